This is an optimization exercise on Yosys and OpenROAD, whose aim is small area, a short achievable clock period and few clock cycles per item, not a production implementation.
At most, simulation tests tie the RTL to the original design; equivalence was not proved.
Runs are listed by start time; runs that overlapped did not see each other's results, and the first one shown may already differ from the original design.
Not every run is shown, and edits may drop behaviour that the tests do not exercise.
For runs 2 to 7, 17 and 20, only the layout was checked, not whether the RTL still works.
No activity file was given, so power comes from the tool's default toggle rates.

==> flow/config.mk <==
export PLATFORM = sky130hd
export DESIGN_NAME = lbm_moments
export DESIGN_NICKNAME = lbm_moments
export VERILOG_FILES = /design/flow/design.v
export SDC_FILE = /design/flow/constraint.sdc
export NUM_CORES = 4
export LEC_CHECK = 0
export CAP_MARGIN = 20
export CORE_MARGIN = 2
export CORE_UTILIZATION = 40
export SLEW_MARGIN = 20
==> flow/constraint.sdc <==
create_clock -name core_clock -period 8.0 [get_ports {clock_50}]
set_input_delay 1.6000 -clock core_clock [delete_from_list [all_inputs] [get_ports {clock_50}]]
set_output_delay 1.6000 -clock core_clock [all_outputs]
set_load 0.01 [all_outputs]
==> flow/design.v <==
`default_nettype none
package lbm_pkg;
  localparam int q_dirs = 9;
  function automatic int dir_cx(input int i);
    case (i)
      1, 5, 8: dir_cx = 1;
      3, 6, 7: dir_cx = -1;
      default: dir_cx = 0;
    endcase
  endfunction
  function automatic int dir_cy(input int i);
    case (i)
      2, 5, 6: dir_cy = 1;
      4, 7, 8: dir_cy = -1;
      default: dir_cy = 0;
    endcase
  endfunction
  typedef enum logic [1:0] {
    st_idle,
    st_sum,
    st_div,
    st_ack
  } ctrl_state_e;
endpackage
`default_nettype wire
`default_nettype none
module moment_sum #(
  parameter int DATA_WIDTH = 32
) (
  input  logic                           clock_50,
  input  logic                           arst_n,
  input  logic                           load,
  input  logic [lbm_pkg::q_dirs*DATA_WIDTH-1:0]   fin,
  output logic signed [DATA_WIDTH-1:0]   rho_sum,
  output logic signed [DATA_WIDTH-1:0]   px_sum,
  output logic signed [DATA_WIDTH-1:0]   py_sum
);
  logic signed [DATA_WIDTH-1:0] rho_next;
  logic signed [DATA_WIDTH-1:0] px_next;
  logic signed [DATA_WIDTH-1:0] py_next;
  always_comb begin
    logic signed [DATA_WIDTH-1:0] val;
    rho_next = '0;
    px_next  = '0;
    py_next  = '0;
    val      = '0;
    for (int i = 0; i < lbm_pkg::q_dirs; i++) begin
      val      = fin[i*DATA_WIDTH +: DATA_WIDTH];
      rho_next = rho_next + val;
      if (lbm_pkg::dir_cx(i) > 0) begin
        px_next = px_next + val;
      end else if (lbm_pkg::dir_cx(i) < 0) begin
        px_next = px_next - val;
      end
      if (lbm_pkg::dir_cy(i) > 0) begin
        py_next = py_next + val;
      end else if (lbm_pkg::dir_cy(i) < 0) begin
        py_next = py_next - val;
      end
    end
  end
  always_ff @(posedge clock_50 or negedge arst_n) begin
    if (!arst_n) begin
      rho_sum <= '0;
      px_sum  <= '0;
      py_sum  <= '0;
    end else if (load) begin
      rho_sum <= rho_next;
      px_sum  <= px_next;
      py_sum  <= py_next;
    end
  end
endmodule
`default_nettype wire
`default_nettype none
module fp_divider #(
  parameter int DATA_WIDTH = 32,
  parameter int FRAC_BITS  = 24
) (
  input  logic                         clock_50,
  input  logic                         arst_n,
  input  logic                         start,
  input  logic signed [DATA_WIDTH-1:0] dividend,
  input  logic signed [DATA_WIDTH-1:0] divisor,
  output logic                         done,
  output logic signed [DATA_WIDTH-1:0] quotient,
  output logic                         dbz,
  output logic                         ovf
);
  localparam int steps = DATA_WIDTH + FRAC_BITS;
  localparam int cnt_w = $clog2(steps + 1);
  localparam logic [steps-1:0] pos_max = {{FRAC_BITS{1'b0}}, 1'b0, {(DATA_WIDTH-1){1'b1}}};
  localparam logic [steps-1:0] neg_max = {{FRAC_BITS{1'b0}}, 1'b1, {(DATA_WIDTH-1){1'b0}}};
  logic                  busy;
  logic [cnt_w-1:0]      cnt;
  logic [steps-1:0]      num;
  logic [DATA_WIDTH-1:0] den;
  logic [DATA_WIDTH:0]   rem;
  logic [steps-1:0]      quo;
  logic                  neg;
  logic                  zero_div;
  logic [DATA_WIDTH-1:0] dividend_mag;
  logic [DATA_WIDTH-1:0] divisor_mag;
  logic [DATA_WIDTH:0]   rem_shift;
  logic [DATA_WIDTH:0]   rem_trial;
  logic                  fits;
  logic                  too_big;
  logic [DATA_WIDTH-1:0] q_mag;
  logic [DATA_WIDTH-1:0] q_signed;
  assign dividend_mag = dividend[DATA_WIDTH-1] ? DATA_WIDTH'(-dividend) : dividend;
  assign divisor_mag  = divisor[DATA_WIDTH-1] ? DATA_WIDTH'(-divisor) : divisor;
  assign rem_shift = {rem[DATA_WIDTH-1:0], num[steps-1]};
  assign rem_trial = rem_shift - {1'b0, den};
  assign fits      = rem_shift >= {1'b0, den};
  assign too_big  = neg ? (quo > neg_max) : (quo > pos_max);
  assign q_mag    = quo[DATA_WIDTH-1:0];
  assign q_signed = neg ? -q_mag : q_mag;
  always_ff @(posedge clock_50 or negedge arst_n) begin
    if (!arst_n) begin
      busy     <= 1'b0;
      cnt      <= '0;
      done     <= 1'b0;
      quotient <= '0;
      dbz      <= 1'b0;
      ovf      <= 1'b0;
    end else begin
      done <= 1'b0;
      if (start) begin
        busy <= 1'b1;
        cnt  <= '0;
      end else if (busy) begin
        if (cnt == cnt_w'(steps)) begin
          busy <= 1'b0;
          done <= 1'b1;
          dbz  <= zero_div;
          ovf  <= !zero_div && too_big;
          if (zero_div || too_big) begin
            quotient <= '0;
          end else begin
            quotient <= q_signed;
          end
        end else begin
          cnt <= cnt + 1'b1;
        end
      end
    end
  end
  always_ff @(posedge clock_50) begin
    if (start) begin
      num      <= {dividend_mag, {FRAC_BITS{1'b0}}};
      den      <= divisor_mag;
      rem      <= '0;
      quo      <= '0;
      neg      <= dividend[DATA_WIDTH-1] ^ divisor[DATA_WIDTH-1];
      zero_div <= (divisor == '0);
    end else if (busy && cnt != cnt_w'(steps)) begin
      num <= {num[steps-2:0], 1'b0};
      quo <= {quo[steps-2:0], fits};
      rem <= fits ? rem_trial : rem_shift;
    end
  end
endmodule
`default_nettype wire
`default_nettype none
module moment_ctrl (
  input  logic clock_50,
  input  logic arst_n,
  input  logic req,
  input  logic div_done,
  output logic load,
  output logic div_start,
  output logic ack
);
  lbm_pkg::ctrl_state_e state;
  always_ff @(posedge clock_50 or negedge arst_n) begin
    if (!arst_n) begin
      state     <= lbm_pkg::st_idle;
      load      <= 1'b0;
      div_start <= 1'b0;
      ack       <= 1'b0;
    end else begin
      load      <= 1'b0;
      div_start <= 1'b0;
      case (state)
        lbm_pkg::st_idle: begin
          if (req) begin
            load  <= 1'b1;
            state <= lbm_pkg::st_sum;
          end
        end
        lbm_pkg::st_sum: begin
          div_start <= 1'b1;
          state     <= lbm_pkg::st_div;
        end
        lbm_pkg::st_div: begin
          if (div_done) begin
            ack   <= 1'b1;
            state <= lbm_pkg::st_ack;
          end
        end
        lbm_pkg::st_ack: begin
          if (!req) begin
            ack   <= 1'b0;
            state <= lbm_pkg::st_idle;
          end
        end
        default: begin
          ack   <= 1'b0;
          state <= lbm_pkg::st_idle;
        end
      endcase
    end
  end
endmodule
`default_nettype wire
`default_nettype none
module lbm_moments #(
  parameter int DATA_WIDTH = 32,
  parameter int FRAC_BITS  = 24
) (
  input  logic                          clock_50,
  input  logic                          arst_n,
  input  logic                          req,
  input  logic [lbm_pkg::q_dirs*DATA_WIDTH-1:0]  fin,
  output logic                          ack,
  output logic signed [DATA_WIDTH-1:0]  rho,
  output logic signed [DATA_WIDTH-1:0]  ux,
  output logic signed [DATA_WIDTH-1:0]  uy,
  output logic                          dbz,
  output logic                          ovf_x,
  output logic                          ovf_y
);
  logic                         load;
  logic                         div_start;
  logic                         div_done;
  logic signed [DATA_WIDTH-1:0] rho_sum;
  logic signed [DATA_WIDTH-1:0] px_sum;
  logic signed [DATA_WIDTH-1:0] py_sum;
  assign rho = rho_sum;
  moment_sum #(
    .DATA_WIDTH (DATA_WIDTH)
  ) i_sum (
    .clock_50 (clock_50),
    .arst_n   (arst_n),
    .load     (load),
    .fin      (fin),
    .rho_sum  (rho_sum),
    .px_sum   (px_sum),
    .py_sum   (py_sum)
  );
  fp_divider #(
    .DATA_WIDTH (DATA_WIDTH),
    .FRAC_BITS  (FRAC_BITS)
  ) div_ux (
    .clock_50 (clock_50),
    .arst_n   (arst_n),
    .start    (div_start),
    .dividend (px_sum),
    .divisor  (rho_sum),
    .done     (div_done),
    .quotient (ux),
    .dbz      (dbz),
    .ovf      (ovf_x)
  );
  fp_divider #(
    .DATA_WIDTH (DATA_WIDTH),
    .FRAC_BITS  (FRAC_BITS)
  ) div_uy (
    .clock_50 (clock_50),
    .arst_n   (arst_n),
    .start    (div_start),
    .dividend (py_sum),
    .divisor  (rho_sum),
    .done     (),
    .quotient (uy),
    .dbz      (),
    .ovf      (ovf_y)
  );
  moment_ctrl i_ctrl (
    .clock_50  (clock_50),
    .arst_n    (arst_n),
    .req       (req),
    .div_done  (div_done),
    .load      (load),
    .div_start (div_start),
    .ack       (ack)
  );
endmodule
`default_nettype wire
==> flow/run.sh <==
#!/bin/bash
# synth_recipe.tcl (not shown) runs the flow's synth.tcl, then flattens the netlist and writes it again
# the make line also repeats each setting of config.mk as NAME=value (left out here)
make -C /OpenROAD-flow-scripts/flow DESIGN_CONFIG=/design/flow/config.mk WORK_HOME=/design/flow/orfs CLKGATE_MAP_FILE= SYNTH_SCRIPT=/design/flow/synth_recipe.tcl finish
==> run_results.csv, run 1 <==
group,metric,value,unit
status,status,"finished clean",
synth,ys_ff_latch,458,
synth,synth_area,39200,um^2
detailed_routing,wirelength,99200,um
timing,layout_min_cycle_time,7.24,ns
timing,setup_ws,0.761,ns
place,hpwl,80200,um
grt,grt-ovfl-total,0,
synth,avgSynthCellArea,9.74,um^2
flow_run,maxCapViolations,0,
synth,ys_warn_count,3,
synth,synth-async-reset-ratio,40.0,%
timing,grt_setup_unrepaired,"false",
synth,synth_cell_type_count,86,
cts,clk-insertion-delay-late,0.60,ns
power,power_density,384,nW/um^2
power,p_leak,20.5,nW
floorplan,io_pins,391,
detailed_routing,drtPass1Iterations,5,
cts,numClockSinks,458,
grt,antenna_found_initial,1,
hold_path,worstHoldPathCells,2,
cells_and_area,layout_commonest_cell,"inv_1",
detailed_routing,drt_iter0_markers,1585,
grt,grt_usage,20.0,%
place,portBuffers,390,
critical_path,worst_path_largest_cell_delay,0.65,ns
detailed_routing,wl_per_cell,17.5,um
timing,drv_slew,0,
timing,finalClockSkew,0.0286,ns
detailed_routing,detail-route-antenna-nets,0,
synth,synthCells,4029,
cells_and_area,drive_gt1_share,4.78,%
hold_path,min_from,"div_ux.quotient[5]",
power,sequentialPowerShare,21.7,%
critical_path,crit_buf_inv,6,
power,vdd_drop_max,0.000217,V
floorplan,initial_core_util,40.5,%
timing,fmax,0.138,GHz
cts,cts_max_path_buffers,3,
synth,synth_fp_nets,4956,
cells_and_area,largestRegisters,"div_ux.quo x56, div_uy.quo x56",
timing,worst_pin_slew,1.04,ns
cells_and_area,layout_common_cells,"inv_1 (706), fa_1 (461), clkdlybuf4s50_1 (389)",
floorplan,core,97000,um^2
cts,cts_tree,"built",
cts,ctsHoldBuffers,0,
cells_and_area,fill_cells,9221,
power,p_switching,8.23,mW
cts,cts_resized,0,
floorplan,die_h,317,um
cells_and_area,antenna_cells,0,
critical_path,reg2reg_to,"div_ux.rem[18]",
floorplan,rows,114,
cts,cts_buffers,50,
power,internal-power,9.45,mW
cts,cts_root_buffer,"clkbuf_16",
hold_path,min_to,"div_ux.quotient[5]",
critical_path,ff2ff_path_depth,13,
detailed_routing,via_per_inst,5.12,
power,switching_share,46.6,%
timing,final-hold-violation-count,0,
cells_and_area,fin_nets,5281,
detailed_routing,drc,0,
critical_path,path_cells,"clkdlybuf4s50_1 -> inv_1 -> fa_1 -> inv_1 -> fa_1 -> fa_1 -> inv_1 -> fa_1 -> inv_1 -> ha_1 -> a211oi_1 -> o21ai_0 -> a221oi_1 -> o21ba_2 -> o21ai_0 -> a221oi_1 -> buf_4 -> o21ai_0 -> xnor2_1 -> mux2_2",
timing,finalSetupViolCount,0,
critical_path,critPathCaptureType,"flop",
grt,grt_pass1_wl,161000,um
critical_path,worst_setup_path_start_kind,"primary input",
cts,path_clk_slew,0.06,ns
timing,fin_crit_sh,90.5,%
synth,synth_edf_count,99,
timing,slew-limit-headroom,30.5,%
critical_path,reg2reg_slack,3.85,ns
cts,htreeDepth,2,
critical_path,slowest_stage,"a221oi_1",
floorplan,die_w,317,um
synth,synth_ff_type,"dfrtp_1",
critical_path,crit_family,"adder cells",
place,gp_congestion,0.916,
grt,grt_max_degree,96,
detailed_routing,vias,29000,
critical_path,crit_required,8.46,ns
grt,first_global_vias,30100,
timing,fin_tns_setup,0,ns
synth,synth_seq_area_share,28.2,%
place,preCtsSetupSlack,0.176,ns
cells_and_area,area_growth,17.2,%
critical_path,rr_startpoint,"div_uy.den[4]",
critical_path,cp.arrival,7.70,ns
cts,post_cts_buffers,0,
power,comb_power_share,65.7,%
hold_path,hold_class,"reg -> reg",
critical_path,critPathKind,"in -> reg",
critical_path,crit_path_max_fanout,3,
power,power_frac_clock,12.6,%
floorplan,die_area,101000,um^2
synth_stat cells (all sizes together) (45+ instances only):
cell type | number | area (um^2)
o21ai | 260 | 1300
o31ai | 62 | 479
or3 | 46 | 329
dfxtp | 176 | 3520
mux2i | 45 | 450
edfxtp | 99 | 2970
a21oi | 192 | 961
a22o | 109 | 957
ha | 175 | 2190
nand2 | 275 | 1030
clkbuf | 123 | 463
xnor2 | 143 | 1250
mux2 | 62 | 698
a21o | 63 | 473
nor2 | 166 | 623
fa | 461 | 9230
xor2 | 156 | 1370
dfrtp | 183 | 4580
inv | 708 | 2660
logic make-up after synthesis:
logic type | Yosys count | share of synthesized area (%)
compound gates | 913 | 15.3
fa+ha+maj | 636 | 29.1
simple gates | 765 | 9.58
flops | 458 | 28.2
mux | 107 | 2.93
xor+xnor | 299 | 6.67
buf+inv | 851 | 8.18
power groups by stage:
stage          logic (mW)  registers (mW)  clock network, mW
2_1_floorplan        8.47            3.65                  0
3_5_place_dp         11.6            3.87                  0
6_report             11.6            3.83               2.23
3_3_place_gp         11.5            3.85                  0
5_1_grt              13.1            3.94               2.40
4_1_cts              11.7            3.84               2.30
through the flow:
stage / utilization [%] / total power, mW / hold slack [ns] / std cells / cell area, um^2
finish: 47.4 / 17.7 / 0.474 / 5672 / 46000
global placement: 45.8 / 15.4 / 0.454 / 5578 / 44400
CTS: 47.4 / 17.8 / 0.471 / 5672 / 46000
detailed placement: 45.8 / 15.5 / 0.466 / 5578 / 44400
global route: 47.4 / 19.4 / 0.497 / 5672 / 46000
floorplan: - / 12.1 / 0.437 / 4029 / 39200
worst reg2reg max path: stages (launching register included):
cell      delay (ns)
edfxtp_1        0.36
inv_1           0.16
ha_1            0.32
a21o_1          0.22
a31o_2          0.23
o31ai_1         0.43
a211oi_1        0.21
o211a_1         0.27
o31ai_1         0.23
buf_4           0.19
and2_1          0.43
buf_4           0.47
nand2b_1        0.34
o21ai_0         0.16
layout make-up:
cell class                      instances  area [um^2]  area share (%)
Inverter                              709         2660            5.79
Multi-Input combinational cell       2720        25000            54.3
Clock buffer                           77         1450            3.16
Timing Repair Buffer                  415         4100            8.91
Sequential cell                       458        11100            24.1
Tap cell                             1276         1600            3.47
Clock inverter                         17          111           0.242
routing by layer:
| layer | share of wire, % | vias up | track usage, % |
|---|---|---|---|
| li1 | - | 14100 | - |
| met1 | 45 | 14300 | 27.2 |
| met2 | 49 | 526 | 34.5 |
| met3 | 4.1 | 101 | 2.45 |
| met4 | 1.5 | 0 | 3.56 |
| met5 | 0 | - | 0 |
worst max path at each step:
| stage | start | cells after the start | to |
|---|---|---|---|
| floorplan | fin[3] | 18 | i_sum.rho_sum[31] |
| global placement | fin[35] | 20 | i_sum.rho_sum[31] |
| detailed placement | fin[35] | 20 | i_sum.rho_sum[31] |
| global route | fin[67] | 20 | i_sum.rho_sum[31] |
| finish | fin[35] | 20 | i_sum.rho_sum[31] |
| CTS | fin[35] | 20 | i_sum.rho_sum[31] |
Testbench counts, summed over its fixed seeds: cycles 23,800, items 384.
==> inputs of run 2 (changes only) <==
==> flow/design.v (replaced) <==
`default_nettype none
package lbm_pkg;
  localparam int q_dirs = 9;
endpackage
`default_nettype wire
`default_nettype none
module moment_add #(
  parameter int W = 33
) (
  input  logic [W-1:0] a,
  input  logic [W-1:0] b,
  input  logic         cin,
  output logic [W-1:0] s,
  output logic         cout
);
  localparam int N  = W + 1;
  localparam int LV = $clog2(N);
  logic [N-1:0] gi, pi;
  logic [N-1:0] g, p;
  logic [N-1:0] gn, pn;
  always_comb begin
    gi = {a & b, cin};
    pi = {a ^ b, 1'b0};
    g  = gi;
    p  = pi;
    for (int l = 1; l <= LV; l++) begin
      gn = g;
      pn = p;
      for (int i = 0; i < N; i++) begin
        if (((i + 1) % (1 << l)) == 0) begin
          gn[i] = g[i] | (p[i] & g[i - (1 << (l - 1))]);
          pn[i] = p[i] & p[i - (1 << (l - 1))];
        end
      end
      g = gn;
      p = pn;
    end
    for (int l = LV - 1; l >= 1; l--) begin
      gn = g;
      pn = p;
      for (int i = 0; i < N; i++) begin
        if (((i + 1) % (1 << l)) == (1 << (l - 1)) && i >= (1 << l)) begin
          gn[i] = g[i] | (p[i] & g[i - (1 << (l - 1))]);
          pn[i] = p[i] & p[i - (1 << (l - 1))];
        end
      end
      g = gn;
      p = pn;
    end
    s    = pi[N-1:1] ^ g[N-2:0];
    cout = g[N-1];
  end
endmodule
`default_nettype wire
`default_nettype none
module fp_divider (
  input  logic               clock_50,
  input  logic               m_idle,
  input  logic               m_acc,
  input  logic               m_abs,
  input  logic               m_step,
  input  logic               m_fin,
  input  logic               first,      
  input  logic               fast,       
  input  logic               hi_en,      
  input  logic               zero_div,
  input  logic               acc_en,     
  input  logic               acc_sub,    
  input  logic [31:0]        term,
  input  logic signed [31:0] rho,
  output logic               fast_ok,
  output logic               neg,        
  output logic               ovf,
  output logic [31:0]        quotient
);
  logic [31:0] rem;
  logic [32:0] low;
  logic        qprev;      
  logic        mag_small;  
  logic        sgn;
  logic        hi;
  logic [32:0] op_a;
  logic [32:0] op_b;
  logic        cin;
  logic [32:0] sum;
  logic        cout;
  logic        qbit;
  logic        sub_d;
  logic        flip;
  logic        inv;
  logic        too_big;
  logic        keep_rem;
  logic        keep_low;
  assign neg = sgn ^ rho[31];
  assign keep_rem = !first || fast;
  assign keep_low = !first || !fast;
  assign sub_d    = qprev || !keep_rem;
  assign flip     = sub_d ^ rho[31];
  assign inv      = (m_abs && low[31]) || (m_fin && neg);
  always_comb begin
    op_a = '0;
    op_b = '0;
    cin  = 1'b0;
    if (m_acc) begin
      op_a = {1'b0, low[31:0]};
      op_b = ({term[31], term} & {33{acc_en}}) ^ {33{acc_sub}};
      cin  = acc_sub;
    end else if (m_step) begin
      op_a = {rem & {32{keep_rem}}, low[32] & keep_low};
      op_b = {sub_d, rho ^ {32{flip}}};
      cin  = flip;
    end else begin
      op_a = '0;
      op_b = low ^ {33{inv}};
      cin  = inv;
    end
  end
  moment_add #(.W(33)) i_add (
    .a    (op_a),
    .b    (op_b),
    .cin  (cin),
    .s    (sum),
    .cout (cout)
  );
  assign qbit    = ~sum[32];
  assign fast_ok = mag_small && !qbit;
  assign too_big = hi || low[32] || (low[31] && (!neg || (low[30:0] != '0)));
  always_ff @(posedge clock_50) begin
    if (m_abs) rem <= {sum[27:0], 4'b0};
    else       rem <= sum[31:0];
    if (m_idle || (m_fin && (zero_div || too_big))) begin
      low <= '0;
    end else if (m_step) begin
      low <= {low[31:1] & {31{keep_low}}, low[0] & keep_low & !first, qbit};
    end else begin
      low <= {1'b0, sum[31:0]};
    end
    if (m_step) qprev <= qbit;
    else        qprev <= 1'b1;
    if (m_abs) begin
      sgn       <= low[31];
      mag_small <= (sum[31:27] == 5'b0);
    end
    if (m_abs) hi <= 1'b0;
    else if (m_step && hi_en && qbit) hi <= 1'b1;
    if (m_idle) ovf <= 1'b0;
    else if (m_fin) ovf <= !zero_div && too_big;
  end
  assign quotient = low[31:0];
endmodule
`default_nettype wire
`default_nettype none
module lbm_moments #(
  parameter int DATA_WIDTH = 32,
  parameter int FRAC_BITS  = 24
) (
  input  logic                          clock_50,
  input  logic                          arst_n,
  input  logic                          req,
  input  logic [lbm_pkg::q_dirs*DATA_WIDTH-1:0]  fin,
  output logic                          ack,
  output logic signed [DATA_WIDTH-1:0]  rho,
  output logic signed [DATA_WIDTH-1:0]  ux,
  output logic signed [DATA_WIDTH-1:0]  uy,
  output logic                          dbz,
  output logic                          ovf_x,
  output logic                          ovf_y
);
  logic        m_idle, m_acc, m_abs, m_step, m_fin, m_ack;
  logic        first;
  logic        fast;
  logic [5:0]  cnt;
  logic [8:1]  tsel;
  logic [8:1]  nsel;
  logic [31:0] term;
  logic        px_en, px_sub, py_en, py_sub;
  logic [31:0] rho_r;
  logic        dbz_r;
  logic        fast_x, fast_y;
  logic        neg_x, neg_y;
  logic        last_step;
  logic        hi_en;
  logic [31:0] term_next;
  logic [31:0] ux_q, uy_q;
  assign rho = rho_r;
  assign dbz = dbz_r;
  assign ux  = ux_q;
  assign uy  = uy_q;
  assign nsel = m_idle ? 8'b0000_0001 : {tsel[7:1], 1'b0};
  always_comb begin
    term_next = '0;
    for (int i = 1; i <= 8; i++) begin
      term_next = term_next | (fin[32*i +: 32] & {32{nsel[i]}});
    end
  end
  assign last_step = fast ? (cnt == 6'd19) : (cnt == 6'd56);
  assign hi_en     = !fast && (cnt != 6'd0) && (cnt <= 6'd23);
  fp_divider div_ux (
    .clock_50  (clock_50),
    .m_idle    (m_idle),
    .m_acc     (m_acc),
    .m_abs     (m_abs),
    .m_step    (m_step),
    .m_fin     (m_fin),
    .first     (first),
    .fast      (fast),
    .hi_en     (hi_en),
    .zero_div  (dbz_r),
    .acc_en    (px_en),
    .acc_sub   (px_sub),
    .term      (term),
    .rho       (rho_r),
    .fast_ok   (fast_x),
    .neg       (neg_x),
    .ovf       (ovf_x),
    .quotient  (ux_q)
  );
  fp_divider div_uy (
    .clock_50  (clock_50),
    .m_idle    (m_idle),
    .m_acc     (m_acc),
    .m_abs     (m_abs),
    .m_step    (m_step),
    .m_fin     (m_fin),
    .first     (first),
    .fast      (fast),
    .hi_en     (hi_en),
    .zero_div  (dbz_r),
    .acc_en    (py_en),
    .acc_sub   (py_sub),
    .term      (term),
    .rho       (rho_r),
    .fast_ok   (fast_y),
    .neg       (neg_y),
    .ovf       (ovf_y),
    .quotient  (uy_q)
  );
  always_ff @(posedge clock_50) begin
    if (m_idle) rho_r <= fin[0 +: 32];
    else        rho_r <= rho_r + term;
    term <= term_next;
    if (m_abs) dbz_r <= (rho_r == '0);
  end
  always_ff @(posedge clock_50 or negedge arst_n) begin
    if (!arst_n) begin
      m_idle <= 1'b1;
      m_acc  <= 1'b0;
      m_abs  <= 1'b0;
      m_step <= 1'b0;
      m_fin  <= 1'b0;
      m_ack  <= 1'b0;
      ack    <= 1'b0;
      first  <= 1'b0;
      fast   <= 1'b0;
      cnt    <= '0;
      tsel   <= '0;
      px_en  <= 1'b0;
      px_sub <= 1'b0;
      py_en  <= 1'b0;
      py_sub <= 1'b0;
    end else begin
      tsel   <= nsel;
      px_en  <= nsel[1] | nsel[3] | nsel[5] | nsel[6] | nsel[7] | nsel[8];
      px_sub <= nsel[3] | nsel[6] | nsel[7];
      py_en  <= nsel[2] | nsel[4] | nsel[5] | nsel[6] | nsel[7] | nsel[8];
      py_sub <= nsel[4] | nsel[7] | nsel[8];
      first <= 1'b0;
      if (m_idle) begin
        if (req) begin
          m_idle <= 1'b0;
          m_acc  <= 1'b1;
        end
      end
      if (m_acc && tsel[8]) begin
        m_acc <= 1'b0;
        m_abs <= 1'b1;
      end
      if (m_abs) begin
        m_abs  <= 1'b0;
        m_step <= 1'b1;
        cnt    <= '0;
      end
      if (m_step) begin
        cnt <= cnt + 6'd1;
        if (cnt == 6'd0) begin
          fast  <= fast_x && fast_y;
          first <= 1'b1;
        end else if (last_step) begin
          m_step <= 1'b0;
          if (fast && !neg_x && !neg_y) begin
            ack   <= 1'b1;
            m_ack <= 1'b1;
          end else begin
            m_fin <= 1'b1;
          end
        end
      end
      if (m_fin) begin
        m_fin <= 1'b0;
        ack   <= 1'b1;
        m_ack <= 1'b1;
      end
      if (m_ack && !req) begin
        m_ack  <= 1'b0;
        ack    <= 1'b0;
        m_idle <= 1'b1;
      end
    end
  end
endmodule
`default_nettype wire
--- a/flow/config.mk
+++ b/flow/config.mk
@@ -7,2 +7,3 @@
 export LEC_CHECK = 0
+export ABC_CLOCK_PERIOD_IN_PS = 3000
 export CAP_MARGIN = 20
@@ -10,2 +11,3 @@
 export CORE_UTILIZATION = 40
+export SETUP_SLACK_MARGIN = 5
 export SLEW_MARGIN = 20
==> run_results.csv, run 2 <==
group,metric,value,unit
status,status,"finished clean",
critical_path,worst_setup_path_start_kind,"flop",
cells_and_area,fin_nets,2951,
cells_and_area,area_growth,44.1,%
critical_path,critPathCaptureType,"flop",
timing,grt_setup_unrepaired,"true",
detailed_routing,drt_iter0_markers,1831,
timing,layout_min_cycle_time,4.57,ns
cts,cts_buffers,27,
detailed_routing,detail-route-antenna-nets,0,
cells_and_area,utilization,58.4,%
detailed_routing,wl_met2,38000,um
synth,synth-async-reset-ratio,11.3,%
power,p_leak,10.4,nW
hold_path,hold_class,"reg -> reg",
timing,setup_ws,3.43,ns
cts,cts_root_buffer,"clkbuf_16",
floorplan,die_area,45400,um^2
synth,synth_common_cells,"xor2_1 (223), dfxtp_1 (200), nor2_1 (197), nand2_1 (186), a21oi_1 (154)",
cts,cts_max_path_buffers,3,
cells_and_area,multi_input_area,12400,um^2
timing,fin_crit_sh,57.1,%
timing,final-hold-violation-count,0,
detailed_routing,top_layer,"met4",
timing,finalSetupViolCount,0,
floorplan,rows,76,
critical_path,cp.arrival,5.06,ns
cells_and_area,fill_cells,3911,
synth,ys_warn_count,3,
timing,drv_slew,0,
place,gp_congestion,0.972,
place,hpwl,59100,um
cells_and_area,drive_gt1_share,21.6,%
critical_path,crit_path_max_fanout,4,
timing,fmax,0.219,GHz
floorplan,core,43200,um^2
cts,cts_tree,"built",
grt,grt_max_degree,78,
synth,synth_top_area_cell,"dfxtp_1",
timing,holdWs,0.445,ns
synth,synth_seq_area_share,27.5,%
place,place_area,21700,um^2
cells_and_area,postLayoutCellArea,25200,um^2
detailed_routing,wl_met1,30300,um
synth,synth_fp_nets,2545,
place,portBuffers,390,
grt,grt-ovfl-total,0,
critical_path,critPathKind,"reg -> reg",
synth,synth_area,17500,um^2
synth,synthCells,2126,
synth,synth_ff_type,"dfxtp_1",
detailed_routing,drtPass1Iterations,6,
cts,clk-insertion-delay-late,0.58,ns
detailed_routing,wirelength,82500,um
synth,avgSynthCellArea,8.23,um^2
grt,grt_pass1_wl,118000,um
timing,slew-limit-headroom,41.2,%
detailed_routing,wl_per_cell,26.3,um
grt,grt_usage,35.6,%
timing,finalClockSkew,0.0287,ns
critical_path,crit_required,8.49,ns
cells_and_area,layout_common_cells,"clkdlybuf4s50_1 (290), xor2_1 (196), nor2_1 (188)",
flow_run,maxCapViolations,0,
synth,synth_edf_count,5,
synth,synth_top_area_share,22.9,%
floorplan,initial_core_util,40.5,%
detailed_routing,vias,18300,
synth,ys_ff_latch,231,
grt,first_global_vias,18100,
floorplan,io_pins,391,
power,power_density,446,nW/um^2
cts,path_clk_slew,0.07,ns
timing,worst_pin_slew,0.877,ns
cells_and_area,seqCellArea,5070,um^2
synth,synth_cell_type_count,67,
grt,antenna_found_initial,7,
cts,numClockSinks,231,
power,vdd_drop_max,0.000222,V
place,preCtsSetupSlack,2.37,ns
synth,post-synth-top-count-cell,"xor2_1",
cells_and_area,largestRegisters,"div_ux.low x33, div_uy.low x33",
floorplan,die_w,213,um
cts,htreeDepth,1,
detailed_routing,via_per_inst,5.82,
floorplan,die_h,213,um
detailed_routing,met3_length,7480,um
timing,fin_tns_setup,0,ns
cells_and_area,layout_commonest_cell,"clkdlybuf4s50_1",
detailed_routing,drc,0,
synth,synth_area_leaders,"dfxtp_1 (23%), xor2_1 (11%), ha_1 (6.7%), a21oi_1 (4.4%), a22o_1 (4.3%)",
==> run 2: cell types whose count changed in the layout (fill, tap and decap cells not counted), moves of 94 or more <==
cell             delta
dfrtp_1           -159
xnor2_1           -127
o21ai_0           -204
inv_1             -637
edfxtp_1           -94
fa_1              -457
clkdlybuf4s50_1    -99
buf_4             +110
==> run 2: area by class of cell <==
| cell class | count | area share (%) |
|---|---|---|
| inverters | 77 | 1.15 |
| flip-flops and latches | 231 | 20.1 |
| multi-input cells | 1611 | 49.3 |
| clock buffers | 34 | 3.16 |
| diodes | 8 | 0.0794 |
| repair buffers | 584 | 22.6 |
| well taps | 585 | 2.90 |
| clock inverters | 13 | 0.749 |
==> run 2: cell families after synthesis <==
kind of cell    count (synthesis)  synth area share [%]
buf+inv                       286                  7.61
mux                            65                  3.78
xor+xnor                      251                  12.6
fa+ha+maj                     128                  10.7
compound gates                621                  24.1
simple gates                  544                  13.8
flops                         231                  27.5
==> run 2: path summary, 6_finish.rpt <==
kind / from / endpoint / slack [ns] / cells after the start
min in group asynchronous: arst_n / m_ack / 1.43 / 2
max: div_ux.sgn / fast / 3.43 / 25
min reg2reg: tsel[8] / m_acc / 0.45 / 1
max in group asynchronous: arst_n / m_step / 6.26 / 2
max reg2reg: div_ux.sgn / fast / 3.43 / 25
min: tsel[8] / m_acc / 0.45 / 1
==> run 2: metal layers <==
layer	track usage [%]	vias up
li1	-	8322
met1	42.3	8695
met2	58.9	1023
met3	6.49	248
met4	23.8	0
met5	0	-
==> run 2: through the flow <==
stage / power [mW] / std cells
after detailed placement: 8.14 / 2922
after global routing: 11.9 / 3140
after CTS: 10.5 / 3096
after floorplan: 6.27 / 2126
after global placement: 8.06 / 2922
final: 11.2 / 3143
==> run 2: worst max-delay path: stages (launching register included) <==
cell and delay, ns:
edfxtp_1 0.50, xor2_4 0.19, a22oi_2 0.08, buf_6 0.16
buf_12 0.13, buf_6 0.11, buf_12 0.12, xor2_2 0.13
nand2_1 0.05, o21ai_1 0.07, mux2i_2 0.34, ha_1 0.32
a21o_1 0.18, a21oi_2 0.15, nand2_2 0.10, a41oi_2 0.22
inv_2 0.08, a21oi_4 0.16, o21ai_2 0.09, a41oi_2 0.19
a21oi_2 0.10, fa_2 0.38, xnor2_2 0.16, xnor2_2 0.20
nand4_1 0.14, o21ai_1 0.15
==> run 2: what timing repair did <==
item	in CTS	in global routing
hold buffers	0	0
setup buffers	120	39
resized for setup	395	84
pin swaps	80	55
cloned	7	0
endpoints found under the setup margin	241	143
==> run 2: report_power, final <==
group	switching (mW)	internal, mW
registers	0.799	1.80
clock network	0.544	0.832
logic	3.76	3.50
total	5.10	6.13
==> inputs of run 3 (changes only) <==
--- a/flow/config.mk
+++ b/flow/config.mk
@@ -7,3 +7,3 @@
 export LEC_CHECK = 0
-export ABC_CLOCK_PERIOD_IN_PS = 3000
+export ABC_CLOCK_PERIOD_IN_PS = 3500
 export CAP_MARGIN = 20
@@ -11,3 +11,3 @@
 export CORE_UTILIZATION = 40
-export SETUP_SLACK_MARGIN = 5
+export SETUP_SLACK_MARGIN = 4.5
 export SLEW_MARGIN = 20
==> run_results.csv, run 3 <==
group,metric,value,unit
place,dpl.cell_count,2917,
grt,grt_max_degree,109,
synth,synthCells,2126,
floorplan,initial_core_util,40.5,%
status,status,"finished clean",
synth,ys_warn_count,3,
timing,final-hold-violation-count,0,
cells_and_area,multi_input_area,12500,um^2
timing,drv_slew,0,
timing,layout_min_cycle_time,4.56,ns
floorplan,rows,76,
place,gp_congestion,0.974,
floorplan,core,43200,um^2
cts,cts_root_buffer,"clkbuf_16",
synth,synth-async-reset-ratio,11.3,%
critical_path,reg2reg_slack,3.44,ns
power,p_leak,10.3,nW
grt,antenna_found_initial,11,
critical_path,rr_startpoint,"div_ux.sgn",
grt,grt_pass1_wl,120000,um
cells_and_area,stdcell_count,3157,
synth,synth_ff_type,"dfxtp_1",
cells_and_area,seqCellArea,4850,um^2
cts,path_clk_slew,0.06,ns
power,power,11.7,mW
critical_path,critPathKind,"reg -> reg",
cells_and_area,drive_gt1_share,19.4,%
place,hpwl,59300,um
hold_path,worstHoldPathCells,1,
cts,cts_buffers,29,
cts,cts_max_path_buffers,3,
detailed_routing,detail-route-antenna-nets,0,
hold_path,min_to,"m_acc",
grt,grt-ovfl-total,0,
detailed_routing,wirelength,84800,um
synth,synth_top_area_share,22.9,%
synth,post-synth-top-count-cell,"xor2_1",
synth,avgSynthCellArea,8.23,um^2
synth,synth_edf_count,5,
detailed_routing,drc,0,
synth,synth_common_cells,"xor2_1 (223), dfxtp_1 (200), nor2_1 (197), nand2_1 (186), a21oi_1 (154)",
critical_path,worst_setup_path_start_kind,"flop",
synth,ys_ff_latch,231,
power,power_density,459,nW/um^2
timing,finalSetupViolCount,0,
cts,htreeDepth,1,
cells_and_area,area_growth,45.0,%
detailed_routing,drt_iter0_markers,1689,
grt,grt_usage,36.3,%
critical_path,reg2reg_to,"div_ux.low[0]",
floorplan,die_h,213,um
timing,grt_setup_unrepaired,"true",
cells_and_area,fill_cells,3857,
synth,synth_fp_nets,2545,
cells_and_area,largestRegisters,"div_ux.low x33, div_uy.low x33",
timing,fmax,0.219,GHz
cells_and_area,fin_nets,2961,
timing,slew-limit-headroom,21.5,%
timing,setup_ws,3.44,ns
detailed_routing,drtPass1Iterations,5,
detailed_routing,vias,18500,
detailed_routing,via_per_inst,5.86,
cts,numClockSinks,231,
floorplan,io_pins,391,
critical_path,crit_path_max_fanout,5,
critical_path,critPathCaptureType,"flop",
timing,worst_pin_slew,1.18,ns
synth,synth_cell_type_count,67,
synth,synth_top_area_cell,"dfxtp_1",
cts,clk-insertion-delay-late,0.59,ns
cells_and_area,layout_common_cells,"clkdlybuf4s50_1 (389), xor2_1 (194), nor2_1 (187)",
cells_and_area,postLayoutCellArea,25400,um^2
synth,synth_area_leaders,"dfxtp_1 (23%), xor2_1 (11%), ha_1 (6.7%), a21oi_1 (4.4%), a22o_1 (4.3%)",
power,vdd_drop_max,0.000208,V
floorplan,die_area,45400,um^2
timing,fin_crit_sh,57.0,%
cells_and_area,layout_commonest_cell,"clkdlybuf4s50_1",
place,portBuffers,390,
cts,ctsHoldBuffers,0,
place,place_area,21700,um^2
timing,finalClockSkew,0.0235,ns
critical_path,ff2ff_path_depth,23,
cts,cts_tree,"built",
synth,synth_area,17500,um^2
critical_path,crit_required,8.46,ns
hold_path,hold_class,"reg -> reg",
timing,fin_tns_setup,0,ns
flow_run,maxCapViolations,0,
detailed_routing,wl_per_cell,26.9,um
hold_path,min_from,"tsel[8]",
floorplan,die_w,213,um
critical_path,cp.arrival,5.02,ns
synth,synth_seq_area_share,27.5,%
place,preCtsSetupSlack,2.50,ns
grt,first_global_vias,18100,
run 3: worst max path at each step:
stage | end | startpoint
floorplan | div_ux.low[0] | div_ux.sgn
global placement | div_ux.low[0] | m_step
detailed placement | div_uy.low[0] | m_step
CTS | div_ux.low[0] | div_ux.sgn
global route | fast | div_ux.sgn
finish | div_ux.low[0] | div_ux.sgn
run 3: kinds of logic after synthesis:
family | Yosys count | share of synthesized area [%]
XOR/XNOR | 251 | 12.6
flip-flops | 231 | 27.5
multiplexers | 65 | 3.78
AND/OR/NAND/NOR | 544 | 13.8
adder cells (fa/ha/maj) | 128 | 10.7
buffers and inverters | 286 | 7.61
AO/OA/AOI/OAI | 621 | 24.1
run 3: metrics by stage:
stage,utilization (%),hold slack [ns]
6_report,58.8,0.445
5_1_grt,58.8,0.478
4_1_cts,57.1,0.446
3_5_place_dp,50.2,0.436
3_3_place_gp,50.2,0.437
2_1_floorplan,-,0.418
run 3: timing repair:
action,CTS,global route
setup buffers,133,38
pin swaps,102,62
cloned,8,0
setup endpoints to repair,153,121
gates resized for setup,164,90
run 3: layout make-up:
type	count	area share (%)
tap	585	2.88
multi-input combinational	1611	49.4
inverter	77	1.17
timing repair buffer	592	23.3
clock buffer	37	3.38
clock inverter	15	0.656
sequential	231	19.1
antenna	9	0.0888
run 3: report_power, final:
| part | internal [mW] | switching, mW |
|---|---|---|
| Sequential | 1.70 | 0.870 |
| Combinational | 3.84 | 3.84 |
| Clock | 0.850 | 0.563 |
run 3: routing by layer:
metal,track usage [%],wire length (um)
met3,7.35,7520
met5,0,0
met2,59.7,39900
met4,23.0,5770
met1,43.3,31700
run 3: critical path: stages (launching register included):
cell	delay, ns
edfxtp_1	0.49
xor2_4	0.20
a22oi_2	0.14
buf_6	0.15
buf_12	0.11
buf_16	0.11
xor2_1	0.16
nand2_1	0.09
o21ai_0	0.11
mux2i_1	0.22
ha_1	0.30
a21o_1	0.18
a221o_1	0.32
a41oi_2	0.23
inv_2	0.08
a21oi_4	0.17
o21ai_2	0.09
a41oi_2	0.19
a21oi_2	0.10
fa_2	0.36
xnor2_2	0.15
xnor2_2	0.20
nand2_1	0.10
nor3b_2	0.16
==> inputs of run 4 (changes only) <==
==> flow/design.v (replaced) <==
`default_nettype none
package lbm_pkg;
  localparam int q_dirs = 9;
endpackage
`default_nettype wire
`default_nettype none
module moment_add #(
  parameter int W = 33
) (
  input  logic [W-1:0] a,
  input  logic [W-1:0] b,
  input  logic         cin,
  output logic [W-1:0] s,
  output logic         cout
);
  localparam int N  = W + 1;
  localparam int LV = $clog2(N);
  logic [N-1:0] gi, pi;
  logic [N-1:0] g, p;
  logic [N-1:0] gn, pn;
  always_comb begin
    gi = {a & b, cin};
    pi = {a ^ b, 1'b0};
    g  = gi;
    p  = pi;
    for (int l = 1; l <= LV; l++) begin
      gn = g;
      pn = p;
      for (int i = 0; i < N; i++) begin
        if (((i + 1) % (1 << l)) == 0) begin
          gn[i] = g[i] | (p[i] & g[i - (1 << (l - 1))]);
          pn[i] = p[i] & p[i - (1 << (l - 1))];
        end
      end
      g = gn;
      p = pn;
    end
    for (int l = LV - 1; l >= 1; l--) begin
      gn = g;
      pn = p;
      for (int i = 0; i < N; i++) begin
        if (((i + 1) % (1 << l)) == (1 << (l - 1)) && i >= (1 << l)) begin
          gn[i] = g[i] | (p[i] & g[i - (1 << (l - 1))]);
          pn[i] = p[i] & p[i - (1 << (l - 1))];
        end
      end
      g = gn;
      p = pn;
    end
    s    = pi[N-1:1] ^ g[N-2:0];
    cout = g[N-1];
  end
endmodule
`default_nettype wire
`default_nettype none
module fp_divider (
  input  logic               clock_50,
  input  logic               m_idle,
  input  logic               m_abs,
  input  logic               m_step,
  input  logic               m_fin,
  input  logic               testing,    
  input  logic               first,      
  input  logic               fast,       
  input  logic               fast_next,  
  input  logic               hi_en,      
  input  logic               zero_div,
  input  logic               sa_low,     
  input  logic               sa_rem,     
  input  logic               sa_lb,      
  input  logic               sb_term,    
  input  logic               sb_rho,     
  input  logic               sb_low,     
  input  logic               acc_sub_next,
  input  logic               fin_next,
  input  logic [31:0]        term,
  input  logic signed [31:0] rho,
  output logic               fast_ok,
  output logic               neg,        
  output logic               ovf,
  output logic [31:0]        quotient
);
  logic [31:0] rem;
  logic [32:0] low;
  logic        fl;         
  logic        xr;         
  logic        mag_small;  
  logic        sgn;
  logic        hi;
  logic [32:0] op_a;
  logic [32:0] op_b;
  logic        x;
  logic [32:0] sum;
  logic        cout;
  logic        qbit;
  logic        too_big;
  logic        keep_low;
  assign neg = sgn ^ rho[31];
  assign x = xr || (m_abs && low[31]) || (m_step && fl);
  assign op_a = ({1'b0, low[31:0]} & {33{sa_low}})
              | ({rem, 1'b0}       & {33{sa_rem}})
              | ({32'b0, low[32]}  & {33{sa_lb}});
  assign op_b = (({term[31], term} & {33{sb_term}})
              |  ({rho[31], rho}   & {33{sb_rho}})
              |  (low              & {33{sb_low}})) ^ {33{x}};
  moment_add #(.W(33)) i_add (
    .a    (op_a),
    .b    (op_b),
    .cin  (x),
    .s    (sum),
    .cout (cout)
  );
  assign qbit    = ~sum[32];
  assign fast_ok = mag_small && !qbit;
  assign too_big  = hi || low[32] || (low[31] && (!neg || (low[30:0] != '0)));
  assign keep_low = !(first && fast);
  always_ff @(posedge clock_50) begin
    if (m_abs) rem <= {sum[27:0], 4'b0};
    else       rem <= sum[31:0];
    if (m_idle || (m_fin && (zero_div || too_big))) begin
      low <= '0;
    end else if (m_step) begin
      low <= {low[31:1] & {31{keep_low}}, low[0] && keep_low && !first, qbit};
    end else begin
      low <= {1'b0, sum[31:0]};
    end
    if (m_abs) fl <= !rho[31];
    else       fl <= (qbit || (testing && !fast_next)) ^ rho[31];
    xr <= (acc_sub_next || (fin_next && neg));
    if (m_abs) begin
      sgn       <= low[31];
      mag_small <= (sum[31:27] == 5'b0);
    end
    if (m_abs) hi <= 1'b0;
    else if (m_step && hi_en && qbit) hi <= 1'b1;
    if (m_idle) ovf <= 1'b0;
    else if (m_fin) ovf <= !zero_div && too_big;
  end
  assign quotient = low[31:0];
endmodule
`default_nettype wire
`default_nettype none
module lbm_moments #(
  parameter int DATA_WIDTH = 32,
  parameter int FRAC_BITS  = 24
) (
  input  logic                          clock_50,
  input  logic                          arst_n,
  input  logic                          req,
  input  logic [lbm_pkg::q_dirs*DATA_WIDTH-1:0]  fin,
  output logic                          ack,
  output logic signed [DATA_WIDTH-1:0]  rho,
  output logic signed [DATA_WIDTH-1:0]  ux,
  output logic signed [DATA_WIDTH-1:0]  uy,
  output logic                          dbz,
  output logic                          ovf_x,
  output logic                          ovf_y
);
  logic        m_idle, m_acc, m_abs, m_step, m_fin, m_ack;
  logic        n_idle, n_acc, n_abs, n_step, n_fin, n_ack;
  logic        testing, first, fast;
  logic [5:0]  cnt;
  logic        last_step;
  logic        done_fast;
  logic        sa_low, sa_rem, sa_lb, sb_rho, sb_low;
  logic        sbt_x, sbt_y;
  logic [8:1]  tsel;
  logic [8:1]  nsel;
  logic [31:0] term;
  logic [31:0] term_next;
  logic        px_en_n, px_sub_n, py_en_n, py_sub_n;
  logic [31:0] rho_r;
  logic        dbz_r;
  logic        fast_x, fast_y, fast_next;
  logic        neg_x, neg_y;
  logic        hi_en;
  logic [31:0] ux_q, uy_q;
  assign ack = m_ack;
  assign rho = rho_r;
  assign dbz = dbz_r;
  assign ux  = ux_q;
  assign uy  = uy_q;
  assign nsel = m_idle ? 8'b0000_0001 : {tsel[7:1], 1'b0};
  always_comb begin
    term_next = '0;
    for (int i = 1; i <= 8; i++) begin
      term_next = term_next | (fin[32*i +: 32] & {32{nsel[i]}});
    end
  end
  assign px_en_n  = nsel[1] | nsel[3] | nsel[5] | nsel[6] | nsel[7] | nsel[8];
  assign px_sub_n = nsel[3] | nsel[6] | nsel[7];
  assign py_en_n  = nsel[2] | nsel[4] | nsel[5] | nsel[6] | nsel[7] | nsel[8];
  assign py_sub_n = nsel[4] | nsel[7] | nsel[8];
  assign fast_next = fast_x && fast_y;
  assign last_step = !testing && (fast ? (cnt == 6'd19) : (cnt == 6'd56));
  assign done_fast = fast && !neg_x && !neg_y;
  assign hi_en     = !fast && !testing && (cnt <= 6'd23);
  always_comb begin
    n_idle = m_idle && !req || m_ack && !req;
    n_acc  = m_idle && req || m_acc && !tsel[8];
    n_abs  = m_acc && tsel[8];
    n_step = m_abs || m_step && !last_step;
    n_fin  = m_step && last_step && !done_fast;
    n_ack  = m_step && last_step && done_fast || m_fin || m_ack && req;
  end
  fp_divider div_ux (
    .clock_50     (clock_50),
    .m_idle       (m_idle),
    .m_abs        (m_abs),
    .m_step       (m_step),
    .m_fin        (m_fin),
    .testing      (testing),
    .first        (first),
    .fast         (fast),
    .fast_next    (fast_next),
    .hi_en        (hi_en),
    .zero_div     (dbz_r),
    .sa_low       (sa_low),
    .sa_rem       (sa_rem),
    .sa_lb        (sa_lb),
    .sb_term      (sbt_x),
    .sb_rho       (sb_rho),
    .sb_low       (sb_low),
    .acc_sub_next (n_acc && px_sub_n),
    .fin_next     (n_fin),
    .term         (term),
    .rho          (rho_r),
    .fast_ok      (fast_x),
    .neg          (neg_x),
    .ovf          (ovf_x),
    .quotient     (ux_q)
  );
  fp_divider div_uy (
    .clock_50     (clock_50),
    .m_idle       (m_idle),
    .m_abs        (m_abs),
    .m_step       (m_step),
    .m_fin        (m_fin),
    .testing      (testing),
    .first        (first),
    .fast         (fast),
    .fast_next    (fast_next),
    .hi_en        (hi_en),
    .zero_div     (dbz_r),
    .sa_low       (sa_low),
    .sa_rem       (sa_rem),
    .sa_lb        (sa_lb),
    .sb_term      (sbt_y),
    .sb_rho       (sb_rho),
    .sb_low       (sb_low),
    .acc_sub_next (n_acc && py_sub_n),
    .fin_next     (n_fin),
    .term         (term),
    .rho          (rho_r),
    .fast_ok      (fast_y),
    .neg          (neg_y),
    .ovf          (ovf_y),
    .quotient     (uy_q)
  );
  always_ff @(posedge clock_50) begin
    if (m_idle) rho_r <= fin[0 +: 32];
    else        rho_r <= rho_r + term;
    term <= term_next;
    tsel <= nsel;
    if (m_abs) dbz_r <= (rho_r == '0);
    if (m_abs) cnt <= '0;
    else       cnt <= cnt + 6'd1;
    testing <= m_abs;
    first   <= testing;
    if (testing) fast <= fast_next;
    sa_low <= n_acc;
    sa_rem <= n_step && (!testing || fast_next);
    sa_lb  <= n_step && (!testing || !fast_next);
    sb_rho <= n_step;
    sb_low <= n_abs || n_fin || n_ack;
    sbt_x  <= n_acc && px_en_n;
    sbt_y  <= n_acc && py_en_n;
  end
  always_ff @(posedge clock_50 or negedge arst_n) begin
    if (!arst_n) begin
      m_idle <= 1'b1;
      m_acc  <= 1'b0;
      m_abs  <= 1'b0;
      m_step <= 1'b0;
      m_fin  <= 1'b0;
      m_ack  <= 1'b0;
    end else begin
      m_idle <= n_idle;
      m_acc  <= n_acc;
      m_abs  <= n_abs;
      m_step <= n_step;
      m_fin  <= n_fin;
      m_ack  <= n_ack;
    end
  end
endmodule
`default_nettype wire
--- a/flow/config.mk
+++ b/flow/config.mk
@@ -7,3 +7,3 @@
 export LEC_CHECK = 0
-export ABC_CLOCK_PERIOD_IN_PS = 3500
+export ABC_CLOCK_PERIOD_IN_PS = 3000
 export CAP_MARGIN = 20
@@ -11,3 +11,3 @@
 export CORE_UTILIZATION = 40
-export SETUP_SLACK_MARGIN = 4.5
+export SETUP_SLACK_MARGIN = 5
 export SLEW_MARGIN = 20
==> run_results.csv, run 4 <==
group,metric,value,unit
synth,synth_cell_type_count,66,
flow_run,maxCapViolations,0,
cells_and_area,postLayoutCellArea,22800,um^2
timing,finalSetupViolCount,0,
place,hpwl,53400,um
cells_and_area,multi_input_area,10600,um^2
grt,grt_pass1_wl,108000,um
cts,path_clk_slew,0.07,ns
timing,worst_pin_slew,1.29,ns
cells_and_area,drive_gt1_share,22.9,%
synth,synthCells,1756,
power,sequentialPowerShare,23.0,%
place,portBuffers,390,
synth,ys_warn_count,3,
cts,clk-insertion-delay-late,0.57,ns
grt,grt_usage,35.9,%
grt,antenna_found_initial,5,
detailed_routing,detail-route-antenna-nets,0,
place,dpl.cell_count,2515,
critical_path,crit_path_max_fanout,5,
place,preCtsSetupSlack,1.81,ns
power,power_density,545,nW/um^2
cells_and_area,layout_common_cells,"clkdlybuf4s50_1 (290), nor2_1 (153), dfxtp_1 (124)",
power,power_frac_clock,10.7,%
power,internal-power,6.65,mW
power,comb_power_share,66.3,%
synth,synth_top_area_share,29.1,%
floorplan,core,38500,um^2
floorplan,io_pins,391,
cts,cts_buffers,27,
detailed_routing,wirelength,75900,um
place,place_area,19700,um^2
synth,synth_fp_nets,2172,
power,vdd_drop_max,0.000299,V
timing,setup_ws,3.10,ns
floorplan,die_area,40300,um^2
timing,holdWs,0.461,ns
grt,grt_max_degree,86,
cells_and_area,fin_nets,2566,
synth,synth-async-reset-ratio,2.53,%
cells_and_area,stdcell_count,2690,
timing,layout_min_cycle_time,4.90,ns
cts,cts_tree,"built",
cells_and_area,area_growth,47.0,%
synth,synth_edf_count,6,
hold_path,worstHoldPathCells,0,
cells_and_area,utilization,59.2,%
timing,drv_slew,0,
synth,synth_top_area_cell,"dfxtp_1",
cells_and_area,fill_cells,3460,
synth,ys_ff_latch,237,
synth,post-synth-top-count-cell,"dfxtp_1",
timing,fin_crit_sh,61.3,%
synth,synth_area_leaders,"dfxtp_1 (29%), ha_1 (7.4%), xor2_1 (5.5%), a22o_1 (5.4%), a22oi_1 (4.4%)",
cts,ctsHoldBuffers,0,
critical_path,ff2ff_path_depth,23,
cts,cts_max_path_buffers,3,
floorplan,die_w,201,um
timing,slew-limit-headroom,14.2,%
timing,finalClockSkew,0.0217,ns
detailed_routing,wl_per_cell,28.2,um
synth,synth_area,15500,um^2
synth,synth_seq_area_share,31.2,%
status,status,"finished clean",
hold_path,hold_class,"reg -> reg",
critical_path,slowest_stage,"dfrtp_4",
grt,grt-ovfl-total,0,
critical_path,critPathMostFrequentCell,"a21o_1",
critical_path,path_cells,"a221oi_4 -> buf_4 -> buf_12 -> buf_4 -> xor2_1 -> ha_2 -> a21o_1 -> a21o_1 -> a21oi_2 -> nor2b_1 -> a21oi_1 -> o21ai_2 -> o41a_1 -> a41oi_2 -> a21oi_2 -> fa_2 -> xor2_2 -> xnor2_2 -> xnor2_2 -> or3_4 -> a21o_1 -> nor2_1 -> xnor2_1",
critical_path,worst_path_largest_cell_delay,0.52,ns
critical_path,critPathKind,"reg -> reg",
synth,avgSynthCellArea,8.82,um^2
timing,fin_tns_setup,0,ns
floorplan,initial_core_util,40.3,%
power,p_switching,5.75,mW
critical_path,worst_setup_path_start_kind,"flop",
cts,cts_root_buffer,"clkbuf_16",
detailed_routing,vias,16500,
critical_path,critPathCaptureType,"flop",
timing,fmax,0.204,GHz
cells_and_area,layout_commonest_cell,"clkdlybuf4s50_1",
cells_and_area,seqCellArea,5070,um^2
cts,numClockSinks,237,
synth,synth_common_cells,"dfxtp_1 (225), nor2_1 (160), a21oi_1 (125), xor2_1 (97), a22o_1 (96)",
critical_path,cp.arrival,5.40,ns
power,power,12.4,mW
cts,htreeDepth,1,
timing,grt_setup_unrepaired,"true",
power,p_leak,9.21,nW
floorplan,rows,72,
timing,final-hold-violation-count,0,
cells_and_area,largestRegisters,"div_ux.low x33, div_uy.low x33",
detailed_routing,drc,0,
place,gp_congestion,0.963,
detailed_routing,drtPass1Iterations,10,
grt,first_global_vias,16300,
critical_path,crit_required,8.50,ns
detailed_routing,via_per_inst,6.13,
synth,synth_ff_type,"dfxtp_1",
power,switching_share,46.4,%
detailed_routing,drt_iter0_markers,1911,
floorplan,die_h,201,um
[run 4: cell count changes after synthesis, sizes merged, moves of 30 or more]
cell | previous run | this run
a211oi | 48 | 8
a21oi | 155 | 125
a222oi | 0 | 62
nand2 | 186 | 72
nor2 | 197 | 161
o21ai | 99 | 68
xor2 | 223 | 97
[run 4: logic make-up (layout without fill, tap and decap cells)]
kind of cell	after synthesis	after routing	synth area share, %
AO/OA/AOI/OAI	567	568	27.1
AND/OR/NAND/NOR	398	398	11.8
buffers and inverters	251	664	7.69
adder cells (fa/ha/maj)	125	125	11.7
multiplexers	45	45	3.01
other	0	2	0
XOR/XNOR	133	133	7.52
flip-flops	237	237	31.2
[run 4: power groups by stage]
stage	registers (mW)	clock network, mW	logic (mW)
6_report	2.85	1.33	8.23
5_1_grt	2.85	1.39	8.89
4_1_cts	2.78	1.34	7.51
3_5_place_dp	2.78	0	6.34
3_3_place_gp	2.78	0	6.25
2_1_floorplan	2.20	0	4.69
[run 4: layout make-up]
cell class	instances	area share [%]
multi-input combinational	1269	46.6
timing repair buffer	539	23.0
sequential	237	22.3
clock buffer	39	3.48
tap	518	2.85
inverter	76	1.25
clock inverter	10	0.594
antenna	2	0.0220
[run 4: worst paths after layout]
path	start	end	slack [ns]
max in group asynchronous	arst_n	m_abs	6.29
worst min-delay path	testing	first	0.46
worst min register to register	testing	first	0.46
min in group asynchronous	arst_n	m_step	1.35
worst max register to register	m_abs	div_uy.fl	3.10
worst max-delay path	m_abs	div_uy.fl	3.10
[run 4: layer usage]
layer	wire length, um	global-route usage [%]
met2	35200	58.8
met4	3400	14.1
met5	47	0
met3	7680	9.48
met1	29600	45.1
[run 4: repair_timing]
action                                  in CTS  in global routing
pin swaps                                   74                 51
cloned                                       1                  3
setup buffers                               91                 29
endpoints found under the setup margin     249                139
resized for setup                          357                 79
[run 4: worst max-delay path, delay by kind of cell, from the launching register on]
family	cells	cell delay [ns]
AO/OA/AOI/OAI	10	1.93
XOR/XNOR	5	0.72
adder cells (fa/ha/maj)	2	0.60
AND/OR/NAND/NOR	3	0.58
flip-flops	1	0.52
buffers and inverters	3	0.46
==> inputs of run 5 (changes only) <==
==> flow/flow/run.sh (new file) <==
#!/bin/bash
set -e
cp standard.sh standard.sh.txt
export BUFFER_PORTS_ARGS="-buffer_cell sky130_fd_sc_hd__buf_1"
bash standard.sh > standard.log 2>&1
==> flow/standard.sh (new file) <==
#!/bin/bash
# synth_recipe.tcl (not shown) runs the flow's synth.tcl, then flattens the netlist and writes it again
# the make line also repeats each setting of config.mk as NAME=value (left out here)
make -C /OpenROAD-flow-scripts/flow DESIGN_CONFIG=/design/flow/config.mk WORK_HOME=/design/flow/orfs CLKGATE_MAP_FILE= SYNTH_SCRIPT=/design/flow/synth_recipe.tcl "${@:-finish}"
removed: flow/run.sh
==> run_results.csv, run 5 <==
group,metric,value,unit
status,status,"finished clean",
critical_path,crit_path_max_fanout,29,
hold_path,hold_class,"reg -> reg",
power,switching_share,47.7,%
hold_path,min_to,"first",
critical_path,crit_family,"compound AO/OA/AOI/OAI gates",
cts,cts_tree,"built",
cells_and_area,fin_nets,2559,
floorplan,die_h,201,um
synth,synth_cell_type_count,66,
detailed_routing,drtPass1Iterations,8,
power,power_frac_clock,10.5,%
power,vdd_drop_max,0.000258,V
cts,cts_root_buffer,"clkbuf_16",
cts,numClockSinks,237,
synth,synth_area_leaders,"dfxtp_1 (29%), ha_1 (7.4%), xor2_1 (5.5%), a22o_1 (5.4%), a22oi_1 (4.4%)",
timing,fmax,0.203,GHz
critical_path,reg2reg_slack,3.07,ns
grt,grt-ovfl-total,0,
critical_path,ff2ff_path_depth,22,
power,power,12.0,mW
critical_path,cp.arrival,5.39,ns
synth,avgSynthCellArea,8.82,um^2
flow_run,maxCapViolations,0,
timing,finalSetupViolCount,0,
critical_path,worst_setup_path_start_kind,"flop",
cts,cts_buffers,28,
critical_path,rr_startpoint,"sb_rho",
power,internal-power,6.29,mW
synth,ys_ff_latch,237,
power,sequentialPowerShare,23.4,%
timing,final-hold-violation-count,0,
grt,antenna_found_initial,2,
critical_path,critPathCaptureType,"flop",
hold_path,min_from,"testing",
hold_path,worstHoldPathCells,0,
floorplan,core,38500,um^2
grt,grt_max_degree,89,
power,comb_power_share,66.2,%
critical_path,worst_path_largest_cell_delay,0.51,ns
synth,synth_edf_count,6,
cts,cts_max_path_buffers,3,
power,power_density,594,nW/um^2
grt,first_global_vias,16000,
synth,synth_top_area_share,29.1,%
synth,synth_area,15500,um^2
cells_and_area,area_growth,30.8,%
detailed_routing,detail-route-antenna-nets,0,
floorplan,die_w,201,um
critical_path,slowest_stage,"a222oi_1",
synth,synth_common_cells,"dfxtp_1 (225), nor2_1 (160), a21oi_1 (125), xor2_1 (97), a22o_1 (96)",
floorplan,rows,72,
synth,synth_top_area_cell,"dfxtp_1",
critical_path,crit_required,8.46,ns
timing,drv_slew,0,
power,p_leak,7.90,nW
cts,htreeDepth,1,
synth,synth-async-reset-ratio,2.53,%
timing,grt_setup_unrepaired,"true",
synth,synthCells,1756,
synth,synth_ff_type,"dfxtp_1",
detailed_routing,wl_per_cell,26.9,um
power,p_switching,5.75,mW
detailed_routing,drt_iter0_markers,1977,
floorplan,initial_core_util,40.3,%
timing,fin_crit_sh,61.6,%
timing,fin_tns_setup,0,ns
cts,clk-insertion-delay-late,0.58,ns
synth,ys_warn_count,3,
critical_path,path_cells,"buf_12 -> buf_6 -> a222oi_1 -> xor2_2 -> ha_1 -> a21o_1 -> a21o_1 -> a21oi_1 -> o21ai_1 -> a21oi_2 -> o21ai_4 -> o41a_1 -> a41oi_2 -> a21oi_2 -> fa_2 -> xor2_2 -> xnor2_2 -> xnor2_2 -> or3_4 -> a21o_1 -> nor2_2 -> xnor2_1",
place,hpwl,51400,um
critical_path,critPathMostFrequentCell,"a21o_1",
grt,grt_usage,34.3,%
synth,synth_seq_area_share,31.2,%
synth,post-synth-top-count-cell,"dfxtp_1",
timing,layout_min_cycle_time,4.93,ns
floorplan,die_area,40300,um^2
cells_and_area,utilization,52.7,%
cells_and_area,layout_common_cells,"buf_1 (390), dfxtp_1 (194), nor2_1 (148)",
detailed_routing,vias,16500,
synth,synth_fp_nets,2172,
cells_and_area,drive_gt1_share,19.8,%
cells_and_area,layout_commonest_cell,"buf_1",
grt,grt_pass1_wl,104000,um
critical_path,cp.depth,22,
critical_path,critPathKind,"reg -> reg",
floorplan,io_pins,391,
timing,worst_pin_slew,1.15,ns
cts,ctsHoldBuffers,0,
place,gp_congestion,0.964,
timing,slew-limit-headroom,23.4,%
detailed_routing,drc,0,
cells_and_area,largestRegisters,"div_ux.low x33, div_uy.low x33",
detailed_routing,wirelength,72300,um
critical_path,reg2reg_to,"div_ux.fl",
critical_path,crit_buf_inv,2,
detailed_routing,via_per_inst,6.15,
place,portBuffers,390,
cts,path_clk_slew,0.06,ns
timing,holdWs,0.454,ns
timing,finalClockSkew,0.0136,ns
[run 5: worst max-delay path by stage]
stage | from | endpoint
2_1_floorplan | m_abs | div_ux.fl
3_3_place_gp | m_step | div_ux.fl
3_5_place_dp | m_step | div_ux.fl
4_1_cts | m_abs | div_uy.fl
5_1_grt | sb_rho | div_uy.fl
6_report | sb_rho | div_ux.fl
[run 5: what timing repair did]
action | CTS | global route
gates cloned | 1 | 1
setup buffers | 78 | 40
pin swaps | 81 | 69
resized for setup | 150 | 94
setup endpoints to repair | 166 | 140
[run 5: power by group through the flow]
stage | combinational [mW] | sequential [mW] | clock [mW]
4_1_cts | 7.09 | 2.74 | 1.27
5_1_grt | 8.62 | 2.81 | 1.31
2_1_floorplan | 4.69 | 2.20 | 0
6_report | 7.96 | 2.81 | 1.26
3_5_place_dp | 5.93 | 2.77 | 0
3_3_place_gp | 5.83 | 2.78 | 0
[run 5: worst reg2reg max path, delay by kind of cell, from the launching register on]
kind,cells,cell delay (ns)
AOI/OAI and AO/OA,11,2.26
xor gates and xnor gates,5,0.70
adders and majority gates,2,0.66
buffers and inverters,2,0.33
DFF,1,0.35
and+or+nand+nor,2,0.50
[run 5: cell families after synthesis]
family / Yosys count / synth area share [%]
AO/OA/AOI/OAI: 567 / 27.1
AND/OR/NAND/NOR: 398 / 11.8
buffers and inverters: 251 / 7.69
flip-flops: 237 / 31.2
XOR/XNOR: 133 / 7.52
adder cells (fa/ha/maj): 125 / 11.7
multiplexers: 45 / 3.01
[run 5: routing by layer]
metal  wire (um)  GRT usage [%]  vias up
li1            -              -     7221
met4        3320           14.0        0
met1       29600           45.7     8171
met5           0              0        -
met3        6970           6.98      169
met2       32400           54.3      963
[run 5: final cells by class]
class                           instances  area [um^2]
Clock inverter                         12          104
Fill cell                            3632        18200
Antenna cell                            6         15.0
Tap cell                              518          648
Timing Repair Buffer                  531         2820
Multi-Input combinational cell       1269        10700
Sequential cell                       237         4900
Clock buffer                           37          786
Inverter                               76          285
[run 5: per-stage QoR]
step           area, um^2  setup WS, ns  cells
6_report            20300          3.07   2686
5_1_grt             20300          2.87   2681
4_1_cts             19400          3.13   2639
3_5_place_dp        17200          1.92   2511
3_3_place_gp        17200          2.11   2511
2_1_floorplan       15900          3.22   1756
==> inputs of run 6 (changes only) <==
--- a/flow/design.v
+++ b/flow/design.v
@@ -61,6 +61,3 @@
   input  logic               m_fin,
-  input  logic               testing,    
-  input  logic               first,      
-  input  logic               fast,       
-  input  logic               fast_next,  
+  input  logic               full,       
   input  logic               hi_en,      
@@ -68,4 +65,3 @@
   input  logic               sa_low,     
-  input  logic               sa_rem,     
-  input  logic               sa_lb,      
+  input  logic               sa_step,    
   input  logic               sb_term,    
@@ -77,3 +73,3 @@
   input  logic signed [31:0] rho,
-  output logic               fast_ok,
+  output logic               short_ok,   
   output logic               neg,        
@@ -89,2 +85,3 @@
   logic        hi;
+  logic        r_ovf;      
   logic [32:0] op_a;
@@ -96,3 +93,2 @@
   logic        too_big;
-  logic        keep_low;
   assign neg = sgn ^ rho[31];
@@ -100,4 +96,3 @@
   assign op_a = ({1'b0, low[31:0]} & {33{sa_low}})
-              | ({rem, 1'b0}       & {33{sa_rem}})
-              | ({32'b0, low[32]}  & {33{sa_lb}});
+              | ({rem, low[32]}    & {33{sa_step}});
   assign op_b = (({term[31], term} & {33{sb_term}})
@@ -112,13 +107,12 @@
   );
-  assign qbit    = ~sum[32];
-  assign fast_ok = mag_small && !qbit;
+  assign qbit     = ~sum[32];
+  assign short_ok = mag_small && !r_ovf && (low[17:0] != '1);
   assign too_big  = hi || low[32] || (low[31] && (!neg || (low[30:0] != '0)));
-  assign keep_low = !(first && fast);
   always_ff @(posedge clock_50) begin
-    if (m_abs) rem <= {sum[27:0], 4'b0};
+    if (m_abs) rem <= full ? 32'b0 : {sum[26:0], 5'b0};
     else       rem <= sum[31:0];
-    if (m_idle || (m_fin && (zero_div || too_big))) begin
+    if (m_idle || (m_abs && !full) || (m_fin && (zero_div || too_big))) begin
       low <= '0;
     end else if (m_step) begin
-      low <= {low[31:1] & {31{keep_low}}, low[0] && keep_low && !first, qbit};
+      low <= {low[31:0], qbit};
     end else begin
@@ -127,3 +121,3 @@
     if (m_abs) fl <= !rho[31];
-    else       fl <= (qbit || (testing && !fast_next)) ^ rho[31];
+    else       fl <= qbit ^ rho[31];
     xr <= (acc_sub_next || (fin_next && neg));
@@ -131,4 +125,6 @@
       sgn       <= low[31];
-      mag_small <= (sum[31:27] == 5'b0);
-    end
+      mag_small <= (sum[31:26] == 6'b0);
+    end
+    if (m_abs) r_ovf <= 1'b0;
+    else if (m_step && (sum[32] != sum[31])) r_ovf <= 1'b1;
     if (m_abs) hi <= 1'b0;
@@ -160,7 +156,8 @@
   logic        n_idle, n_acc, n_abs, n_step, n_fin, n_ack;
-  logic        testing, first, fast;
+  logic        full;
   logic [5:0]  cnt;
   logic        last_step;
-  logic        done_fast;
-  logic        sa_low, sa_rem, sa_lb, sb_rho, sb_low;
+  logic        redo;
+  logic        done_pos;
+  logic        sa_low, sa_step, sb_rho, sb_low;
   logic        sbt_x, sbt_y;
@@ -173,3 +170,3 @@
   logic        dbz_r;
-  logic        fast_x, fast_y, fast_next;
+  logic        ok_x, ok_y;
   logic        neg_x, neg_y;
@@ -193,8 +190,8 @@
   assign py_sub_n = nsel[4] | nsel[7] | nsel[8];
-  assign fast_next = fast_x && fast_y;
-  assign last_step = !testing && (fast ? (cnt == 6'd19) : (cnt == 6'd56));
-  assign done_fast = fast && !neg_x && !neg_y;
-  assign hi_en     = !fast && !testing && (cnt <= 6'd23);
+  assign last_step = full ? (cnt == 6'd57) : (cnt == 6'd19);
+  assign redo      = !full && !(ok_x && ok_y);
+  assign done_pos  = !full && !neg_x && !neg_y;
+  assign hi_en     = full && (cnt <= 6'd24);
   always_comb begin
-    n_idle = m_idle && !req || m_ack && !req;
+    n_idle = m_idle && !req || m_ack && !req || m_step && last_step && redo;
     n_acc  = m_idle && req || m_acc && !tsel[8];
@@ -202,4 +199,4 @@
     n_step = m_abs || m_step && !last_step;
-    n_fin  = m_step && last_step && !done_fast;
-    n_ack  = m_step && last_step && done_fast || m_fin || m_ack && req;
+    n_fin  = m_step && last_step && !redo && !done_pos;
+    n_ack  = m_step && last_step && !redo && done_pos || m_fin || m_ack && req;
   end
@@ -211,6 +208,3 @@
     .m_fin        (m_fin),
-    .testing      (testing),
-    .first        (first),
-    .fast         (fast),
-    .fast_next    (fast_next),
+    .full         (full),
     .hi_en        (hi_en),
@@ -218,4 +212,3 @@
     .sa_low       (sa_low),
-    .sa_rem       (sa_rem),
-    .sa_lb        (sa_lb),
+    .sa_step      (sa_step),
     .sb_term      (sbt_x),
@@ -227,3 +220,3 @@
     .rho          (rho_r),
-    .fast_ok      (fast_x),
+    .short_ok     (ok_x),
     .neg          (neg_x),
@@ -238,6 +231,3 @@
     .m_fin        (m_fin),
-    .testing      (testing),
-    .first        (first),
-    .fast         (fast),
-    .fast_next    (fast_next),
+    .full         (full),
     .hi_en        (hi_en),
@@ -245,4 +235,3 @@
     .sa_low       (sa_low),
-    .sa_rem       (sa_rem),
-    .sa_lb        (sa_lb),
+    .sa_step      (sa_step),
     .sb_term      (sbt_y),
@@ -254,3 +243,3 @@
     .rho          (rho_r),
-    .fast_ok      (fast_y),
+    .short_ok     (ok_y),
     .neg          (neg_y),
@@ -265,14 +254,10 @@
     if (m_abs) dbz_r <= (rho_r == '0);
-    if (m_abs) cnt <= '0;
+    if (m_abs) cnt <= 6'd1;
     else       cnt <= cnt + 6'd1;
-    testing <= m_abs;
-    first   <= testing;
-    if (testing) fast <= fast_next;
-    sa_low <= n_acc;
-    sa_rem <= n_step && (!testing || fast_next);
-    sa_lb  <= n_step && (!testing || !fast_next);
-    sb_rho <= n_step;
-    sb_low <= n_abs || n_fin || n_ack;
-    sbt_x  <= n_acc && px_en_n;
-    sbt_y  <= n_acc && py_en_n;
+    sa_low  <= n_acc;
+    sa_step <= n_step;
+    sb_rho  <= n_step;
+    sb_low  <= n_abs || n_fin || n_ack;
+    sbt_x   <= n_acc && px_en_n;
+    sbt_y   <= n_acc && py_en_n;
   end
@@ -286,2 +271,3 @@
       m_ack  <= 1'b0;
+      full   <= 1'b0;
     end else begin
@@ -293,2 +279,3 @@
       m_ack  <= n_ack;
+      if (m_step && last_step) full <= redo;
     end
==> run_results.csv, run 6 <==
group,metric,value,unit
timing,fmax,0.226,GHz
critical_path,crit_family,"compound AO/OA/AOI/OAI gates",
synth,synthCells,1794,
grt,grt_max_degree,97,
timing,layout_min_cycle_time,4.43,ns
hold_path,hold_class,"reg -> reg",
place,preCtsSetupSlack,2.57,ns
detailed_routing,drt_iter0_markers,1896,
cells_and_area,area_growth,31.3,%
detailed_routing,wl_per_cell,27.0,um
critical_path,cp.arrival,4.87,ns
timing,slew-limit-headroom,25.0,%
grt,grt_pass1_wl,105000,um
flow_run,maxCapViolations,0,
grt,first_global_vias,16000,
synth,synth_top_area_cell,"dfxtp_1",
cells_and_area,fill_cells,3623,
detailed_routing,drc,0,
critical_path,worst_path_largest_cell_delay,0.73,ns
timing,final-hold-violation-count,0,
cells_and_area,drive_gt1_share,18.5,%
timing,grt_setup_unrepaired,"true",
synth,post-synth-top-count-cell,"dfxtp_1",
power,power,12.7,mW
critical_path,crit_path_max_fanout,6,
critical_path,worst_setup_path_start_kind,"flop",
floorplan,die_area,40100,um^2
cts,path_clk_slew,0.06,ns
cells_and_area,layout_commonest_cell,"buf_1",
critical_path,crit_buf_inv,2,
floorplan,die_h,200,um
power,vdd_drop_max,0.000260,V
cts,cts_tree,"built",
detailed_routing,via_per_inst,6.13,
timing,holdWs,0.435,ns
floorplan,initial_core_util,40.7,%
floorplan,io_pins,391,
cts,cts_buffers,27,
cells_and_area,layout_common_cells,"buf_1 (390), dfxtp_1 (200), nor2_1 (169)",
floorplan,rows,71,
critical_path,slowest_stage,"a222oi_1",
synth,avgSynthCellArea,8.59,um^2
grt,grt-ovfl-total,0,
synth,synth_area_leaders,"dfxtp_1 (29%), ha_1 (7.6%), xor2_1 (6.1%), a22o_1 (5.4%), nor2_1 (4.4%)",
place,hpwl,53900,um
critical_path,critPathCaptureType,"flop",
critical_path,path_cells,"buf_12 -> a222oi_1 -> xor2_4 -> ha_4 -> nand4_1 -> nor2_2 -> a31oi_4 -> nor4_2 -> a211o_1 -> a41oi_2 -> a211o_1 -> fa_2 -> xnor2_2 -> xnor2_2 -> xnor2_2 -> buf_4 -> nor2_4 -> xnor2_2",
synth,synth_seq_area_share,31.1,%
power,p_leak,8.10,nW
place,portBuffers,390,
timing,worst_pin_slew,1.12,ns
timing,drv_slew,0,
detailed_routing,wirelength,73500,um
status,status,"finished clean",
synth,ys_ff_latch,235,
timing,fin_crit_sh,55.3,%
synth,ys_warn_count,3,
timing,fin_tns_setup,0,ns
synth,synth_top_area_share,29.0,%
timing,finalSetupViolCount,0,
place,gp_congestion,0.996,
synth,synth-async-reset-ratio,2.98,%
timing,finalClockSkew,0.0174,ns
cells_and_area,fin_nets,2601,
power,power_density,628,nW/um^2
synth,synth_edf_count,5,
grt,antenna_found_initial,7,
grt,grt_usage,34.7,%
detailed_routing,vias,16700,
cts,cts_max_path_buffers,3,
synth,synth_fp_nets,2211,
timing,setup_ws,3.57,ns
floorplan,core,37800,um^2
synth,synth_cell_type_count,63,
critical_path,critPathMostFrequentCell,"xnor2_2",
floorplan,die_w,200,um
synth,synth_area,15400,um^2
synth,synth_common_cells,"dfxtp_1 (223), nor2_1 (179), a21oi_1 (122), xor2_1 (107), clkbuf_1 (96)",
detailed_routing,drtPass1Iterations,10,
cts,ctsHoldBuffers,0,
cts,numClockSinks,235,
detailed_routing,detail-route-antenna-nets,0,
cells_and_area,largestRegisters,"div_ux.low x33, div_uy.low x33",
cts,cts_root_buffer,"clkbuf_16",
synth,synth_ff_type,"dfxtp_1",
critical_path,critPathKind,"reg -> reg",
cts,clk-insertion-delay-late,0.57,ns
cts,htreeDepth,1,
critical_path,crit_required,8.45,ns
==> run 6: cell count changes after synthesis, sizes merged, moves of 14 or more <==
cell | previous run | this run
o22ai | 2 | 44
mux2i | 32 | 7
a22oi | 91 | 69
nor2 | 161 | 179
a21o | 27 | 43
nand4 | 11 | 25
==> run 6: area by class of cell <==
| type | count | area [um^2] | share of cell area [%] |
|---|---|---|---|
| well taps | 511 | 639 | 3.16 |
| repair buffers | 542 | 3020 | 14.9 |
| multi-input cells | 1290 | 10400 | 51.5 |
| clock buffers | 40 | 816 | 4.03 |
| inverters | 88 | 330 | 1.63 |
| clock inverters | 8 | 148 | 0.729 |
| diodes | 6 | 15.0 | 0.0742 |
| flip-flops and latches | 235 | 4840 | 23.9 |
==> run 6: final timing paths <==
check,startpoint,to,slack [ns],depth (start not counted)
min,cnt[0],cnt[0],0.44,1
min reg2reg,cnt[0],cnt[0],0.44,1
max in group asynchronous,arst_n,m_step,6.67,1
min in group asynchronous,arst_n,m_ack,0.96,1
max,sb_low,div_uy.fl,3.57,18
max reg2reg,sb_low,div_uy.fl,3.57,18
==> run 6: worst register-to-register path: stages (launching register included) <==
cell and delay (ns):
dfxtp_4 0.39, buf_12 0.15, a222oi_1 0.74, xor2_4 0.15
ha_4 0.35, nand4_1 0.17, nor2_2 0.18, a31oi_4 0.11
nor4_2 0.16, a211o_1 0.19, a41oi_2 0.14, a211o_1 0.29
fa_2 0.36, xnor2_2 0.16, xnor2_2 0.15, xnor2_2 0.24
buf_4 0.18, nor2_4 0.04, xnor2_2 0.17
==> run 6: report_power, final <==
group / switching, mW / internal [mW]
Combinational: 4.54 / 3.94
Sequential: 1.02 / 1.85
Clock: 0.534 / 0.831
==> run 6: metrics by stage <==
stage | cells | util (%) | instance area (um^2)
after floorplan | 1794 | - | 15700
after global placement | 2535 | 44.9 | 17000
after detailed placement | 2535 | 44.9 | 17000
after CTS | 2678 | 51.8 | 19600
after global routing | 2720 | 53.5 | 20200
final | 2720 | 53.5 | 20200
==> run 6: logic make-up (layout without fill, tap and decap cells) <==
logic type / Yosys count / in the layout / synth area share [%]
flip-flops: 235 / 235 / 31.1
adder cells (fa/ha/maj): 126 / 126 / 11.8
other: 0 / 6 / 0
AND/OR/NAND/NOR: 423 / 423 / 12.5
XOR/XNOR: 135 / 135 / 7.67
buffers and inverters: 269 / 678 / 8.14
multiplexers: 10 / 10 / 0.674
AO/OA/AOI/OAI: 596 / 596 / 28.1
==> run 6: timing repair <==
item	4_1_cts	5_1_grt
pin swaps	89	69
gates resized for setup	158	80
endpoints found under the setup margin	136	138
cloned	7	2
setup buffers	88	34
==> run 6: per-layer routing <==
| metal | global-route usage (%) | up-vias | share of wire, % |
|---|---|---|---|
| met2 | 58.9 | 967 | 48 |
| met5 | 0 | - | 0 |
| li1 | - | 7345 | - |
| met4 | 20.8 | 0 | 7.0 |
| met1 | 41.5 | 8110 | 37 |
| met3 | 5.40 | 240 | 7.9 |
==> inputs of run 7 (changes only) <==
--- a/flow/design.v
+++ b/flow/design.v
@@ -17,5 +17,3 @@
   localparam int LV = $clog2(N);
-  logic [N-1:0] gi, pi;
-  logic [N-1:0] g, p;
-  logic [N-1:0] gn, pn;
+  logic [N-1:0] gi, pi, g, p, gn, pn;
   always_comb begin
@@ -25,3 +23,3 @@
     p  = pi;
-    for (int l = 1; l <= LV; l++) begin
+    for (int l = 0; l < LV; l++) begin
       gn = g;
@@ -29,17 +27,5 @@
       for (int i = 0; i < N; i++) begin
-        if (((i + 1) % (1 << l)) == 0) begin
-          gn[i] = g[i] | (p[i] & g[i - (1 << (l - 1))]);
-          pn[i] = p[i] & p[i - (1 << (l - 1))];
-        end
-      end
-      g = gn;
-      p = pn;
-    end
-    for (int l = LV - 1; l >= 1; l--) begin
-      gn = g;
-      pn = p;
-      for (int i = 0; i < N; i++) begin
-        if (((i + 1) % (1 << l)) == (1 << (l - 1)) && i >= (1 << l)) begin
-          gn[i] = g[i] | (p[i] & g[i - (1 << (l - 1))]);
-          pn[i] = p[i] & p[i - (1 << (l - 1))];
+        if (i >= (1 << l)) begin
+          gn[i] = g[i] | (p[i] & g[i - (1 << l)]);
+          pn[i] = p[i] & p[i - (1 << l)];
         end
@@ -61,2 +47,6 @@
   input  logic               m_fin,
+  input  logic               n_acc,      
+  input  logic               n_abs,
+  input  logic               n_step,
+  input  logic               n_fin,
   input  logic               full,       
@@ -69,4 +59,3 @@
   input  logic               sb_low,     
-  input  logic               acc_sub_next,
-  input  logic               fin_next,
+  input  logic               acc_sub_next,  
   input  logic [31:0]        term,
@@ -80,4 +69,3 @@
   logic [32:0] low;
-  logic        fl;         
-  logic        xr;         
+  logic        x;          
   logic        mag_small;  
@@ -88,3 +76,2 @@
   logic [32:0] op_b;
-  logic        x;
   logic [32:0] sum;
@@ -94,3 +81,2 @@
   assign neg = sgn ^ rho[31];
-  assign x = xr || (m_abs && low[31]) || (m_step && fl);
   assign op_a = ({1'b0, low[31:0]} & {33{sa_low}})
@@ -120,8 +106,9 @@
     end
-    if (m_abs) fl <= !rho[31];
-    else       fl <= qbit ^ rho[31];
-    xr <= (acc_sub_next || (fin_next && neg));
+    x <= (n_acc && acc_sub_next)
+      || (n_abs && sum[31])
+      || (n_step && (m_abs ? !rho[31] : qbit ^ rho[31]))
+      || (n_fin && neg);
     if (m_abs) begin
       sgn       <= low[31];
-      mag_small <= (sum[31:26] == 6'b0);
+      mag_small <= (low[31:26] == 6'b0) || (low[31:25] == 7'h7f);
     end
@@ -208,2 +195,6 @@
     .m_fin        (m_fin),
+    .n_acc        (n_acc),
+    .n_abs        (n_abs),
+    .n_step       (n_step),
+    .n_fin        (n_fin),
     .full         (full),
@@ -216,4 +207,3 @@
     .sb_low       (sb_low),
-    .acc_sub_next (n_acc && px_sub_n),
-    .fin_next     (n_fin),
+    .acc_sub_next (px_sub_n),
     .term         (term),
@@ -231,2 +221,6 @@
     .m_fin        (m_fin),
+    .n_acc        (n_acc),
+    .n_abs        (n_abs),
+    .n_step       (n_step),
+    .n_fin        (n_fin),
     .full         (full),
@@ -239,4 +233,3 @@
     .sb_low       (sb_low),
-    .acc_sub_next (n_acc && py_sub_n),
-    .fin_next     (n_fin),
+    .acc_sub_next (py_sub_n),
     .term         (term),
==> run_results.csv, run 7 <==
group,metric,value,unit
synth,synth_fp_nets,2385,
detailed_routing,drc,0,
grt,grt-ovfl-total,0,
critical_path,ff2ff_path_depth,14,
timing,finalSetupViolCount,0,
grt,antenna_found_initial,7,
place,portBuffers,390,
grt,first_global_vias,18300,
floorplan,core,40600,um^2
place,hpwl,62800,um
cells_and_area,largestRegisters,"div_ux.low x33, div_uy.low x33",
cells_and_area,layout_commonest_cell,"buf_1",
critical_path,reg2reg_slack,4.32,ns
flow_run,maxCapViolations,0,
detailed_routing,drt_iter0_markers,2224,
status,status,"finished clean",
synth,synth_top_area_cell,"dfxtp_1",
synth,synth_area,16400,um^2
critical_path,worst_setup_path_start_kind,"flop",
cts,path_clk_slew,0.06,ns
synth,ys_ff_latch,233,
timing,layout_min_cycle_time,3.68,ns
timing,fin_tns_setup,0,ns
floorplan,rows,74,
synth,synthCells,1996,
detailed_routing,vias,19200,
grt,grt_max_degree,78,
synth,synth_common_cells,"dfxtp_1 (221), nor2_1 (162), nand2_1 (139), a21oi_1 (133), xnor2_1 (115)",
hold_path,min_to,"cnt[0]",
timing,worst_pin_slew,1.13,ns
cts,cts_tree,"built",
place,gp_congestion,1.00,
timing,fmax,0.272,GHz
timing,finalClockSkew,0.0332,ns
cells_and_area,fill_cells,3767,
detailed_routing,detail-route-antenna-nets,0,
timing,holdWs,0.439,ns
critical_path,cp.arrival,4.15,ns
cts,cts_buffers,28,
synth,post-synth-top-count-cell,"dfxtp_1",
synth,synth_area_leaders,"dfxtp_1 (27%), ha_1 (7.4%), xnor2_1 (6.1%), a22o_1 (5.2%), a21oi_1 (4.1%)",
timing,grt_setup_unrepaired,"true",
synth,synth_top_area_share,27.0,%
synth,synth_cell_type_count,76,
hold_path,hold_class,"reg -> reg",
critical_path,crit_path_max_fanout,8,
hold_path,min_from,"cnt[0]",
synth,synth_seq_area_share,29.0,%
detailed_routing,wirelength,88300,um
critical_path,critPathKind,"reg -> reg",
critical_path,critPathCaptureType,"flop",
detailed_routing,wl_per_cell,29.7,um
cts,numClockSinks,233,
grt,grt_usage,39.6,%
floorplan,die_w,206,um
cells_and_area,fin_nets,2806,
cells_and_area,drive_gt1_share,22.0,%
power,power_density,596,nW/um^2
timing,final-hold-violation-count,0,
cts,cts_root_buffer,"clkbuf_16",
floorplan,io_pins,391,
synth,synth_edf_count,5,
cells_and_area,area_growth,37.0,%
cts,htreeDepth,1,
synth,avgSynthCellArea,8.22,um^2
timing,fin_crit_sh,45.9,%
power,vdd_drop_max,0.000238,V
floorplan,initial_core_util,40.3,%
cts,ctsHoldBuffers,0,
timing,drv_slew,0,
cts,clk-insertion-delay-late,0.58,ns
detailed_routing,drtPass1Iterations,13,
synth,ys_warn_count,3,
timing,slew-limit-headroom,24.8,%
detailed_routing,via_per_inst,6.46,
floorplan,die_h,206,um
grt,grt_pass1_wl,123000,um
critical_path,crit_required,8.47,ns
synth,synth-async-reset-ratio,3.00,%
hold_path,worstHoldPathCells,1,
critical_path,rr_startpoint,"sa_step",
floorplan,die_area,42600,um^2
critical_path,reg2reg_to,"div_ux.x",
cells_and_area,layout_common_cells,"buf_1 (390), dfxtp_1 (188), nor2_1 (150)",
synth,synth_ff_type,"dfxtp_1",
power,p_leak,8.70,nW
cts,cts_max_path_buffers,3,
[run 7: stage by stage]
stage,total power [mW],worst slack (ns),util [%],std cells,instance area (um^2)
final,13.4,4.32,55.3,2976,22500
after floorplan,7.20,4.49,-,1996,16700
after detailed placement,9.14,3.78,44.2,2742,18000
after global routing,14.0,4.23,55.3,2976,22500
after CTS,12.0,4.41,51.8,2897,21000
after global placement,9.09,3.86,44.2,2742,18000
[run 7: cell type report]
| cell class | count | area, um^2 | share of cell area, % |
|---|---|---|---|
| diodes | 5 | 12.5 | 0.0557 |
| clock buffers | 39 | 845 | 3.76 |
| clock inverters | 13 | 150 | 0.668 |
| inverters | 33 | 128 | 0.568 |
| multi-input cells | 1535 | 12400 | 55.0 |
| flip-flops and latches | 233 | 4820 | 21.5 |
| well taps | 532 | 666 | 2.96 |
| repair buffers | 586 | 3490 | 15.5 |
[run 7: layer usage]
layer	vias to the layer above	track usage [%]	routed length [um]
met4	2	28.6	7450
met2	1193	64.9	40900
li1	8398	-	-
met3	321	7.00	8090
met5	-	0	13
met1	9309	46.5	31800
[run 7: how the worst max path moves through the flow]
stage,start,to,slack [ns]
floorplan,sa_step,div_ux.x,4.49
global placement,sa_step,div_uy.x,3.86
detailed placement,sa_step,div_uy.x,3.78
CTS,sa_step,div_ux.r_ovf,4.41
global route,sbt_x,div_ux.x,4.23
finish,sa_step,div_ux.x,4.32
[run 7: timing repair]
| item | in CTS | in global routing |
|---|---|---|
| pin swaps | 136 | 142 |
| gates resized for setup | 233 | 156 |
| setup endpoints to repair | 149 | 131 |
| cloned | 7 | 4 |
| setup buffers | 96 | 70 |
[run 7: critical path, stage by stage (launching register included)]
cell and delay, ns:
dfxtp_4 0.42, buf_12 0.17, a222oi_1 0.42, xnor2_1 0.11, ha_1 0.32, and3_4 0.21, o211a_4 0.19, nand4_1 0.24
a211oi_2 0.34, o211ai_1 0.14, buf_4 0.16, a211oi_2 0.28, a211oi_4 0.07, or3b_4 0.39, o2111ai_1 0.10
[run 7: report_power, final]
| group | switching (mW) | internal [mW] | total, mW | leakage [nW] |
|---|---|---|---|---|
| Combinational | 4.95 | 4.19 | 9.14 | 6.23 |
| Clock | 0.541 | 0.831 | 1.37 | 0.495 |
| Sequential | 1.07 | 1.81 | 2.87 | 1.98 |
[run 7: cell families (layout without fill, tap and decap cells)]
group / Yosys count / count (layout) / synth area share, %
AO/OA/AOI/OAI: 738 / 738 / 32.5
multiplexers: 8 / 8 / 0.519
flip-flops: 233 / 233 / 29.0
AND/OR/NAND/NOR: 534 / 534 / 15.4
other: 0 / 5 / 0
XOR/XNOR: 157 / 157 / 8.39
buffers and inverters: 228 / 671 / 6.69
adder cells (fa/ha/maj): 98 / 98 / 7.52
==> inputs of run 8 (changes only) <==
--- a/flow/design.v
+++ b/flow/design.v
@@ -39,2 +39,49 @@
 endmodule
+module moment_add_bk #(
+  parameter int W = 33
+) (
+  input  logic [W-1:0] a,
+  input  logic [W-1:0] b,
+  input  logic         cin,
+  output logic [W-1:0] s,
+  output logic         cout
+);
+  localparam int N  = W + 1;
+  localparam int LV = $clog2(N);
+  logic [N-1:0] gi, pi;
+  logic [N-1:0] g, p;
+  logic [N-1:0] gn, pn;
+  always_comb begin
+    gi = {a & b, cin};
+    pi = {a ^ b, 1'b0};
+    g  = gi;
+    p  = pi;
+    for (int l = 1; l <= LV; l++) begin
+      gn = g;
+      pn = p;
+      for (int i = 0; i < N; i++) begin
+        if (((i + 1) % (1 << l)) == 0) begin
+          gn[i] = g[i] | (p[i] & g[i - (1 << (l - 1))]);
+          pn[i] = p[i] & p[i - (1 << (l - 1))];
+        end
+      end
+      g = gn;
+      p = pn;
+    end
+    for (int l = LV - 1; l >= 1; l--) begin
+      gn = g;
+      pn = p;
+      for (int i = 0; i < N; i++) begin
+        if (((i + 1) % (1 << l)) == (1 << (l - 1)) && i >= (1 << l)) begin
+          gn[i] = g[i] | (p[i] & g[i - (1 << (l - 1))]);
+          pn[i] = p[i] & p[i - (1 << (l - 1))];
+        end
+      end
+      g = gn;
+      p = pn;
+    end
+    s    = pi[N-1:1] ^ g[N-2:0];
+    cout = g[N-1];
+  end
+endmodule
 `default_nettype wire
@@ -161,2 +208,3 @@
   logic [31:0] ux_q, uy_q;
+  logic [31:0] rho_sum;
   assign ack = m_ack;
@@ -241,5 +289,12 @@
   );
+  moment_add_bk #(.W(32)) i_rho_add (
+    .a    (rho_r),
+    .b    (term),
+    .cin  (1'b0),
+    .s    (rho_sum),
+    .cout ()
+  );
   always_ff @(posedge clock_50) begin
     if (m_idle) rho_r <= fin[0 +: 32];
-    else        rho_r <= rho_r + term;
+    else        rho_r <= rho_sum;
     term <= term_next;
==> run_results.csv, run 8 <==
group,metric,value,unit
synth,synth_common_cells,"dfxtp_1 (221), nor2_1 (144), a21oi_1 (124), xnor2_1 (115), clkbuf_1 (104)",
critical_path,critPathKind,"reg -> reg",
timing,layout_min_cycle_time,3.71,ns
hold_path,hold_class,"reg -> reg",
detailed_routing,via_per_inst,6.26,
grt,grt_pass1_wl,106000,um
cts,path_clk_slew,0.06,ns
detailed_routing,wirelength,75000,um
grt,first_global_vias,16600,
synth,ys_warn_count,4,
hold_path,min_to,"div_uy.hi",
cts,cts_max_path_buffers,3,
detailed_routing,drt_iter0_markers,2161,
power,vdd_drop_max,0.000244,V
floorplan,die_h,202,um
critical_path,worst_setup_path_start_kind,"flop",
synth,synth_area,15800,um^2
detailed_routing,wl_per_cell,26.9,um
power,power,12.4,mW
synth,post-synth-top-count-cell,"dfxtp_1",
cells_and_area,fin_nets,2650,
critical_path,reg2reg_to,"div_uy.r_ovf",
synth,synth_edf_count,5,
critical_path,critPathCaptureType,"flop",
place,gp_congestion,0.997,
cells_and_area,fill_cells,3652,
timing,drv_slew,0,
power,power_density,580,nW/um^2
cts,cts_buffers,27,
synth,synth_top_area_share,28.1,%
cells_and_area,utilization,55.1,%
synth,synth_top_area_cell,"dfxtp_1",
critical_path,crit_required,8.43,ns
critical_path,crit_path_max_fanout,8,
synth,synthCells,1833,
synth,synth-simple-area-share,13.4,%
grt,grt_usage,34.1,%
detailed_routing,drc,0,
timing,fin_tns_setup,0,ns
cts,htreeDepth,1,
cts,clk-insertion-delay-late,0.57,ns
synth,synth-async-reset-ratio,3.00,%
cells_and_area,drive_gt1_share,23.1,%
flow_run,maxCapViolations,0,
timing,finalClockSkew,0.0111,ns
synth,synth_compound_area_share,30.2,%
timing,fmax,0.269,GHz
cells_and_area,layout_common_cells,"buf_1 (390), dfxtp_1 (180), nor2_1 (138), buf_4 (138), a22o_1 (100)",
synth,synth_area_leaders,"dfxtp_1 (28%), ha_1 (7.7%), xnor2_1 (6.4%), a22o_1 (5.6%), a21oi_1 (3.9%)",
cells_and_area,largestRegisters,"div_ux.low x33, div_uy.low x33",
timing,worst_pin_slew,1.08,ns
floorplan,core,38700,um^2
grt,antenna_found_initial,4,
critical_path,rr_startpoint,"sa_step",
grt,grt-ovfl-total,0,
floorplan,die_w,202,um
cts,cts_root_buffer,"clkbuf_16",
detailed_routing,detail-route-antenna-nets,0,
floorplan,initial_core_util,40.7,%
grt,grt_max_degree,71,
synth,synth_ff_type,"dfxtp_1",
synth,synth-adder-area-share,9.61,%
place,hpwl,52000,um
synth,synth_seq_area_share,30.1,%
cts,numClockSinks,233,
floorplan,die_area,41000,um^2
timing,grt_setup_unrepaired,"true",
floorplan,io_pins,391,
critical_path,cp.arrival,4.14,ns
hold_path,min_from,"div_uy.hi",
cells_and_area,area_growth,35.4,%
timing,setup_ws,4.29,ns
critical_path,ff2ff_path_depth,20,
synth,avgSynthCellArea,8.60,um^2
detailed_routing,drtPass1Iterations,8,
cts,ctsHoldBuffers,0,
synth,synth_cell_type_count,72,
floorplan,rows,72,
critical_path,reg2reg_slack,4.29,ns
timing,final-hold-violation-count,0,
detailed_routing,vias,17400,
synth,synth_fp_nets,2236,
place,portBuffers,390,
synth,synth_comb_area_leader,"compound AO/OA/AOI/OAI gates",
synth,synth_xor_area_share,8.66,%
timing,slew-limit-headroom,27.5,%
timing,fin_crit_sh,46.4,%
timing,finalSetupViolCount,0,
power,p_leak,8.45,nW
place,preCtsSetupSlack,3.32,ns
synth,synthMuxAreaShare,1.21,%
status,status,"finished clean",
cts,cts_tree,"built",
hold_path,worstHoldPathCells,2,
cells_and_area,layout_commonest_cell,"buf_1",
synth,ys_ff_latch,233,
==> run 8: cell types whose count changed after synthesis, moves of 9 or more <==
cell	before	now
a211oi_1	20	8
a21o_1	45	54
a21oi_1	133	124
fa_1	1	15
mux2_2	4	17
nand2_1	139	100
nor2_1	162	144
o21a_1	33	15
o21ai_0	90	52
o21ai_1	0	10
o22ai_1	53	66
==> run 8: worst max path at each step <==
| stage | startpoint | end | slack, ns | cells past startpoint |
|---|---|---|---|---|
| 2_1_floorplan | sa_step | div_ux.x | 4.55 | 15 |
| 3_3_place_gp | sa_step | div_uy.x | 3.41 | 14 |
| 3_5_place_dp | sa_step | div_uy.x | 3.32 | 14 |
| 4_1_cts | sa_step | div_ux.x | 4.35 | 14 |
| 5_1_grt | sa_step | div_ux.rem[21] | 4.17 | 16 |
| 6_report | sa_step | div_uy.r_ovf | 4.29 | 20 |
==> run 8: repair_timing <==
| item | in CTS | in global routing |
|---|---|---|
| gates resized for setup | 202 | 168 |
| pin swaps | 105 | 144 |
| cloned | 5 | 2 |
| setup buffers | 90 | 70 |
| setup endpoints to repair | 144 | 135 |
==> run 8: where the power goes <==
group | switching (mW) | total, mW | internal [mW] | leakage [nW]
registers | 1.00 | 2.81 | 1.81 | 1.99
logic | 4.42 | 8.31 | 3.89 | 6.02
clock network | 0.530 | 1.26 | 0.731 | 0.441
==> run 8: final cells by class <==
| class | count | area (um^2) | area share, % |
|---|---|---|---|
| multi-input combinational | 1382 | 11700 | 54.6 |
| sequential | 233 | 4830 | 22.6 |
| timing repair buffer | 575 | 3210 | 15.0 |
| clock buffer | 38 | 808 | 3.79 |
| tap | 518 | 648 | 3.04 |
| inverter | 28 | 105 | 0.492 |
| clock inverter | 8 | 76.3 | 0.358 |
| antenna | 2 | 5.00 | 0.0234 |
==> run 8: metrics by stage <==
stage          cells  hold slack, ns  area, um^2
3_5_place_dp    2569           0.456       17300
6_report        2784           0.481       21300
5_1_grt         2784           0.501       21300
2_1_floorplan   1833           0.424       16000
3_3_place_gp    2569           0.451       17300
4_1_cts         2710           0.471       20000
==> run 8: kinds of logic after synthesis <==
kind of cell    after synthesis
compound gates              656
xor+xnor                    155
fa+ha+maj                   112
buf+inv                     218
flops                       233
mux                          17
simple gates                442
==> run 8: routing by layer <==
layer,global-route usage (%),vias to the layer above,share of wire (%)
met3,4.77,246,9.2
met5,0,-,0.016
met1,43.8,8329,38
li1,-,7735,-
met4,16.7,2,6.0
met2,56.4,1110,47
==> run 8: critical path: stages, from the launching register on <==
cell,delay [ns]
dfxtp_4,0.37
buf_12,0.14
buf_12,0.14
buf_4,0.15
buf_16,0.15
a222oi_1,0.26
xnor2_1,0.12
ha_1,0.36
nand2_1,0.08
buf_4,0.13
o21ai_1,0.30
a41oi_4,0.08
nand3_1,0.13
nand3_2,0.13
buf_6,0.15
o31ai_4,0.24
a21oi_2,0.11
xor2_2,0.17
buf_6,0.14
nand3b_1,0.07
o221ai_1,0.12
Testbench counts for the RTL of run 8, summed over its fixed seeds: cycles 11,803, items 384.
==> inputs of run 9 (changes only) <==
--- a/flow/config.mk
+++ b/flow/config.mk
@@ -13 +13,2 @@
 export SLEW_MARGIN = 20
+export TNS_END_PERCENT = 20
==> run_results.csv, run 9 <==
group,metric,value,unit
detailed_routing,vias,17000,
timing,worst_pin_slew,0.876,ns
cts,ctsHoldBuffers,0,
grt,grt_pass1_wl,105000,um
cells_and_area,area_growth,27.6,%
synth,synth_area,15800,um^2
cts,htreeDepth,1,
floorplan,io_pins,391,
timing,grt_setup_unrepaired,"true",
grt,grt_usage,33.7,%
timing,layout_min_cycle_time,3.73,ns
cells_and_area,largestRegisters,"div_ux.low x33, div_uy.low x33",
detailed_routing,drtPass1Iterations,10,
detailed_routing,wirelength,72300,um
cells_and_area,layout_common_cells,"buf_1 (390), dfxtp_1 (201), nor2_1 (142)",
floorplan,die_h,202,um
critical_path,crit_required,8.42,ns
grt,grt-ovfl-total,0,
cells_and_area,drive_gt1_share,15.7,%
status,status,"finished clean",
place,gp_congestion,0.942,
cts,cts_root_buffer,"clkbuf_16",
floorplan,die_w,202,um
synth,ys_warn_count,4,
timing,final-hold-violation-count,0,
grt,grt_most_used_layer,"met2",
synth,synth_comb_area_leader,"compound AO/OA/AOI/OAI gates",
critical_path,critPathKind,"reg -> reg",
synth,synth_compound_area_share,30.2,%
synth,synth_common_cells,"dfxtp_1 (221), nor2_1 (144), a21oi_1 (124), xnor2_1 (115), clkbuf_1 (104)",
synth,synth_top_area_cell,"dfxtp_1",
synth,synth-simple-area-share,13.4,%
detailed_routing,via_per_inst,6.28,
cts,cts_tree,"built",
synth,synth-async-reset-ratio,3.00,%
synth,synthMuxAreaShare,1.21,%
cells_and_area,fin_nets,2574,
power,power,11.2,mW
cts,path_clk_slew,0.06,ns
synth,synth-adder-area-share,9.61,%
synth,synth_ff_type,"dfxtp_1",
detailed_routing,detail-route-antenna-nets,0,
critical_path,crit_path_max_fanout,10,
cts,clk-insertion-delay-late,0.58,ns
timing,fin_crit_sh,46.7,%
timing,finalSetupViolCount,0,
timing,slew-limit-headroom,41.5,%
floorplan,die_area,41000,um^2
grt,first_global_vias,16600,
synth,synth_cell_type_count,72,
grt,grt_max_degree,69,
critical_path,cp.arrival,4.16,ns
synth,avgSynthCellArea,8.60,um^2
cts,numClockSinks,233,
power,p_leak,7.95,nW
floorplan,initial_core_util,40.7,%
synth,post-synth-top-count-cell,"dfxtp_1",
timing,fmax,0.268,GHz
grt,grt_use_met1,43.0,%
detailed_routing,drc,0,
floorplan,core,38700,um^2
cells_and_area,layout_commonest_cell,"buf_1",
synth,synth_edf_count,5,
critical_path,critPathCaptureType,"flop",
detailed_routing,wl_per_cell,26.7,um
synth,ys_ff_latch,233,
floorplan,rows,72,
timing,drv_slew,0,
grt,grt_use_met2,54.6,%
place,hpwl,52600,um
synth,synth_top_area_share,28.1,%
cts,cts_buffers,27,
power,power_density,558,nW/um^2
grt,antenna_found_initial,3,
grt,use_met3,5.35,%
cts,cts_max_path_buffers,3,
synth,synthCells,1833,
timing,finalClockSkew,0.0385,ns
hold_path,hold_class,"reg -> reg",
critical_path,worst_setup_path_start_kind,"flop",
place,portBuffers,390,
synth,synth_area_leaders,"dfxtp_1 (28%), ha_1 (7.7%), xnor2_1 (6.4%), a22o_1 (5.6%), a21oi_1 (3.9%)",
timing,fin_tns_setup,0,ns
synth,synth_seq_area_share,30.1,%
power,vdd_drop_max,0.000187,V
synth,synth_xor_area_share,8.66,%
flow_run,maxCapViolations,0,
synth,synth_fp_nets,2236,
detailed_routing,drt_iter0_markers,1623,
run 9: changes by cell type in the layout (fill, tap and decap cells not counted), moves of 11 or more:
cell and delta:
buf_4 -59, buf_6 -22, dfxtp_1 +21, dfxtp_2 -20, nand2_1 +11, xnor2_1 +15, xor2_1 +14
run 9: report_power, final:
group	internal, mW	total [mW]	switching (mW)	leakage, nW
Combinational	3.08	6.98	3.90	5.46
Clock	0.912	1.46	0.545	0.506
Sequential	1.79	2.80	1.01	1.98
Total	5.78	11.2	5.45	7.95
run 9: worst paths after layout:
path                               from        to  slack [ns]  cells after the start
worst min register to register   cnt[0]    cnt[0]        0.48                      1
worst min-delay path             cnt[0]    cnt[0]        0.48                      1
min in group asynchronous        arst_n     m_acc        0.95                      1
worst max register to register  sa_step  div_ux.x        4.27                     15
max in group asynchronous        arst_n    m_step        6.68                      1
worst max-delay path            sa_step  div_ux.x        4.27                     15
run 9: area by class of cell:
type	instances	area (um^2)
antenna	3	7.51
clock buffer	34	774
clock inverter	16	272
fill	3714	18600
inverter	28	105
multi-input combinational	1382	10900
sequential	233	4800
tap	518	648
timing repair buffer	499	2620
run 9: cells by family (layout without fill, tap and decap cells):
family          Yosys count  after routing
other cells               0              3
simple gates            442            442
fa+ha+maj               112            112
flops                   233            233
compound gates          656            656
mux                      17             17
xor+xnor                155            155
buf+inv                 218            577
run 9: stage by stage:
| step | setup slack (ns) | std cells | hold WS, ns | instance area (um^2) | utilization [%] |
|---|---|---|---|---|---|
| floorplan | 4.55 | 1833 | 0.424 | 16000 | - |
| global placement | 3.30 | 2568 | 0.454 | 17200 | 44.4 |
| detailed placement | 3.25 | 2568 | 0.463 | 17200 | 44.4 |
| CTS | 4.32 | 2683 | 0.478 | 19400 | 50.1 |
| global route | 4.13 | 2713 | 0.505 | 20100 | 51.9 |
| finish | 4.27 | 2713 | 0.478 | 20100 | 51.9 |
run 9: worst max-delay path, stage by stage (launching register included):
cell,delay [ns]
dfxtp_4,0.39
buf_12,0.16
a222oi_1,0.40
xnor2_1,0.14
ha_1,0.36
a21o_1,0.21
buf_4,0.15
a21oi_4,0.13
o2111ai_2,0.16
nand3_2,0.17
a21oi_4,0.08
a211o_1,0.34
a21oi_2,0.19
xor2_2,0.24
nor2_1,0.07
or4_1,0.39
run 9: layer usage:
metal,share of wire [%],vias to the layer above
met2,46,1031
met1,39,8148
met5,0,-
met4,6.3,0
li1,-,7611
met3,9.1,249
run 9: timing repair:
| item | 4_1_cts | 5_1_grt |
|---|---|---|
| pin swaps | 103 | 84 |
| endpoints found under the hold margin | 0 | 0 |
| gates cloned | 5 | 3 |
| setup endpoints to repair | 157 | 142 |
| setup buffers | 60 | 24 |
| gates resized for setup | 104 | 97 |
==> inputs of run 10 (changes only) <==
==> flow/flow/run.sh (replaced) <==
#!/bin/bash
set -e
cp standard.sh standard.sh.txt
export BUFFER_PORTS_ARGS="-buffer_cell sky130_fd_sc_hd__buf_1"
export CTS_ARGS="-sink_clustering_enable -repair_clock_nets -dont_use_dummy_load -sink_clustering_size 24 -sink_clustering_max_diameter 120"
bash standard.sh > standard.log 2>&1
--- a/flow/config.mk
+++ b/flow/config.mk
@@ -13,2 +13 @@
 export SLEW_MARGIN = 20
-export TNS_END_PERCENT = 20
==> run_results.csv, run 10 <==
group,metric,value,unit
synth,synth_top_area_share,28.1,%
timing,fin_tns_setup,0,ns
critical_path,crit_path_max_fanout,7,
timing,final-hold-violation-count,0,
timing,finalClockSkew,0.0527,ns
power,comb_power_share,71.7,%
cts,htreeDepth,1,
grt,first_global_vias,16600,
critical_path,critPathCaptureType,"flop",
detailed_routing,drtPass1Iterations,9,
place,preCtsSetupSlack,3.32,ns
cts,cts_buffers,13,
cells_and_area,area_growth,38.0,%
cts,cts_max_path_buffers,3,
timing,layout_min_cycle_time,3.68,ns
grt,grt_usage,34.6,%
place,gp_congestion,0.997,
place,portBuffers,390,
critical_path,path_cells,"buf_12 -> buf_12 -> a222oi_1 -> xnor2_1 -> ha_1 -> and4_4 -> and2_4 -> a21o_1 -> a21oi_4 -> a211oi_2 -> o21ai_1 -> nand3_2 -> xnor2_4 -> nor3b_1 -> or4_1",
critical_path,crit_buf_inv,2,
synth,synth_common_cells,"dfxtp_1 (221), nor2_1 (144), a21oi_1 (124), xnor2_1 (115), clkbuf_1 (104)",
critical_path,crit_family,"simple AND/OR/NAND/NOR gates",
synth,synth_fp_nets,2236,
floorplan,core,38700,um^2
timing,grt_setup_unrepaired,"true",
synth,ys_ff_latch,233,
synth,synth_ff_type,"dfxtp_1",
synth,synth_cell_type_count,72,
cts,numClockSinks,233,
detailed_routing,vias,17800,
cells_and_area,fin_nets,2688,
cts,ctsHoldBuffers,0,
cells_and_area,layout_common_cells,"buf_1 (390), dfxtp_1 (189), buf_4 (140)",
synth,synth_edf_count,5,
power,vdd_drop_max,0.000194,V
cells_and_area,fill_cells,3566,
floorplan,rows,72,
power,p_leak,8.58,nW
place,dpl.cell_count,2569,
power,power_frac_clock,5.8,%
power,internal-power,6.38,mW
critical_path,worst_path_largest_cell_delay,0.49,ns
flow_run,maxCapViolations,0,
critical_path,crit_required,8.41,ns
hold_path,hold_class,"reg -> reg",
detailed_routing,wl_per_cell,27.4,um
timing,drv_slew,0,
floorplan,initial_core_util,40.7,%
power,p_switching,6.06,mW
timing,finalSetupViolCount,0,
synth,synth-async-reset-ratio,3.00,%
detailed_routing,drc,0,
critical_path,slowest_stage,"or4_1",
cts,path_clk_slew,0.11,ns
synth,synth_seq_area_share,30.1,%
cells_and_area,layout_commonest_cell,"buf_1",
floorplan,die_h,202,um
floorplan,die_w,202,um
grt,grt-ovfl-total,0,
timing,fmax,0.272,GHz
timing,worst_pin_slew,1.11,ns
cells_and_area,largestRegisters,"div_ux.low x33, div_uy.low x33",
critical_path,critPathMostFrequentCell,"buf_12",
timing,setup_ws,4.32,ns
synth,synth_area_leaders,"dfxtp_1 (28%), ha_1 (7.7%), xnor2_1 (6.4%), a22o_1 (5.6%), a21oi_1 (3.9%)",
grt,antenna_found_initial,4,
cts,cts_tree,"built",
grt,grt_max_degree,71,
grt,grt_pass1_wl,107000,um
detailed_routing,drt_iter0_markers,2104,
detailed_routing,wirelength,76900,um
power,sequentialPowerShare,22.6,%
synth,ys_warn_count,4,
critical_path,critPathKind,"reg -> reg",
detailed_routing,via_per_inst,6.33,
synth,synth_top_area_cell,"dfxtp_1",
critical_path,cp.arrival,4.09,ns
timing,slew-limit-headroom,25.6,%
synth,synth_area,15800,um^2
cts,clk-insertion-delay-late,0.53,ns
timing,fin_crit_sh,46.0,%
place,hpwl,52000,um
critical_path,worst_setup_path_start_kind,"flop",
synth,synthCells,1833,
floorplan,die_area,41000,um^2
status,status,"finished clean",
cts,cts_root_buffer,"clkbuf_16",
cells_and_area,drive_gt1_share,24.8,%
synth,avgSynthCellArea,8.60,um^2
floorplan,io_pins,391,
power,switching_share,48.7,%
cells_and_area,stdcell_count,2803,
synth,post-synth-top-count-cell,"dfxtp_1",
power,power_density,572,nW/um^2
detailed_routing,detail-route-antenna-nets,0,
-- run 10: worst reg2reg max path, delay by kind of cell (launching register included) --
kind,cells,cell delay (ns)
adders and majority gates,1,0.30
and+or+nand+nor,5,1.20
DFF,1,0.42
xor gates and xnor gates,2,0.37
AOI/OAI and AO/OA,5,1.00
buffers and inverters,2,0.30
-- run 10: layout make-up --
type / count / area [um^2] / share of cell area, %
Multi-Input combinational cell: 1382 / 11900 / 54.6
Sequential cell: 233 / 4830 / 22.2
Timing Repair Buffer: 627 / 3960 / 18.2
Tap cell: 518 / 648 / 2.98
Clock buffer: 13 / 325 / 1.50
Inverter: 28 / 105 / 0.483
Antenna cell: 2 / 5.00 / 0.0230
-- run 10: kinds of logic (layout without fill, tap and decap cells) --
family          after synthesis  after routing  synth area share (%)
compound gates              656            656                  30.2
xor+xnor                    155            155                  8.66
fa+ha+maj                   112            112                  9.61
buf+inv                     218            668                  6.78
flops                       233            233                  30.1
mux                          17             17                  1.21
other cells                   0              2                     0
simple gates                442            442                  13.4
-- run 10: power by group through the flow --
stage | logic, mW | clock network [mW] | registers [mW]
3_3_place_gp | 5.57 | 0 | 2.79
6_report | 8.92 | 0.715 | 2.81
2_1_floorplan | 4.53 | 0 | 2.22
5_1_grt | 9.45 | 0.759 | 2.82
4_1_cts | 7.36 | 0.716 | 2.74
3_5_place_dp | 5.63 | 0 | 2.79
-- run 10: repair_timing --
action / in CTS / in global routing
setup buffers: 119 / 86
cloned: 12 / 2
endpoints found under the setup margin: 143 / 135
pin swaps: 111 / 158
gates resized for setup: 256 / 193
-- run 10: final timing paths --
| kind | depth (start not counted) | endpoint | from | slack, ns |
|---|---|---|---|---|
| setup / recovery | 15 | div_ux.x | sa_step | 4.32 |
| hold / removal | 1 | cnt[0] | cnt[0] | 0.49 |
| hold reg to reg | 1 | cnt[0] | cnt[0] | 0.49 |
| setup reg to reg | 15 | div_ux.x | sa_step | 4.32 |
| max in group asynchronous | 1 | m_idle | arst_n | 6.68 |
| min in group asynchronous | 1 | m_step | arst_n | 0.98 |
-- run 10: through the flow --
| step | power [mW] | hold slack [ns] | instance area (um^2) | utilization [%] |
|---|---|---|---|---|
| after floorplan | 6.74 | 0.424 | 16000 | - |
| after global placement | 8.36 | 0.451 | 17300 | 44.5 |
| after detailed placement | 8.42 | 0.456 | 17300 | 44.5 |
| after CTS | 10.8 | 0.480 | 20100 | 51.8 |
| after global routing | 13.0 | 0.509 | 21700 | 56.1 |
| final | 12.4 | 0.486 | 21700 | 56.1 |
-- run 10: per-layer routing --
| metal | part of all wire [%] | vias up | GRT usage [%] | routed length (um) |
|---|---|---|---|---|
| li1 | - | 7793 | - | - |
| met1 | 38 | 8545 | 45.0 | 29200 |
| met2 | 46 | 1149 | 57.2 | 35700 |
| met3 | 9.7 | 265 | 4.69 | 7440 |
| met4 | 5.9 | 2 | 15.2 | 4540 |
| met5 | 0.016 | - | 0 | 12 |
==> inputs of run 11 (changes only) <==
==> flow/flow/run.sh (replaced) <==
#!/bin/bash
set -e
cp standard.sh standard.sh.txt
export BUFFER_PORTS_ARGS="-buffer_cell sky130_fd_sc_hd__buf_1"
bash standard.sh > standard.log 2>&1
--- a/flow/config.mk
+++ b/flow/config.mk
@@ -13 +13,2 @@
 export SLEW_MARGIN = 20
+export TNS_END_PERCENT = 5
==> run_results.csv, run 11 <==
group,metric,value,unit
cells_and_area,postLayoutCellArea,19200,um^2
critical_path,crit_family,"simple AND/OR/NAND/NOR gates",
cells_and_area,drive_gt1_share,11.5,%
grt,antenna_found_initial,5,
synth,post-synth-top-count-cell,"dfxtp_1",
timing,drv_slew,0,
floorplan,die_w,202,um
critical_path,path_cells,"buf_6 -> a22o_1 -> ha_1 -> and4_2 -> a221oi_2 -> nor3b_2 -> a211oi_2 -> o21ai_1 -> nand3_2 -> xnor2_2 -> nor3_1 -> or4_1",
cts,cts_max_path_buffers,3,
critical_path,crit_buf_inv,1,
floorplan,core,38700,um^2
cells_and_area,fin_nets,2548,
detailed_routing,wirelength,71000,um
critical_path,slowest_stage,"or4_1",
cts,cts_buffers,28,
synth,ys_warn_count,4,
critical_path,worst_path_largest_cell_delay,0.51,ns
detailed_routing,detail-route-antenna-nets,0,
timing,fmax,0.269,GHz
floorplan,io_pins,391,
cells_and_area,layout_common_cells,"buf_1 (390), dfxtp_1 (203), nor2_1 (142)",
critical_path,worst_setup_path_start_kind,"flop",
critical_path,cp.arrival,4.16,ns
synth,synth-async-reset-ratio,3.00,%
synth,synth_top_area_share,28.1,%
cts,cts_root_buffer,"clkbuf_16",
cells_and_area,fill_cells,3871,
detailed_routing,vias,16800,
critical_path,crit_required,8.44,ns
power,comb_power_share,60.6,%
floorplan,die_h,202,um
timing,fin_crit_sh,46.4,%
critical_path,critPathCaptureType,"flop",
power,power_frac_clock,12.9,%
timing,layout_min_cycle_time,3.71,ns
synth,ys_ff_latch,233,
synth,synth_common_cells,"dfxtp_1 (221), nor2_1 (144), a21oi_1 (124), xnor2_1 (115), clkbuf_1 (104)",
critical_path,critPathKind,"reg -> reg",
cts,numClockSinks,233,
synth,synth_area,15800,um^2
place,place_area,17200,um^2
timing,fin_tns_setup,0,ns
power,power,10.5,mW
cts,htreeDepth,1,
synth,avgSynthCellArea,8.60,um^2
detailed_routing,wl_per_cell,26.4,um
timing,setup_ws,4.29,ns
floorplan,die_area,41000,um^2
power,power_density,545,nW/um^2
cells_and_area,multi_input_area,10400,um^2
grt,grt_usage,33.3,%
cells_and_area,seqCellArea,4800,um^2
power,p_switching,5.16,mW
grt,grt_max_degree,65,
place,gp_congestion,0.962,
synth,synth_cell_type_count,72,
detailed_routing,drt_iter0_markers,1726,
cts,ctsHoldBuffers,0,
place,hpwl,52400,um
critical_path,crit_path_max_fanout,64,
place,preCtsSetupSlack,3.38,ns
power,p_leak,7.68,nW
floorplan,initial_core_util,40.7,%
grt,grt-ovfl-total,0,
synth,synth_seq_area_share,30.1,%
timing,slew-limit-headroom,41.4,%
power,switching_share,49.3,%
cts,path_clk_slew,0.06,ns
floorplan,rows,72,
cells_and_area,area_growth,21.8,%
power,internal-power,5.31,mW
timing,finalClockSkew,0.0190,ns
hold_path,hold_class,"reg -> reg",
synth,synth_fp_nets,2236,
synth,synthCells,1833,
cts,cts_tree,"built",
detailed_routing,via_per_inst,6.24,
grt,grt_pass1_wl,103000,um
synth,synth_area_leaders,"dfxtp_1 (28%), ha_1 (7.7%), xnor2_1 (6.4%), a22o_1 (5.6%), a21oi_1 (3.9%)",
detailed_routing,drc,0,
synth,synth_top_area_cell,"dfxtp_1",
cts,clk-insertion-delay-late,0.57,ns
timing,finalSetupViolCount,0,
place,portBuffers,390,
timing,final-hold-violation-count,0,
timing,grt_setup_unrepaired,"true",
synth,synth_ff_type,"dfxtp_1",
cells_and_area,largestRegisters,"div_ux.low x33, div_uy.low x33",
status,status,"finished clean",
detailed_routing,drtPass1Iterations,9,
cells_and_area,layout_commonest_cell,"buf_1",
power,sequentialPowerShare,26.5,%
power,vdd_drop_max,0.000178,V
synth,synth_edf_count,5,
grt,first_global_vias,16100,
flow_run,maxCapViolations,0,
timing,worst_pin_slew,0.876,ns
[run 11: per-layer routing]
metal  vias to the layer above  GRT usage, %  share of wire [%]
li1                       7548             -                  -
met1                      8083          42.6                 40
met2                       966          55.0                 46
met3                       186          4.83                8.0
met4                         0          16.2                5.0
met5                         -             0                  0
[run 11: power by group through the flow]
stage	Sequential (mW)	Clock, mW	Combinational (mW)
final	2.78	1.35	6.34
after global routing	2.81	1.41	6.91
after CTS	2.74	1.37	6.09
after detailed placement	2.81	0	5.53
after global placement	2.81	0	5.47
after floorplan	2.21	0	4.46
[run 11: worst reg2reg max path, cell delays in order, from the launching register on]
cell and delay [ns]:
dfxtp_2 0.32, buf_6 0.47, a22o_1 0.31, ha_1 0.32, and4_2 0.33, a221oi_2 0.32
nor3b_2 0.27, a211oi_2 0.11, o21ai_1 0.16, nand3_2 0.13, xnor2_2 0.27, nor3_1 0.07
or4_1 0.51
[run 11: metrics by stage]
stage,util (%),std cells,hold WS (ns)
detailed placement,44.3,2572,0.467
global placement,44.3,2572,0.454
global route,49.6,2689,0.531
CTS,48.9,2675,0.484
finish,49.6,2689,0.489
floorplan,-,1833,0.424
[run 11: logic make-up after synthesis]
group / share of synthesized area, %
compound gates: 30.2
simple gates: 13.4
flops: 30.1
buf+inv: 6.78
xor+xnor: 8.66
fa+ha+maj: 9.61
mux: 1.21
[run 11: path summary, 6_finish.rpt]
check / from / cells past startpoint / endpoint / slack (ns)
setup / recovery: sa_low / 12 / div_ux.x / 4.29
hold / removal: div_ux.hi / 2 / div_ux.hi / 0.49
setup reg to reg: sa_low / 12 / div_ux.x / 4.29
hold reg to reg: div_ux.hi / 2 / div_ux.hi / 0.49
max in group asynchronous: arst_n / 1 / m_step / 6.56
min in group asynchronous: arst_n / 1 / m_acc / 1.01
[run 11: final cells by class]
type	instances	area share, %
multi-input combinational	1382	54.2
sequential	233	25.0
timing repair buffer	472	11.8
clock buffer	45	4.35
tap	518	3.38
clock inverter	7	0.671
inverter	28	0.548
antenna	4	0.0521
[run 11: repair_timing]
item,CTS,global route
setup buffers,48,10
gates resized for setup,68,43
gates cloned,3,0
pin swaps,47,29
endpoints found under the setup margin,149,142
==> inputs of run 12 (changes only) <==
--- a/flow/config.mk
+++ b/flow/config.mk
@@ -13,2 +13,2 @@
 export SLEW_MARGIN = 20
-export TNS_END_PERCENT = 5
+export TNS_END_PERCENT = 0
==> run_results.csv, run 12 <==
group,metric,value,unit
grt,grt_use_met1,44.0,%
critical_path,critPathCaptureType,"flop",
cells_and_area,largestRegisters,"div_ux.low x33, div_uy.low x33",
synth,post-synth-top-count-cell,"dfxtp_1",
timing,slew-limit-headroom,31.4,%
cts,htreeDepth,1,
cts,cts_buffers,28,
power,power_density,551,nW/um^2
cells_and_area,fin_nets,2528,
grt,antenna_found_initial,4,
detailed_routing,drt_iter0_markers,1830,
synth,synth_top_area_share,28.1,%
cts,cts_tree,"built",
cells_and_area,utilization,48.9,%
critical_path,slowest_stage,"ha_1",
critical_path,reg2reg_slack,4.33,ns
hold_path,min_to,"div_ux.hi",
timing,drv_slew,0,
timing,worst_pin_slew,1.03,ns
detailed_routing,wl_per_cell,28.3,um
cts,clk-insertion-delay-late,0.58,ns
cts,cts_root_buffer,"clkbuf_16",
cells_and_area,area_growth,20.2,%
synth,synth_area_leaders,"dfxtp_1 (28%), ha_1 (7.7%), xnor2_1 (6.4%), a22o_1 (5.6%), a21oi_1 (3.9%)",
floorplan,io_pins,391,
cells_and_area,drive_gt1_share,10.2,%
floorplan,die_h,202,um
synth,avgSynthCellArea,8.60,um^2
floorplan,die_area,41000,um^2
cells_and_area,layout_common_cells,"buf_1 (390), dfxtp_1 (206), nor2_1 (143)",
synth,synth_area,15800,um^2
synth,synthCells,1833,
floorplan,die_w,202,um
synth,synth_fp_nets,2236,
detailed_routing,wirelength,75400,um
grt,use_met3,5.81,%
power,p_leak,7.56,nW
cells_and_area,stdcell_count,2669,
critical_path,cp.arrival,4.09,ns
detailed_routing,vias,17000,
synth,synth_compound_area_share,30.2,%
timing,final-hold-violation-count,0,
synth,synth_cell_type_count,72,
floorplan,rows,72,
critical_path,rr_startpoint,"sa_step",
detailed_routing,detail-route-antenna-nets,0,
synth,synth_comb_area_leader,"compound AO/OA/AOI/OAI gates",
synth,synthMuxAreaShare,1.21,%
hold_path,hold_class,"reg -> reg",
critical_path,crit_buf_inv,3,
synth,synth-adder-area-share,9.61,%
synth,ys_ff_latch,233,
status,status,"finished clean",
critical_path,crit_required,8.42,ns
place,place_area,17200,um^2
synth,synth_ff_type,"dfxtp_1",
cts,cts_max_path_buffers,3,
cells_and_area,layout_commonest_cell,"buf_1",
critical_path,crit_family,"compound AO/OA/AOI/OAI gates",
detailed_routing,via_per_inst,6.35,
synth,synth_common_cells,"dfxtp_1 (221), nor2_1 (144), a21oi_1 (124), xnor2_1 (115), clkbuf_1 (104)",
place,gp_congestion,0.985,
detailed_routing,drc,0,
synth,ys_warn_count,4,
grt,grt_use_met2,58.6,%
grt,grt_pass1_wl,109000,um
flow_run,maxCapViolations,0,
grt,grt_most_used_layer,"met2",
timing,layout_min_cycle_time,3.67,ns
place,portBuffers,390,
timing,finalClockSkew,0.0114,ns
synth,synth-async-reset-ratio,3.00,%
critical_path,crit_path_max_fanout,34,
cts,numClockSinks,233,
grt,first_global_vias,16400,
critical_path,ff2ff_path_depth,16,
synth,synth_edf_count,5,
cts,path_clk_slew,0.06,ns
critical_path,critPathKind,"reg -> reg",
timing,grt_setup_unrepaired,"true",
place,dpl.cell_count,2571,
place,hpwl,55900,um
critical_path,worst_setup_path_start_kind,"flop",
timing,fmax,0.272,GHz
grt,grt_usage,35.6,%
synth,synth_xor_area_share,8.66,%
synth,synth_seq_area_share,30.1,%
floorplan,core,38700,um^2
critical_path,path_cells,"buf_12 -> buf_16 -> a222oi_1 -> xnor2_1 -> ha_1 -> a21o_1 -> a21o_1 -> a21oi_1 -> o21ai_0 -> nand3_2 -> or2_4 -> nand2b_1 -> a31oi_1 -> xor2_1 -> buf_4 -> o22ai_1",
timing,holdWs,0.482,ns
power,vdd_drop_max,0.000196,V
critical_path,reg2reg_to,"div_uy.rem[30]",
synth,synth-simple-area-share,13.4,%
floorplan,initial_core_util,40.7,%
grt,grt-ovfl-total,0,
timing,fin_tns_setup,0,ns
grt,grt_max_degree,72,
detailed_routing,drtPass1Iterations,10,
critical_path,worst_path_largest_cell_delay,0.42,ns
hold_path,worstHoldPathCells,2,
cells_and_area,postLayoutCellArea,18900,um^2
timing,fin_crit_sh,45.9,%
hold_path,min_from,"div_ux.hi",
timing,finalSetupViolCount,0,
critical_path,critPathMostFrequentCell,"a21o_1",
synth,synth_top_area_cell,"dfxtp_1",
## run 12: final cells by class
class	instances	area, um^2
inverter	28	105
clock inverter	15	169
fill	3872	19800
tap	518	648
clock buffer	37	806
sequential	233	4790
timing repair buffer	452	2100
multi-input combinational	1382	10300
antenna	4	10.0
## run 12: worst max path at each step
stage,depth (start not counted),from,end,slack [ns]
finish,16,sa_step,div_uy.rem[30],4.33
global route,14,sa_step,div_ux.x,4.23
CTS,14,sa_step,div_ux.x,4.39
detailed placement,14,sa_step,div_uy.x,3.33
global placement,12,sb_low,div_ux.low[26],3.45
floorplan,15,sa_step,div_ux.x,4.55
## run 12: kinds of logic after synthesis
group / Yosys count
compound gates: 656
xor+xnor: 155
fa+ha+maj: 112
buf+inv: 218
flops: 233
mux: 17
simple gates: 442
## run 12: metrics by stage
stage | power [mW] | setup slack [ns]
floorplan | 6.64 | 4.55
global placement | 8.28 | 3.45
detailed placement | 8.35 | 3.33
CTS | 10.1 | 4.39
global route | 11.1 | 4.23
finish | 10.4 | 4.33
## run 12: power by group
part	internal, mW	switching [mW]	leakage [nW]	total [mW]
combinational	2.66	3.61	5.10	6.27
sequential	1.79	1.03	1.98	2.82
clock	0.806	0.556	0.485	1.36
total	5.25	5.19	7.56	10.4
## run 12: repair_timing
item                                    4_1_cts  5_1_grt
hold endpoints to repair                      0        0
setup buffers                                30       10
resized for setup                            65       29
endpoints found under the setup margin      161      138
gates cloned                                  2        0
pin swaps                                    45       42
hold buffers                                  0        0
## run 12: worst min-delay path: stages, from the launching register on
cell     delay [ns]
dfxtp_1        0.33
a21oi_1        0.04
nor2_1         0.07
## run 12: per-layer routing
| metal | vias to the layer above | wire length (um) |
|---|---|---|
| met5 | - | 0 |
| met4 | 0 | 5040 |
| met3 | 189 | 7470 |
| met2 | 1041 | 34600 |
| met1 | 8184 | 28400 |
| li1 | 7538 | - |
==> inputs of run 13 (changes only) <==
==> flow/flow/run.sh (replaced) <==
#!/bin/bash
set -e
cp standard.sh standard.sh.txt
export BUFFER_PORTS_ARGS="-buffer_cell sky130_fd_sc_hd__buf_1"
bash standard.sh MATCH_CELL_FOOTPRINT=0 finish > standard.log 2>&1
==> run_results.csv, run 13 <==
group,metric,value,unit
status,status,"finished clean",
critical_path,cp.arrival,4.15,ns
synth,synth_top_area_share,28.1,%
detailed_routing,wl_met2,34400,um
synth,synthCells,1833,
cells_and_area,fin_nets,2519,
floorplan,io_pins,391,
floorplan,die_w,202,um
timing,layout_min_cycle_time,3.71,ns
critical_path,ff2ff_path_depth,14,
timing,fin_tns_setup,0,ns
floorplan,rows,72,
critical_path,critPathKind,"reg -> reg",
power,power,10.2,mW
synth,synth_seq_area_share,30.1,%
synth,post-synth-top-count-cell,"dfxtp_1",
detailed_routing,vias,16900,
power,power_density,541,nW/um^2
timing,finalClockSkew,0.0101,ns
power,p_leak,7.47,nW
cells_and_area,area_growth,19.1,%
power,switching_share,50.1,%
critical_path,crit_path_max_fanout,10,
timing,fin_crit_sh,46.4,%
critical_path,worst_path_largest_cell_delay,0.49,ns
floorplan,die_area,41000,um^2
cts,cts_max_path_buffers,3,
synth,synth_common_cells,"dfxtp_1 (221), nor2_1 (144), a21oi_1 (124), xnor2_1 (115), clkbuf_1 (104)",
floorplan,die_h,202,um
timing,finalSetupViolCount,0,
place,dpl.cell_count,2571,
cells_and_area,stdcell_count,2657,
synth,synth_ff_type,"dfxtp_1",
grt,grt_usage,35.2,%
critical_path,crit_required,8.43,ns
synth,ys_ff_latch,233,
timing,worst_pin_slew,0.978,ns
synth,synth_fp_nets,2236,
synth,synth_edf_count,5,
cts,cts_root_buffer,"clkbuf_16",
detailed_routing,wirelength,74900,um
critical_path,critPathCaptureType,"flop",
synth,synth_area_leaders,"dfxtp_1 (28%), ha_1 (7.7%), xnor2_1 (6.4%), a22o_1 (5.6%), a21oi_1 (3.9%)",
place,hpwl,56200,um
grt,antenna_found_initial,7,
power,comb_power_share,60.0,%
detailed_routing,drt_iter0_markers,1766,
place,portBuffers,390,
critical_path,rr_startpoint,"sa_step",
power,internal-power,5.07,mW
critical_path,critPathMostFrequentCell,"a21o_1",
cells_and_area,postLayoutCellArea,18800,um^2
cells_and_area,layout_common_cells,"buf_1 (390), dfxtp_1 (208), nor2_1 (144)",
cells_and_area,layout_commonest_cell,"buf_1",
timing,slew-limit-headroom,34.7,%
critical_path,worst_setup_path_start_kind,"flop",
power,power_frac_clock,12.5,%
detailed_routing,top_layer,"met4",
place,place_area,17200,um^2
place,gp_congestion,0.989,
grt,grt-ovfl-total,0,
critical_path,path_cells,"buf_6 -> a222oi_1 -> xnor2_1 -> ha_1 -> a21o_1 -> a21o_4 -> a21o_1 -> a21oi_4 -> a211oi_2 -> o21ai_1 -> nand3_1 -> xnor2_2 -> nor3b_1 -> or4_1",
hold_path,hold_class,"reg -> reg",
critical_path,reg2reg_slack,4.29,ns
cts,clk-insertion-delay-late,0.56,ns
synth,synth-async-reset-ratio,3.00,%
critical_path,slowest_stage,"a222oi_1",
floorplan,initial_core_util,40.7,%
synth,synth_cell_type_count,72,
detailed_routing,via_per_inst,6.35,
flow_run,maxCapViolations,0,
timing,final-hold-violation-count,0,
synth,ys_warn_count,4,
detailed_routing,drtPass1Iterations,9,
synth,avgSynthCellArea,8.60,um^2
detailed_routing,drc,0,
cts,cts_tree,"built",
detailed_routing,wl_per_cell,28.2,um
power,sequentialPowerShare,27.5,%
cts,cts_buffers,28,
synth,synth_area,15800,um^2
critical_path,cp-startpoint,"sa_step",
grt,grt_max_degree,75,
cells_and_area,largestRegisters,"div_ux.low x33, div_uy.low x33",
power,vdd_drop_max,0.000214,V
timing,drv_slew,0,
cts,numClockSinks,233,
cts,path_clk_slew,0.06,ns
floorplan,core,38700,um^2
critical_path,reg2reg_to,"div_ux.x",
critical_path,critPathCapture,"div_ux.x",
power,p_switching,5.09,mW
cts,htreeDepth,1,
detailed_routing,wl_met1,28300,um
timing,fmax,0.269,GHz
synth,synth_top_area_cell,"dfxtp_1",
grt,grt_pass1_wl,107000,um
cts,ctsHoldBuffers,0,
cells_and_area,drive_gt1_share,9.27,%
detailed_routing,detail-route-antenna-nets,0,
timing,grt_setup_unrepaired,"true",
grt,first_global_vias,16200,
detailed_routing,met3_length,6080,um
run 13: cell counts after synthesis:
No cell type changed its count.
run 13: kinds of logic after synthesis:
logic type,share of synthesized area (%)
flip-flops,30.1
buffers and inverters,6.78
XOR/XNOR,8.66
multiplexers,1.21
AND/OR/NAND/NOR,13.4
adder cells (fa/ha/maj),9.61
AO/OA/AOI/OAI,30.2
run 13: timing repair:
item	CTS	global route
resized for setup	49	26
setup buffers	26	6
cloned	1	0
pin swaps	26	27
setup endpoints to repair	156	141
run 13: layer usage:
layer	GRT usage (%)	vias to the layer above
met2	57.2	940
li1	-	7501
met5	0	-
met3	5.12	206
met4	25.7	0
met1	42.7	8215
run 13: per-stage QoR:
stage / util (%) / setup slack, ns / hold WS [ns]
6_report: 48.4 / 4.29 / 0.476
5_1_grt: 48.4 / 4.14 / 0.502
3_3_place_gp: 44.4 / 3.58 / 0.452
4_1_cts: 48.0 / 4.35 / 0.468
3_5_place_dp: 44.4 / 3.44 / 0.454
2_1_floorplan: - / 4.62 / 0.424
run 13: area by class of cell:
cell class | instances | area [um^2]
Antenna cell | 4 | 10.0
Timing Repair Buffer | 443 | 2010
Sequential cell | 233 | 4790
Inverter | 28 | 105
Clock buffer | 43 | 870
Multi-Input combinational cell | 1382 | 10300
Fill cell | 3910 | 20000
Clock inverter | 6 | 32.5
Tap cell | 518 | 648
run 13: how the worst min path moves through the flow:
stage,from,end,slack (ns),depth (start not counted)
floorplan,m_idle,tsel[1],0.42,0
global placement,cnt[0],cnt[0],0.45,1
detailed placement,cnt[0],cnt[0],0.45,1
CTS,cnt[0],cnt[0],0.47,1
global route,tsel[1],tsel[2],0.50,1
finish,cnt[0],cnt[0],0.48,1
run 13: power by group through the flow:
stage	Clock (mW)	Combinational [mW]	Sequential [mW]
global placement	0	5.47	2.83
floorplan	0	4.45	2.21
detailed placement	0	5.53	2.83
global route	1.33	6.67	2.82
finish	1.27	6.09	2.79
CTS	1.28	5.89	2.76
run 13: critical path, delay by kind of cell (launching register included):
kind,cells,cell delay [ns]
buffers and inverters,1,0.17
flip-flops,1,0.38
AND/OR/NAND/NOR,3,0.79
XOR/XNOR,2,0.37
AO/OA/AOI/OAI,7,1.59
adder cells (fa/ha/maj),1,0.27
==> inputs of run 14 (changes only) <==
==> flow/flow/run.sh (replaced) <==
#!/bin/bash
set -e
cp standard.sh standard.sh.txt
export BUFFER_PORTS_ARGS="-buffer_cell sky130_fd_sc_hd__buf_1"
export CTS_ARGS="-sink_clustering_enable -repair_clock_nets -dont_use_dummy_load"
bash standard.sh > standard.log 2>&1
--- a/flow/config.mk
+++ b/flow/config.mk
@@ -11,2 +11,3 @@
 export CORE_UTILIZATION = 40
+export PLACE_DENSITY = 0.8
 export SETUP_SLACK_MARGIN = 5
==> run_results.csv, run 14 <==
group,metric,value,unit
cts,cts_tree,"built",
place,hpwl,52800,um
critical_path,critPathCaptureType,"flop",
detailed_routing,met3_length,8460,um
detailed_routing,detail-route-antenna-nets,0,
timing,finalClockSkew,0.0577,ns
timing,holdWs,0.475,ns
timing,fmax,0.260,GHz
grt,grt_pass1_wl,103000,um
timing,worst_pin_slew,1.14,ns
hold_path,hold_class,"reg -> reg",
timing,fin_tns_setup,0,ns
cts,numClockSinks,233,
power,internal-power,5.07,mW
timing,fin_crit_sh,48.1,%
timing,slew-limit-headroom,23.6,%
synth,ys_warn_count,4,
timing,final-hold-violation-count,0,
synth,post-synth-top-count-cell,"dfxtp_1",
cells_and_area,seqCellArea,4780,um^2
grt,grt_max_degree,87,
place,gp_congestion,0.985,
synth,synth_edf_count,5,
synth,synthCells,1833,
cells_and_area,multi_input_area,10300,um^2
detailed_routing,wl_per_cell,26.8,um
power,power_frac_clock,10.7,%
synth,avgSynthCellArea,8.60,um^2
synth,synth_top_area_cell,"dfxtp_1",
floorplan,io_pins,391,
synth,synth-async-reset-ratio,3.00,%
synth,synth_fp_nets,2236,
detailed_routing,wirelength,71100,um
critical_path,crit_family,"compound AO/OA/AOI/OAI gates",
hold_path,min_from,"cnt[0]",
detailed_routing,via_per_inst,6.51,
critical_path,crit_buf_inv,0,
critical_path,worst_setup_path_start_kind,"flop",
synth,ys_ff_latch,233,
cts,htreeDepth,1,
critical_path,crit_required,8.47,ns
power,power_density,544,nW/um^2
critical_path,cp-startpoint,"rho_r[19]",
timing,finalSetupViolCount,0,
synth,synth_ff_type,"dfxtp_1",
critical_path,slowest_stage,"dfxtp_1",
cells_and_area,fill_cells,3777,
power,sequentialPowerShare,27.8,%
synth,synth_area,15800,um^2
power,comb_power_share,61.5,%
cts,path_clk_slew,0.06,ns
critical_path,cp.depth,10,
power,switching_share,50.2,%
floorplan,die_h,202,um
detailed_routing,drtPass1Iterations,8,
grt,grt-ovfl-total,0,
critical_path,path_cells,"ha_1 -> nand4_1 -> nor2b_1 -> nand2_1 -> o41a_1 -> o21ba_2 -> a21oi_1 -> a31oi_1 -> xnor2_1 -> mux2_2",
grt,first_global_vias,16400,
detailed_routing,top_layer,"met5",
critical_path,crit_path_max_fanout,6,
critical_path,critPathKind,"reg -> reg",
synth,synth_common_cells,"dfxtp_1 (221), nor2_1 (144), a21oi_1 (124), xnor2_1 (115), clkbuf_1 (104)",
critical_path,reg2reg_slack,4.15,ns
timing,grt_setup_unrepaired,"true",
cells_and_area,layout_commonest_cell,"buf_1",
grt,antenna_found_initial,7,
grt,grt_usage,33.1,%
timing,layout_min_cycle_time,3.85,ns
critical_path,rr_startpoint,"rho_r[19]",
floorplan,rows,72,
cts,cts_root_buffer,"clkbuf_16",
floorplan,core,38700,um^2
critical_path,worst_path_largest_cell_delay,0.71,ns
power,vdd_drop_max,0.000232,V
hold_path,worstHoldPathCells,1,
synth,synth_cell_type_count,72,
critical_path,cp.arrival,4.32,ns
status,status,"finished clean",
synth,synth_top_area_share,28.1,%
place,portBuffers,390,
cells_and_area,drive_gt1_share,9.53,%
synth,synth_area_leaders,"dfxtp_1 (28%), ha_1 (7.7%), xnor2_1 (6.4%), a22o_1 (5.6%), a21oi_1 (3.9%)",
detailed_routing,drt_iter0_markers,2167,
synth,synth_seq_area_share,30.1,%
floorplan,die_w,202,um
cells_and_area,fin_nets,2535,
cells_and_area,area_growth,18.6,%
floorplan,initial_core_util,40.7,%
power,p_switching,5.10,mW
critical_path,ff2ff_path_depth,10,
detailed_routing,vias,17300,
detailed_routing,drc,0,
cells_and_area,largestRegisters,"div_ux.low x33, div_uy.low x33",
detailed_routing,wl_met2,31800,um
detailed_routing,wl_met1,25500,um
floorplan,die_area,41000,um^2
cts,cts_buffers,28,
flow_run,maxCapViolations,0,
cells_and_area,layout_common_cells,"buf_1 (390), dfxtp_1 (211), nor2_1 (143)",
power,p_leak,7.45,nW
timing,drv_slew,0,
cts,clk-insertion-delay-late,0.58,ns
cts,cts_max_path_buffers,3,
## run 14: cell counts after synthesis
No cell type changed its count.
## run 14: repair_timing
action,4_1_cts,5_1_grt
pin swaps,55,36
gates cloned,1,0
hold buffers,0,0
gates resized for setup,68,21
hold endpoints to repair,0,0
setup buffers,41,7
endpoints found under the setup margin,148,138
## run 14: metrics by stage
stage               std cells  setup slack (ns)  utilization, %  total power, mW  cell area (um^2)
floorplan                1833              4.55               -             6.64             15900
global placement         2571              3.67            44.2             8.16             17100
detailed placement       2571              3.53            44.2             8.30             17100
CTS                      2641              4.37            47.8             9.87             18500
global route             2652              4.16            48.2             10.8             18700
finish                   2654              4.15            48.2             10.2             18700
## run 14: area by class of cell
type	count	share of cell area, %
repair buffers	459	11.3
inverters	28	0.562
diodes	6	0.0803
multi-input cells	1382	55.2
clock buffers	28	3.75
flip-flops and latches	233	25.6
well taps	518	3.47
## run 14: path summary, 6_finish.rpt
path / to
min in group asynchronous: m_step
setup / recovery: rho_r[31]
hold / removal: cnt[0]
setup reg to reg: rho_r[31]
max in group asynchronous: m_abs
hold reg to reg: cnt[0]
## run 14: logic make-up after synthesis
| logic type | Yosys count | share of synthesized area [%] |
|---|---|---|
| AND/OR/NAND/NOR | 442 | 13.4 |
| AO/OA/AOI/OAI | 656 | 30.2 |
| XOR/XNOR | 155 | 8.66 |
| flip-flops | 233 | 30.1 |
| adder cells (fa/ha/maj) | 112 | 9.61 |
| buffers and inverters | 218 | 6.78 |
| multiplexers | 17 | 1.21 |
## run 14: routing by layer
metal  vias to the layer above  GRT usage [%]
li1                       7500              -
met1                      8192           40.2
met2                      1300           53.9
met3                       280           7.21
met4                         2           19.7
met5                         -              0
## run 14: power by group through the flow
stage,registers [mW],logic (mW),clock network (mW)
floorplan,2.21,4.43,0
global placement,2.86,5.30,0
detailed placement,2.86,5.44,0
CTS,2.77,6.01,1.09
global route,2.85,6.77,1.14
finish,2.83,6.25,1.09
==> inputs of run 15 (changes only) <==
--- a/flow/config.mk
+++ b/flow/config.mk
@@ -11,3 +11,2 @@
 export CORE_UTILIZATION = 40
-export PLACE_DENSITY = 0.8
 export SETUP_SLACK_MARGIN = 5
==> run_results.csv, run 15 <==
group,metric,value,unit
synth,synth-async-reset-ratio,3.00,%
timing,slew-limit-headroom,30.8,%
critical_path,worst_setup_path_start_kind,"flop",
critical_path,crit_buf_inv,0,
power,vdd_drop_max,0.000197,V
cts,cts_buffers,28,
floorplan,die_w,202,um
place,dpl.cell_count,2571,
synth,synth_top_area_cell,"dfxtp_1",
synth,synth_top_area_share,28.1,%
cts,cts_max_path_buffers,3,
detailed_routing,drc,0,
timing,final-hold-violation-count,0,
cells_and_area,stdcell_count,2630,
cells_and_area,layout_common_cells,"buf_1 (390), dfxtp_1 (210), nor2_1 (143)",
detailed_routing,drt_iter0_markers,2049,
critical_path,crit_path_max_fanout,5,
synth,avgSynthCellArea,8.60,um^2
cells_and_area,largestRegisters,"div_ux.low x33, div_uy.low x33",
synth,synth_area_leaders,"dfxtp_1 (28%), ha_1 (7.7%), xnor2_1 (6.4%), a22o_1 (5.6%), a21oi_1 (3.9%)",
floorplan,die_area,41000,um^2
synth,synth_area,15800,um^2
critical_path,critPathCaptureType,"flop",
floorplan,rows,72,
critical_path,crit_family,"simple AND/OR/NAND/NOR gates",
timing,fin_crit_sh,46.4,%
cts,htreeDepth,1,
power,power,9.91,mW
cells_and_area,seqCellArea,4790,um^2
place,hpwl,55900,um
grt,grt-ovfl-total,0,
critical_path,cp.arrival,4.14,ns
synth,ys_warn_count,4,
detailed_routing,drtPass1Iterations,8,
detailed_routing,detail-route-antenna-nets,0,
timing,fmax,0.270,GHz
cells_and_area,fill_cells,3931,
synth,post-synth-top-count-cell,"dfxtp_1",
synth,synthCells,1833,
floorplan,io_pins,391,
timing,worst_pin_slew,1.04,ns
grt,grt_pass1_wl,108000,um
cells_and_area,area_growth,16.4,%
synth,ys_ff_latch,233,
critical_path,crit_required,8.43,ns
cts,ctsHoldBuffers,0,
synth,synth_seq_area_share,30.1,%
critical_path,critPathMostFrequentCell,"nand3_1",
flow_run,maxCapViolations,0,
cts,clk-insertion-delay-late,0.57,ns
floorplan,die_h,202,um
cells_and_area,postLayoutCellArea,18300,um^2
cells_and_area,drive_gt1_share,7.54,%
cts,cts_tree,"built",
cells_and_area,fin_nets,2513,
synth,synth_common_cells,"dfxtp_1 (221), nor2_1 (144), a21oi_1 (124), xnor2_1 (115), clkbuf_1 (104)",
detailed_routing,wl_per_cell,28.4,um
place,portBuffers,390,
cells_and_area,multi_input_area,10200,um^2
critical_path,path_cells,"a222oi_1 -> xnor2_1 -> ha_1 -> and4_1 -> nand3_1 -> o22ai_2 -> a21oi_4 -> a211oi_2 -> o21ai_1 -> nand3_1 -> xnor2_2 -> nor3_1 -> or4_1",
cells_and_area,layout_commonest_cell,"buf_1",
detailed_routing,wirelength,74800,um
hold_path,hold_class,"reg -> reg",
detailed_routing,vias,16900,
critical_path,worst_path_largest_cell_delay,0.70,ns
power,power_density,540,nW/um^2
cts,path_clk_slew,0.06,ns
timing,layout_min_cycle_time,3.71,ns
critical_path,slowest_stage,"dfxtp_1",
grt,first_global_vias,16200,
power,p_leak,7.32,nW
synth,synth_edf_count,5,
timing,finalSetupViolCount,0,
cells_and_area,utilization,47.3,%
synth,synth_ff_type,"dfxtp_1",
synth,synth_cell_type_count,72,
timing,finalClockSkew,0.0287,ns
place,gp_congestion,0.985,
detailed_routing,via_per_inst,6.42,
floorplan,initial_core_util,40.7,%
synth,synth_fp_nets,2236,
grt,antenna_found_initial,4,
status,status,"finished clean",
timing,grt_setup_unrepaired,"true",
cts,numClockSinks,233,
critical_path,critPathKind,"reg -> reg",
grt,grt_usage,35.4,%
grt,grt_max_degree,72,
floorplan,core,38700,um^2
cts,cts_root_buffer,"clkbuf_16",
timing,drv_slew,0,
place,place_area,17200,um^2
timing,fin_tns_setup,0,ns
==> run 15: worst reg2reg max path, cell delays in order, from the launching register on <==
cell and delay, ns:
dfxtp_1 0.70, a222oi_1 0.25, xnor2_1 0.17, ha_1 0.41, and4_1 0.30, nand3_1 0.15, o22ai_2 0.26, a21oi_4 0.08
a211oi_2 0.29, o21ai_1 0.10, nand3_1 0.14, xnor2_2 0.16, nor3_1 0.07, or4_1 0.49
==> run 15: kinds of logic after synthesis <==
kind of cell             after synthesis  synth area share [%]
buffers and inverters                218                  6.78
AND/OR/NAND/NOR                      442                  13.4
adder cells (fa/ha/maj)              112                  9.61
AO/OA/AOI/OAI                        656                  30.2
XOR/XNOR                             155                  8.66
multiplexers                          17                  1.21
flip-flops                           233                  30.1
==> run 15: final timing paths <==
kind                            from        to  slack (ns)  cells after the start
max                        rho_r[16]  div_ux.x        4.29                     13
min                           cnt[0]    cnt[0]        0.48                      1
max reg2reg                rho_r[16]  div_ux.x        4.29                     13
min reg2reg                   cnt[0]    cnt[0]        0.48                      1
max in group asynchronous     arst_n    m_idle        6.71                      1
min in group asynchronous     arst_n     m_acc        0.94                      1
==> run 15: metrics by stage <==
step | setup WS (ns) | hold slack, ns
after floorplan | 4.55 | 0.424
after global placement | 3.45 | 0.451
after detailed placement | 3.33 | 0.460
after CTS | 4.36 | 0.475
after global routing | 4.14 | 0.512
final | 4.29 | 0.479
==> run 15: what timing repair did <==
item,4_1_cts,5_1_grt
cloned,1,0
setup buffers,24,2
pin swaps,20,10
hold endpoints to repair,0,0
setup endpoints to repair,161,140
gates resized for setup,42,7
==> run 15: layout make-up <==
class	instances	share of cell area, %
Inverter	28	0.573
Clock buffer	28	3.82
Tap cell	518	3.53
Sequential cell	233	26.1
Antenna cell	4	0.0546
Multi-Input combinational cell	1382	55.5
Timing Repair Buffer	437	10.4
==> run 15: routing by layer <==
| layer | GRT usage (%) | part of all wire [%] | vias to the layer above |
|---|---|---|---|
| li1 | - | - | 7470 |
| met1 | 44.2 | 38 | 8149 |
| met4 | 20.4 | 6.6 | 2 |
| met2 | 58.3 | 46 | 1065 |
| met3 | 5.06 | 9.2 | 186 |
| met5 | 0 | 0.017 | - |
==> run 15: where the power goes <==
group          internal (mW)  switching, mW  total, mW
Combinational           2.50           3.49       5.99
Clock                  0.607          0.486       1.09
Sequential              1.79           1.04       2.82
==> inputs of run 16 (changes only) <==
--- a/flow/config.mk
+++ b/flow/config.mk
@@ -10,3 +10,3 @@
 export CORE_MARGIN = 2
-export CORE_UTILIZATION = 40
+export CORE_UTILIZATION = 47
 export SETUP_SLACK_MARGIN = 5
==> run_results.csv, run 16 <==
group,metric,value,unit
floorplan,core,33300,um^2
synth,synthCells,1833,
timing,grt_setup_unrepaired,"true",
synth,avgSynthCellArea,8.60,um^2
synth,ys_ff_latch,233,
grt,grt_max_degree,86,
cts,clk-insertion-delay-late,0.58,ns
timing,layout_min_cycle_time,3.69,ns
timing,finalClockSkew,0.0478,ns
synth,synth_fp_nets,2236,
synth,synth_cell_type_count,72,
cts,cts_max_path_buffers,3,
power,vdd_drop_max,0.000283,V
timing,fin_tns_setup,0,ns
detailed_routing,drtPass1Iterations,9,
power,power_frac_clock,11.0,%
critical_path,crit_path_max_fanout,8,
flow_run,maxCapViolations,0,
synth,synth_seq_area_share,30.1,%
power,power_density,546,nW/um^2
power,sequentialPowerShare,28.3,%
critical_path,slowest_stage,"ha_1",
floorplan,die_w,187,um
synth,synth_area,15800,um^2
place,gp_congestion,1.03,
synth,synth_edf_count,5,
cts,cts_buffers,28,
timing,holdWs,0.452,ns
critical_path,crit_required,8.45,ns
critical_path,critPathMostFrequentCell,"o21ai_0",
critical_path,critPathKind,"reg -> reg",
place,hpwl,57700,um
grt,first_global_vias,16300,
timing,fin_crit_sh,46.2,%
critical_path,worst_path_largest_cell_delay,0.42,ns
cells_and_area,layout_common_cells,"buf_1 (390), dfxtp_1 (211), nor2_1 (143)",
floorplan,rows,67,
power,internal-power,4.92,mW
power,comb_power_share,60.8,%
critical_path,path_cells,"buf_12 -> buf_4 -> a222oi_1 -> xnor2_1 -> ha_1 -> o21ai_0 -> o21ai_0 -> a31oi_1 -> o21ai_2 -> a21oi_2 -> nand3_2 -> a31oi_4 -> xnor2_2 -> mux2_2 -> o221ai_1",
cts,ctsHoldBuffers,0,
grt,grt_usage,43.0,%
floorplan,die_h,187,um
place,portBuffers,390,
synth,synth-async-reset-ratio,3.00,%
detailed_routing,drt_iter0_markers,2111,
critical_path,worst_setup_path_start_kind,"flop",
timing,setup_ws,4.31,ns
cells_and_area,area_growth,16.5,%
detailed_routing,via_per_inst,6.63,
grt,grt_pass1_wl,111000,um
grt,antenna_found_initial,11,
floorplan,io_pins,391,
synth,ys_warn_count,4,
floorplan,die_area,35000,um^2
timing,final-hold-violation-count,0,
detailed_routing,detail-route-antenna-nets,0,
place,preCtsSetupSlack,3.38,ns
cts,cts_root_buffer,"clkbuf_16",
detailed_routing,wirelength,77600,um
cts,cts_tree,"built",
cells_and_area,layout_commonest_cell,"buf_1",
synth,post-synth-top-count-cell,"dfxtp_1",
synth,synth_top_area_share,28.1,%
power,switching_share,50.9,%
synth,synth_top_area_cell,"dfxtp_1",
cts,numClockSinks,233,
hold_path,hold_class,"reg -> reg",
status,status,"finished clean",
floorplan,initial_core_util,47.4,%
detailed_routing,vias,17100,
cells_and_area,largestRegisters,"div_ux.low x33, div_uy.low x33",
power,p_leak,7.35,nW
detailed_routing,drc,0,
grt,grt-ovfl-total,0,
timing,worst_pin_slew,1.09,ns
timing,drv_slew,0,
synth,synth_area_leaders,"dfxtp_1 (28%), ha_1 (7.7%), xnor2_1 (6.4%), a22o_1 (5.6%), a21oi_1 (3.9%)",
cells_and_area,drive_gt1_share,8.07,%
cells_and_area,fin_nets,2524,
synth,synth_ff_type,"dfxtp_1",
timing,slew-limit-headroom,27.3,%
critical_path,critPathCaptureType,"flop",
power,p_switching,5.11,mW
critical_path,cp.arrival,4.15,ns
detailed_routing,wl_per_cell,30.1,um
synth,synth_common_cells,"dfxtp_1 (221), nor2_1 (144), a21oi_1 (124), xnor2_1 (115), clkbuf_1 (104)",
cts,path_clk_slew,0.06,ns
timing,finalSetupViolCount,0,
cts,htreeDepth,1,
timing,fmax,0.271,GHz
-- run 16: cell counts after synthesis --
Identical to the previous run, type by type.
-- run 16: metrics by stage --
step           cell area [um^2]  power (mW)  std cells  utilization, %
2_1_floorplan             15900        6.64       1833               -
4_1_cts                   18300        9.79       2563            54.9
3_3_place_gp              17100        8.35       2503            51.4
5_1_grt                   18400        10.6       2575            55.2
3_5_place_dp              17100        8.40       2503            51.4
6_report                  18400        10.0       2575            55.2
-- run 16: path summary, 6_finish.rpt --
kind                       startpoint        to  slack [ns]  depth (start not counted)
max                           sa_step  div_uy.x        4.31                         15
min                           tsel[5]   tsel[6]        0.45                          1
max reg2reg                   sa_step  div_uy.x        4.31                         15
min reg2reg                   tsel[5]   tsel[6]        0.45                          1
max in group asynchronous      arst_n    m_step        6.74                          1
min in group asynchronous      arst_n     m_acc        0.94                          1
-- run 16: kinds of logic (layout without fill, tap and decap cells) --
kind of cell,Yosys count,in the layout,synth area share [%]
compound gates,656,656,30.2
flops,233,233,30.1
buf+inv,218,504,6.78
fa+ha+maj,112,112,9.61
mux,17,17,1.21
xor+xnor,155,155,8.66
other cells,0,8,0
simple gates,442,442,13.4
-- run 16: routing by layer --
metal | vias up | part of all wire (%) | global-route usage (%)
li1 | 7486 | - | -
met1 | 8229 | 39 | 54.7
met2 | 1133 | 43 | 66.3
met3 | 211 | 11 | 10.4
met4 | 6 | 6.8 | 25.6
met5 | - | 0.054 | 0
-- run 16: critical path: cells and delay by family (launching register included) --
family	cells	cell delay (ns)
xor+xnor	2	0.42
mux	1	0.37
buf+inv	2	0.29
flops	1	0.39
compound gates	8	1.51
fa+ha+maj	1	0.42
simple gates	1	0.15
-- run 16: repair_timing --
item                       4_1_cts  5_1_grt
pin swaps                       22       19
setup buffers                   32        4
cloned                           0        0
setup endpoints to repair      161      146
gates resized for setup         45        8
-- run 16: cell type report --
cell class | instances | area [um^2]
timing repair buffer | 448 | 1990
tap | 448 | 561
fill | 3270 | 14900
multi-input combinational | 1382 | 10200
sequential | 233 | 4780
clock buffer | 28 | 701
antenna | 8 | 20.0
inverter | 28 | 105
-- run 16: power groups by stage --
stage | combinational (mW) | clock, mW | sequential, mW
after floorplan | 4.43 | 0 | 2.21
after global placement | 5.52 | 0 | 2.84
after detailed placement | 5.56 | 0 | 2.84
after CTS | 5.91 | 1.10 | 2.78
after global routing | 6.62 | 1.15 | 2.85
final | 6.09 | 1.10 | 2.83
==> inputs of run 17 (changes only) <==
--- a/flow/design.v
+++ b/flow/design.v
@@ -195,4 +195,4 @@
   logic        done_pos;
-  logic        sa_low, sa_step, sb_rho, sb_low;
-  logic        sbt_x, sbt_y;
+  logic        sa_low_x, sa_step_x, sb_rho_x, sb_low_x, sbt_x;
+  logic        sa_low_y, sa_step_y, sb_rho_y, sb_low_y, sbt_y;
   logic [8:1]  tsel;
@@ -250,7 +250,7 @@
     .zero_div     (dbz_r),
-    .sa_low       (sa_low),
-    .sa_step      (sa_step),
+    .sa_low       (sa_low_x),
+    .sa_step      (sa_step_x),
     .sb_term      (sbt_x),
-    .sb_rho       (sb_rho),
-    .sb_low       (sb_low),
+    .sb_rho       (sb_rho_x),
+    .sb_low       (sb_low_x),
     .acc_sub_next (px_sub_n),
@@ -276,7 +276,7 @@
     .zero_div     (dbz_r),
-    .sa_low       (sa_low),
-    .sa_step      (sa_step),
+    .sa_low       (sa_low_y),
+    .sa_step      (sa_step_y),
     .sb_term      (sbt_y),
-    .sb_rho       (sb_rho),
-    .sb_low       (sb_low),
+    .sb_rho       (sb_rho_y),
+    .sb_low       (sb_low_y),
     .acc_sub_next (py_sub_n),
@@ -304,8 +304,12 @@
     else       cnt <= cnt + 6'd1;
-    sa_low  <= n_acc;
-    sa_step <= n_step;
-    sb_rho  <= n_step;
-    sb_low  <= n_abs || n_fin || n_ack;
-    sbt_x   <= n_acc && px_en_n;
-    sbt_y   <= n_acc && py_en_n;
+    sa_low_x  <= n_acc;
+    sa_step_x <= n_step;
+    sb_rho_x  <= n_step || n_idle && !m_idle;
+    sb_low_x  <= n_abs || n_fin || n_ack;
+    sbt_x     <= n_acc && px_en_n;
+    sa_low_y  <= n_acc || n_idle;
+    sa_step_y <= n_step || n_idle;
+    sb_rho_y  <= n_step || n_idle && m_idle;
+    sb_low_y  <= n_abs || n_fin || n_ack || n_idle;
+    sbt_y     <= n_acc && py_en_n;
   end
--- a/flow/config.mk
+++ b/flow/config.mk
@@ -10,3 +10,3 @@
 export CORE_MARGIN = 2
-export CORE_UTILIZATION = 47
+export CORE_UTILIZATION = 40
 export SETUP_SLACK_MARGIN = 5
==> run_results.csv, run 17 <==
group,metric,value,unit
synth,synth_fp_nets,2222,
grt,use_met3,4.54,%
critical_path,cp.arrival,4.32,ns
grt,grt-ovfl-total,0,
timing,grt_setup_unrepaired,"true",
cts,ctsHoldBuffers,0,
status,status,"finished clean",
synth,synth_area,15800,um^2
detailed_routing,drt_iter0_markers,1778,
cells_and_area,area_growth,17.3,%
cells_and_area,drive_gt1_share,8.13,%
synth,synth_top_area_cell,"dfxtp_1",
floorplan,die_area,41000,um^2
timing,finalClockSkew,0.0182,ns
cts,cts_tree,"built",
grt,grt_use_met1,40.9,%
cells_and_area,postLayoutCellArea,18500,um^2
detailed_routing,vias,16500,
synth,ys_warn_count,4,
timing,worst_pin_slew,0.917,ns
cts,cts_buffers,28,
synth,synth_ff_type,"dfxtp_1",
grt,grt_usage,33.6,%
critical_path,crit_path_max_fanout,6,
synth,post-synth-top-count-cell,"dfxtp_1",
place,preCtsSetupSlack,3.30,ns
floorplan,core,38800,um^2
synth,synthCells,1819,
grt,grt_max_degree,71,
detailed_routing,via_per_inst,6.26,
place,place_area,17200,um^2
critical_path,worst_setup_path_start_kind,"flop",
cts,htreeDepth,1,
synth,synth_seq_area_share,30.8,%
cts,clk-insertion-delay-late,0.56,ns
timing,fmax,0.257,GHz
grt,grt_most_used_layer,"met2",
timing,final-hold-violation-count,0,
power,power_density,507,nW/um^2
grt,grt_use_met2,56.8,%
timing,fin_crit_sh,48.6,%
grt,antenna_found_initial,9,
detailed_routing,wl_per_cell,27.3,um
critical_path,crit_required,8.43,ns
cells_and_area,fin_nets,2508,
grt,first_global_vias,16000,
cts,numClockSinks,238,
timing,setup_ws,4.11,ns
synth,ys_ff_latch,238,
critical_path,ff2ff_path_depth,14,
detailed_routing,drtPass1Iterations,10,
cts,cts_root_buffer,"clkbuf_16",
cts,cts_max_path_buffers,3,
timing,drv_slew,0,
synth,synth_cell_type_count,71,
place,portBuffers,390,
cells_and_area,fill_cells,3866,
timing,slew-limit-headroom,38.7,%
power,vdd_drop_max,0.000179,V
synth,synth_top_area_share,28.7,%
grt,grt_pass1_wl,104000,um
floorplan,io_pins,391,
detailed_routing,wirelength,71700,um
place,gp_congestion,0.945,
detailed_routing,drc,0,
critical_path,critPathKind,"reg -> reg",
cts,path_clk_slew,0.06,ns
floorplan,die_w,203,um
place,hpwl,55000,um
synth,avgSynthCellArea,8.67,um^2
timing,fin_tns_setup,0,ns
timing,layout_min_cycle_time,3.89,ns
critical_path,critPathCaptureType,"flop",
floorplan,rows,72,
detailed_routing,detail-route-antenna-nets,0,
timing,finalSetupViolCount,0,
synth,synth_edf_count,5,
power,p_leak,7.44,nW
synth,synth-async-reset-ratio,2.94,%
hold_path,hold_class,"reg -> reg",
cells_and_area,layout_common_cells,"buf_1 (390), dfxtp_1 (211), nor2_1 (153)",
cells_and_area,largestRegisters,"div_ux.low x33, div_uy.low x33",
synth,synth_area_leaders,"dfxtp_1 (29%), ha_1 (7.7%), xnor2_1 (6.4%), a22o_1 (5.4%), a222oi_1 (3.9%)",
synth,synth_common_cells,"dfxtp_1 (226), nor2_1 (153), xnor2_1 (116), a21oi_1 (108), clkbuf_1 (105)",
flow_run,maxCapViolations,0,
floorplan,initial_core_util,40.6,%
hold_path,worstHoldPathCells,1,
timing,holdWs,0.452,ns
cells_and_area,layout_commonest_cell,"buf_1",
floorplan,die_h,203,um
## run 17: cell types whose count changed after synthesis, sizes merged, moves of 5 or more
| cell | before | now |
|---|---|---|
| a21o | 54 | 49 |
| a21oi | 126 | 108 |
| buf | 86 | 79 |
| dfxtp | 221 | 226 |
| inv | 28 | 36 |
| mux2i | 0 | 6 |
| nand2 | 100 | 89 |
| nand3b | 7 | 2 |
| nor2 | 144 | 153 |
| o211ai | 9 | 4 |
| o21a | 15 | 23 |
| o22ai | 66 | 53 |
## run 17: metrics by stage
| step | power (mW) | utilization [%] | std cells |
|---|---|---|---|
| after global routing | 9.98 | 47.6 | 2630 |
| final | 9.37 | 47.6 | 2632 |
| after CTS | 9.18 | 47.1 | 2612 |
| after detailed placement | 7.88 | 44.3 | 2565 |
| after global placement | 7.83 | 44.3 | 2565 |
| after floorplan | 6.24 | - | 1819 |
## run 17: where the power goes
part	switching [mW]	leakage, nW	total, mW	internal (mW)
Sequential	1.07	2.02	2.86	1.80
Clock	0.484	0.345	1.09	0.608
Combinational	3.11	5.07	5.42	2.30
Total	4.66	7.44	9.37	4.71
## run 17: what timing repair did
item,4_1_cts,5_1_grt
setup endpoints to repair,152,142
setup buffers,18,9
pin swaps,29,32
gates resized for setup,49,24
cloned,1,0
## run 17: area by class of cell
cell class | instances | area, um^2 | share of cell area, %
diodes | 11 | 27.5 | 0.149
clock buffers | 28 | 701 | 3.79
inverters | 36 | 135 | 0.731
multi-input cells | 1361 | 10200 | 55.0
flip-flops and latches | 238 | 4900 | 26.5
well taps | 518 | 648 | 3.50
repair buffers | 440 | 1910 | 10.3
## run 17: per-layer routing
metal / vias up / wire length (um)
met5: - / 0
met4: 0 / 4460
met3: 188 / 5520
met2: 855 / 34000
met1: 8016 / 27800
li1: 7421 / -
## run 17: final timing paths
path                                 to  startpoint  slack [ns]
min in group asynchronous          full      arst_n        0.98
max reg2reg                div_ux.r_ovf       sbt_x        4.11
max in group asynchronous        m_step      arst_n        6.63
min reg2reg                      cnt[0]      cnt[0]        0.45
max                        div_ux.r_ovf       sbt_x        4.11
min                              cnt[0]      cnt[0]        0.45
## run 17: logic make-up after synthesis
kind of cell               share of synthesized area (%)
AOI/OAI and AO/OA                                   29.9
xor gates and xnor gates                            8.72
adders and majority gates                           9.60
buffers and inverters                               6.76
DFF                                                 30.8
muxes                                               1.45
and+or+nand+nor                                     12.9
## run 17: worst max-delay path, cell delays in order, from the launching register on
cell and delay [ns]:
dfxtp_4 0.38, buf_6 0.14, a222oi_1 0.37, xnor2_1 0.14, ha_2 0.42, and3_4 0.24, a311oi_4 0.14, o31ai_4 0.29
a41oi_2 0.17, a211o_1 0.39, o41ai_4 0.40, buf_4 0.19, xor2_2 0.16, nor3_2 0.06, a221o_1 0.25
==> inputs of run 18 (changes only) <==
--- a/flow/design.v
+++ b/flow/design.v
@@ -195,4 +195,4 @@
   logic        done_pos;
-  logic        sa_low_x, sa_step_x, sb_rho_x, sb_low_x, sbt_x;
-  logic        sa_low_y, sa_step_y, sb_rho_y, sb_low_y, sbt_y;
+  logic        sa_low, sa_step, sb_rho, sb_low;
+  logic        sbt_x, sbt_y;
   logic [8:1]  tsel;
@@ -250,7 +250,7 @@
     .zero_div     (dbz_r),
-    .sa_low       (sa_low_x),
-    .sa_step      (sa_step_x),
+    .sa_low       (sa_low),
+    .sa_step      (sa_step),
     .sb_term      (sbt_x),
-    .sb_rho       (sb_rho_x),
-    .sb_low       (sb_low_x),
+    .sb_rho       (sb_rho),
+    .sb_low       (sb_low),
     .acc_sub_next (px_sub_n),
@@ -276,7 +276,7 @@
     .zero_div     (dbz_r),
-    .sa_low       (sa_low_y),
-    .sa_step      (sa_step_y),
+    .sa_low       (sa_low),
+    .sa_step      (sa_step),
     .sb_term      (sbt_y),
-    .sb_rho       (sb_rho_y),
-    .sb_low       (sb_low_y),
+    .sb_rho       (sb_rho),
+    .sb_low       (sb_low),
     .acc_sub_next (py_sub_n),
@@ -304,12 +304,8 @@
     else       cnt <= cnt + 6'd1;
-    sa_low_x  <= n_acc;
-    sa_step_x <= n_step;
-    sb_rho_x  <= n_step || n_idle && !m_idle;
-    sb_low_x  <= n_abs || n_fin || n_ack;
-    sbt_x     <= n_acc && px_en_n;
-    sa_low_y  <= n_acc || n_idle;
-    sa_step_y <= n_step || n_idle;
-    sb_rho_y  <= n_step || n_idle && m_idle;
-    sb_low_y  <= n_abs || n_fin || n_ack || n_idle;
-    sbt_y     <= n_acc && py_en_n;
+    sa_low  <= n_acc;
+    sa_step <= n_step;
+    sb_rho  <= n_step;
+    sb_low  <= n_abs || n_fin || n_ack;
+    sbt_x   <= n_acc && px_en_n;
+    sbt_y   <= n_acc && py_en_n;
   end
--- a/flow/config.mk
+++ b/flow/config.mk
@@ -11,4 +11,3 @@
 export CORE_UTILIZATION = 40
-export SETUP_SLACK_MARGIN = 5
+export SETUP_SLACK_MARGIN = 4.4
 export SLEW_MARGIN = 20
-export TNS_END_PERCENT = 0
==> run_results.csv, run 18 <==
group,metric,value,unit
cts,path_clk_slew,0.06,ns
critical_path,cp.arrival,4.15,ns
critical_path,crit_required,8.40,ns
floorplan,die_area,41000,um^2
power,power_density,550,nW/um^2
synth,avgSynthCellArea,8.60,um^2
power,p_leak,7.80,nW
cts,cts_buffers,27,
critical_path,worst_setup_path_start_kind,"flop",
cts,cts_tree,"built",
detailed_routing,drc,0,
critical_path,critPathCaptureType,"flop",
cells_and_area,layout_commonest_cell,"buf_1",
synth,synth_ff_type,"dfxtp_1",
critical_path,worst_path_largest_cell_delay,0.51,ns
cts,clk-insertion-delay-late,0.58,ns
synth,synth_common_cells,"dfxtp_1 (221), nor2_1 (144), a21oi_1 (124), xnor2_1 (115), clkbuf_1 (104)",
synth,synth_fp_nets,2236,
detailed_routing,vias,17000,
synth,synth_edf_count,5,
place,preCtsSetupSlack,3.23,ns
timing,fin_tns_setup,0,ns
cells_and_area,largestRegisters,"div_ux.low x33, div_uy.low x33",
timing,setup_ws,4.25,ns
cts,numClockSinks,233,
cells_and_area,drive_gt1_share,13.8,%
grt,grt-ovfl-total,0,
detailed_routing,wl_per_cell,28.2,um
floorplan,die_w,202,um
synth,synth-async-reset-ratio,3.00,%
critical_path,rr_startpoint,"sbt_x",
critical_path,crit_path_max_fanout,7,
detailed_routing,via_per_inst,6.29,
timing,grt_setup_unrepaired,"true",
synth,synth_area_leaders,"dfxtp_1 (28%), ha_1 (7.7%), xnor2_1 (6.4%), a22o_1 (5.6%), a21oi_1 (3.9%)",
detailed_routing,wirelength,76300,um
floorplan,core,38700,um^2
timing,finalClockSkew,0.0647,ns
timing,slew-limit-headroom,25.4,%
place,place_area,17100,um^2
cells_and_area,layout_common_cells,"buf_1 (390), dfxtp_1 (207), nor2_1 (144)",
flow_run,maxCapViolations,0,
synth,synth_seq_area_share,30.1,%
cts,htreeDepth,1,
critical_path,critPathKind,"reg -> reg",
synth,ys_ff_latch,233,
cts,ctsHoldBuffers,0,
critical_path,cp.depth,15,
timing,fin_crit_sh,46.9,%
power,power,10.8,mW
critical_path,critPathCapture,"div_ux.x",
timing,final-hold-violation-count,0,
timing,fmax,0.266,GHz
critical_path,path_cells,"buf_12 -> buf_12 -> a222oi_1 -> xnor2_1 -> ha_1 -> a21o_1 -> a21o_1 -> a21o_1 -> a21oi_4 -> a211oi_2 -> o21ai_1 -> nand3_2 -> xnor2_4 -> nor3_1 -> or4_1",
timing,layout_min_cycle_time,3.75,ns
floorplan,die_h,202,um
synth,synth_top_area_cell,"dfxtp_1",
synth,post-synth-top-count-cell,"dfxtp_1",
grt,first_global_vias,16100,
grt,grt_pass1_wl,107000,um
timing,finalSetupViolCount,0,
critical_path,crit_buf_inv,2,
critical_path,ff2ff_path_depth,15,
place,gp_congestion,0.988,
synth,synth_area,15800,um^2
timing,worst_pin_slew,1.12,ns
synth,ys_warn_count,4,
timing,drv_slew,0,
critical_path,reg2reg_to,"div_ux.x",
synth,synth_cell_type_count,72,
floorplan,rows,72,
detailed_routing,detail-route-antenna-nets,0,
hold_path,hold_class,"reg -> reg",
synth,synthCells,1833,
cells_and_area,area_growth,24.3,%
critical_path,slowest_stage,"or4_1",
cells_and_area,postLayoutCellArea,19600,um^2
status,status,"finished clean",
grt,grt_usage,34.9,%
grt,antenna_found_initial,11,
detailed_routing,drt_iter0_markers,1851,
timing,holdWs,0.483,ns
critical_path,reg2reg_slack,4.25,ns
critical_path,crit_family,"compound AO/OA/AOI/OAI gates",
grt,grt_max_degree,86,
synth,synth_top_area_share,28.1,%
cells_and_area,fin_nets,2580,
place,portBuffers,390,
floorplan,initial_core_util,40.7,%
detailed_routing,drtPass1Iterations,8,
critical_path,critPathMostFrequentCell,"a21o_1",
place,hpwl,56700,um
floorplan,io_pins,391,
cts,cts_max_path_buffers,3,
power,vdd_drop_max,0.000238,V
critical_path,cp-startpoint,"sbt_x",
cts,cts_root_buffer,"clkbuf_16",
-- run 18: final cells by class --
cell class,count,area (um^2)
fill,3784,19100
multi-input combinational,1382,10700
sequential,233,4790
timing repair buffer,505,2670
clock buffer,27,676
tap,518,648
inverter,28,105
antenna,10,25.0
-- run 18: power by group --
group	internal, mW	total [mW]	switching [mW]
Combinational	3.08	6.90	3.82
Clock	0.586	1.06	0.469
Sequential	1.79	2.82	1.03
-- run 18: how the worst min path moves through the flow --
stage                     startpoint   endpoint  slack [ns]  depth (start not counted)
after floorplan               m_idle    tsel[1]        0.42                          0
after global placement     div_ux.hi  div_ux.hi        0.46                          2
after detailed placement   div_uy.hi  div_uy.hi        0.46                          2
after CTS                  div_uy.hi  div_uy.hi        0.47                          2
after global routing          cnt[0]     cnt[0]        0.50                          1
final                      div_ux.hi  div_ux.hi        0.48                          2
-- run 18: worst register-to-register path, cell delays in order (launching register included) --
cell      delay, ns
dfxtp_4        0.36
buf_12         0.14
buf_12         0.14
a222oi_1       0.45
xnor2_1        0.14
ha_1           0.32
a21o_1         0.18
a21o_1         0.21
a21o_1         0.22
a21oi_4        0.18
a211oi_2       0.11
o21ai_1        0.17
nand3_2        0.15
xnor2_4        0.23
nor3_1         0.06
or4_1          0.51
-- run 18: per-stage QoR --
stage	instances	utilization, %
2_1_floorplan	1833	-
3_5_place_dp	2570	44.2
5_1_grt	2699	50.6
3_3_place_gp	2569	44.1
4_1_cts	2641	47.8
6_report	2703	50.6
-- run 18: logic make-up (layout without fill, tap and decap cells) --
kind of cell / count (synthesis) / count (layout) / share of synthesized area, %
buffers and inverters: 218 / 560 / 6.78
multiplexers: 17 / 17 / 1.21
XOR/XNOR: 155 / 155 / 8.66
AO/OA/AOI/OAI: 656 / 656 / 30.2
other: 0 / 10 / 0
adder cells (fa/ha/maj): 112 / 112 / 9.61
flip-flops: 233 / 233 / 30.1
AND/OR/NAND/NOR: 442 / 442 / 13.4
-- run 18: repair_timing --
action | in CTS | in global routing
pin swaps | 58 | 109
gates resized for setup | 73 | 111
setup buffers | 42 | 46
cloned | 2 | 6
endpoints found under the setup margin | 112 | 79
-- run 18: per-layer routing --
layer,up-vias,global-route usage [%],wire length [um],share of wire (%)
met2,995,58.2,35500,47
met5,-,0,11,0.014
met4,2,19.3,5130,6.7
met1,8137,43.1,29400,39
li1,7597,-,-,-
met3,259,5.65,6250,8.2
Testbench counts for the RTL of run 18, summed over its fixed seeds: cycles 11,803, items 384.
==> inputs of run 19 (changes only) <==
--- a/flow/config.mk
+++ b/flow/config.mk
@@ -11,3 +11,4 @@
 export CORE_UTILIZATION = 40
-export SETUP_SLACK_MARGIN = 4.4
+export SETUP_SLACK_MARGIN = 4.6
 export SLEW_MARGIN = 20
+export TNS_END_PERCENT = 20
==> run_results.csv, run 19 <==
group,metric,value,unit
timing,finalClockSkew,0.0652,ns
critical_path,crit_required,8.41,ns
floorplan,core,38700,um^2
hold_path,min_to,"div_uy.hi",
synth,synth_common_cells,"dfxtp_1 (221), nor2_1 (144), a21oi_1 (124), xnor2_1 (115), clkbuf_1 (104)",
cells_and_area,drive_gt1_share,11.7,%
cts,cts_max_path_buffers,3,
timing,drv_slew,0,
detailed_routing,wl_per_cell,27.9,um
critical_path,rr_startpoint,"sa_step",
detailed_routing,drt_iter0_markers,1823,
place,portBuffers,390,
grt,grt_max_degree,69,
critical_path,critPathCaptureType,"flop",
detailed_routing,drtPass1Iterations,6,
critical_path,reg2reg_to,"div_ux.low[19]",
synth,synth_edf_count,5,
synth,synth-async-reset-ratio,3.00,%
synth,post-synth-top-count-cell,"dfxtp_1",
cts,cts_buffers,29,
cts,cts_root_buffer,"clkbuf_16",
timing,grt_setup_unrepaired,"true",
cells_and_area,fill_cells,3893,
place,place_area,17200,um^2
place,gp_congestion,0.972,
flow_run,maxCapViolations,0,
hold_path,hold_class,"reg -> reg",
power,p_leak,7.70,nW
cells_and_area,area_growth,21.6,%
synth,ys_ff_latch,233,
synth,synth_seq_area_share,30.1,%
cells_and_area,largestRegisters,"div_ux.low x33, div_uy.low x33",
synth,synthCells,1833,
critical_path,path_cells,"buf_4 -> clkbuf_16 -> a222oi_1 -> xnor2_1 -> ha_1 -> and4_1 -> a21oi_2 -> o2111ai_2 -> nand3_2 -> or3b_1 -> a31o_1 -> a21oi_1 -> xor2_2 -> o21a_1 -> nor2_1",
critical_path,worst_path_largest_cell_delay,0.41,ns
place,dpl.cell_count,2572,
critical_path,worst_setup_path_start_kind,"flop",
synth,synth_top_area_share,28.1,%
critical_path,ff2ff_path_depth,15,
cts,path_clk_slew,0.06,ns
critical_path,reg2reg_slack,4.25,ns
timing,fin_crit_sh,46.9,%
cells_and_area,postLayoutCellArea,19200,um^2
synth,synth_fp_nets,2236,
timing,layout_min_cycle_time,3.75,ns
timing,worst_pin_slew,0.948,ns
floorplan,initial_core_util,40.7,%
detailed_routing,via_per_inst,6.32,
hold_path,worstHoldPathCells,2,
detailed_routing,vias,17000,
cells_and_area,utilization,49.5,%
status,status,"finished clean",
timing,fmax,0.266,GHz
cells_and_area,stdcell_count,2693,
grt,grt_usage,35.0,%
grt,first_global_vias,16200,
cts,clk-insertion-delay-late,0.59,ns
floorplan,io_pins,391,
grt,antenna_found_initial,10,
timing,finalSetupViolCount,0,
critical_path,slowest_stage,"dfxtp_4",
synth,synth_area,15800,um^2
critical_path,critPathKind,"reg -> reg",
place,hpwl,55200,um
floorplan,die_h,202,um
floorplan,rows,72,
critical_path,crit_family,"compound AO/OA/AOI/OAI gates",
timing,slew-limit-headroom,36.8,%
critical_path,crit_buf_inv,2,
detailed_routing,drc,0,
power,power_density,542,nW/um^2
cts,numClockSinks,233,
power,vdd_drop_max,0.000224,V
detailed_routing,detail-route-antenna-nets,0,
grt,grt-ovfl-total,0,
cts,ctsHoldBuffers,0,
synth,avgSynthCellArea,8.60,um^2
place,preCtsSetupSlack,3.64,ns
timing,final-hold-violation-count,0,
cells_and_area,fin_nets,2572,
synth,ys_warn_count,4,
floorplan,die_area,41000,um^2
cells_and_area,layout_commonest_cell,"buf_1",
synth,synth_area_leaders,"dfxtp_1 (28%), ha_1 (7.7%), xnor2_1 (6.4%), a22o_1 (5.6%), a21oi_1 (3.9%)",
critical_path,crit_path_max_fanout,14,
floorplan,die_w,202,um
synth,synth_cell_type_count,72,
hold_path,min_from,"div_uy.hi",
critical_path,cp.arrival,4.16,ns
cts,htreeDepth,1,
timing,setup_ws,4.25,ns
grt,grt_pass1_wl,107000,um
synth,synth_top_area_cell,"dfxtp_1",
cts,cts_tree,"built",
cells_and_area,layout_common_cells,"buf_1 (390), dfxtp_1 (204), nor2_1 (143)",
synth,synth_ff_type,"dfxtp_1",
detailed_routing,wirelength,75200,um
timing,fin_tns_setup,0,ns
[run 19: changes by cell type in the layout (fill, tap and decap cells not counted), sizes merged]
| cell | before | now |
|---|---|---|
| buf | 497 | 491 |
| clkbuf | 33 | 31 |
| diode | 10 | 8 |
[run 19: cell type report]
cell class | count | area (um^2) | area share (%)
multi-input combinational | 1382 | 10400 | 54.3
sequential | 233 | 4800 | 25.0
timing repair buffer | 495 | 2470 | 12.9
clock buffer | 29 | 726 | 3.79
tap | 518 | 648 | 3.38
inverter | 28 | 105 | 0.548
antenna | 8 | 20.0 | 0.104
[run 19: kinds of logic after synthesis]
group,Yosys count,share of synthesized area [%]
fa+ha+maj,112,9.61
xor+xnor,155,8.66
flops,233,30.1
mux,17,1.21
compound gates,656,30.2
simple gates,442,13.4
buf+inv,218,6.78
[run 19: worst reg2reg max path, cell delays in order, from the launching register on]
cell       delay, ns
dfxtp_4         0.41
buf_4           0.17
clkbuf_16       0.17
a222oi_1        0.29
xnor2_1         0.11
ha_1            0.36
and4_1          0.25
a21oi_2         0.17
o2111ai_2       0.16
nand3_2         0.17
or3b_1          0.38
a31o_1          0.24
a21oi_1         0.23
xor2_2          0.27
o21a_1          0.15
nor2_1          0.03
[run 19: through the flow]
| stage | power [mW] | hold slack (ns) |
|---|---|---|
| after CTS | 9.94 | 0.471 |
| after floorplan | 6.65 | 0.424 |
| after detailed placement | 8.36 | 0.456 |
| final | 10.4 | 0.471 |
| after global placement | 8.29 | 0.454 |
| after global routing | 11.0 | 0.511 |
[run 19: worst max-delay path by stage]
stage | from | end | slack, ns | depth (start not counted)
finish | sa_step | div_ux.low[19] | 4.25 | 15
global route | sa_step | div_uy.x | 4.10 | 14
CTS | sa_step | div_ux.x | 4.36 | 13
detailed placement | sb_low | div_uy.x | 3.64 | 14
global placement | sa_step | div_ux.x | 3.76 | 13
floorplan | sa_step | div_ux.x | 4.55 | 15
[run 19: where the power goes]
group / internal, mW / total (mW) / leakage (nW) / switching (mW)
logic: 2.79 / 6.46 / 5.36 / 3.67
clock network: 0.628 / 1.12 / 0.357 / 0.491
registers: 1.79 / 2.82 / 1.98 / 1.03
[run 19: repair_timing]
item / in CTS / in global routing
setup buffers: 50 / 28
gates cloned: 4 / 2
pin swaps: 51 / 42
resized for setup: 56 / 54
endpoints found under the setup margin: 120 / 115
[run 19: per-layer routing]
| metal | part of all wire [%] | GRT usage (%) | wire length, um |
|---|---|---|---|
| met2 | 46 | 57.5 | 34900 |
| met5 | 0.017 | 0 | 13 |
| met4 | 6.6 | 20.5 | 5000 |
| met1 | 38 | 43.5 | 28900 |
| met3 | 8.6 | 5.41 | 6470 |
==> inputs of run 20 (changes only) <==
--- a/flow/design.v
+++ b/flow/design.v
@@ -117,2 +117,5 @@
   logic        x;          
+  logic        x_step;     
+  logic        x_use;      
+  logic        x_misc;     
   logic        mag_small;  
@@ -128,2 +131,3 @@
   assign neg = sgn ^ rho[31];
+  assign x = (x_step && x_use) || x_misc;
   assign op_a = ({1'b0, low[31:0]} & {33{sa_low}})
@@ -153,6 +157,7 @@
     end
-    x <= (n_acc && acc_sub_next)
-      || (n_abs && sum[31])
-      || (n_step && (m_abs ? !rho[31] : qbit ^ rho[31]))
-      || (n_fin && neg);
+    x_step <= n_abs ? sum[31] : (qbit ^ rho[31]);
+    x_use  <= n_abs || (n_step && !m_abs);
+    x_misc <= (n_acc && acc_sub_next)
+           || (n_step && m_abs && !rho[31])
+           || (n_fin && neg);
     if (m_abs) begin
--- a/flow/config.mk
+++ b/flow/config.mk
@@ -11,4 +11,4 @@
 export CORE_UTILIZATION = 40
-export SETUP_SLACK_MARGIN = 4.6
+export SETUP_SLACK_MARGIN = 5
 export SLEW_MARGIN = 20
-export TNS_END_PERCENT = 20
+export TNS_END_PERCENT = 0
==> run_results.csv, run 20 <==
group,metric,value,unit
status,status,"finished clean",
floorplan,die_h,204,um
power,switching_share,51.7,%
critical_path,critPathKind,"reg -> reg",
timing,layout_min_cycle_time,3.76,ns
grt,first_global_vias,16400,
cts,ctsHoldBuffers,0,
cts,cts_root_buffer,"clkbuf_16",
power,p_switching,5.50,mW
synth,avgSynthCellArea,8.39,um^2
place,portBuffers,390,
timing,finalSetupViolCount,0,
floorplan,core,39600,um^2
place,dpl.cell_count,2646,
detailed_routing,wl_met2,34900,um
cells_and_area,layout_common_cells,"buf_1 (390), dfxtp_1 (213), nor2_1 (169)",
flow_run,maxCapViolations,0,
grt,grt_pass1_wl,114000,um
power,power_frac_clock,10.9,%
detailed_routing,wl_per_cell,29.5,um
cells_and_area,fill_cells,4063,
detailed_routing,detail-route-antenna-nets,0,
timing,finalClockSkew,0.0498,ns
power,p_leak,7.43,nW
cells_and_area,layout_commonest_cell,"buf_1",
grt,grt-ovfl-total,0,
floorplan,initial_core_util,40.4,%
hold_path,hold_class,"reg -> reg",
synth,synth_top_area_share,28.0,%
cells_and_area,area_growth,18.8,%
grt,grt_usage,37.4,%
cells_and_area,utilization,48.0,%
grt,antenna_found_initial,13,
critical_path,crit_required,8.48,ns
timing,slew-limit-headroom,33.4,%
cts,clk-insertion-delay-late,0.59,ns
power,power_density,560,nW/um^2
synth,synth_edf_count,5,
detailed_routing,met3_length,8520,um
detailed_routing,top_layer,"met5",
detailed_routing,drt_iter0_markers,2239,
cells_and_area,fin_nets,2602,
synth,synthCells,1907,
detailed_routing,wl_met1,31700,um
synth,synth_area,16000,um^2
critical_path,worst_setup_path_start_kind,"flop",
cells_and_area,drive_gt1_share,9.19,%
synth,synth-async-reset-ratio,2.97,%
cts,htreeDepth,1,
timing,final-hold-violation-count,0,
cts,cts_tree,"built",
detailed_routing,wirelength,80600,um
synth,synth_fp_nets,2310,
floorplan,die_w,204,um
synth,synth_cell_type_count,66,
cts,path_clk_slew,0.06,ns
timing,worst_pin_slew,0.999,ns
cells_and_area,stdcell_count,2737,
place,hpwl,60800,um
floorplan,die_area,41600,um^2
synth,synth_ff_type,"dfxtp_1",
timing,fmax,0.266,GHz
detailed_routing,vias,17400,
power,comb_power_share,62.0,%
cts,numClockSinks,236,
place,gp_congestion,1.03,
detailed_routing,drtPass1Iterations,12,
synth,post-synth-top-count-cell,"dfxtp_1",
timing,drv_slew,0,
floorplan,rows,73,
timing,grt_setup_unrepaired,"true",
power,sequentialPowerShare,27.1,%
place,place_area,17400,um^2
power,internal-power,5.14,mW
critical_path,crit_path_max_fanout,35,
timing,fin_crit_sh,47.0,%
cells_and_area,postLayoutCellArea,19000,um^2
grt,grt_max_degree,70,
synth,synth_common_cells,"dfxtp_1 (224), nor2_1 (169), a21oi_1 (134), nand2_1 (122), xor2_1 (113)",
critical_path,cp.arrival,4.25,ns
critical_path,critPathCaptureType,"flop",
synth,ys_warn_count,4,
cells_and_area,largestRegisters,"div_ux.low x33, div_uy.low x33",
synth,synth_top_area_cell,"dfxtp_1",
timing,holdWs,0.446,ns
timing,fin_tns_setup,0,ns
detailed_routing,drc,0,
synth,synth_seq_area_share,30.1,%
cts,cts_max_path_buffers,3,
power,vdd_drop_max,0.000196,V
floorplan,io_pins,391,
cts,cts_buffers,30,
synth,synth_area_leaders,"dfxtp_1 (28%), ha_1 (7.6%), xor2_1 (6.2%), a22o_1 (5.3%), a21oi_1 (4.2%)",
detailed_routing,via_per_inst,6.37,
synth,ys_ff_latch,236,
run 20: stage by stage:
stage | setup WS (ns) | total power, mW
6_report | 4.24 | 10.6
5_1_grt | 4.14 | 11.3
4_1_cts | 4.29 | 10.2
3_5_place_dp | 3.17 | 8.76
3_3_place_gp | 3.18 | 8.74
2_1_floorplan | 4.55 | 6.80
run 20: cell families (layout without fill, tap and decap cells):
logic type / count (synthesis) / after routing / share of synthesized area, %
adder cells (fa/ha/maj): 112 / 112 / 9.46
XOR/XNOR: 159 / 159 / 8.75
AO/OA/AOI/OAI: 669 / 669 / 29.9
other: 0 / 15 / 0
multiplexers: 16 / 16 / 1.06
AND/OR/NAND/NOR: 470 / 470 / 13.4
buffers and inverters: 245 / 535 / 7.27
flip-flops: 236 / 236 / 30.1
run 20: worst max-delay path, stage by stage, from the launching register on:
cell	delay (ns)
dfxtp_4	0.39
buf_4	0.17
bufbuf_16	0.32
a222oi_1	0.55
xor2_1	0.28
ha_2	0.38
a21o_1	0.18
a21o_1	0.17
a21oi_1	0.20
nand3b_1	0.17
o221ai_2	0.25
xnor2_2	0.09
buf_4	0.17
xor2_1	0.14
a21o_1	0.19
run 20: final timing paths:
check,endpoint,slack [ns],start,depth (start not counted)
max in group asynchronous,m_abs,6.74,arst_n,1
min in group asynchronous,m_step,0.92,arst_n,1
min,cnt[0],0.45,cnt[0],1
min reg2reg,cnt[0],0.45,cnt[0],1
max,div_ux.x_step,4.24,sa_step,14
max reg2reg,div_ux.x_step,4.24,sa_step,14
run 20: layout make-up:
class	instances	area, um^2	area share [%]
Multi-Input combinational cell	1426	10400	54.8
Sequential cell	236	4840	25.5
Timing Repair Buffer	455	2110	11.1
Clock buffer	30	751	3.95
Tap cell	525	657	3.45
Inverter	50	188	0.987
Antenna cell	15	37.5	0.197
run 20: power by group through the flow:
stage | Combinational (mW) | Sequential (mW) | Clock [mW]
6_report | 6.59 | 2.88 | 1.16
3_5_place_dp | 5.89 | 2.87 | 0
3_3_place_gp | 5.86 | 2.88 | 0
4_1_cts | 6.23 | 2.82 | 1.18
2_1_floorplan | 4.57 | 2.22 | 0
5_1_grt | 7.21 | 2.89 | 1.21
run 20: timing repair:
item / 4_1_cts / 5_1_grt
cloned: 3 / 0
pin swaps: 24 / 41
gates resized for setup: 55 / 47
setup endpoints to repair: 166 / 165
setup buffers: 22 / 21
run 20: layer usage:
metal | vias to the layer above | GRT usage [%]
met2 | 1163 | 56.2
li1 | 7687 | -
met4 | 10 | 22.4
met1 | 8342 | 48.2
met3 | 241 | 9.20
met5 | - | 2.26
==> inputs of run 21 (changes only) <==
--- a/flow/design.v
+++ b/flow/design.v
@@ -117,5 +117,2 @@
   logic        x;          
-  logic        x_step;     
-  logic        x_use;      
-  logic        x_misc;     
   logic        mag_small;  
@@ -131,3 +128,2 @@
   assign neg = sgn ^ rho[31];
-  assign x = (x_step && x_use) || x_misc;
   assign op_a = ({1'b0, low[31:0]} & {33{sa_low}})
@@ -157,7 +153,6 @@
     end
-    x_step <= n_abs ? sum[31] : (qbit ^ rho[31]);
-    x_use  <= n_abs || (n_step && !m_abs);
-    x_misc <= (n_acc && acc_sub_next)
-           || (n_step && m_abs && !rho[31])
-           || (n_fin && neg);
+    x <= (n_acc && acc_sub_next)
+      || (n_abs && sum[31])
+      || (n_step && (m_abs ? !rho[31] : qbit ^ rho[31]))
+      || (n_fin && neg);
     if (m_abs) begin
--- a/flow/config.mk
+++ b/flow/config.mk
@@ -11,3 +11,3 @@
 export CORE_UTILIZATION = 40
-export SETUP_SLACK_MARGIN = 5
+export SETUP_SLACK_MARGIN = 4.3
 export SLEW_MARGIN = 20
==> run_results.csv, run 21 <==
group,metric,value,unit
hold_path,min_from,"cnt[0]",
grt,grt_usage,34.1,%
floorplan,io_pins,391,
critical_path,reg2reg_slack,4.25,ns
critical_path,path_cells,"buf_16 -> a222oi_1 -> xnor2_1 -> ha_2 -> a211oi_2 -> o21ai_0 -> a31oi_1 -> o21ai_4 -> a21oi_1 -> nand3_2 -> a31oi_4 -> xnor2_2 -> mux2_2 -> o221ai_1",
hold_path,worstHoldPathCells,1,
grt,grt-ovfl-total,0,
critical_path,crit_buf_inv,1,
detailed_routing,detail-route-antenna-nets,0,
synth,ys_warn_count,4,
critical_path,crit_required,8.51,ns
timing,slew-limit-headroom,23.3,%
critical_path,critPathKind,"reg -> reg",
status,status,"finished clean",
cells_and_area,area_growth,16.6,%
power,vdd_drop_max,0.000200,V
synth,synth-async-reset-ratio,3.00,%
floorplan,die_w,202,um
critical_path,crit_family,"compound AO/OA/AOI/OAI gates",
hold_path,hold_class,"reg -> reg",
timing,fin_tns_setup,0,ns
detailed_routing,drt_iter0_markers,1660,
floorplan,die_h,202,um
synth,synthCells,1833,
critical_path,critPathCaptureType,"flop",
synth,synth_cell_type_count,72,
synth,avgSynthCellArea,8.60,um^2
hold_path,min_to,"cnt[0]",
detailed_routing,drc,0,
cells_and_area,drive_gt1_share,7.18,%
synth,ys_ff_latch,233,
cells_and_area,postLayoutCellArea,18400,um^2
timing,final-hold-violation-count,0,
flow_run,maxCapViolations,0,
timing,fmax,0.267,GHz
floorplan,die_area,41000,um^2
cts,ctsHoldBuffers,0,
detailed_routing,wl_per_cell,28.0,um
place,place_area,17100,um^2
critical_path,slowest_stage,"dfxtp_4",
critical_path,worst_path_largest_cell_delay,0.49,ns
critical_path,crit_path_max_fanout,26,
place,portBuffers,390,
synth,post-synth-top-count-cell,"dfxtp_1",
floorplan,core,38700,um^2
cts,cts_tree,"built",
critical_path,reg2reg_to,"div_uy.x",
timing,finalClockSkew,0.0438,ns
timing,layout_min_cycle_time,3.75,ns
synth,synth_area,15800,um^2
cells_and_area,layout_commonest_cell,"buf_1",
synth,synth_common_cells,"dfxtp_1 (221), nor2_1 (144), a21oi_1 (124), xnor2_1 (115), clkbuf_1 (104)",
floorplan,initial_core_util,40.7,%
timing,drv_slew,0,
critical_path,cp.arrival,4.25,ns
cts,cts_max_path_buffers,3,
timing,grt_setup_unrepaired,"true",
detailed_routing,drtPass1Iterations,9,
synth,synth_top_area_share,28.1,%
cts,clk-insertion-delay-late,0.59,ns
cells_and_area,largestRegisters,"div_ux.low x33, div_uy.low x33",
detailed_routing,wirelength,73800,um
detailed_routing,via_per_inst,6.30,
power,power,9.95,mW
power,power_density,541,nW/um^2
synth,synth_fp_nets,2236,
place,hpwl,55700,um
cts,htreeDepth,1,
critical_path,rr_startpoint,"sa_step",
floorplan,rows,72,
power,p_leak,7.30,nW
timing,holdWs,0.468,ns
timing,finalSetupViolCount,0,
grt,grt_max_degree,88,
synth,synth_edf_count,5,
grt,first_global_vias,15900,
synth,synth_seq_area_share,30.1,%
critical_path,worst_setup_path_start_kind,"flop",
cts,cts_root_buffer,"clkbuf_16",
grt,grt_pass1_wl,105000,um
cells_and_area,fill_cells,3894,
cts,cts_buffers,29,
timing,worst_pin_slew,1.15,ns
cts,numClockSinks,233,
synth,synth_top_area_cell,"dfxtp_1",
synth,synth_area_leaders,"dfxtp_1 (28%), ha_1 (7.7%), xnor2_1 (6.4%), a22o_1 (5.6%), a21oi_1 (3.9%)",
cells_and_area,layout_common_cells,"buf_1 (390), dfxtp_1 (214), nor2_1 (144)",
timing,fin_crit_sh,46.8,%
detailed_routing,vias,16600,
grt,antenna_found_initial,12,
cts,path_clk_slew,0.06,ns
cells_and_area,fin_nets,2508,
synth,synth_ff_type,"dfxtp_1",
place,gp_congestion,1.01,
critical_path,ff2ff_path_depth,14,
run 21: cell families (layout without fill, tap and decap cells):
| group | after synthesis | after routing | synth area share [%] |
|---|---|---|---|
| AOI/OAI and AO/OA | 656 | 656 | 30.2 |
| and+or+nand+nor | 442 | 442 | 13.4 |
| DFF | 233 | 233 | 30.1 |
| buffers and inverters | 218 | 488 | 6.78 |
| xor gates and xnor gates | 155 | 155 | 8.66 |
| adders and majority gates | 112 | 112 | 9.61 |
| muxes | 17 | 17 | 1.21 |
| other | 0 | 11 | 0 |
run 21: stage by stage:
step                cells  worst slack [ns]  utilization [%]
floorplan            1833              4.23                -
global placement     2569              3.72             44.2
detailed placement   2569              3.70             44.2
CTS                  2604              4.22             46.4
global route         2629              4.11             47.4
finish               2632              4.25             47.5
run 21: layout make-up:
| class | count | area [um^2] | share of cell area (%) |
|---|---|---|---|
| diodes | 11 | 27.5 | 0.150 |
| well taps | 518 | 648 | 3.53 |
| flip-flops and latches | 233 | 4780 | 26.0 |
| clock buffers | 29 | 726 | 3.95 |
| repair buffers | 431 | 1900 | 10.4 |
| inverters | 28 | 105 | 0.572 |
| multi-input cells | 1382 | 10200 | 55.4 |
run 21: report_power, final:
part / leakage (nW) / switching, mW / total (mW) / internal (mW)
Clock: 0.357 / 0.493 / 1.12 / 0.627
Sequential: 1.98 / 1.04 / 2.82 / 1.78
Combinational: 4.97 / 3.50 / 6.01 / 2.51
run 21: repair_timing:
| item | CTS | global route |
|---|---|---|
| endpoints found under the hold margin | 0 | 0 |
| cloned | 0 | 4 |
| setup buffers | 6 | 13 |
| setup endpoints to repair | 91 | 68 |
| pin swaps | 1 | 33 |
| gates resized for setup | 23 | 39 |
run 21: worst max path at each step:
stage	startpoint	end	slack, ns	depth (start not counted)
2_1_floorplan	sa_step	div_ux.x	4.23	16
3_3_place_gp	sb_low	div_ux.x	3.72	14
3_5_place_dp	sb_low	div_ux.x	3.70	14
4_1_cts	sa_step	div_ux.x	4.22	15
5_1_grt	sa_step	div_uy.x	4.11	14
6_report	sa_step	div_uy.x	4.25	14
run 21: routing by layer:
layer | part of all wire, % | track usage, % | vias to the layer above
li1 | - | - | 7463
met1 | 39 | 43.0 | 8012
met2 | 47 | 57.3 | 908
met3 | 8.3 | 5.06 | 196
met4 | 5.5 | 16.4 | 2
met5 | 0.012 | 0 | -
run 21: worst reg2reg max path, cell delays in order, from the launching register on:
cell and delay (ns):
dfxtp_4 0.49, buf_16 0.22, a222oi_1 0.11, xnor2_1 0.32, ha_2 0.38, a211oi_2 0.21, o21ai_0 0.13, a31oi_1 0.28
o21ai_4 0.14, a21oi_1 0.28, nand3_2 0.18, a31oi_4 0.20, xnor2_2 0.19, mux2_2 0.37, o221ai_1 0.15
Testbench counts for the RTL of run 21, summed over its fixed seeds: cycles 11,803, items 384.
==> inputs of run 22 (changes only) <==
--- a/flow/config.mk
+++ b/flow/config.mk
@@ -11,3 +11,3 @@
 export CORE_UTILIZATION = 40
-export SETUP_SLACK_MARGIN = 4.3
+export SETUP_SLACK_MARGIN = 4.6
 export SLEW_MARGIN = 20
==> run_results.csv, run 22 <==
group,metric,value,unit
timing,worst_pin_slew,1.04,ns
synth,synth_area,15800,um^2
cells_and_area,fill_cells,3931,
grt,grt_usage,35.4,%
critical_path,crit_family,"simple AND/OR/NAND/NOR gates",
critical_path,worst_setup_path_start_kind,"flop",
power,power,9.91,mW
synth,ys_warn_count,4,
detailed_routing,drc,0,
power,p_leak,7.32,nW
power,power_frac_clock,11.0,%
grt,grt_max_degree,72,
floorplan,die_area,41000,um^2
critical_path,crit_path_max_fanout,5,
critical_path,cp.depth,13,
power,power_density,540,nW/um^2
synth,synth_seq_area_share,30.1,%
cts,cts_max_path_buffers,3,
synth,synth_top_area_cell,"dfxtp_1",
critical_path,path_cells,"a222oi_1 -> xnor2_1 -> ha_1 -> and4_1 -> nand3_1 -> o22ai_2 -> a21oi_4 -> a211oi_2 -> o21ai_1 -> nand3_1 -> xnor2_2 -> nor3_1 -> or4_1",
synth,ys_ff_latch,233,
synth,synth_fp_nets,2236,
detailed_routing,drtPass1Iterations,8,
critical_path,ff2ff_path_depth,13,
timing,finalSetupViolCount,0,
critical_path,worst_path_largest_cell_delay,0.70,ns
cts,htreeDepth,1,
synth,synth_area_leaders,"dfxtp_1 (28%), ha_1 (7.7%), xnor2_1 (6.4%), a22o_1 (5.6%), a21oi_1 (3.9%)",
floorplan,die_w,202,um
timing,fmax,0.270,GHz
power,comb_power_share,60.5,%
cells_and_area,layout_common_cells,"buf_1 (390), dfxtp_1 (210), nor2_1 (143)",
timing,finalClockSkew,0.0287,ns
critical_path,crit_buf_inv,0,
grt,grt-ovfl-total,0,
detailed_routing,wl_per_cell,28.4,um
synth,synth_edf_count,5,
critical_path,critPathMostFrequentCell,"nand3_1",
detailed_routing,detail-route-antenna-nets,0,
floorplan,initial_core_util,40.7,%
floorplan,core,38700,um^2
synth,avgSynthCellArea,8.60,um^2
timing,grt_setup_unrepaired,"true",
power,sequentialPowerShare,28.5,%
detailed_routing,wirelength,74800,um
critical_path,slowest_stage,"dfxtp_1",
hold_path,worstHoldPathCells,1,
critical_path,cp.arrival,4.14,ns
timing,fin_tns_setup,0,ns
cells_and_area,drive_gt1_share,7.54,%
cts,path_clk_slew,0.06,ns
floorplan,io_pins,391,
timing,layout_min_cycle_time,3.71,ns
cells_and_area,fin_nets,2513,
cts,cts_buffers,28,
critical_path,crit_required,8.43,ns
cts,cts_root_buffer,"clkbuf_16",
cells_and_area,layout_commonest_cell,"buf_1",
critical_path,critPathKind,"reg -> reg",
detailed_routing,via_per_inst,6.42,
timing,fin_crit_sh,46.4,%
timing,final-hold-violation-count,0,
status,status,"finished clean",
power,p_switching,5.02,mW
cells_and_area,largestRegisters,"div_ux.low x33, div_uy.low x33",
floorplan,die_h,202,um
place,portBuffers,390,
timing,slew-limit-headroom,30.8,%
grt,first_global_vias,16200,
detailed_routing,drt_iter0_markers,2049,
synth,synth_top_area_share,28.1,%
timing,drv_slew,0,
cells_and_area,area_growth,16.4,%
power,switching_share,50.7,%
detailed_routing,vias,16900,
grt,grt_pass1_wl,108000,um
hold_path,hold_class,"reg -> reg",
place,hpwl,55900,um
power,vdd_drop_max,0.000197,V
power,internal-power,4.89,mW
place,gp_congestion,0.985,
cts,numClockSinks,233,
flow_run,maxCapViolations,0,
floorplan,rows,72,
grt,antenna_found_initial,4,
synth,synth-async-reset-ratio,3.00,%
cts,cts_tree,"built",
synth,synth_cell_type_count,72,
synth,synthCells,1833,
synth,synth_ff_type,"dfxtp_1",
cts,ctsHoldBuffers,0,
synth,post-synth-top-count-cell,"dfxtp_1",
critical_path,critPathCaptureType,"flop",
synth,synth_common_cells,"dfxtp_1 (221), nor2_1 (144), a21oi_1 (124), xnor2_1 (115), clkbuf_1 (104)",
cts,clk-insertion-delay-late,0.57,ns
run 22: cell count changes in the layout (fill, tap and decap cells not counted), sizes merged:
cell | before | now
buf | 427 | 436
bufbuf | 0 | 1
clkbuf | 33 | 28
diode | 11 | 4
run 22: power by group through the flow:
stage          clock, mW  combinational, mW  sequential [mW]
6_report            1.09               5.99             2.82
5_1_grt             1.15               6.54             2.84
4_1_cts             1.11               5.85             2.78
3_5_place_dp           0               5.51             2.84
3_3_place_gp           0               5.44             2.84
2_1_floorplan          0               4.43             2.21
run 22: area by class of cell:
| type | instances | area [um^2] | share of cell area [%] |
|---|---|---|---|
| Tap cell | 518 | 648 | 3.53 |
| Antenna cell | 4 | 10.0 | 0.0546 |
| Sequential cell | 233 | 4790 | 26.1 |
| Timing Repair Buffer | 437 | 1920 | 10.4 |
| Multi-Input combinational cell | 1382 | 10200 | 55.5 |
| Clock buffer | 28 | 701 | 3.82 |
| Inverter | 28 | 105 | 0.573 |
run 22: final timing paths:
kind	from	endpoint	slack [ns]
setup / recovery	rho_r[16]	div_ux.x	4.29
hold / removal	cnt[0]	cnt[0]	0.48
setup reg to reg	rho_r[16]	div_ux.x	4.29
hold reg to reg	cnt[0]	cnt[0]	0.48
max in group asynchronous	arst_n	m_idle	6.71
min in group asynchronous	arst_n	m_acc	0.94
run 22: timing repair:
action / CTS / global route
pin swaps: 20 / 10
resized for setup: 42 / 7
setup buffers: 24 / 2
setup endpoints to repair: 134 / 98
cloned: 1 / 0
run 22: per-stage QoR:
| stage | std cells | util, % | hold WS [ns] | area, um^2 | setup slack, ns |
|---|---|---|---|---|---|
| floorplan | 1833 | - | 0.424 | 15900 | 4.55 |
| global placement | 2571 | 44.3 | 0.451 | 17200 | 3.45 |
| detailed placement | 2571 | 44.3 | 0.460 | 17200 | 3.33 |
| CTS | 2624 | 47.2 | 0.475 | 18300 | 4.36 |
| global route | 2629 | 47.3 | 0.512 | 18300 | 4.14 |
| finish | 2630 | 47.3 | 0.479 | 18300 | 4.29 |
run 22: cells by family (layout without fill, tap and decap cells):
kind of cell | after synthesis | count (layout) | synth area share [%]
adder cells (fa/ha/maj) | 112 | 112 | 9.61
AO/OA/AOI/OAI | 656 | 656 | 30.2
AND/OR/NAND/NOR | 442 | 442 | 13.4
XOR/XNOR | 155 | 155 | 8.66
flip-flops | 233 | 233 | 30.1
multiplexers | 17 | 17 | 1.21
other | 0 | 4 | 0
buffers and inverters | 218 | 493 | 6.78
run 22: per-layer routing:
layer | routed length, um | vias to the layer above | part of all wire (%) | global-route usage (%)
met2 | 34400 | 1065 | 46 | 58.3
met5 | 13 | - | 0.017 | 0
met1 | 28500 | 8149 | 38 | 44.2
met4 | 4970 | 2 | 6.6 | 20.4
met3 | 6900 | 186 | 9.2 | 5.06
li1 | - | 7470 | - | -
==> inputs of run 23 (changes only) <==
--- a/flow/config.mk
+++ b/flow/config.mk
@@ -11,3 +11,4 @@
 export CORE_UTILIZATION = 40
-export SETUP_SLACK_MARGIN = 4.6
+export GPL_ROUTABILITY_DRIVEN = 0
+export SETUP_SLACK_MARGIN = 5
 export SLEW_MARGIN = 20
==> run_results.csv, run 23 <==
group,metric,value,unit
detailed_routing,drtPass1Iterations,9,
cells_and_area,fin_nets,2525,
cells_and_area,drive_gt1_share,8.54,%
power,comb_power_share,60.9,%
timing,worst_pin_slew,1.06,ns
floorplan,rows,72,
cts,numClockSinks,233,
detailed_routing,wl_per_cell,27.7,um
power,vdd_drop_max,0.000223,V
timing,layout_min_cycle_time,3.65,ns
power,power_frac_clock,10.8,%
synth,synth_seq_area_share,30.1,%
floorplan,die_h,202,um
synth,synth-async-reset-ratio,3.00,%
grt,grt_max_degree,86,
grt,grt_most_used_layer,"met2",
critical_path,crit_required,8.43,ns
floorplan,die_w,202,um
timing,drv_slew,0,
timing,fin_crit_sh,45.7,%
cts,cts_root_buffer,"clkbuf_16",
place,hpwl,55100,um
critical_path,crit_path_max_fanout,6,
grt,use_met3,7.00,%
grt,antenna_found_initial,9,
power,power_density,539,nW/um^2
detailed_routing,vias,16700,
hold_path,hold_class,"reg -> reg",
cells_and_area,utilization,47.8,%
grt,first_global_vias,16200,
power,power,9.99,mW
grt,grt_pass1_wl,105000,um
cells_and_area,area_growth,17.6,%
detailed_routing,wirelength,73200,um
timing,final-hold-violation-count,0,
cts,cts_buffers,28,
grt,grt-ovfl-total,0,
critical_path,critPathCaptureType,"flop",
floorplan,io_pins,391,
cells_and_area,layout_commonest_cell,"buf_1",
timing,slew-limit-headroom,29.6,%
power,switching_share,50.2,%
timing,holdWs,0.470,ns
power,p_leak,7.39,nW
cells_and_area,largestRegisters,"div_ux.low x33, div_uy.low x33",
critical_path,cp.arrival,4.09,ns
floorplan,core,38700,um^2
power,p_switching,5.01,mW
place,portBuffers,390,
synth,synth_top_area_cell,"dfxtp_1",
cts,path_clk_slew,0.06,ns
critical_path,worst_setup_path_start_kind,"flop",
cts,cts_max_path_buffers,3,
detailed_routing,drt_iter0_markers,1933,
floorplan,initial_core_util,40.7,%
grt,grt_use_met2,54.8,%
critical_path,reg2reg_slack,4.35,ns
synth,synth_edf_count,5,
cts,clk-insertion-delay-late,0.57,ns
flow_run,maxCapViolations,0,
detailed_routing,detail-route-antenna-nets,0,
status,status,"finished clean",
cts,cts_tree,"built",
cts,htreeDepth,1,
power,internal-power,4.98,mW
synth,synth_area_leaders,"dfxtp_1 (28%), ha_1 (7.7%), xnor2_1 (6.4%), a22o_1 (5.6%), a21oi_1 (3.9%)",
detailed_routing,drc,0,
timing,finalSetupViolCount,0,
timing,fin_tns_setup,0,ns
critical_path,critPathKind,"reg -> reg",
synth,synth_common_cells,"dfxtp_1 (221), nor2_1 (144), a21oi_1 (124), xnor2_1 (115), clkbuf_1 (104)",
synth,synthCells,1833,
timing,grt_setup_unrepaired,"true",
synth,synth_area,15800,um^2
timing,finalClockSkew,0.0302,ns
floorplan,die_area,41000,um^2
grt,grt_use_met1,41.2,%
synth,ys_ff_latch,233,
timing,fmax,0.274,GHz
synth,ys_warn_count,4,
synth,synth_ff_type,"dfxtp_1",
detailed_routing,via_per_inst,6.33,
synth,synth_fp_nets,2236,
power,sequentialPowerShare,28.3,%
cells_and_area,layout_common_cells,"buf_1 (390), dfxtp_1 (209), nor2_1 (144)",
synth,post-synth-top-count-cell,"dfxtp_1",
synth,synth_top_area_share,28.1,%
grt,grt_usage,34.3,%
synth,synth_cell_type_count,72,
synth,avgSynthCellArea,8.60,um^2
-- run 23: cell counts after synthesis --
No cell type changed its count.
-- run 23: path summary, 6_finish.rpt --
check	end	depth (start not counted)	startpoint
min	div_ux.hi	2	div_ux.hi
max	div_ux.x	14	sa_step
min reg2reg	div_ux.hi	2	div_ux.hi
max reg2reg	div_ux.x	14	sa_step
max in group asynchronous	m_step	1	arst_n
min in group asynchronous	full	1	arst_n
-- run 23: kinds of logic (layout without fill, tap and decap cells) --
group	count (synthesis)	in the layout	share of synthesized area [%]
multiplexers	17	17	1.21
other	0	8	0
flip-flops	233	233	30.1
AND/OR/NAND/NOR	442	442	13.4
XOR/XNOR	155	155	8.66
AO/OA/AOI/OAI	656	656	30.2
adder cells (fa/ha/maj)	112	112	9.61
buffers and inverters	218	505	6.78
-- run 23: what timing repair did --
action / CTS / global route
resized for setup: 50 / 16
hold buffers: 0 / 0
setup buffers: 35 / 4
setup endpoints to repair: 159 / 143
pin swaps: 42 / 21
-- run 23: cell type report --
class	count	area (um^2)
diodes	8	20.0
clock buffers	28	701
fillers	3856	20200
inverters	28	105
multi-input cells	1382	10300
flip-flops and latches	233	4790
well taps	518	648
repair buffers	449	2000
-- run 23: metal layers --
metal | routed length (um) | share of wire, %
met2 | 32900 | 45
met5 | 26 | 0.036
met1 | 26800 | 37
met3 | 7550 | 10
met4 | 5890 | 8.0
-- run 23: power groups by stage --
stage	registers [mW]	logic [mW]	clock network, mW
after floorplan	2.21	4.43	0
after global placement	2.86	5.33	0
after detailed placement	2.87	5.43	0
after CTS	2.78	5.89	1.09
after global routing	2.84	6.64	1.13
final	2.83	6.08	1.08
-- run 23: worst max-delay path, stage by stage, from the launching register on --
cell	delay [ns]
dfxtp_4	0.41
buf_12	0.15
a222oi_1	0.39
xnor2_1	0.15
ha_1	0.45
and4_2	0.34
nand3_1	0.13
nor2_1	0.22
a21oi_4	0.10
a211oi_2	0.27
o21ai_1	0.10
nand3_1	0.12
xnor2_2	0.14
nor3_1	0.07
or4_1	0.50
-- run 23: through the flow --
stage / setup WS [ns] / cells / cell area [um^2]
floorplan: 4.55 / 1833 / 15900
global placement: 3.65 / 2571 / 17200
detailed placement: 3.60 / 2571 / 17200
global route: 4.24 / 2644 / 18500
CTS: 4.45 / 2634 / 18400
finish: 4.35 / 2646 / 18500
==> inputs of run 24 (changes only) <==
--- a/flow/config.mk
+++ b/flow/config.mk
@@ -12,2 +12,3 @@
 export GPL_ROUTABILITY_DRIVEN = 0
+export GPL_TIMING_DRIVEN = 0
 export SETUP_SLACK_MARGIN = 5
==> run_results.csv, run 24 <==
group,metric,value,unit
grt,first_global_vias,17300,
timing,finalClockSkew,0.0337,ns
flow_run,maxCapViolations,0,
synth,synth_seq_area_share,30.1,%
synth,post-synth-top-count-cell,"dfxtp_1",
grt,grt-ovfl-total,0,
critical_path,slowest_stage,"or4_1",
cts,cts_max_path_buffers,3,
place,portBuffers,390,
power,vdd_drop_max,0.000253,V
cells_and_area,layout_commonest_cell,"buf_1",
cts,htreeDepth,1,
critical_path,critPathCaptureType,"flop",
timing,layout_min_cycle_time,3.90,ns
timing,fmax,0.257,GHz
cells_and_area,largestRegisters,"div_ux.low x33, div_uy.low x33",
synth,synth_area_leaders,"dfxtp_1 (28%), ha_1 (7.7%), xnor2_1 (6.4%), a22o_1 (5.6%), a21oi_1 (3.9%)",
cts,cts_tree,"built",
grt,grt_pass1_wl,116000,um
detailed_routing,vias,17800,
critical_path,cp.arrival,4.34,ns
critical_path,rr_startpoint,"sa_step",
cts,numClockSinks,233,
cts,ctsHoldBuffers,0,
synth,avgSynthCellArea,8.60,um^2
floorplan,core,38700,um^2
floorplan,initial_core_util,40.7,%
timing,grt_setup_unrepaired,"true",
cts,clk-insertion-delay-late,0.58,ns
cells_and_area,drive_gt1_share,10.8,%
floorplan,io_pins,391,
cts,cts_buffers,28,
synth,synth_ff_type,"dfxtp_1",
critical_path,path_cells,"clkbuf_16 -> clkbuf_16 -> a222oi_1 -> xnor2_1 -> ha_1 -> clkbuf_8 -> and4_4 -> a21oi_4 -> o2111ai_4 -> nand3_4 -> a21oi_4 -> a211o_1 -> a21oi_2 -> xor2_2 -> nor2_1 -> or4_1",
synth,synth_common_cells,"dfxtp_1 (221), nor2_1 (144), a21oi_1 (124), xnor2_1 (115), clkbuf_1 (104)",
power,power_density,544,nW/um^2
detailed_routing,drtPass1Iterations,10,
detailed_routing,detail-route-antenna-nets,0,
critical_path,crit_path_max_fanout,10,
critical_path,reg2reg_slack,4.10,ns
cells_and_area,area_growth,23.0,%
synth,synth_fp_nets,2236,
hold_path,min_to,"tsel[1]",
synth,synth_edf_count,5,
timing,drv_slew,0,
critical_path,crit_required,8.44,ns
synth,synth_top_area_cell,"dfxtp_1",
timing,worst_pin_slew,1.07,ns
timing,fin_tns_setup,0,ns
synth,synth-async-reset-ratio,3.00,%
cells_and_area,fill_cells,3902,
floorplan,die_area,41000,um^2
timing,finalSetupViolCount,0,
detailed_routing,drc,0,
detailed_routing,drt_iter0_markers,2099,
synth,synth_top_area_share,28.1,%
cells_and_area,layout_common_cells,"buf_1 (401), dfxtp_1 (219), nor2_1 (144)",
cts,cts_root_buffer,"clkbuf_16",
place,hpwl,64900,um
synth,synth_cell_type_count,72,
cts,path_clk_slew,0.06,ns
power,p_leak,7.89,nW
synth,ys_ff_latch,233,
floorplan,die_h,202,um
hold_path,worstHoldPathCells,0,
critical_path,ff2ff_path_depth,16,
detailed_routing,wirelength,81900,um
timing,slew-limit-headroom,28.9,%
timing,fin_crit_sh,48.7,%
floorplan,rows,72,
floorplan,die_w,202,um
cells_and_area,fin_nets,2689,
detailed_routing,via_per_inst,6.36,
grt,grt_usage,38.7,%
timing,holdWs,0.465,ns
critical_path,critPathKind,"reg -> reg",
synth,synth_area,15800,um^2
hold_path,min_from,"m_idle",
critical_path,worst_path_largest_cell_delay,0.52,ns
timing,final-hold-violation-count,0,
grt,antenna_found_initial,2,
critical_path,worst_setup_path_start_kind,"flop",
detailed_routing,wl_per_cell,29.2,um
critical_path,reg2reg_to,"div_ux.x",
hold_path,hold_class,"reg -> reg",
synth,ys_warn_count,4,
status,status,"finished clean",
grt,grt_max_degree,14,
synth,synthCells,1833,
[run 24: cell type report]
cell class                 instances  area [um^2]  area share [%]
antenna                            3         7.51          0.0387
buffer                           190         1150            5.96
clock buffer                      28          701            3.61
inverter                          28          105           0.542
multi-input combinational       1382        10300            53.1
sequential                       233         4760            24.5
tap                              518          648            3.34
timing repair buffer             423         1720            8.85
[run 24: what timing repair did]
action | CTS | global route
setup buffers | 23 | 10
pin swaps | 45 | 42
endpoints found under the setup margin | 169 | 191
resized for setup | 76 | 37
[run 24: report_power, final]
part | internal [mW] | total (mW) | switching (mW) | leakage [nW]
clock network | 0.607 | 1.10 | 0.493 | 0.345
logic | 2.84 | 6.70 | 3.85 | 5.57
registers | 1.78 | 2.76 | 0.981 | 1.98
total | 5.23 | 10.6 | 5.33 | 7.89
[run 24: how the worst max path moves through the flow]
stage | to | from | slack [ns]
floorplan | div_ux.x | sa_step | 4.55
detailed placement | div_uy.x | sb_low | 3.55
CTS | div_ux.x | sa_step | 4.16
global placement | div_uy.x | sb_low | 3.58
global route | div_uy.rem[27] | sb_low | 4.01
finish | div_ux.x | sa_step | 4.10
[run 24: cell families (layout without fill, tap and decap cells)]
| logic type | Yosys count | after routing | share of synthesized area [%] |
|---|---|---|---|
| AOI/OAI and AO/OA | 656 | 656 | 30.2 |
| and+or+nand+nor | 442 | 442 | 13.4 |
| DFF | 233 | 233 | 30.1 |
| buffers and inverters | 218 | 669 | 6.78 |
| xor gates and xnor gates | 155 | 155 | 8.66 |
| adders and majority gates | 112 | 112 | 9.61 |
| muxes | 17 | 17 | 1.21 |
| other | 0 | 3 | 0 |
[run 24: layer usage]
metal / global-route usage, % / routed length (um) / vias up
met1: 45.4 / 29700 / 8564
met5: 0 / 0 / -
met4: 29.6 / 7300 / 0
met3: 8.54 / 8310 / 292
li1: - / - / 7809
met2: 61.5 / 36600 / 1163
[run 24: per-stage QoR]
stage | std cells | area [um^2] | setup slack, ns | utilization, % | total power, mW
floorplan | 1833 | 15900 | 4.55 | - | 6.64
CTS | 2792 | 19200 | 4.16 | 49.5 | 10.2
detailed placement | 2741 | 18000 | 3.55 | 46.4 | 8.72
global route | 2804 | 19400 | 4.01 | 50.0 | 11.1
finish | 2805 | 19400 | 4.10 | 50.1 | 10.6
global placement | 2741 | 18000 | 3.58 | 46.4 | 8.60
[run 24: critical path, delay by kind of cell, from the launching register on]
kind                     cells  cell delay [ns]
adder cells (fa/ha/maj)      1             0.30
buffers and inverters        3             0.49
AO/OA/AOI/OAI                6             1.30
flip-flops                   1             0.35
XOR/XNOR                     2             0.42
AND/OR/NAND/NOR              4             0.89
==> inputs of run 25 (changes only) <==
--- a/flow/config.mk
+++ b/flow/config.mk
@@ -12,3 +12,3 @@
 export GPL_ROUTABILITY_DRIVEN = 0
-export GPL_TIMING_DRIVEN = 0
+export PLACE_DENSITY = 0.5
 export SETUP_SLACK_MARGIN = 5
==> run_results.csv, run 25 <==
group,metric,value,unit
power,p_leak,7.37,nW
detailed_routing,via_per_inst,6.23,
power,switching_share,50.4,%
synth,synth_edf_count,5,
floorplan,rows,72,
power,comb_power_share,60.5,%
timing,finalSetupViolCount,0,
floorplan,core,38700,um^2
detailed_routing,drt_iter0_markers,1737,
grt,antenna_found_initial,1,
critical_path,rr_startpoint,"rho_r[19]",
cells_and_area,layout_commonest_cell,"buf_1",
floorplan,die_area,41000,um^2
place,portBuffers,390,
synth,synth_cell_type_count,72,
synth,synth-async-reset-ratio,3.00,%
detailed_routing,drc,0,
grt,grt_pass1_wl,105000,um
critical_path,crit_buf_inv,0,
power,vdd_drop_max,0.000161,V
critical_path,slowest_stage,"dfxtp_1",
synth,synth_ff_type,"dfxtp_1",
critical_path,critPathCaptureType,"flop",
synth,ys_ff_latch,233,
floorplan,die_w,202,um
timing,fmax,0.270,GHz
cts,path_clk_slew,0.06,ns
critical_path,critPathKind,"reg -> reg",
synth,synth_common_cells,"dfxtp_1 (221), nor2_1 (144), a21oi_1 (124), xnor2_1 (115), clkbuf_1 (104)",
cts,clk-insertion-delay-late,0.56,ns
detailed_routing,wl_per_cell,27.7,um
cells_and_area,utilization,47.6,%
power,power_frac_clock,10.9,%
synth,synth_seq_area_share,30.1,%
critical_path,worst_setup_path_start_kind,"flop",
status,status,"finished clean",
synth,synth_top_area_share,28.1,%
critical_path,cp.arrival,4.15,ns
synth,synth_top_area_cell,"dfxtp_1",
floorplan,die_h,202,um
synth,synth_area,15800,um^2
detailed_routing,vias,16400,
hold_path,min_from,"div_ux.hi",
timing,fin_tns_setup,0,ns
cells_and_area,fin_nets,2519,
grt,grt_usage,34.3,%
cells_and_area,largestRegisters,"div_ux.low x33, div_uy.low x33",
timing,fin_crit_sh,46.3,%
power,power_density,537,nW/um^2
critical_path,crit_family,"compound AO/OA/AOI/OAI gates",
critical_path,crit_required,8.45,ns
synth,synth_fp_nets,2236,
power,p_switching,4.99,mW
timing,drv_slew,0,
timing,worst_pin_slew,1.11,ns
grt,grt-ovfl-total,0,
synth,avgSynthCellArea,8.60,um^2
timing,finalClockSkew,0.0296,ns
synth,ys_warn_count,4,
detailed_routing,wirelength,72900,um
detailed_routing,detail-route-antenna-nets,0,
critical_path,crit_path_max_fanout,6,
critical_path,ff2ff_path_depth,10,
cts,cts_root_buffer,"clkbuf_16",
power,internal-power,4.91,mW
power,power,9.91,mW
hold_path,hold_class,"reg -> reg",
grt,first_global_vias,15800,
place,hpwl,54300,um
cts,cts_max_path_buffers,3,
critical_path,worst_path_largest_cell_delay,0.70,ns
detailed_routing,drtPass1Iterations,9,
synth,post-synth-top-count-cell,"dfxtp_1",
critical_path,reg2reg_to,"rho_r[31]",
timing,slew-limit-headroom,26.0,%
grt,grt_max_degree,86,
critical_path,reg2reg_slack,4.29,ns
timing,layout_min_cycle_time,3.71,ns
cells_and_area,layout_common_cells,"buf_1 (390), dfxtp_1 (207), nor2_1 (143)",
flow_run,maxCapViolations,0,
floorplan,initial_core_util,40.7,%
cells_and_area,area_growth,17.1,%
critical_path,path_cells,"ha_1 -> nand4_1 -> nor2b_1 -> nand2_1 -> o41a_1 -> o21ba_2 -> a21oi_1 -> a31oi_1 -> xnor2_1 -> mux2_2",
synth,synthCells,1833,
floorplan,io_pins,391,
timing,grt_setup_unrepaired,"true",
hold_path,worstHoldPathCells,2,
cts,cts_buffers,28,
critical_path,cp.depth,10,
power,sequentialPowerShare,28.6,%
cts,htreeDepth,1,
cts,numClockSinks,233,
hold_path,min_to,"div_ux.hi",
cts,cts_tree,"built",
cells_and_area,drive_gt1_share,8.04,%
timing,final-hold-violation-count,0,
synth,synth_area_leaders,"dfxtp_1 (28%), ha_1 (7.7%), xnor2_1 (6.4%), a22o_1 (5.6%), a21oi_1 (3.9%)",
==> run 25: cell counts after synthesis <==
Identical to the previous run, type by type.
==> run 25: metal layers <==
layer,vias to the layer above,wire length (um),track usage [%]
met5,-,0,0
met4,0,3550,15.3
met3,143,5650,5.51
met2,784,34300,56.9
met1,7995,29400,44.0
li1,7476,-,-
==> run 25: metrics by stage <==
stage / cells / hold slack, ns / setup slack [ns] / instance area, um^2
6_report: 2633 / 0.476 / 4.29 / 18500
5_1_grt: 2633 / 0.502 / 4.16 / 18500
4_1_cts: 2622 / 0.474 / 4.37 / 18300
3_5_place_dp: 2570 / 0.463 / 3.36 / 17200
3_3_place_gp: 2570 / 0.455 / 3.52 / 17200
2_1_floorplan: 1833 / 0.424 / 4.55 / 15900
==> run 25: logic make-up after synthesis <==
family	synth area share, %
AO/OA/AOI/OAI	30.2
multiplexers	1.21
buffers and inverters	6.78
AND/OR/NAND/NOR	13.4
adder cells (fa/ha/maj)	9.61
flip-flops	30.1
XOR/XNOR	8.66
==> run 25: power groups by stage <==
| stage | combinational (mW) | sequential, mW | clock, mW |
|---|---|---|---|
| 3_5_place_dp | 5.51 | 2.88 | 0 |
| 4_1_cts | 5.82 | 2.81 | 1.10 |
| 2_1_floorplan | 4.43 | 2.21 | 0 |
| 3_3_place_gp | 5.47 | 2.88 | 0 |
| 5_1_grt | 6.58 | 2.87 | 1.15 |
| 6_report | 5.99 | 2.83 | 1.08 |
==> run 25: what timing repair did <==
| item | 4_1_cts | 5_1_grt |
|---|---|---|
| pin swaps | 21 | 27 |
| hold buffers | 0 | 0 |
| resized for setup | 43 | 17 |
| setup buffers | 23 | 9 |
| gates cloned | 1 | 1 |
| endpoints found under the setup margin | 165 | 154 |
==> run 25: how the worst max path moves through the flow <==
stage                     startpoint              to
after floorplan              sa_step        div_ux.x
after global placement        sb_low  div_ux.rem[26]
after detailed placement     sa_step        div_uy.x
after CTS                    sa_step        div_ux.x
after global routing         sa_step        div_ux.x
final                      rho_r[19]       rho_r[31]
==> run 25: layout make-up <==
class / count / area (um^2)
well taps: 518 / 648
multi-input cells: 1382 / 10200
inverters: 28 / 105
flip-flops and latches: 233 / 4790
clock buffers: 28 / 701
repair buffers: 443 / 2010
fillers: 3962 / 20300
diodes: 1 / 2.50
==> run 25: worst reg2reg max path: stages, from the launching register on <==
cell and delay, ns:
dfxtp_1 0.70, ha_1 0.26, nand4_1 0.14, nor2b_1 0.45
nand2_1 0.11, o41a_1 0.58, o21ba_2 0.28, a21oi_1 0.27
a31oi_1 0.25, xnor2_1 0.25, mux2_2 0.30

[static timing again, ports no longer ideal]
Ports are ideal in the flow. The routed layouts listed here were re-timed in OpenROAD.
Step 1 (the two cells are an assumption about what drives the block):
set clk [get_ports {clock_50}]
set_driving_cell -lib_cell sky130_fd_sc_hd__clkbuf_16 $clk
set_driving_cell -lib_cell sky130_fd_sc_hd__buf_2 [delete_from_list [all_inputs] $clk]
Step 2 adds t to the input delays and takes it off the output delays; t is the mean of the earliest and latest rising clock arrival at the registers after step 1. Input paths then give back, and output paths get back, about the clock's delay inside the block.
Slacks: ideal / step 1 / step 2; pairs: ideal / step 1.
run | t, ns | slack for setup (ns) | clock arrival spread, ns | worst register clock-pin slew, ns
run 1 | 0.653 | 0.761 / 0.798 / 0.146 | 0.029 / 0.029 | 0.07 / 0.07
run 2 | 0.617 | 3.430 / 3.430 / 3.430 | 0.029 / 0.029 | 0.07 / 0.07
run 3 | 0.637 | 3.436 / 3.436 / 3.436 | 0.025 / 0.025 | 0.07 / 0.07
run 4 | 0.613 | 3.097 / 3.097 / 3.097 | 0.022 / 0.022 | 0.07 / 0.07
run 5 | 0.629 | 3.072 / 3.072 / 3.072 | 0.013 / 0.014 | 0.06 / 0.06
run 6 | 0.615 | 3.574 / 3.574 / 3.574 | 0.017 / 0.017 | 0.07 / 0.07
run 7 | 0.627 | 4.325 / 4.325 / 4.325 | 0.033 / 0.033 | 0.07 / 0.07
run 8 | 0.617 | 4.289 / 4.289 / 4.289 | 0.011 / 0.011 | 0.07 / 0.07
run 9 | 0.615 | 4.265 / 4.265 / 4.265 | 0.038 / 0.039 | 0.07 / 0.07
run 10 | 0.563 | 4.319 / 4.319 / 4.319 | 0.052 / 0.052 | 0.12 / 0.12
run 11 | 0.625 | 4.289 / 4.289 / 4.289 | 0.019 / 0.019 | 0.06 / 0.06
run 12 | 0.627 | 4.329 / 4.329 / 4.329 | 0.011 / 0.012 | 0.06 / 0.06
run 13 | 0.620 | 4.285 / 4.285 / 4.285 | 0.010 / 0.010 | 0.06 / 0.06
run 14 | 0.605 | 4.150 / 4.150 / 4.150 | 0.057 / 0.058 | 0.06 / 0.06
run 15 | 0.611 | 4.290 / 4.290 / 4.290 | 0.029 / 0.029 | 0.06 / 0.06
run 16 | 0.610 | 4.306 / 4.306 / 4.306 | 0.048 / 0.048 | 0.06 / 0.06
run 17 | 0.588 | 4.112 / 4.112 / 4.112 | 0.018 / 0.018 | 0.06 / 0.06
run 18 | 0.609 | 4.245 / 4.245 / 4.245 | 0.065 / 0.065 | 0.06 / 0.06
run 19 | 0.611 | 4.247 / 4.247 / 4.247 | 0.065 / 0.065 | 0.06 / 0.06
run 20 | 0.624 | 4.239 / 4.239 / 4.239 | 0.050 / 0.050 | 0.06 / 0.06
run 21 | 0.627 | 4.255 / 4.255 / 4.255 | 0.044 / 0.044 | 0.06 / 0.06
run 22 | 0.611 | 4.290 / 4.290 / 4.290 | 0.029 / 0.029 | 0.06 / 0.06
run 23 | 0.607 | 4.348 / 4.348 / 4.348 | 0.030 / 0.031 | 0.06 / 0.06
run 24 | 0.621 | 4.105 / 4.105 / 4.105 | 0.034 / 0.033 | 0.07 / 0.07
run 25 | 0.608 | 4.295 / 4.295 / 4.295 | 0.029 / 0.030 | 0.06 / 0.06
After both steps every run listed still meets setup and hold. The setup slack of run 1, which loses most, moves by +0.037 ns with the drivers and by -0.615 ns with both steps.
